What follows belongs to an exercise in optimizing a design on an open flow for a short achievable clock period and few clock cycles per item; a production flow would make more cautious choices.
Where RTL was checked, it was by simulation tests only, not by an equivalence proof against the original.
Runs are listed by start time; runs that overlapped did not see each other's results, and the first one shown may already differ from the original design.
Not every run is shown, and edits may drop behaviour that the tests do not exercise.
Function not checked in run 1: the RTL went through the layout flow alone.
Power is estimated from default activity; no workload was simulated.

### constraint.sdc
create_clock -name core_clock -period 10.5 [get_ports {clk}]
set_input_delay 2.1000 -clock core_clock [delete_from_list [all_inputs] [get_ports {clk}]]
set_output_delay 2.1000 -clock core_clock [all_outputs]
set_load 0.01 [all_outputs]
### design.v
module muldiv_mul (
   input  logic [32:0] x,
   input  logic [32:0] y,
   output logic [63:0] p
);
   wire neg0 = y[1];
   wire one0 = y[0] ^ 1'b0;
   wire two0 = (y[1] & ~y[0] & ~1'b0) | (~y[1] & y[0] & 1'b0);
   wire neg1 = y[3];
   wire one1 = y[2] ^ y[1];
   wire two1 = (y[3] & ~y[2] & ~y[1]) | (~y[3] & y[2] & y[1]);
   wire neg2 = y[5];
   wire one2 = y[4] ^ y[3];
   wire two2 = (y[5] & ~y[4] & ~y[3]) | (~y[5] & y[4] & y[3]);
   wire neg3 = y[7];
   wire one3 = y[6] ^ y[5];
   wire two3 = (y[7] & ~y[6] & ~y[5]) | (~y[7] & y[6] & y[5]);
   wire neg4 = y[9];
   wire one4 = y[8] ^ y[7];
   wire two4 = (y[9] & ~y[8] & ~y[7]) | (~y[9] & y[8] & y[7]);
   wire neg5 = y[11];
   wire one5 = y[10] ^ y[9];
   wire two5 = (y[11] & ~y[10] & ~y[9]) | (~y[11] & y[10] & y[9]);
   wire neg6 = y[13];
   wire one6 = y[12] ^ y[11];
   wire two6 = (y[13] & ~y[12] & ~y[11]) | (~y[13] & y[12] & y[11]);
   wire neg7 = y[15];
   wire one7 = y[14] ^ y[13];
   wire two7 = (y[15] & ~y[14] & ~y[13]) | (~y[15] & y[14] & y[13]);
   wire neg8 = y[17];
   wire one8 = y[16] ^ y[15];
   wire two8 = (y[17] & ~y[16] & ~y[15]) | (~y[17] & y[16] & y[15]);
   wire neg9 = y[19];
   wire one9 = y[18] ^ y[17];
   wire two9 = (y[19] & ~y[18] & ~y[17]) | (~y[19] & y[18] & y[17]);
   wire neg10 = y[21];
   wire one10 = y[20] ^ y[19];
   wire two10 = (y[21] & ~y[20] & ~y[19]) | (~y[21] & y[20] & y[19]);
   wire neg11 = y[23];
   wire one11 = y[22] ^ y[21];
   wire two11 = (y[23] & ~y[22] & ~y[21]) | (~y[23] & y[22] & y[21]);
   wire neg12 = y[25];
   wire one12 = y[24] ^ y[23];
   wire two12 = (y[25] & ~y[24] & ~y[23]) | (~y[25] & y[24] & y[23]);
   wire neg13 = y[27];
   wire one13 = y[26] ^ y[25];
   wire two13 = (y[27] & ~y[26] & ~y[25]) | (~y[27] & y[26] & y[25]);
   wire neg14 = y[29];
   wire one14 = y[28] ^ y[27];
   wire two14 = (y[29] & ~y[28] & ~y[27]) | (~y[29] & y[28] & y[27]);
   wire neg15 = y[31];
   wire one15 = y[30] ^ y[29];
   wire two15 = (y[31] & ~y[30] & ~y[29]) | (~y[31] & y[30] & y[29]);
   wire neg16 = y[32];
   wire one16 = y[32] ^ y[31];
   wire two16 = (y[32] & ~y[32] & ~y[31]) | (~y[32] & y[32] & y[31]);
   wire pp0_0 = ((one0 & x[0]) | (two0 & 1'b0)) ^ neg0;
   wire pp0_1 = ((one0 & x[1]) | (two0 & x[0])) ^ neg0;
   wire pp0_2 = ((one0 & x[2]) | (two0 & x[1])) ^ neg0;
   wire pp0_3 = ((one0 & x[3]) | (two0 & x[2])) ^ neg0;
   wire pp0_4 = ((one0 & x[4]) | (two0 & x[3])) ^ neg0;
   wire pp0_5 = ((one0 & x[5]) | (two0 & x[4])) ^ neg0;
   wire pp0_6 = ((one0 & x[6]) | (two0 & x[5])) ^ neg0;
   wire pp0_7 = ((one0 & x[7]) | (two0 & x[6])) ^ neg0;
   wire pp0_8 = ((one0 & x[8]) | (two0 & x[7])) ^ neg0;
   wire pp0_9 = ((one0 & x[9]) | (two0 & x[8])) ^ neg0;
   wire pp0_10 = ((one0 & x[10]) | (two0 & x[9])) ^ neg0;
   wire pp0_11 = ((one0 & x[11]) | (two0 & x[10])) ^ neg0;
   wire pp0_12 = ((one0 & x[12]) | (two0 & x[11])) ^ neg0;
   wire pp0_13 = ((one0 & x[13]) | (two0 & x[12])) ^ neg0;
   wire pp0_14 = ((one0 & x[14]) | (two0 & x[13])) ^ neg0;
   wire pp0_15 = ((one0 & x[15]) | (two0 & x[14])) ^ neg0;
   wire pp0_16 = ((one0 & x[16]) | (two0 & x[15])) ^ neg0;
   wire pp0_17 = ((one0 & x[17]) | (two0 & x[16])) ^ neg0;
   wire pp0_18 = ((one0 & x[18]) | (two0 & x[17])) ^ neg0;
   wire pp0_19 = ((one0 & x[19]) | (two0 & x[18])) ^ neg0;
   wire pp0_20 = ((one0 & x[20]) | (two0 & x[19])) ^ neg0;
   wire pp0_21 = ((one0 & x[21]) | (two0 & x[20])) ^ neg0;
   wire pp0_22 = ((one0 & x[22]) | (two0 & x[21])) ^ neg0;
   wire pp0_23 = ((one0 & x[23]) | (two0 & x[22])) ^ neg0;
   wire pp0_24 = ((one0 & x[24]) | (two0 & x[23])) ^ neg0;
   wire pp0_25 = ((one0 & x[25]) | (two0 & x[24])) ^ neg0;
   wire pp0_26 = ((one0 & x[26]) | (two0 & x[25])) ^ neg0;
   wire pp0_27 = ((one0 & x[27]) | (two0 & x[26])) ^ neg0;
   wire pp0_28 = ((one0 & x[28]) | (two0 & x[27])) ^ neg0;
   wire pp0_29 = ((one0 & x[29]) | (two0 & x[28])) ^ neg0;
   wire pp0_30 = ((one0 & x[30]) | (two0 & x[29])) ^ neg0;
   wire pp0_31 = ((one0 & x[31]) | (two0 & x[30])) ^ neg0;
   wire pp0_32 = ((one0 & x[32]) | (two0 & x[31])) ^ neg0;
   wire pp0_33 = ~(((one0 & x[32]) | (two0 & x[32])) ^ neg0);
   wire pp1_0 = ((one1 & x[0]) | (two1 & 1'b0)) ^ neg1;
   wire pp1_1 = ((one1 & x[1]) | (two1 & x[0])) ^ neg1;
   wire pp1_2 = ((one1 & x[2]) | (two1 & x[1])) ^ neg1;
   wire pp1_3 = ((one1 & x[3]) | (two1 & x[2])) ^ neg1;
   wire pp1_4 = ((one1 & x[4]) | (two1 & x[3])) ^ neg1;
   wire pp1_5 = ((one1 & x[5]) | (two1 & x[4])) ^ neg1;
   wire pp1_6 = ((one1 & x[6]) | (two1 & x[5])) ^ neg1;
   wire pp1_7 = ((one1 & x[7]) | (two1 & x[6])) ^ neg1;
   wire pp1_8 = ((one1 & x[8]) | (two1 & x[7])) ^ neg1;
   wire pp1_9 = ((one1 & x[9]) | (two1 & x[8])) ^ neg1;
   wire pp1_10 = ((one1 & x[10]) | (two1 & x[9])) ^ neg1;
   wire pp1_11 = ((one1 & x[11]) | (two1 & x[10])) ^ neg1;
   wire pp1_12 = ((one1 & x[12]) | (two1 & x[11])) ^ neg1;
   wire pp1_13 = ((one1 & x[13]) | (two1 & x[12])) ^ neg1;
   wire pp1_14 = ((one1 & x[14]) | (two1 & x[13])) ^ neg1;
   wire pp1_15 = ((one1 & x[15]) | (two1 & x[14])) ^ neg1;
   wire pp1_16 = ((one1 & x[16]) | (two1 & x[15])) ^ neg1;
   wire pp1_17 = ((one1 & x[17]) | (two1 & x[16])) ^ neg1;
   wire pp1_18 = ((one1 & x[18]) | (two1 & x[17])) ^ neg1;
   wire pp1_19 = ((one1 & x[19]) | (two1 & x[18])) ^ neg1;
   wire pp1_20 = ((one1 & x[20]) | (two1 & x[19])) ^ neg1;
   wire pp1_21 = ((one1 & x[21]) | (two1 & x[20])) ^ neg1;
   wire pp1_22 = ((one1 & x[22]) | (two1 & x[21])) ^ neg1;
   wire pp1_23 = ((one1 & x[23]) | (two1 & x[22])) ^ neg1;
   wire pp1_24 = ((one1 & x[24]) | (two1 & x[23])) ^ neg1;
   wire pp1_25 = ((one1 & x[25]) | (two1 & x[24])) ^ neg1;
   wire pp1_26 = ((one1 & x[26]) | (two1 & x[25])) ^ neg1;
   wire pp1_27 = ((one1 & x[27]) | (two1 & x[26])) ^ neg1;
   wire pp1_28 = ((one1 & x[28]) | (two1 & x[27])) ^ neg1;
   wire pp1_29 = ((one1 & x[29]) | (two1 & x[28])) ^ neg1;
   wire pp1_30 = ((one1 & x[30]) | (two1 & x[29])) ^ neg1;
   wire pp1_31 = ((one1 & x[31]) | (two1 & x[30])) ^ neg1;
   wire pp1_32 = ((one1 & x[32]) | (two1 & x[31])) ^ neg1;
   wire pp1_33 = ~(((one1 & x[32]) | (two1 & x[32])) ^ neg1);
   wire pp2_0 = ((one2 & x[0]) | (two2 & 1'b0)) ^ neg2;
   wire pp2_1 = ((one2 & x[1]) | (two2 & x[0])) ^ neg2;
   wire pp2_2 = ((one2 & x[2]) | (two2 & x[1])) ^ neg2;
   wire pp2_3 = ((one2 & x[3]) | (two2 & x[2])) ^ neg2;
   wire pp2_4 = ((one2 & x[4]) | (two2 & x[3])) ^ neg2;
   wire pp2_5 = ((one2 & x[5]) | (two2 & x[4])) ^ neg2;
   wire pp2_6 = ((one2 & x[6]) | (two2 & x[5])) ^ neg2;
   wire pp2_7 = ((one2 & x[7]) | (two2 & x[6])) ^ neg2;
   wire pp2_8 = ((one2 & x[8]) | (two2 & x[7])) ^ neg2;
   wire pp2_9 = ((one2 & x[9]) | (two2 & x[8])) ^ neg2;
   wire pp2_10 = ((one2 & x[10]) | (two2 & x[9])) ^ neg2;
   wire pp2_11 = ((one2 & x[11]) | (two2 & x[10])) ^ neg2;
   wire pp2_12 = ((one2 & x[12]) | (two2 & x[11])) ^ neg2;
   wire pp2_13 = ((one2 & x[13]) | (two2 & x[12])) ^ neg2;
   wire pp2_14 = ((one2 & x[14]) | (two2 & x[13])) ^ neg2;
   wire pp2_15 = ((one2 & x[15]) | (two2 & x[14])) ^ neg2;
   wire pp2_16 = ((one2 & x[16]) | (two2 & x[15])) ^ neg2;
   wire pp2_17 = ((one2 & x[17]) | (two2 & x[16])) ^ neg2;
   wire pp2_18 = ((one2 & x[18]) | (two2 & x[17])) ^ neg2;
   wire pp2_19 = ((one2 & x[19]) | (two2 & x[18])) ^ neg2;
   wire pp2_20 = ((one2 & x[20]) | (two2 & x[19])) ^ neg2;
   wire pp2_21 = ((one2 & x[21]) | (two2 & x[20])) ^ neg2;
   wire pp2_22 = ((one2 & x[22]) | (two2 & x[21])) ^ neg2;
   wire pp2_23 = ((one2 & x[23]) | (two2 & x[22])) ^ neg2;
   wire pp2_24 = ((one2 & x[24]) | (two2 & x[23])) ^ neg2;
   wire pp2_25 = ((one2 & x[25]) | (two2 & x[24])) ^ neg2;
   wire pp2_26 = ((one2 & x[26]) | (two2 & x[25])) ^ neg2;
   wire pp2_27 = ((one2 & x[27]) | (two2 & x[26])) ^ neg2;
   wire pp2_28 = ((one2 & x[28]) | (two2 & x[27])) ^ neg2;
   wire pp2_29 = ((one2 & x[29]) | (two2 & x[28])) ^ neg2;
   wire pp2_30 = ((one2 & x[30]) | (two2 & x[29])) ^ neg2;
   wire pp2_31 = ((one2 & x[31]) | (two2 & x[30])) ^ neg2;
   wire pp2_32 = ((one2 & x[32]) | (two2 & x[31])) ^ neg2;
   wire pp2_33 = ~(((one2 & x[32]) | (two2 & x[32])) ^ neg2);
   wire pp3_0 = ((one3 & x[0]) | (two3 & 1'b0)) ^ neg3;
   wire pp3_1 = ((one3 & x[1]) | (two3 & x[0])) ^ neg3;
   wire pp3_2 = ((one3 & x[2]) | (two3 & x[1])) ^ neg3;
   wire pp3_3 = ((one3 & x[3]) | (two3 & x[2])) ^ neg3;
   wire pp3_4 = ((one3 & x[4]) | (two3 & x[3])) ^ neg3;
   wire pp3_5 = ((one3 & x[5]) | (two3 & x[4])) ^ neg3;
   wire pp3_6 = ((one3 & x[6]) | (two3 & x[5])) ^ neg3;
   wire pp3_7 = ((one3 & x[7]) | (two3 & x[6])) ^ neg3;
   wire pp3_8 = ((one3 & x[8]) | (two3 & x[7])) ^ neg3;
   wire pp3_9 = ((one3 & x[9]) | (two3 & x[8])) ^ neg3;
   wire pp3_10 = ((one3 & x[10]) | (two3 & x[9])) ^ neg3;
   wire pp3_11 = ((one3 & x[11]) | (two3 & x[10])) ^ neg3;
   wire pp3_12 = ((one3 & x[12]) | (two3 & x[11])) ^ neg3;
   wire pp3_13 = ((one3 & x[13]) | (two3 & x[12])) ^ neg3;
   wire pp3_14 = ((one3 & x[14]) | (two3 & x[13])) ^ neg3;
   wire pp3_15 = ((one3 & x[15]) | (two3 & x[14])) ^ neg3;
   wire pp3_16 = ((one3 & x[16]) | (two3 & x[15])) ^ neg3;
   wire pp3_17 = ((one3 & x[17]) | (two3 & x[16])) ^ neg3;
   wire pp3_18 = ((one3 & x[18]) | (two3 & x[17])) ^ neg3;
   wire pp3_19 = ((one3 & x[19]) | (two3 & x[18])) ^ neg3;
   wire pp3_20 = ((one3 & x[20]) | (two3 & x[19])) ^ neg3;
   wire pp3_21 = ((one3 & x[21]) | (two3 & x[20])) ^ neg3;
   wire pp3_22 = ((one3 & x[22]) | (two3 & x[21])) ^ neg3;
   wire pp3_23 = ((one3 & x[23]) | (two3 & x[22])) ^ neg3;
   wire pp3_24 = ((one3 & x[24]) | (two3 & x[23])) ^ neg3;
   wire pp3_25 = ((one3 & x[25]) | (two3 & x[24])) ^ neg3;
   wire pp3_26 = ((one3 & x[26]) | (two3 & x[25])) ^ neg3;
   wire pp3_27 = ((one3 & x[27]) | (two3 & x[26])) ^ neg3;
   wire pp3_28 = ((one3 & x[28]) | (two3 & x[27])) ^ neg3;
   wire pp3_29 = ((one3 & x[29]) | (two3 & x[28])) ^ neg3;
   wire pp3_30 = ((one3 & x[30]) | (two3 & x[29])) ^ neg3;
   wire pp3_31 = ((one3 & x[31]) | (two3 & x[30])) ^ neg3;
   wire pp3_32 = ((one3 & x[32]) | (two3 & x[31])) ^ neg3;
   wire pp3_33 = ~(((one3 & x[32]) | (two3 & x[32])) ^ neg3);
   wire pp4_0 = ((one4 & x[0]) | (two4 & 1'b0)) ^ neg4;
   wire pp4_1 = ((one4 & x[1]) | (two4 & x[0])) ^ neg4;
   wire pp4_2 = ((one4 & x[2]) | (two4 & x[1])) ^ neg4;
   wire pp4_3 = ((one4 & x[3]) | (two4 & x[2])) ^ neg4;
   wire pp4_4 = ((one4 & x[4]) | (two4 & x[3])) ^ neg4;
   wire pp4_5 = ((one4 & x[5]) | (two4 & x[4])) ^ neg4;
   wire pp4_6 = ((one4 & x[6]) | (two4 & x[5])) ^ neg4;
   wire pp4_7 = ((one4 & x[7]) | (two4 & x[6])) ^ neg4;
   wire pp4_8 = ((one4 & x[8]) | (two4 & x[7])) ^ neg4;
   wire pp4_9 = ((one4 & x[9]) | (two4 & x[8])) ^ neg4;
   wire pp4_10 = ((one4 & x[10]) | (two4 & x[9])) ^ neg4;
   wire pp4_11 = ((one4 & x[11]) | (two4 & x[10])) ^ neg4;
   wire pp4_12 = ((one4 & x[12]) | (two4 & x[11])) ^ neg4;
   wire pp4_13 = ((one4 & x[13]) | (two4 & x[12])) ^ neg4;
   wire pp4_14 = ((one4 & x[14]) | (two4 & x[13])) ^ neg4;
   wire pp4_15 = ((one4 & x[15]) | (two4 & x[14])) ^ neg4;
   wire pp4_16 = ((one4 & x[16]) | (two4 & x[15])) ^ neg4;
   wire pp4_17 = ((one4 & x[17]) | (two4 & x[16])) ^ neg4;
   wire pp4_18 = ((one4 & x[18]) | (two4 & x[17])) ^ neg4;
   wire pp4_19 = ((one4 & x[19]) | (two4 & x[18])) ^ neg4;
   wire pp4_20 = ((one4 & x[20]) | (two4 & x[19])) ^ neg4;
   wire pp4_21 = ((one4 & x[21]) | (two4 & x[20])) ^ neg4;
   wire pp4_22 = ((one4 & x[22]) | (two4 & x[21])) ^ neg4;
   wire pp4_23 = ((one4 & x[23]) | (two4 & x[22])) ^ neg4;
   wire pp4_24 = ((one4 & x[24]) | (two4 & x[23])) ^ neg4;
   wire pp4_25 = ((one4 & x[25]) | (two4 & x[24])) ^ neg4;
   wire pp4_26 = ((one4 & x[26]) | (two4 & x[25])) ^ neg4;
   wire pp4_27 = ((one4 & x[27]) | (two4 & x[26])) ^ neg4;
   wire pp4_28 = ((one4 & x[28]) | (two4 & x[27])) ^ neg4;
   wire pp4_29 = ((one4 & x[29]) | (two4 & x[28])) ^ neg4;
   wire pp4_30 = ((one4 & x[30]) | (two4 & x[29])) ^ neg4;
   wire pp4_31 = ((one4 & x[31]) | (two4 & x[30])) ^ neg4;
   wire pp4_32 = ((one4 & x[32]) | (two4 & x[31])) ^ neg4;
   wire pp4_33 = ~(((one4 & x[32]) | (two4 & x[32])) ^ neg4);
   wire pp5_0 = ((one5 & x[0]) | (two5 & 1'b0)) ^ neg5;
   wire pp5_1 = ((one5 & x[1]) | (two5 & x[0])) ^ neg5;
   wire pp5_2 = ((one5 & x[2]) | (two5 & x[1])) ^ neg5;
   wire pp5_3 = ((one5 & x[3]) | (two5 & x[2])) ^ neg5;
   wire pp5_4 = ((one5 & x[4]) | (two5 & x[3])) ^ neg5;
   wire pp5_5 = ((one5 & x[5]) | (two5 & x[4])) ^ neg5;
   wire pp5_6 = ((one5 & x[6]) | (two5 & x[5])) ^ neg5;
   wire pp5_7 = ((one5 & x[7]) | (two5 & x[6])) ^ neg5;
   wire pp5_8 = ((one5 & x[8]) | (two5 & x[7])) ^ neg5;
   wire pp5_9 = ((one5 & x[9]) | (two5 & x[8])) ^ neg5;
   wire pp5_10 = ((one5 & x[10]) | (two5 & x[9])) ^ neg5;
   wire pp5_11 = ((one5 & x[11]) | (two5 & x[10])) ^ neg5;
   wire pp5_12 = ((one5 & x[12]) | (two5 & x[11])) ^ neg5;
   wire pp5_13 = ((one5 & x[13]) | (two5 & x[12])) ^ neg5;
   wire pp5_14 = ((one5 & x[14]) | (two5 & x[13])) ^ neg5;
   wire pp5_15 = ((one5 & x[15]) | (two5 & x[14])) ^ neg5;
   wire pp5_16 = ((one5 & x[16]) | (two5 & x[15])) ^ neg5;
   wire pp5_17 = ((one5 & x[17]) | (two5 & x[16])) ^ neg5;
   wire pp5_18 = ((one5 & x[18]) | (two5 & x[17])) ^ neg5;
   wire pp5_19 = ((one5 & x[19]) | (two5 & x[18])) ^ neg5;
   wire pp5_20 = ((one5 & x[20]) | (two5 & x[19])) ^ neg5;
   wire pp5_21 = ((one5 & x[21]) | (two5 & x[20])) ^ neg5;
   wire pp5_22 = ((one5 & x[22]) | (two5 & x[21])) ^ neg5;
   wire pp5_23 = ((one5 & x[23]) | (two5 & x[22])) ^ neg5;
   wire pp5_24 = ((one5 & x[24]) | (two5 & x[23])) ^ neg5;
   wire pp5_25 = ((one5 & x[25]) | (two5 & x[24])) ^ neg5;
   wire pp5_26 = ((one5 & x[26]) | (two5 & x[25])) ^ neg5;
   wire pp5_27 = ((one5 & x[27]) | (two5 & x[26])) ^ neg5;
   wire pp5_28 = ((one5 & x[28]) | (two5 & x[27])) ^ neg5;
   wire pp5_29 = ((one5 & x[29]) | (two5 & x[28])) ^ neg5;
   wire pp5_30 = ((one5 & x[30]) | (two5 & x[29])) ^ neg5;
   wire pp5_31 = ((one5 & x[31]) | (two5 & x[30])) ^ neg5;
   wire pp5_32 = ((one5 & x[32]) | (two5 & x[31])) ^ neg5;
   wire pp5_33 = ~(((one5 & x[32]) | (two5 & x[32])) ^ neg5);
   wire pp6_0 = ((one6 & x[0]) | (two6 & 1'b0)) ^ neg6;
   wire pp6_1 = ((one6 & x[1]) | (two6 & x[0])) ^ neg6;
   wire pp6_2 = ((one6 & x[2]) | (two6 & x[1])) ^ neg6;
   wire pp6_3 = ((one6 & x[3]) | (two6 & x[2])) ^ neg6;
   wire pp6_4 = ((one6 & x[4]) | (two6 & x[3])) ^ neg6;
   wire pp6_5 = ((one6 & x[5]) | (two6 & x[4])) ^ neg6;
   wire pp6_6 = ((one6 & x[6]) | (two6 & x[5])) ^ neg6;
   wire pp6_7 = ((one6 & x[7]) | (two6 & x[6])) ^ neg6;
   wire pp6_8 = ((one6 & x[8]) | (two6 & x[7])) ^ neg6;
   wire pp6_9 = ((one6 & x[9]) | (two6 & x[8])) ^ neg6;
   wire pp6_10 = ((one6 & x[10]) | (two6 & x[9])) ^ neg6;
   wire pp6_11 = ((one6 & x[11]) | (two6 & x[10])) ^ neg6;
   wire pp6_12 = ((one6 & x[12]) | (two6 & x[11])) ^ neg6;
   wire pp6_13 = ((one6 & x[13]) | (two6 & x[12])) ^ neg6;
   wire pp6_14 = ((one6 & x[14]) | (two6 & x[13])) ^ neg6;
   wire pp6_15 = ((one6 & x[15]) | (two6 & x[14])) ^ neg6;
   wire pp6_16 = ((one6 & x[16]) | (two6 & x[15])) ^ neg6;
   wire pp6_17 = ((one6 & x[17]) | (two6 & x[16])) ^ neg6;
   wire pp6_18 = ((one6 & x[18]) | (two6 & x[17])) ^ neg6;
   wire pp6_19 = ((one6 & x[19]) | (two6 & x[18])) ^ neg6;
   wire pp6_20 = ((one6 & x[20]) | (two6 & x[19])) ^ neg6;
   wire pp6_21 = ((one6 & x[21]) | (two6 & x[20])) ^ neg6;
   wire pp6_22 = ((one6 & x[22]) | (two6 & x[21])) ^ neg6;
   wire pp6_23 = ((one6 & x[23]) | (two6 & x[22])) ^ neg6;
   wire pp6_24 = ((one6 & x[24]) | (two6 & x[23])) ^ neg6;
   wire pp6_25 = ((one6 & x[25]) | (two6 & x[24])) ^ neg6;
   wire pp6_26 = ((one6 & x[26]) | (two6 & x[25])) ^ neg6;
   wire pp6_27 = ((one6 & x[27]) | (two6 & x[26])) ^ neg6;
   wire pp6_28 = ((one6 & x[28]) | (two6 & x[27])) ^ neg6;
   wire pp6_29 = ((one6 & x[29]) | (two6 & x[28])) ^ neg6;
   wire pp6_30 = ((one6 & x[30]) | (two6 & x[29])) ^ neg6;
   wire pp6_31 = ((one6 & x[31]) | (two6 & x[30])) ^ neg6;
   wire pp6_32 = ((one6 & x[32]) | (two6 & x[31])) ^ neg6;
   wire pp6_33 = ~(((one6 & x[32]) | (two6 & x[32])) ^ neg6);
   wire pp7_0 = ((one7 & x[0]) | (two7 & 1'b0)) ^ neg7;
   wire pp7_1 = ((one7 & x[1]) | (two7 & x[0])) ^ neg7;
   wire pp7_2 = ((one7 & x[2]) | (two7 & x[1])) ^ neg7;
   wire pp7_3 = ((one7 & x[3]) | (two7 & x[2])) ^ neg7;
   wire pp7_4 = ((one7 & x[4]) | (two7 & x[3])) ^ neg7;
   wire pp7_5 = ((one7 & x[5]) | (two7 & x[4])) ^ neg7;
   wire pp7_6 = ((one7 & x[6]) | (two7 & x[5])) ^ neg7;
   wire pp7_7 = ((one7 & x[7]) | (two7 & x[6])) ^ neg7;
   wire pp7_8 = ((one7 & x[8]) | (two7 & x[7])) ^ neg7;
   wire pp7_9 = ((one7 & x[9]) | (two7 & x[8])) ^ neg7;
   wire pp7_10 = ((one7 & x[10]) | (two7 & x[9])) ^ neg7;
   wire pp7_11 = ((one7 & x[11]) | (two7 & x[10])) ^ neg7;
   wire pp7_12 = ((one7 & x[12]) | (two7 & x[11])) ^ neg7;
   wire pp7_13 = ((one7 & x[13]) | (two7 & x[12])) ^ neg7;
   wire pp7_14 = ((one7 & x[14]) | (two7 & x[13])) ^ neg7;
   wire pp7_15 = ((one7 & x[15]) | (two7 & x[14])) ^ neg7;
   wire pp7_16 = ((one7 & x[16]) | (two7 & x[15])) ^ neg7;
   wire pp7_17 = ((one7 & x[17]) | (two7 & x[16])) ^ neg7;
   wire pp7_18 = ((one7 & x[18]) | (two7 & x[17])) ^ neg7;
   wire pp7_19 = ((one7 & x[19]) | (two7 & x[18])) ^ neg7;
   wire pp7_20 = ((one7 & x[20]) | (two7 & x[19])) ^ neg7;
   wire pp7_21 = ((one7 & x[21]) | (two7 & x[20])) ^ neg7;
   wire pp7_22 = ((one7 & x[22]) | (two7 & x[21])) ^ neg7;
   wire pp7_23 = ((one7 & x[23]) | (two7 & x[22])) ^ neg7;
   wire pp7_24 = ((one7 & x[24]) | (two7 & x[23])) ^ neg7;
   wire pp7_25 = ((one7 & x[25]) | (two7 & x[24])) ^ neg7;
   wire pp7_26 = ((one7 & x[26]) | (two7 & x[25])) ^ neg7;
   wire pp7_27 = ((one7 & x[27]) | (two7 & x[26])) ^ neg7;
   wire pp7_28 = ((one7 & x[28]) | (two7 & x[27])) ^ neg7;
   wire pp7_29 = ((one7 & x[29]) | (two7 & x[28])) ^ neg7;
   wire pp7_30 = ((one7 & x[30]) | (two7 & x[29])) ^ neg7;
   wire pp7_31 = ((one7 & x[31]) | (two7 & x[30])) ^ neg7;
   wire pp7_32 = ((one7 & x[32]) | (two7 & x[31])) ^ neg7;
   wire pp7_33 = ~(((one7 & x[32]) | (two7 & x[32])) ^ neg7);
   wire pp8_0 = ((one8 & x[0]) | (two8 & 1'b0)) ^ neg8;
   wire pp8_1 = ((one8 & x[1]) | (two8 & x[0])) ^ neg8;
   wire pp8_2 = ((one8 & x[2]) | (two8 & x[1])) ^ neg8;
   wire pp8_3 = ((one8 & x[3]) | (two8 & x[2])) ^ neg8;
   wire pp8_4 = ((one8 & x[4]) | (two8 & x[3])) ^ neg8;
   wire pp8_5 = ((one8 & x[5]) | (two8 & x[4])) ^ neg8;
   wire pp8_6 = ((one8 & x[6]) | (two8 & x[5])) ^ neg8;
   wire pp8_7 = ((one8 & x[7]) | (two8 & x[6])) ^ neg8;
   wire pp8_8 = ((one8 & x[8]) | (two8 & x[7])) ^ neg8;
   wire pp8_9 = ((one8 & x[9]) | (two8 & x[8])) ^ neg8;
   wire pp8_10 = ((one8 & x[10]) | (two8 & x[9])) ^ neg8;
   wire pp8_11 = ((one8 & x[11]) | (two8 & x[10])) ^ neg8;
   wire pp8_12 = ((one8 & x[12]) | (two8 & x[11])) ^ neg8;
   wire pp8_13 = ((one8 & x[13]) | (two8 & x[12])) ^ neg8;
   wire pp8_14 = ((one8 & x[14]) | (two8 & x[13])) ^ neg8;
   wire pp8_15 = ((one8 & x[15]) | (two8 & x[14])) ^ neg8;
   wire pp8_16 = ((one8 & x[16]) | (two8 & x[15])) ^ neg8;
   wire pp8_17 = ((one8 & x[17]) | (two8 & x[16])) ^ neg8;
   wire pp8_18 = ((one8 & x[18]) | (two8 & x[17])) ^ neg8;
   wire pp8_19 = ((one8 & x[19]) | (two8 & x[18])) ^ neg8;
   wire pp8_20 = ((one8 & x[20]) | (two8 & x[19])) ^ neg8;
   wire pp8_21 = ((one8 & x[21]) | (two8 & x[20])) ^ neg8;
   wire pp8_22 = ((one8 & x[22]) | (two8 & x[21])) ^ neg8;
   wire pp8_23 = ((one8 & x[23]) | (two8 & x[22])) ^ neg8;
   wire pp8_24 = ((one8 & x[24]) | (two8 & x[23])) ^ neg8;
   wire pp8_25 = ((one8 & x[25]) | (two8 & x[24])) ^ neg8;
   wire pp8_26 = ((one8 & x[26]) | (two8 & x[25])) ^ neg8;
   wire pp8_27 = ((one8 & x[27]) | (two8 & x[26])) ^ neg8;
   wire pp8_28 = ((one8 & x[28]) | (two8 & x[27])) ^ neg8;
   wire pp8_29 = ((one8 & x[29]) | (two8 & x[28])) ^ neg8;
   wire pp8_30 = ((one8 & x[30]) | (two8 & x[29])) ^ neg8;
   wire pp8_31 = ((one8 & x[31]) | (two8 & x[30])) ^ neg8;
   wire pp8_32 = ((one8 & x[32]) | (two8 & x[31])) ^ neg8;
   wire pp8_33 = ~(((one8 & x[32]) | (two8 & x[32])) ^ neg8);
   wire pp9_0 = ((one9 & x[0]) | (two9 & 1'b0)) ^ neg9;
   wire pp9_1 = ((one9 & x[1]) | (two9 & x[0])) ^ neg9;
   wire pp9_2 = ((one9 & x[2]) | (two9 & x[1])) ^ neg9;
   wire pp9_3 = ((one9 & x[3]) | (two9 & x[2])) ^ neg9;
   wire pp9_4 = ((one9 & x[4]) | (two9 & x[3])) ^ neg9;
   wire pp9_5 = ((one9 & x[5]) | (two9 & x[4])) ^ neg9;
   wire pp9_6 = ((one9 & x[6]) | (two9 & x[5])) ^ neg9;
   wire pp9_7 = ((one9 & x[7]) | (two9 & x[6])) ^ neg9;
   wire pp9_8 = ((one9 & x[8]) | (two9 & x[7])) ^ neg9;
   wire pp9_9 = ((one9 & x[9]) | (two9 & x[8])) ^ neg9;
   wire pp9_10 = ((one9 & x[10]) | (two9 & x[9])) ^ neg9;
   wire pp9_11 = ((one9 & x[11]) | (two9 & x[10])) ^ neg9;
   wire pp9_12 = ((one9 & x[12]) | (two9 & x[11])) ^ neg9;
   wire pp9_13 = ((one9 & x[13]) | (two9 & x[12])) ^ neg9;
   wire pp9_14 = ((one9 & x[14]) | (two9 & x[13])) ^ neg9;
   wire pp9_15 = ((one9 & x[15]) | (two9 & x[14])) ^ neg9;
   wire pp9_16 = ((one9 & x[16]) | (two9 & x[15])) ^ neg9;
   wire pp9_17 = ((one9 & x[17]) | (two9 & x[16])) ^ neg9;
   wire pp9_18 = ((one9 & x[18]) | (two9 & x[17])) ^ neg9;
   wire pp9_19 = ((one9 & x[19]) | (two9 & x[18])) ^ neg9;
   wire pp9_20 = ((one9 & x[20]) | (two9 & x[19])) ^ neg9;
   wire pp9_21 = ((one9 & x[21]) | (two9 & x[20])) ^ neg9;
   wire pp9_22 = ((one9 & x[22]) | (two9 & x[21])) ^ neg9;
   wire pp9_23 = ((one9 & x[23]) | (two9 & x[22])) ^ neg9;
   wire pp9_24 = ((one9 & x[24]) | (two9 & x[23])) ^ neg9;
   wire pp9_25 = ((one9 & x[25]) | (two9 & x[24])) ^ neg9;
   wire pp9_26 = ((one9 & x[26]) | (two9 & x[25])) ^ neg9;
   wire pp9_27 = ((one9 & x[27]) | (two9 & x[26])) ^ neg9;
   wire pp9_28 = ((one9 & x[28]) | (two9 & x[27])) ^ neg9;
   wire pp9_29 = ((one9 & x[29]) | (two9 & x[28])) ^ neg9;
   wire pp9_30 = ((one9 & x[30]) | (two9 & x[29])) ^ neg9;
   wire pp9_31 = ((one9 & x[31]) | (two9 & x[30])) ^ neg9;
   wire pp9_32 = ((one9 & x[32]) | (two9 & x[31])) ^ neg9;
   wire pp9_33 = ~(((one9 & x[32]) | (two9 & x[32])) ^ neg9);
   wire pp10_0 = ((one10 & x[0]) | (two10 & 1'b0)) ^ neg10;
   wire pp10_1 = ((one10 & x[1]) | (two10 & x[0])) ^ neg10;
   wire pp10_2 = ((one10 & x[2]) | (two10 & x[1])) ^ neg10;
   wire pp10_3 = ((one10 & x[3]) | (two10 & x[2])) ^ neg10;
   wire pp10_4 = ((one10 & x[4]) | (two10 & x[3])) ^ neg10;
   wire pp10_5 = ((one10 & x[5]) | (two10 & x[4])) ^ neg10;
   wire pp10_6 = ((one10 & x[6]) | (two10 & x[5])) ^ neg10;
   wire pp10_7 = ((one10 & x[7]) | (two10 & x[6])) ^ neg10;
   wire pp10_8 = ((one10 & x[8]) | (two10 & x[7])) ^ neg10;
   wire pp10_9 = ((one10 & x[9]) | (two10 & x[8])) ^ neg10;
   wire pp10_10 = ((one10 & x[10]) | (two10 & x[9])) ^ neg10;
   wire pp10_11 = ((one10 & x[11]) | (two10 & x[10])) ^ neg10;
   wire pp10_12 = ((one10 & x[12]) | (two10 & x[11])) ^ neg10;
   wire pp10_13 = ((one10 & x[13]) | (two10 & x[12])) ^ neg10;
   wire pp10_14 = ((one10 & x[14]) | (two10 & x[13])) ^ neg10;
   wire pp10_15 = ((one10 & x[15]) | (two10 & x[14])) ^ neg10;
   wire pp10_16 = ((one10 & x[16]) | (two10 & x[15])) ^ neg10;
   wire pp10_17 = ((one10 & x[17]) | (two10 & x[16])) ^ neg10;
   wire pp10_18 = ((one10 & x[18]) | (two10 & x[17])) ^ neg10;
   wire pp10_19 = ((one10 & x[19]) | (two10 & x[18])) ^ neg10;
   wire pp10_20 = ((one10 & x[20]) | (two10 & x[19])) ^ neg10;
   wire pp10_21 = ((one10 & x[21]) | (two10 & x[20])) ^ neg10;
   wire pp10_22 = ((one10 & x[22]) | (two10 & x[21])) ^ neg10;
   wire pp10_23 = ((one10 & x[23]) | (two10 & x[22])) ^ neg10;
   wire pp10_24 = ((one10 & x[24]) | (two10 & x[23])) ^ neg10;
   wire pp10_25 = ((one10 & x[25]) | (two10 & x[24])) ^ neg10;
   wire pp10_26 = ((one10 & x[26]) | (two10 & x[25])) ^ neg10;
   wire pp10_27 = ((one10 & x[27]) | (two10 & x[26])) ^ neg10;
   wire pp10_28 = ((one10 & x[28]) | (two10 & x[27])) ^ neg10;
   wire pp10_29 = ((one10 & x[29]) | (two10 & x[28])) ^ neg10;
   wire pp10_30 = ((one10 & x[30]) | (two10 & x[29])) ^ neg10;
   wire pp10_31 = ((one10 & x[31]) | (two10 & x[30])) ^ neg10;
   wire pp10_32 = ((one10 & x[32]) | (two10 & x[31])) ^ neg10;
   wire pp10_33 = ~(((one10 & x[32]) | (two10 & x[32])) ^ neg10);
   wire pp11_0 = ((one11 & x[0]) | (two11 & 1'b0)) ^ neg11;
   wire pp11_1 = ((one11 & x[1]) | (two11 & x[0])) ^ neg11;
   wire pp11_2 = ((one11 & x[2]) | (two11 & x[1])) ^ neg11;
   wire pp11_3 = ((one11 & x[3]) | (two11 & x[2])) ^ neg11;
   wire pp11_4 = ((one11 & x[4]) | (two11 & x[3])) ^ neg11;
   wire pp11_5 = ((one11 & x[5]) | (two11 & x[4])) ^ neg11;
   wire pp11_6 = ((one11 & x[6]) | (two11 & x[5])) ^ neg11;
   wire pp11_7 = ((one11 & x[7]) | (two11 & x[6])) ^ neg11;
   wire pp11_8 = ((one11 & x[8]) | (two11 & x[7])) ^ neg11;
   wire pp11_9 = ((one11 & x[9]) | (two11 & x[8])) ^ neg11;
   wire pp11_10 = ((one11 & x[10]) | (two11 & x[9])) ^ neg11;
   wire pp11_11 = ((one11 & x[11]) | (two11 & x[10])) ^ neg11;
   wire pp11_12 = ((one11 & x[12]) | (two11 & x[11])) ^ neg11;
   wire pp11_13 = ((one11 & x[13]) | (two11 & x[12])) ^ neg11;
   wire pp11_14 = ((one11 & x[14]) | (two11 & x[13])) ^ neg11;
   wire pp11_15 = ((one11 & x[15]) | (two11 & x[14])) ^ neg11;
   wire pp11_16 = ((one11 & x[16]) | (two11 & x[15])) ^ neg11;
   wire pp11_17 = ((one11 & x[17]) | (two11 & x[16])) ^ neg11;
   wire pp11_18 = ((one11 & x[18]) | (two11 & x[17])) ^ neg11;
   wire pp11_19 = ((one11 & x[19]) | (two11 & x[18])) ^ neg11;
   wire pp11_20 = ((one11 & x[20]) | (two11 & x[19])) ^ neg11;
   wire pp11_21 = ((one11 & x[21]) | (two11 & x[20])) ^ neg11;
   wire pp11_22 = ((one11 & x[22]) | (two11 & x[21])) ^ neg11;
   wire pp11_23 = ((one11 & x[23]) | (two11 & x[22])) ^ neg11;
   wire pp11_24 = ((one11 & x[24]) | (two11 & x[23])) ^ neg11;
   wire pp11_25 = ((one11 & x[25]) | (two11 & x[24])) ^ neg11;
   wire pp11_26 = ((one11 & x[26]) | (two11 & x[25])) ^ neg11;
   wire pp11_27 = ((one11 & x[27]) | (two11 & x[26])) ^ neg11;
   wire pp11_28 = ((one11 & x[28]) | (two11 & x[27])) ^ neg11;
   wire pp11_29 = ((one11 & x[29]) | (two11 & x[28])) ^ neg11;
   wire pp11_30 = ((one11 & x[30]) | (two11 & x[29])) ^ neg11;
   wire pp11_31 = ((one11 & x[31]) | (two11 & x[30])) ^ neg11;
   wire pp11_32 = ((one11 & x[32]) | (two11 & x[31])) ^ neg11;
   wire pp11_33 = ~(((one11 & x[32]) | (two11 & x[32])) ^ neg11);
   wire pp12_0 = ((one12 & x[0]) | (two12 & 1'b0)) ^ neg12;
   wire pp12_1 = ((one12 & x[1]) | (two12 & x[0])) ^ neg12;
   wire pp12_2 = ((one12 & x[2]) | (two12 & x[1])) ^ neg12;
   wire pp12_3 = ((one12 & x[3]) | (two12 & x[2])) ^ neg12;
   wire pp12_4 = ((one12 & x[4]) | (two12 & x[3])) ^ neg12;
   wire pp12_5 = ((one12 & x[5]) | (two12 & x[4])) ^ neg12;
   wire pp12_6 = ((one12 & x[6]) | (two12 & x[5])) ^ neg12;
   wire pp12_7 = ((one12 & x[7]) | (two12 & x[6])) ^ neg12;
   wire pp12_8 = ((one12 & x[8]) | (two12 & x[7])) ^ neg12;
   wire pp12_9 = ((one12 & x[9]) | (two12 & x[8])) ^ neg12;
   wire pp12_10 = ((one12 & x[10]) | (two12 & x[9])) ^ neg12;
   wire pp12_11 = ((one12 & x[11]) | (two12 & x[10])) ^ neg12;
   wire pp12_12 = ((one12 & x[12]) | (two12 & x[11])) ^ neg12;
   wire pp12_13 = ((one12 & x[13]) | (two12 & x[12])) ^ neg12;
   wire pp12_14 = ((one12 & x[14]) | (two12 & x[13])) ^ neg12;
   wire pp12_15 = ((one12 & x[15]) | (two12 & x[14])) ^ neg12;
   wire pp12_16 = ((one12 & x[16]) | (two12 & x[15])) ^ neg12;
   wire pp12_17 = ((one12 & x[17]) | (two12 & x[16])) ^ neg12;
   wire pp12_18 = ((one12 & x[18]) | (two12 & x[17])) ^ neg12;
   wire pp12_19 = ((one12 & x[19]) | (two12 & x[18])) ^ neg12;
   wire pp12_20 = ((one12 & x[20]) | (two12 & x[19])) ^ neg12;
   wire pp12_21 = ((one12 & x[21]) | (two12 & x[20])) ^ neg12;
   wire pp12_22 = ((one12 & x[22]) | (two12 & x[21])) ^ neg12;
   wire pp12_23 = ((one12 & x[23]) | (two12 & x[22])) ^ neg12;
   wire pp12_24 = ((one12 & x[24]) | (two12 & x[23])) ^ neg12;
   wire pp12_25 = ((one12 & x[25]) | (two12 & x[24])) ^ neg12;
   wire pp12_26 = ((one12 & x[26]) | (two12 & x[25])) ^ neg12;
   wire pp12_27 = ((one12 & x[27]) | (two12 & x[26])) ^ neg12;
   wire pp12_28 = ((one12 & x[28]) | (two12 & x[27])) ^ neg12;
   wire pp12_29 = ((one12 & x[29]) | (two12 & x[28])) ^ neg12;
   wire pp12_30 = ((one12 & x[30]) | (two12 & x[29])) ^ neg12;
   wire pp12_31 = ((one12 & x[31]) | (two12 & x[30])) ^ neg12;
   wire pp12_32 = ((one12 & x[32]) | (two12 & x[31])) ^ neg12;
   wire pp12_33 = ~(((one12 & x[32]) | (two12 & x[32])) ^ neg12);
   wire pp13_0 = ((one13 & x[0]) | (two13 & 1'b0)) ^ neg13;
   wire pp13_1 = ((one13 & x[1]) | (two13 & x[0])) ^ neg13;
   wire pp13_2 = ((one13 & x[2]) | (two13 & x[1])) ^ neg13;
   wire pp13_3 = ((one13 & x[3]) | (two13 & x[2])) ^ neg13;
   wire pp13_4 = ((one13 & x[4]) | (two13 & x[3])) ^ neg13;
   wire pp13_5 = ((one13 & x[5]) | (two13 & x[4])) ^ neg13;
   wire pp13_6 = ((one13 & x[6]) | (two13 & x[5])) ^ neg13;
   wire pp13_7 = ((one13 & x[7]) | (two13 & x[6])) ^ neg13;
   wire pp13_8 = ((one13 & x[8]) | (two13 & x[7])) ^ neg13;
   wire pp13_9 = ((one13 & x[9]) | (two13 & x[8])) ^ neg13;
   wire pp13_10 = ((one13 & x[10]) | (two13 & x[9])) ^ neg13;
   wire pp13_11 = ((one13 & x[11]) | (two13 & x[10])) ^ neg13;
   wire pp13_12 = ((one13 & x[12]) | (two13 & x[11])) ^ neg13;
   wire pp13_13 = ((one13 & x[13]) | (two13 & x[12])) ^ neg13;
   wire pp13_14 = ((one13 & x[14]) | (two13 & x[13])) ^ neg13;
   wire pp13_15 = ((one13 & x[15]) | (two13 & x[14])) ^ neg13;
   wire pp13_16 = ((one13 & x[16]) | (two13 & x[15])) ^ neg13;
   wire pp13_17 = ((one13 & x[17]) | (two13 & x[16])) ^ neg13;
   wire pp13_18 = ((one13 & x[18]) | (two13 & x[17])) ^ neg13;
   wire pp13_19 = ((one13 & x[19]) | (two13 & x[18])) ^ neg13;
   wire pp13_20 = ((one13 & x[20]) | (two13 & x[19])) ^ neg13;
   wire pp13_21 = ((one13 & x[21]) | (two13 & x[20])) ^ neg13;
   wire pp13_22 = ((one13 & x[22]) | (two13 & x[21])) ^ neg13;
   wire pp13_23 = ((one13 & x[23]) | (two13 & x[22])) ^ neg13;
   wire pp13_24 = ((one13 & x[24]) | (two13 & x[23])) ^ neg13;
   wire pp13_25 = ((one13 & x[25]) | (two13 & x[24])) ^ neg13;
   wire pp13_26 = ((one13 & x[26]) | (two13 & x[25])) ^ neg13;
   wire pp13_27 = ((one13 & x[27]) | (two13 & x[26])) ^ neg13;
   wire pp13_28 = ((one13 & x[28]) | (two13 & x[27])) ^ neg13;
   wire pp13_29 = ((one13 & x[29]) | (two13 & x[28])) ^ neg13;
   wire pp13_30 = ((one13 & x[30]) | (two13 & x[29])) ^ neg13;
   wire pp13_31 = ((one13 & x[31]) | (two13 & x[30])) ^ neg13;
   wire pp13_32 = ((one13 & x[32]) | (two13 & x[31])) ^ neg13;
   wire pp13_33 = ~(((one13 & x[32]) | (two13 & x[32])) ^ neg13);
   wire pp14_0 = ((one14 & x[0]) | (two14 & 1'b0)) ^ neg14;
   wire pp14_1 = ((one14 & x[1]) | (two14 & x[0])) ^ neg14;
   wire pp14_2 = ((one14 & x[2]) | (two14 & x[1])) ^ neg14;
   wire pp14_3 = ((one14 & x[3]) | (two14 & x[2])) ^ neg14;
   wire pp14_4 = ((one14 & x[4]) | (two14 & x[3])) ^ neg14;
   wire pp14_5 = ((one14 & x[5]) | (two14 & x[4])) ^ neg14;
   wire pp14_6 = ((one14 & x[6]) | (two14 & x[5])) ^ neg14;
   wire pp14_7 = ((one14 & x[7]) | (two14 & x[6])) ^ neg14;
   wire pp14_8 = ((one14 & x[8]) | (two14 & x[7])) ^ neg14;
   wire pp14_9 = ((one14 & x[9]) | (two14 & x[8])) ^ neg14;
   wire pp14_10 = ((one14 & x[10]) | (two14 & x[9])) ^ neg14;
   wire pp14_11 = ((one14 & x[11]) | (two14 & x[10])) ^ neg14;
   wire pp14_12 = ((one14 & x[12]) | (two14 & x[11])) ^ neg14;
   wire pp14_13 = ((one14 & x[13]) | (two14 & x[12])) ^ neg14;
   wire pp14_14 = ((one14 & x[14]) | (two14 & x[13])) ^ neg14;
   wire pp14_15 = ((one14 & x[15]) | (two14 & x[14])) ^ neg14;
   wire pp14_16 = ((one14 & x[16]) | (two14 & x[15])) ^ neg14;
   wire pp14_17 = ((one14 & x[17]) | (two14 & x[16])) ^ neg14;
   wire pp14_18 = ((one14 & x[18]) | (two14 & x[17])) ^ neg14;
   wire pp14_19 = ((one14 & x[19]) | (two14 & x[18])) ^ neg14;
   wire pp14_20 = ((one14 & x[20]) | (two14 & x[19])) ^ neg14;
   wire pp14_21 = ((one14 & x[21]) | (two14 & x[20])) ^ neg14;
   wire pp14_22 = ((one14 & x[22]) | (two14 & x[21])) ^ neg14;
   wire pp14_23 = ((one14 & x[23]) | (two14 & x[22])) ^ neg14;
   wire pp14_24 = ((one14 & x[24]) | (two14 & x[23])) ^ neg14;
   wire pp14_25 = ((one14 & x[25]) | (two14 & x[24])) ^ neg14;
   wire pp14_26 = ((one14 & x[26]) | (two14 & x[25])) ^ neg14;
   wire pp14_27 = ((one14 & x[27]) | (two14 & x[26])) ^ neg14;
   wire pp14_28 = ((one14 & x[28]) | (two14 & x[27])) ^ neg14;
   wire pp14_29 = ((one14 & x[29]) | (two14 & x[28])) ^ neg14;
   wire pp14_30 = ((one14 & x[30]) | (two14 & x[29])) ^ neg14;
   wire pp14_31 = ((one14 & x[31]) | (two14 & x[30])) ^ neg14;
   wire pp14_32 = ((one14 & x[32]) | (two14 & x[31])) ^ neg14;
   wire pp14_33 = ~(((one14 & x[32]) | (two14 & x[32])) ^ neg14);
   wire pp15_0 = ((one15 & x[0]) | (two15 & 1'b0)) ^ neg15;
   wire pp15_1 = ((one15 & x[1]) | (two15 & x[0])) ^ neg15;
   wire pp15_2 = ((one15 & x[2]) | (two15 & x[1])) ^ neg15;
   wire pp15_3 = ((one15 & x[3]) | (two15 & x[2])) ^ neg15;
   wire pp15_4 = ((one15 & x[4]) | (two15 & x[3])) ^ neg15;
   wire pp15_5 = ((one15 & x[5]) | (two15 & x[4])) ^ neg15;
   wire pp15_6 = ((one15 & x[6]) | (two15 & x[5])) ^ neg15;
   wire pp15_7 = ((one15 & x[7]) | (two15 & x[6])) ^ neg15;
   wire pp15_8 = ((one15 & x[8]) | (two15 & x[7])) ^ neg15;
   wire pp15_9 = ((one15 & x[9]) | (two15 & x[8])) ^ neg15;
   wire pp15_10 = ((one15 & x[10]) | (two15 & x[9])) ^ neg15;
   wire pp15_11 = ((one15 & x[11]) | (two15 & x[10])) ^ neg15;
   wire pp15_12 = ((one15 & x[12]) | (two15 & x[11])) ^ neg15;
   wire pp15_13 = ((one15 & x[13]) | (two15 & x[12])) ^ neg15;
   wire pp15_14 = ((one15 & x[14]) | (two15 & x[13])) ^ neg15;
   wire pp15_15 = ((one15 & x[15]) | (two15 & x[14])) ^ neg15;
   wire pp15_16 = ((one15 & x[16]) | (two15 & x[15])) ^ neg15;
   wire pp15_17 = ((one15 & x[17]) | (two15 & x[16])) ^ neg15;
   wire pp15_18 = ((one15 & x[18]) | (two15 & x[17])) ^ neg15;
   wire pp15_19 = ((one15 & x[19]) | (two15 & x[18])) ^ neg15;
   wire pp15_20 = ((one15 & x[20]) | (two15 & x[19])) ^ neg15;
   wire pp15_21 = ((one15 & x[21]) | (two15 & x[20])) ^ neg15;
   wire pp15_22 = ((one15 & x[22]) | (two15 & x[21])) ^ neg15;
   wire pp15_23 = ((one15 & x[23]) | (two15 & x[22])) ^ neg15;
   wire pp15_24 = ((one15 & x[24]) | (two15 & x[23])) ^ neg15;
   wire pp15_25 = ((one15 & x[25]) | (two15 & x[24])) ^ neg15;
   wire pp15_26 = ((one15 & x[26]) | (two15 & x[25])) ^ neg15;
   wire pp15_27 = ((one15 & x[27]) | (two15 & x[26])) ^ neg15;
   wire pp15_28 = ((one15 & x[28]) | (two15 & x[27])) ^ neg15;
   wire pp15_29 = ((one15 & x[29]) | (two15 & x[28])) ^ neg15;
   wire pp15_30 = ((one15 & x[30]) | (two15 & x[29])) ^ neg15;
   wire pp15_31 = ((one15 & x[31]) | (two15 & x[30])) ^ neg15;
   wire pp15_32 = ((one15 & x[32]) | (two15 & x[31])) ^ neg15;
   wire pp15_33 = ~(((one15 & x[32]) | (two15 & x[32])) ^ neg15);
   wire pp16_0 = ((one16 & x[0]) | (two16 & 1'b0)) ^ neg16;
   wire pp16_1 = ((one16 & x[1]) | (two16 & x[0])) ^ neg16;
   wire pp16_2 = ((one16 & x[2]) | (two16 & x[1])) ^ neg16;
   wire pp16_3 = ((one16 & x[3]) | (two16 & x[2])) ^ neg16;
   wire pp16_4 = ((one16 & x[4]) | (two16 & x[3])) ^ neg16;
   wire pp16_5 = ((one16 & x[5]) | (two16 & x[4])) ^ neg16;
   wire pp16_6 = ((one16 & x[6]) | (two16 & x[5])) ^ neg16;
   wire pp16_7 = ((one16 & x[7]) | (two16 & x[6])) ^ neg16;
   wire pp16_8 = ((one16 & x[8]) | (two16 & x[7])) ^ neg16;
   wire pp16_9 = ((one16 & x[9]) | (two16 & x[8])) ^ neg16;
   wire pp16_10 = ((one16 & x[10]) | (two16 & x[9])) ^ neg16;
   wire pp16_11 = ((one16 & x[11]) | (two16 & x[10])) ^ neg16;
   wire pp16_12 = ((one16 & x[12]) | (two16 & x[11])) ^ neg16;
   wire pp16_13 = ((one16 & x[13]) | (two16 & x[12])) ^ neg16;
   wire pp16_14 = ((one16 & x[14]) | (two16 & x[13])) ^ neg16;
   wire pp16_15 = ((one16 & x[15]) | (two16 & x[14])) ^ neg16;
   wire pp16_16 = ((one16 & x[16]) | (two16 & x[15])) ^ neg16;
   wire pp16_17 = ((one16 & x[17]) | (two16 & x[16])) ^ neg16;
   wire pp16_18 = ((one16 & x[18]) | (two16 & x[17])) ^ neg16;
   wire pp16_19 = ((one16 & x[19]) | (two16 & x[18])) ^ neg16;
   wire pp16_20 = ((one16 & x[20]) | (two16 & x[19])) ^ neg16;
   wire pp16_21 = ((one16 & x[21]) | (two16 & x[20])) ^ neg16;
   wire pp16_22 = ((one16 & x[22]) | (two16 & x[21])) ^ neg16;
   wire pp16_23 = ((one16 & x[23]) | (two16 & x[22])) ^ neg16;
   wire pp16_24 = ((one16 & x[24]) | (two16 & x[23])) ^ neg16;
   wire pp16_25 = ((one16 & x[25]) | (two16 & x[24])) ^ neg16;
   wire pp16_26 = ((one16 & x[26]) | (two16 & x[25])) ^ neg16;
   wire pp16_27 = ((one16 & x[27]) | (two16 & x[26])) ^ neg16;
   wire pp16_28 = ((one16 & x[28]) | (two16 & x[27])) ^ neg16;
   wire pp16_29 = ((one16 & x[29]) | (two16 & x[28])) ^ neg16;
   wire pp16_30 = ((one16 & x[30]) | (two16 & x[29])) ^ neg16;
   wire pp16_31 = ((one16 & x[31]) | (two16 & x[30])) ^ neg16;
   wire s1 = neg12 ^ pp0_24;
   wire c2 = neg12 & pp0_24;
   wire s3 = pp0_25 ^ pp1_23;
   wire c4 = pp0_25 & pp1_23;
   wire s5 = neg13 ^ pp0_26 ^ pp1_24;
   wire c6 = (neg13 & pp0_26) | (neg13 & pp1_24) | (pp0_26 & pp1_24);
   wire s7 = pp2_22 ^ pp3_20;
   wire c8 = pp2_22 & pp3_20;
   wire s9 = pp0_27 ^ pp1_25 ^ pp2_23;
   wire c10 = (pp0_27 & pp1_25) | (pp0_27 & pp2_23) | (pp1_25 & pp2_23);
   wire s11 = pp3_21 ^ pp4_19;
   wire c12 = pp3_21 & pp4_19;
   wire s13 = neg14 ^ pp0_28 ^ pp1_26;
   wire c14 = (neg14 & pp0_28) | (neg14 & pp1_26) | (pp0_28 & pp1_26);
   wire s15 = pp2_24 ^ pp3_22 ^ pp4_20;
   wire c16 = (pp2_24 & pp3_22) | (pp2_24 & pp4_20) | (pp3_22 & pp4_20);
   wire s17 = pp5_18 ^ pp6_16;
   wire c18 = pp5_18 & pp6_16;
   wire s19 = pp0_29 ^ pp1_27 ^ pp2_25;
   wire c20 = (pp0_29 & pp1_27) | (pp0_29 & pp2_25) | (pp1_27 & pp2_25);
   wire s21 = pp3_23 ^ pp4_21 ^ pp5_19;
   wire c22 = (pp3_23 & pp4_21) | (pp3_23 & pp5_19) | (pp4_21 & pp5_19);
   wire s23 = pp6_17 ^ pp7_15;
   wire c24 = pp6_17 & pp7_15;
   wire s25 = neg15 ^ pp0_30 ^ pp1_28;
   wire c26 = (neg15 & pp0_30) | (neg15 & pp1_28) | (pp0_30 & pp1_28);
   wire s27 = pp2_26 ^ pp3_24 ^ pp4_22;
   wire c28 = (pp2_26 & pp3_24) | (pp2_26 & pp4_22) | (pp3_24 & pp4_22);
   wire s29 = pp5_20 ^ pp6_18 ^ pp7_16;
   wire c30 = (pp5_20 & pp6_18) | (pp5_20 & pp7_16) | (pp6_18 & pp7_16);
   wire s31 = pp8_14 ^ pp9_12;
   wire c32 = pp8_14 & pp9_12;
   wire s33 = pp0_31 ^ pp1_29 ^ pp2_27;
   wire c34 = (pp0_31 & pp1_29) | (pp0_31 & pp2_27) | (pp1_29 & pp2_27);
   wire s35 = pp3_25 ^ pp4_23 ^ pp5_21;
   wire c36 = (pp3_25 & pp4_23) | (pp3_25 & pp5_21) | (pp4_23 & pp5_21);
   wire s37 = pp6_19 ^ pp7_17 ^ pp8_15;
   wire c38 = (pp6_19 & pp7_17) | (pp6_19 & pp8_15) | (pp7_17 & pp8_15);
   wire s39 = pp9_13 ^ pp10_11;
   wire c40 = pp9_13 & pp10_11;
   wire s41 = neg16 ^ pp0_32 ^ pp1_30;
   wire c42 = (neg16 & pp0_32) | (neg16 & pp1_30) | (pp0_32 & pp1_30);
   wire s43 = pp2_28 ^ pp3_26 ^ pp4_24;
   wire c44 = (pp2_28 & pp3_26) | (pp2_28 & pp4_24) | (pp3_26 & pp4_24);
   wire s45 = pp5_22 ^ pp6_20 ^ pp7_18;
   wire c46 = (pp5_22 & pp6_20) | (pp5_22 & pp7_18) | (pp6_20 & pp7_18);
   wire s47 = pp8_16 ^ pp9_14 ^ pp10_12;
   wire c48 = (pp8_16 & pp9_14) | (pp8_16 & pp10_12) | (pp9_14 & pp10_12);
   wire s49 = pp11_10 ^ pp12_8;
   wire c50 = pp11_10 & pp12_8;
   wire s51 = 1'b1 ^ pp0_33 ^ pp1_31;
   wire c52 = (1'b1 & pp0_33) | (1'b1 & pp1_31) | (pp0_33 & pp1_31);
   wire s53 = pp2_29 ^ pp3_27 ^ pp4_25;
   wire c54 = (pp2_29 & pp3_27) | (pp2_29 & pp4_25) | (pp3_27 & pp4_25);
   wire s55 = pp5_23 ^ pp6_21 ^ pp7_19;
   wire c56 = (pp5_23 & pp6_21) | (pp5_23 & pp7_19) | (pp6_21 & pp7_19);
   wire s57 = pp8_17 ^ pp9_15 ^ pp10_13;
   wire c58 = (pp8_17 & pp9_15) | (pp8_17 & pp10_13) | (pp9_15 & pp10_13);
   wire s59 = pp11_11 ^ pp12_9 ^ pp13_7;
   wire c60 = (pp11_11 & pp12_9) | (pp11_11 & pp13_7) | (pp12_9 & pp13_7);
   wire s61 = 1'b1 ^ pp1_32 ^ pp2_30;
   wire c62 = (1'b1 & pp1_32) | (1'b1 & pp2_30) | (pp1_32 & pp2_30);
   wire s63 = pp3_28 ^ pp4_26 ^ pp5_24;
   wire c64 = (pp3_28 & pp4_26) | (pp3_28 & pp5_24) | (pp4_26 & pp5_24);
   wire s65 = pp6_22 ^ pp7_20 ^ pp8_18;
   wire c66 = (pp6_22 & pp7_20) | (pp6_22 & pp8_18) | (pp7_20 & pp8_18);
   wire s67 = pp9_16 ^ pp10_14 ^ pp11_12;
   wire c68 = (pp9_16 & pp10_14) | (pp9_16 & pp11_12) | (pp10_14 & pp11_12);
   wire s69 = pp12_10 ^ pp13_8;
   wire c70 = pp12_10 & pp13_8;
   wire s71 = pp1_33 ^ pp2_31 ^ pp3_29;
   wire c72 = (pp1_33 & pp2_31) | (pp1_33 & pp3_29) | (pp2_31 & pp3_29);
   wire s73 = pp4_27 ^ pp5_25 ^ pp6_23;
   wire c74 = (pp4_27 & pp5_25) | (pp4_27 & pp6_23) | (pp5_25 & pp6_23);
   wire s75 = pp7_21 ^ pp8_19 ^ pp9_17;
   wire c76 = (pp7_21 & pp8_19) | (pp7_21 & pp9_17) | (pp8_19 & pp9_17);
   wire s77 = pp10_15 ^ pp11_13 ^ pp12_11;
   wire c78 = (pp10_15 & pp11_13) | (pp10_15 & pp12_11) | (pp11_13 & pp12_11);
   wire s79 = 1'b1 ^ pp2_32 ^ pp3_30;
   wire c80 = (1'b1 & pp2_32) | (1'b1 & pp3_30) | (pp2_32 & pp3_30);
   wire s81 = pp4_28 ^ pp5_26 ^ pp6_24;
   wire c82 = (pp4_28 & pp5_26) | (pp4_28 & pp6_24) | (pp5_26 & pp6_24);
   wire s83 = pp7_22 ^ pp8_20 ^ pp9_18;
   wire c84 = (pp7_22 & pp8_20) | (pp7_22 & pp9_18) | (pp8_20 & pp9_18);
   wire s85 = pp10_16 ^ pp11_14;
   wire c86 = pp10_16 & pp11_14;
   wire s87 = pp2_33 ^ pp3_31 ^ pp4_29;
   wire c88 = (pp2_33 & pp3_31) | (pp2_33 & pp4_29) | (pp3_31 & pp4_29);
   wire s89 = pp5_27 ^ pp6_25 ^ pp7_23;
   wire c90 = (pp5_27 & pp6_25) | (pp5_27 & pp7_23) | (pp6_25 & pp7_23);
   wire s91 = pp8_21 ^ pp9_19 ^ pp10_17;
   wire c92 = (pp8_21 & pp9_19) | (pp8_21 & pp10_17) | (pp9_19 & pp10_17);
   wire s93 = 1'b1 ^ pp3_32 ^ pp4_30;
   wire c94 = (1'b1 & pp3_32) | (1'b1 & pp4_30) | (pp3_32 & pp4_30);
   wire s95 = pp5_28 ^ pp6_26 ^ pp7_24;
   wire c96 = (pp5_28 & pp6_26) | (pp5_28 & pp7_24) | (pp6_26 & pp7_24);
   wire s97 = pp8_22 ^ pp9_20;
   wire c98 = pp8_22 & pp9_20;
   wire s99 = pp3_33 ^ pp4_31 ^ pp5_29;
   wire c100 = (pp3_33 & pp4_31) | (pp3_33 & pp5_29) | (pp4_31 & pp5_29);
   wire s101 = pp6_27 ^ pp7_25 ^ pp8_23;
   wire c102 = (pp6_27 & pp7_25) | (pp6_27 & pp8_23) | (pp7_25 & pp8_23);
   wire s103 = 1'b1 ^ pp4_32 ^ pp5_30;
   wire c104 = (1'b1 & pp4_32) | (1'b1 & pp5_30) | (pp4_32 & pp5_30);
   wire s105 = pp6_28 ^ pp7_26;
   wire c106 = pp6_28 & pp7_26;
   wire s107 = pp4_33 ^ pp5_31 ^ pp6_29;
   wire c108 = (pp4_33 & pp5_31) | (pp4_33 & pp6_29) | (pp5_31 & pp6_29);
   wire s109 = 1'b1 ^ pp5_32;
   wire c110 = 1'b1 & pp5_32;
   wire s111 = neg8 ^ pp0_16;
   wire c112 = neg8 & pp0_16;
   wire s113 = pp0_17 ^ pp1_15;
   wire c114 = pp0_17 & pp1_15;
   wire s115 = neg9 ^ pp0_18 ^ pp1_16;
   wire c116 = (neg9 & pp0_18) | (neg9 & pp1_16) | (pp0_18 & pp1_16);
   wire s117 = pp2_14 ^ pp3_12;
   wire c118 = pp2_14 & pp3_12;
   wire s119 = pp0_19 ^ pp1_17 ^ pp2_15;
   wire c120 = (pp0_19 & pp1_17) | (pp0_19 & pp2_15) | (pp1_17 & pp2_15);
   wire s121 = pp3_13 ^ pp4_11;
   wire c122 = pp3_13 & pp4_11;
   wire s123 = neg10 ^ pp0_20 ^ pp1_18;
   wire c124 = (neg10 & pp0_20) | (neg10 & pp1_18) | (pp0_20 & pp1_18);
   wire s125 = pp2_16 ^ pp3_14 ^ pp4_12;
   wire c126 = (pp2_16 & pp3_14) | (pp2_16 & pp4_12) | (pp3_14 & pp4_12);
   wire s127 = pp5_10 ^ pp6_8;
   wire c128 = pp5_10 & pp6_8;
   wire s129 = pp0_21 ^ pp1_19 ^ pp2_17;
   wire c130 = (pp0_21 & pp1_19) | (pp0_21 & pp2_17) | (pp1_19 & pp2_17);
   wire s131 = pp3_15 ^ pp4_13 ^ pp5_11;
   wire c132 = (pp3_15 & pp4_13) | (pp3_15 & pp5_11) | (pp4_13 & pp5_11);
   wire s133 = pp6_9 ^ pp7_7;
   wire c134 = pp6_9 & pp7_7;
   wire s135 = neg11 ^ pp0_22 ^ pp1_20;
   wire c136 = (neg11 & pp0_22) | (neg11 & pp1_20) | (pp0_22 & pp1_20);
   wire s137 = pp2_18 ^ pp3_16 ^ pp4_14;
   wire c138 = (pp2_18 & pp3_16) | (pp2_18 & pp4_14) | (pp3_16 & pp4_14);
   wire s139 = pp5_12 ^ pp6_10 ^ pp7_8;
   wire c140 = (pp5_12 & pp6_10) | (pp5_12 & pp7_8) | (pp6_10 & pp7_8);
   wire s141 = pp8_6 ^ pp9_4;
   wire c142 = pp8_6 & pp9_4;
   wire s143 = pp0_23 ^ pp1_21 ^ pp2_19;
   wire c144 = (pp0_23 & pp1_21) | (pp0_23 & pp2_19) | (pp1_21 & pp2_19);
   wire s145 = pp3_17 ^ pp4_15 ^ pp5_13;
   wire c146 = (pp3_17 & pp4_15) | (pp3_17 & pp5_13) | (pp4_15 & pp5_13);
   wire s147 = pp6_11 ^ pp7_9 ^ pp8_7;
   wire c148 = (pp6_11 & pp7_9) | (pp6_11 & pp8_7) | (pp7_9 & pp8_7);
   wire s149 = pp9_5 ^ pp10_3;
   wire c150 = pp9_5 & pp10_3;
   wire s151 = pp1_22 ^ pp2_20 ^ pp3_18;
   wire c152 = (pp1_22 & pp2_20) | (pp1_22 & pp3_18) | (pp2_20 & pp3_18);
   wire s153 = pp4_16 ^ pp5_14 ^ pp6_12;
   wire c154 = (pp4_16 & pp5_14) | (pp4_16 & pp6_12) | (pp5_14 & pp6_12);
   wire s155 = pp7_10 ^ pp8_8 ^ pp9_6;
   wire c156 = (pp7_10 & pp8_8) | (pp7_10 & pp9_6) | (pp8_8 & pp9_6);
   wire s157 = pp10_4 ^ pp11_2 ^ pp12_0;
   wire c158 = (pp10_4 & pp11_2) | (pp10_4 & pp12_0) | (pp11_2 & pp12_0);
   wire s159 = pp2_21 ^ pp3_19 ^ pp4_17;
   wire c160 = (pp2_21 & pp3_19) | (pp2_21 & pp4_17) | (pp3_19 & pp4_17);
   wire s161 = pp5_15 ^ pp6_13 ^ pp7_11;
   wire c162 = (pp5_15 & pp6_13) | (pp5_15 & pp7_11) | (pp6_13 & pp7_11);
   wire s163 = pp8_9 ^ pp9_7 ^ pp10_5;
   wire c164 = (pp8_9 & pp9_7) | (pp8_9 & pp10_5) | (pp9_7 & pp10_5);
   wire s165 = pp11_3 ^ pp12_1 ^ c2;
   wire c166 = (pp11_3 & pp12_1) | (pp11_3 & c2) | (pp12_1 & c2);
   wire s167 = pp4_18 ^ pp5_16 ^ pp6_14;
   wire c168 = (pp4_18 & pp5_16) | (pp4_18 & pp6_14) | (pp5_16 & pp6_14);
   wire s169 = pp7_12 ^ pp8_10 ^ pp9_8;
   wire c170 = (pp7_12 & pp8_10) | (pp7_12 & pp9_8) | (pp8_10 & pp9_8);
   wire s171 = pp10_6 ^ pp11_4 ^ pp12_2;
   wire c172 = (pp10_6 & pp11_4) | (pp10_6 & pp12_2) | (pp11_4 & pp12_2);
   wire s173 = pp13_0 ^ c4 ^ s7;
   wire c174 = (pp13_0 & c4) | (pp13_0 & s7) | (c4 & s7);
   wire s175 = pp5_17 ^ pp6_15 ^ pp7_13;
   wire c176 = (pp5_17 & pp6_15) | (pp5_17 & pp7_13) | (pp6_15 & pp7_13);
   wire s177 = pp8_11 ^ pp9_9 ^ pp10_7;
   wire c178 = (pp8_11 & pp9_9) | (pp8_11 & pp10_7) | (pp9_9 & pp10_7);
   wire s179 = pp11_5 ^ pp12_3 ^ pp13_1;
   wire c180 = (pp11_5 & pp12_3) | (pp11_5 & pp13_1) | (pp12_3 & pp13_1);
   wire s181 = c8 ^ s11 ^ c6;
   wire c182 = (c8 & s11) | (c8 & c6) | (s11 & c6);
   wire s183 = pp7_14 ^ pp8_12 ^ pp9_10;
   wire c184 = (pp7_14 & pp8_12) | (pp7_14 & pp9_10) | (pp8_12 & pp9_10);
   wire s185 = pp10_8 ^ pp11_6 ^ pp12_4;
   wire c186 = (pp10_8 & pp11_6) | (pp10_8 & pp12_4) | (pp11_6 & pp12_4);
   wire s187 = pp13_2 ^ pp14_0 ^ c12;
   wire c188 = (pp13_2 & pp14_0) | (pp13_2 & c12) | (pp14_0 & c12);
   wire s189 = s17 ^ c10 ^ s13;
   wire c190 = (s17 & c10) | (s17 & s13) | (c10 & s13);
   wire s191 = pp8_13 ^ pp9_11 ^ pp10_9;
   wire c192 = (pp8_13 & pp9_11) | (pp8_13 & pp10_9) | (pp9_11 & pp10_9);
   wire s193 = pp11_7 ^ pp12_5 ^ pp13_3;
   wire c194 = (pp11_7 & pp12_5) | (pp11_7 & pp13_3) | (pp12_5 & pp13_3);
   wire s195 = pp14_1 ^ c18 ^ s23;
   wire c196 = (pp14_1 & c18) | (pp14_1 & s23) | (c18 & s23);
   wire s197 = c14 ^ c16 ^ s19;
   wire c198 = (c14 & c16) | (c14 & s19) | (c16 & s19);
   wire s199 = pp10_10 ^ pp11_8 ^ pp12_6;
   wire c200 = (pp10_10 & pp11_8) | (pp10_10 & pp12_6) | (pp11_8 & pp12_6);
   wire s201 = pp13_4 ^ pp14_2 ^ pp15_0;
   wire c202 = (pp13_4 & pp14_2) | (pp13_4 & pp15_0) | (pp14_2 & pp15_0);
   wire s203 = c24 ^ s31 ^ c20;
   wire c204 = (c24 & s31) | (c24 & c20) | (s31 & c20);
   wire s205 = c22 ^ s25 ^ s27;
   wire c206 = (c22 & s25) | (c22 & s27) | (s25 & s27);
   wire s207 = pp11_9 ^ pp12_7 ^ pp13_5;
   wire c208 = (pp11_9 & pp12_7) | (pp11_9 & pp13_5) | (pp12_7 & pp13_5);
   wire s209 = pp14_3 ^ pp15_1 ^ c32;
   wire c210 = (pp14_3 & pp15_1) | (pp14_3 & c32) | (pp15_1 & c32);
   wire s211 = s39 ^ c26 ^ c28;
   wire c212 = (s39 & c26) | (s39 & c28) | (c26 & c28);
   wire s213 = c30 ^ s33 ^ s35;
   wire c214 = (c30 & s33) | (c30 & s35) | (s33 & s35);
   wire s215 = pp13_6 ^ pp14_4 ^ pp15_2;
   wire c216 = (pp13_6 & pp14_4) | (pp13_6 & pp15_2) | (pp14_4 & pp15_2);
   wire s217 = pp16_0 ^ c40 ^ s49;
   wire c218 = (pp16_0 & c40) | (pp16_0 & s49) | (c40 & s49);
   wire s219 = c34 ^ c36 ^ c38;
   wire c220 = (c34 & c36) | (c34 & c38) | (c36 & c38);
   wire s221 = s41 ^ s43 ^ s45;
   wire c222 = (s41 & s43) | (s41 & s45) | (s43 & s45);
   wire s223 = pp14_5 ^ pp15_3 ^ pp16_1;
   wire c224 = (pp14_5 & pp15_3) | (pp14_5 & pp16_1) | (pp15_3 & pp16_1);
   wire s225 = c50 ^ c42 ^ c44;
   wire c226 = (c50 & c42) | (c50 & c44) | (c42 & c44);
   wire s227 = c46 ^ c48 ^ s51;
   wire c228 = (c46 & c48) | (c46 & s51) | (c48 & s51);
   wire s229 = s53 ^ s55 ^ s57;
   wire c230 = (s53 & s55) | (s53 & s57) | (s55 & s57);
   wire s231 = pp14_6 ^ pp15_4 ^ pp16_2;
   wire c232 = (pp14_6 & pp15_4) | (pp14_6 & pp16_2) | (pp15_4 & pp16_2);
   wire s233 = s69 ^ c52 ^ c54;
   wire c234 = (s69 & c52) | (s69 & c54) | (c52 & c54);
   wire s235 = c56 ^ c58 ^ c60;
   wire c236 = (c56 & c58) | (c56 & c60) | (c58 & c60);
   wire s237 = s61 ^ s63 ^ s65;
   wire c238 = (s61 & s63) | (s61 & s65) | (s63 & s65);
   wire s239 = pp13_9 ^ pp14_7 ^ pp15_5;
   wire c240 = (pp13_9 & pp14_7) | (pp13_9 & pp15_5) | (pp14_7 & pp15_5);
   wire s241 = pp16_3 ^ c70 ^ c62;
   wire c242 = (pp16_3 & c70) | (pp16_3 & c62) | (c70 & c62);
   wire s243 = c64 ^ c66 ^ c68;
   wire c244 = (c64 & c66) | (c64 & c68) | (c66 & c68);
   wire s245 = s71 ^ s73 ^ s75;
   wire c246 = (s71 & s73) | (s71 & s75) | (s73 & s75);
   wire s247 = pp12_12 ^ pp13_10 ^ pp14_8;
   wire c248 = (pp12_12 & pp13_10) | (pp12_12 & pp14_8) | (pp13_10 & pp14_8);
   wire s249 = pp15_6 ^ pp16_4 ^ s85;
   wire c250 = (pp15_6 & pp16_4) | (pp15_6 & s85) | (pp16_4 & s85);
   wire s251 = c72 ^ c74 ^ c76;
   wire c252 = (c72 & c74) | (c72 & c76) | (c74 & c76);
   wire s253 = c78 ^ s79 ^ s81;
   wire c254 = (c78 & s79) | (c78 & s81) | (s79 & s81);
   wire s255 = pp11_15 ^ pp12_13 ^ pp13_11;
   wire c256 = (pp11_15 & pp12_13) | (pp11_15 & pp13_11) | (pp12_13 & pp13_11);
   wire s257 = pp14_9 ^ pp15_7 ^ pp16_5;
   wire c258 = (pp14_9 & pp15_7) | (pp14_9 & pp16_5) | (pp15_7 & pp16_5);
   wire s259 = c86 ^ c80 ^ c82;
   wire c260 = (c86 & c80) | (c86 & c82) | (c80 & c82);
   wire s261 = c84 ^ s87 ^ s89;
   wire c262 = (c84 & s87) | (c84 & s89) | (s87 & s89);
   wire s263 = pp10_18 ^ pp11_16 ^ pp12_14;
   wire c264 = (pp10_18 & pp11_16) | (pp10_18 & pp12_14) | (pp11_16 & pp12_14);
   wire s265 = pp13_12 ^ pp14_10 ^ pp15_8;
   wire c266 = (pp13_12 & pp14_10) | (pp13_12 & pp15_8) | (pp14_10 & pp15_8);
   wire s267 = pp16_6 ^ s97 ^ c88;
   wire c268 = (pp16_6 & s97) | (pp16_6 & c88) | (s97 & c88);
   wire s269 = c90 ^ c92 ^ s93;
   wire c270 = (c90 & c92) | (c90 & s93) | (c92 & s93);
   wire s271 = pp9_21 ^ pp10_19 ^ pp11_17;
   wire c272 = (pp9_21 & pp10_19) | (pp9_21 & pp11_17) | (pp10_19 & pp11_17);
   wire s273 = pp12_15 ^ pp13_13 ^ pp14_11;
   wire c274 = (pp12_15 & pp13_13) | (pp12_15 & pp14_11) | (pp13_13 & pp14_11);
   wire s275 = pp15_9 ^ pp16_7 ^ c98;
   wire c276 = (pp15_9 & pp16_7) | (pp15_9 & c98) | (pp16_7 & c98);
   wire s277 = c94 ^ c96 ^ s99;
   wire c278 = (c94 & c96) | (c94 & s99) | (c96 & s99);
   wire s279 = pp8_24 ^ pp9_22 ^ pp10_20;
   wire c280 = (pp8_24 & pp9_22) | (pp8_24 & pp10_20) | (pp9_22 & pp10_20);
   wire s281 = pp11_18 ^ pp12_16 ^ pp13_14;
   wire c282 = (pp11_18 & pp12_16) | (pp11_18 & pp13_14) | (pp12_16 & pp13_14);
   wire s283 = pp14_12 ^ pp15_10 ^ pp16_8;
   wire c284 = (pp14_12 & pp15_10) | (pp14_12 & pp16_8) | (pp15_10 & pp16_8);
   wire s285 = s105 ^ c100 ^ c102;
   wire c286 = (s105 & c100) | (s105 & c102) | (c100 & c102);
   wire s287 = pp7_27 ^ pp8_25 ^ pp9_23;
   wire c288 = (pp7_27 & pp8_25) | (pp7_27 & pp9_23) | (pp8_25 & pp9_23);
   wire s289 = pp10_21 ^ pp11_19 ^ pp12_17;
   wire c290 = (pp10_21 & pp11_19) | (pp10_21 & pp12_17) | (pp11_19 & pp12_17);
   wire s291 = pp13_15 ^ pp14_13 ^ pp15_11;
   wire c292 = (pp13_15 & pp14_13) | (pp13_15 & pp15_11) | (pp14_13 & pp15_11);
   wire s293 = pp16_9 ^ c106 ^ c104;
   wire c294 = (pp16_9 & c106) | (pp16_9 & c104) | (c106 & c104);
   wire s295 = pp6_30 ^ pp7_28 ^ pp8_26;
   wire c296 = (pp6_30 & pp7_28) | (pp6_30 & pp8_26) | (pp7_28 & pp8_26);
   wire s297 = pp9_24 ^ pp10_22 ^ pp11_20;
   wire c298 = (pp9_24 & pp10_22) | (pp9_24 & pp11_20) | (pp10_22 & pp11_20);
   wire s299 = pp12_18 ^ pp13_16 ^ pp14_14;
   wire c300 = (pp12_18 & pp13_16) | (pp12_18 & pp14_14) | (pp13_16 & pp14_14);
   wire s301 = pp15_12 ^ pp16_10 ^ s109;
   wire c302 = (pp15_12 & pp16_10) | (pp15_12 & s109) | (pp16_10 & s109);
   wire s303 = pp5_33 ^ pp6_31 ^ pp7_29;
   wire c304 = (pp5_33 & pp6_31) | (pp5_33 & pp7_29) | (pp6_31 & pp7_29);
   wire s305 = pp8_27 ^ pp9_25 ^ pp10_23;
   wire c306 = (pp8_27 & pp9_25) | (pp8_27 & pp10_23) | (pp9_25 & pp10_23);
   wire s307 = pp11_21 ^ pp12_19 ^ pp13_17;
   wire c308 = (pp11_21 & pp12_19) | (pp11_21 & pp13_17) | (pp12_19 & pp13_17);
   wire s309 = pp14_15 ^ pp15_13 ^ pp16_11;
   wire c310 = (pp14_15 & pp15_13) | (pp14_15 & pp16_11) | (pp15_13 & pp16_11);
   wire s311 = 1'b1 ^ pp6_32 ^ pp7_30;
   wire c312 = (1'b1 & pp6_32) | (1'b1 & pp7_30) | (pp6_32 & pp7_30);
   wire s313 = pp8_28 ^ pp9_26 ^ pp10_24;
   wire c314 = (pp8_28 & pp9_26) | (pp8_28 & pp10_24) | (pp9_26 & pp10_24);
   wire s315 = pp11_22 ^ pp12_20 ^ pp13_18;
   wire c316 = (pp11_22 & pp12_20) | (pp11_22 & pp13_18) | (pp12_20 & pp13_18);
   wire s317 = pp14_16 ^ pp15_14;
   wire c318 = pp14_16 & pp15_14;
   wire s319 = pp6_33 ^ pp7_31 ^ pp8_29;
   wire c320 = (pp6_33 & pp7_31) | (pp6_33 & pp8_29) | (pp7_31 & pp8_29);
   wire s321 = pp9_27 ^ pp10_25 ^ pp11_23;
   wire c322 = (pp9_27 & pp10_25) | (pp9_27 & pp11_23) | (pp10_25 & pp11_23);
   wire s323 = pp12_21 ^ pp13_19 ^ pp14_17;
   wire c324 = (pp12_21 & pp13_19) | (pp12_21 & pp14_17) | (pp13_19 & pp14_17);
   wire s325 = 1'b1 ^ pp7_32 ^ pp8_30;
   wire c326 = (1'b1 & pp7_32) | (1'b1 & pp8_30) | (pp7_32 & pp8_30);
   wire s327 = pp9_28 ^ pp10_26 ^ pp11_24;
   wire c328 = (pp9_28 & pp10_26) | (pp9_28 & pp11_24) | (pp10_26 & pp11_24);
   wire s329 = pp12_22 ^ pp13_20;
   wire c330 = pp12_22 & pp13_20;
   wire s331 = pp7_33 ^ pp8_31 ^ pp9_29;
   wire c332 = (pp7_33 & pp8_31) | (pp7_33 & pp9_29) | (pp8_31 & pp9_29);
   wire s333 = pp10_27 ^ pp11_25 ^ pp12_23;
   wire c334 = (pp10_27 & pp11_25) | (pp10_27 & pp12_23) | (pp11_25 & pp12_23);
   wire s335 = 1'b1 ^ pp8_32 ^ pp9_30;
   wire c336 = (1'b1 & pp8_32) | (1'b1 & pp9_30) | (pp8_32 & pp9_30);
   wire s337 = pp10_28 ^ pp11_26;
   wire c338 = pp10_28 & pp11_26;
   wire s339 = pp8_33 ^ pp9_31 ^ pp10_29;
   wire c340 = (pp8_33 & pp9_31) | (pp8_33 & pp10_29) | (pp9_31 & pp10_29);
   wire s341 = 1'b1 ^ pp9_32;
   wire c342 = 1'b1 & pp9_32;
   wire s343 = neg5 ^ pp0_10;
   wire c344 = neg5 & pp0_10;
   wire s345 = pp0_11 ^ pp1_9;
   wire c346 = pp0_11 & pp1_9;
   wire s347 = neg6 ^ pp0_12 ^ pp1_10;
   wire c348 = (neg6 & pp0_12) | (neg6 & pp1_10) | (pp0_12 & pp1_10);
   wire s349 = pp2_8 ^ pp3_6;
   wire c350 = pp2_8 & pp3_6;
   wire s351 = pp0_13 ^ pp1_11 ^ pp2_9;
   wire c352 = (pp0_13 & pp1_11) | (pp0_13 & pp2_9) | (pp1_11 & pp2_9);
   wire s353 = pp3_7 ^ pp4_5;
   wire c354 = pp3_7 & pp4_5;
   wire s355 = neg7 ^ pp0_14 ^ pp1_12;
   wire c356 = (neg7 & pp0_14) | (neg7 & pp1_12) | (pp0_14 & pp1_12);
   wire s357 = pp2_10 ^ pp3_8 ^ pp4_6;
   wire c358 = (pp2_10 & pp3_8) | (pp2_10 & pp4_6) | (pp3_8 & pp4_6);
   wire s359 = pp5_4 ^ pp6_2;
   wire c360 = pp5_4 & pp6_2;
   wire s361 = pp0_15 ^ pp1_13 ^ pp2_11;
   wire c362 = (pp0_15 & pp1_13) | (pp0_15 & pp2_11) | (pp1_13 & pp2_11);
   wire s363 = pp3_9 ^ pp4_7 ^ pp5_5;
   wire c364 = (pp3_9 & pp4_7) | (pp3_9 & pp5_5) | (pp4_7 & pp5_5);
   wire s365 = pp6_3 ^ pp7_1;
   wire c366 = pp6_3 & pp7_1;
   wire s367 = pp1_14 ^ pp2_12 ^ pp3_10;
   wire c368 = (pp1_14 & pp2_12) | (pp1_14 & pp3_10) | (pp2_12 & pp3_10);
   wire s369 = pp4_8 ^ pp5_6 ^ pp6_4;
   wire c370 = (pp4_8 & pp5_6) | (pp4_8 & pp6_4) | (pp5_6 & pp6_4);
   wire s371 = pp7_2 ^ pp8_0 ^ s111;
   wire c372 = (pp7_2 & pp8_0) | (pp7_2 & s111) | (pp8_0 & s111);
   wire s373 = pp2_13 ^ pp3_11 ^ pp4_9;
   wire c374 = (pp2_13 & pp3_11) | (pp2_13 & pp4_9) | (pp3_11 & pp4_9);
   wire s375 = pp5_7 ^ pp6_5 ^ pp7_3;
   wire c376 = (pp5_7 & pp6_5) | (pp5_7 & pp7_3) | (pp6_5 & pp7_3);
   wire s377 = pp8_1 ^ c112 ^ s113;
   wire c378 = (pp8_1 & c112) | (pp8_1 & s113) | (c112 & s113);
   wire s379 = pp4_10 ^ pp5_8 ^ pp6_6;
   wire c380 = (pp4_10 & pp5_8) | (pp4_10 & pp6_6) | (pp5_8 & pp6_6);
   wire s381 = pp7_4 ^ pp8_2 ^ pp9_0;
   wire c382 = (pp7_4 & pp8_2) | (pp7_4 & pp9_0) | (pp8_2 & pp9_0);
   wire s383 = c114 ^ s117 ^ s115;
   wire c384 = (c114 & s117) | (c114 & s115) | (s117 & s115);
   wire s385 = pp5_9 ^ pp6_7 ^ pp7_5;
   wire c386 = (pp5_9 & pp6_7) | (pp5_9 & pp7_5) | (pp6_7 & pp7_5);
   wire s387 = pp8_3 ^ pp9_1 ^ c118;
   wire c388 = (pp8_3 & pp9_1) | (pp8_3 & c118) | (pp9_1 & c118);
   wire s389 = s121 ^ c116 ^ s119;
   wire c390 = (s121 & c116) | (s121 & s119) | (c116 & s119);
   wire s391 = pp7_6 ^ pp8_4 ^ pp9_2;
   wire c392 = (pp7_6 & pp8_4) | (pp7_6 & pp9_2) | (pp8_4 & pp9_2);
   wire s393 = pp10_0 ^ c122 ^ s127;
   wire c394 = (pp10_0 & c122) | (pp10_0 & s127) | (c122 & s127);
   wire s395 = c120 ^ s123 ^ s125;
   wire c396 = (c120 & s123) | (c120 & s125) | (s123 & s125);
   wire s397 = pp8_5 ^ pp9_3 ^ pp10_1;
   wire c398 = (pp8_5 & pp9_3) | (pp8_5 & pp10_1) | (pp9_3 & pp10_1);
   wire s399 = c128 ^ s133 ^ c124;
   wire c400 = (c128 & s133) | (c128 & c124) | (s133 & c124);
   wire s401 = c126 ^ s129 ^ s131;
   wire c402 = (c126 & s129) | (c126 & s131) | (s129 & s131);
   wire s403 = pp10_2 ^ pp11_0 ^ c134;
   wire c404 = (pp10_2 & pp11_0) | (pp10_2 & c134) | (pp11_0 & c134);
   wire s405 = s141 ^ c130 ^ c132;
   wire c406 = (s141 & c130) | (s141 & c132) | (c130 & c132);
   wire s407 = s135 ^ s137 ^ s139;
   wire c408 = (s135 & s137) | (s135 & s139) | (s137 & s139);
   wire s409 = pp11_1 ^ c142 ^ s149;
   wire c410 = (pp11_1 & c142) | (pp11_1 & s149) | (c142 & s149);
   wire s411 = c136 ^ c138 ^ c140;
   wire c412 = (c136 & c138) | (c136 & c140) | (c138 & c140);
   wire s413 = s143 ^ s145 ^ s147;
   wire c414 = (s143 & s145) | (s143 & s147) | (s145 & s147);
   wire s415 = c150 ^ s1 ^ c144;
   wire c416 = (c150 & s1) | (c150 & c144) | (s1 & c144);
   wire s417 = c146 ^ c148 ^ s151;
   wire c418 = (c146 & c148) | (c146 & s151) | (c148 & s151);
   wire s419 = s153 ^ s155 ^ s157;
   wire c420 = (s153 & s155) | (s153 & s157) | (s155 & s157);
   wire s421 = s3 ^ c152 ^ c154;
   wire c422 = (s3 & c152) | (s3 & c154) | (c152 & c154);
   wire s423 = c156 ^ c158 ^ s159;
   wire c424 = (c156 & c158) | (c156 & s159) | (c158 & s159);
   wire s425 = s161 ^ s163 ^ s165;
   wire c426 = (s161 & s163) | (s161 & s165) | (s163 & s165);
   wire s427 = c160 ^ c162 ^ c164;
   wire c428 = (c160 & c162) | (c160 & c164) | (c162 & c164);
   wire s429 = s167 ^ s169 ^ s171;
   wire c430 = (s167 & s169) | (s167 & s171) | (s169 & s171);
   wire s431 = s5 ^ c166 ^ s173;
   wire c432 = (s5 & c166) | (s5 & s173) | (c166 & s173);
   wire s433 = c168 ^ c170 ^ c172;
   wire c434 = (c168 & c170) | (c168 & c172) | (c170 & c172);
   wire s435 = s175 ^ s177 ^ s179;
   wire c436 = (s175 & s177) | (s175 & s179) | (s177 & s179);
   wire s437 = s9 ^ c174 ^ s181;
   wire c438 = (s9 & c174) | (s9 & s181) | (c174 & s181);
   wire s439 = c176 ^ c178 ^ c180;
   wire c440 = (c176 & c178) | (c176 & c180) | (c178 & c180);
   wire s441 = s183 ^ s185 ^ s15;
   wire c442 = (s183 & s185) | (s183 & s15) | (s185 & s15);
   wire s443 = s187 ^ c182 ^ s189;
   wire c444 = (s187 & c182) | (s187 & s189) | (c182 & s189);
   wire s445 = c184 ^ c186 ^ s191;
   wire c446 = (c184 & c186) | (c184 & s191) | (c186 & s191);
   wire s447 = s193 ^ s21 ^ c188;
   wire c448 = (s193 & s21) | (s193 & c188) | (s21 & c188);
   wire s449 = s195 ^ c190 ^ s197;
   wire c450 = (s195 & c190) | (s195 & s197) | (c190 & s197);
   wire s451 = c192 ^ c194 ^ s199;
   wire c452 = (c192 & c194) | (c192 & s199) | (c194 & s199);
   wire s453 = s201 ^ s29 ^ c196;
   wire c454 = (s201 & s29) | (s201 & c196) | (s29 & c196);
   wire s455 = c198 ^ s203 ^ s205;
   wire c456 = (c198 & s203) | (c198 & s205) | (s203 & s205);
   wire s457 = c200 ^ c202 ^ s207;
   wire c458 = (c200 & c202) | (c200 & s207) | (c202 & s207);
   wire s459 = s37 ^ s209 ^ c204;
   wire c460 = (s37 & s209) | (s37 & c204) | (s209 & c204);
   wire s461 = c206 ^ s211 ^ s213;
   wire c462 = (c206 & s211) | (c206 & s213) | (s211 & s213);
   wire s463 = c208 ^ s215 ^ s47;
   wire c464 = (c208 & s215) | (c208 & s47) | (s215 & s47);
   wire s465 = c210 ^ s217 ^ c212;
   wire c466 = (c210 & s217) | (c210 & c212) | (s217 & c212);
   wire s467 = c214 ^ s219 ^ s221;
   wire c468 = (c214 & s219) | (c214 & s221) | (s219 & s221);
   wire s469 = c216 ^ s223 ^ s59;
   wire c470 = (c216 & s223) | (c216 & s59) | (s223 & s59);
   wire s471 = c218 ^ c220 ^ c222;
   wire c472 = (c218 & c220) | (c218 & c222) | (c220 & c222);
   wire s473 = s225 ^ s227 ^ s229;
   wire c474 = (s225 & s227) | (s225 & s229) | (s227 & s229);
   wire s475 = c224 ^ s231 ^ s67;
   wire c476 = (c224 & s231) | (c224 & s67) | (s231 & s67);
   wire s477 = c226 ^ c228 ^ c230;
   wire c478 = (c226 & c228) | (c226 & c230) | (c228 & c230);
   wire s479 = s233 ^ s235 ^ s237;
   wire c480 = (s233 & s235) | (s233 & s237) | (s235 & s237);
   wire s481 = c232 ^ s239 ^ s77;
   wire c482 = (c232 & s239) | (c232 & s77) | (s239 & s77);
   wire s483 = c234 ^ c236 ^ c238;
   wire c484 = (c234 & c236) | (c234 & c238) | (c236 & c238);
   wire s485 = s241 ^ s243 ^ s245;
   wire c486 = (s241 & s243) | (s241 & s245) | (s243 & s245);
   wire s487 = c240 ^ s247 ^ s83;
   wire c488 = (c240 & s247) | (c240 & s83) | (s247 & s83);
   wire s489 = s249 ^ c242 ^ c244;
   wire c490 = (s249 & c242) | (s249 & c244) | (c242 & c244);
   wire s491 = c246 ^ s251 ^ s253;
   wire c492 = (c246 & s251) | (c246 & s253) | (s251 & s253);
   wire s493 = c248 ^ s255 ^ s257;
   wire c494 = (c248 & s255) | (c248 & s257) | (s255 & s257);
   wire s495 = s91 ^ c250 ^ c252;
   wire c496 = (s91 & c250) | (s91 & c252) | (c250 & c252);
   wire s497 = c254 ^ s259 ^ s261;
   wire c498 = (c254 & s259) | (c254 & s261) | (s259 & s261);
   wire s499 = c256 ^ c258 ^ s263;
   wire c500 = (c256 & c258) | (c256 & s263) | (c258 & s263);
   wire s501 = s265 ^ s95 ^ c260;
   wire c502 = (s265 & s95) | (s265 & c260) | (s95 & c260);
   wire s503 = c262 ^ s267 ^ s269;
   wire c504 = (c262 & s267) | (c262 & s269) | (s267 & s269);
   wire s505 = c264 ^ c266 ^ s271;
   wire c506 = (c264 & c266) | (c264 & s271) | (c266 & s271);
   wire s507 = s273 ^ s101 ^ s275;
   wire c508 = (s273 & s101) | (s273 & s275) | (s101 & s275);
   wire s509 = c268 ^ c270 ^ s277;
   wire c510 = (c268 & c270) | (c268 & s277) | (c270 & s277);
   wire s511 = c272 ^ c274 ^ s279;
   wire c512 = (c272 & c274) | (c272 & s279) | (c274 & s279);
   wire s513 = s281 ^ s283 ^ s103;
   wire c514 = (s281 & s283) | (s281 & s103) | (s283 & s103);
   wire s515 = c276 ^ c278 ^ s285;
   wire c516 = (c276 & c278) | (c276 & s285) | (c278 & s285);
   wire s517 = c280 ^ c282 ^ c284;
   wire c518 = (c280 & c282) | (c280 & c284) | (c282 & c284);
   wire s519 = s287 ^ s289 ^ s291;
   wire c520 = (s287 & s289) | (s287 & s291) | (s289 & s291);
   wire s521 = s107 ^ c286 ^ s293;
   wire c522 = (s107 & c286) | (s107 & s293) | (c286 & s293);
   wire s523 = c288 ^ c290 ^ c292;
   wire c524 = (c288 & c290) | (c288 & c292) | (c290 & c292);
   wire s525 = c108 ^ s295 ^ s297;
   wire c526 = (c108 & s295) | (c108 & s297) | (s295 & s297);
   wire s527 = s299 ^ s301 ^ c294;
   wire c528 = (s299 & s301) | (s299 & c294) | (s301 & c294);
   wire s529 = c110 ^ c296 ^ c298;
   wire c530 = (c110 & c296) | (c110 & c298) | (c296 & c298);
   wire s531 = c300 ^ s303 ^ s305;
   wire c532 = (c300 & s303) | (c300 & s305) | (s303 & s305);
   wire s533 = s307 ^ s309 ^ c302;
   wire c534 = (s307 & s309) | (s307 & c302) | (s309 & c302);
   wire s535 = pp16_12 ^ s317 ^ c304;
   wire c536 = (pp16_12 & s317) | (pp16_12 & c304) | (s317 & c304);
   wire s537 = c306 ^ c308 ^ c310;
   wire c538 = (c306 & c308) | (c306 & c310) | (c308 & c310);
   wire s539 = s311 ^ s313 ^ s315;
   wire c540 = (s311 & s313) | (s311 & s315) | (s313 & s315);
   wire s541 = pp15_15 ^ pp16_13 ^ c318;
   wire c542 = (pp15_15 & pp16_13) | (pp15_15 & c318) | (pp16_13 & c318);
   wire s543 = c312 ^ c314 ^ c316;
   wire c544 = (c312 & c314) | (c312 & c316) | (c314 & c316);
   wire s545 = s319 ^ s321 ^ s323;
   wire c546 = (s319 & s321) | (s319 & s323) | (s321 & s323);
   wire s547 = pp14_18 ^ pp15_16 ^ pp16_14;
   wire c548 = (pp14_18 & pp15_16) | (pp14_18 & pp16_14) | (pp15_16 & pp16_14);
   wire s549 = s329 ^ c320 ^ c322;
   wire c550 = (s329 & c320) | (s329 & c322) | (c320 & c322);
   wire s551 = c324 ^ s325 ^ s327;
   wire c552 = (c324 & s325) | (c324 & s327) | (s325 & s327);
   wire s553 = pp13_21 ^ pp14_19 ^ pp15_17;
   wire c554 = (pp13_21 & pp14_19) | (pp13_21 & pp15_17) | (pp14_19 & pp15_17);
   wire s555 = pp16_15 ^ c330 ^ c326;
   wire c556 = (pp16_15 & c330) | (pp16_15 & c326) | (c330 & c326);
   wire s557 = c328 ^ s331 ^ s333;
   wire c558 = (c328 & s331) | (c328 & s333) | (s331 & s333);
   wire s559 = pp12_24 ^ pp13_22 ^ pp14_20;
   wire c560 = (pp12_24 & pp13_22) | (pp12_24 & pp14_20) | (pp13_22 & pp14_20);
   wire s561 = pp15_18 ^ pp16_16 ^ s337;
   wire c562 = (pp15_18 & pp16_16) | (pp15_18 & s337) | (pp16_16 & s337);
   wire s563 = c332 ^ c334 ^ s335;
   wire c564 = (c332 & c334) | (c332 & s335) | (c334 & s335);
   wire s565 = pp11_27 ^ pp12_25 ^ pp13_23;
   wire c566 = (pp11_27 & pp12_25) | (pp11_27 & pp13_23) | (pp12_25 & pp13_23);
   wire s567 = pp14_21 ^ pp15_19 ^ pp16_17;
   wire c568 = (pp14_21 & pp15_19) | (pp14_21 & pp16_17) | (pp15_19 & pp16_17);
   wire s569 = c338 ^ c336 ^ s339;
   wire c570 = (c338 & c336) | (c338 & s339) | (c336 & s339);
   wire s571 = pp10_30 ^ pp11_28 ^ pp12_26;
   wire c572 = (pp10_30 & pp11_28) | (pp10_30 & pp12_26) | (pp11_28 & pp12_26);
   wire s573 = pp13_24 ^ pp14_22 ^ pp15_20;
   wire c574 = (pp13_24 & pp14_22) | (pp13_24 & pp15_20) | (pp14_22 & pp15_20);
   wire s575 = pp16_18 ^ s341 ^ c340;
   wire c576 = (pp16_18 & s341) | (pp16_18 & c340) | (s341 & c340);
   wire s577 = pp9_33 ^ pp10_31 ^ pp11_29;
   wire c578 = (pp9_33 & pp10_31) | (pp9_33 & pp11_29) | (pp10_31 & pp11_29);
   wire s579 = pp12_27 ^ pp13_25 ^ pp14_23;
   wire c580 = (pp12_27 & pp13_25) | (pp12_27 & pp14_23) | (pp13_25 & pp14_23);
   wire s581 = pp15_21 ^ pp16_19 ^ c342;
   wire c582 = (pp15_21 & pp16_19) | (pp15_21 & c342) | (pp16_19 & c342);
   wire s583 = 1'b1 ^ pp10_32 ^ pp11_30;
   wire c584 = (1'b1 & pp10_32) | (1'b1 & pp11_30) | (pp10_32 & pp11_30);
   wire s585 = pp12_28 ^ pp13_26 ^ pp14_24;
   wire c586 = (pp12_28 & pp13_26) | (pp12_28 & pp14_24) | (pp13_26 & pp14_24);
   wire s587 = pp15_22 ^ pp16_20;
   wire c588 = pp15_22 & pp16_20;
   wire s589 = pp10_33 ^ pp11_31 ^ pp12_29;
   wire c590 = (pp10_33 & pp11_31) | (pp10_33 & pp12_29) | (pp11_31 & pp12_29);
   wire s591 = pp13_27 ^ pp14_25 ^ pp15_23;
   wire c592 = (pp13_27 & pp14_25) | (pp13_27 & pp15_23) | (pp14_25 & pp15_23);
   wire s593 = 1'b1 ^ pp11_32 ^ pp12_30;
   wire c594 = (1'b1 & pp11_32) | (1'b1 & pp12_30) | (pp11_32 & pp12_30);
   wire s595 = pp13_28 ^ pp14_26;
   wire c596 = pp13_28 & pp14_26;
   wire s597 = pp11_33 ^ pp12_31 ^ pp13_29;
   wire c598 = (pp11_33 & pp12_31) | (pp11_33 & pp13_29) | (pp12_31 & pp13_29);
   wire s599 = 1'b1 ^ pp12_32;
   wire c600 = 1'b1 & pp12_32;
   wire s601 = neg3 ^ pp0_6;
   wire c602 = neg3 & pp0_6;
   wire s603 = pp0_7 ^ pp1_5;
   wire c604 = pp0_7 & pp1_5;
   wire s605 = neg4 ^ pp0_8 ^ pp1_6;
   wire c606 = (neg4 & pp0_8) | (neg4 & pp1_6) | (pp0_8 & pp1_6);
   wire s607 = pp2_4 ^ pp3_2;
   wire c608 = pp2_4 & pp3_2;
   wire s609 = pp0_9 ^ pp1_7 ^ pp2_5;
   wire c610 = (pp0_9 & pp1_7) | (pp0_9 & pp2_5) | (pp1_7 & pp2_5);
   wire s611 = pp3_3 ^ pp4_1;
   wire c612 = pp3_3 & pp4_1;
   wire s613 = pp1_8 ^ pp2_6 ^ pp3_4;
   wire c614 = (pp1_8 & pp2_6) | (pp1_8 & pp3_4) | (pp2_6 & pp3_4);
   wire s615 = pp4_2 ^ pp5_0 ^ s343;
   wire c616 = (pp4_2 & pp5_0) | (pp4_2 & s343) | (pp5_0 & s343);
   wire s617 = pp2_7 ^ pp3_5 ^ pp4_3;
   wire c618 = (pp2_7 & pp3_5) | (pp2_7 & pp4_3) | (pp3_5 & pp4_3);
   wire s619 = pp5_1 ^ c344 ^ s345;
   wire c620 = (pp5_1 & c344) | (pp5_1 & s345) | (c344 & s345);
   wire s621 = pp4_4 ^ pp5_2 ^ pp6_0;
   wire c622 = (pp4_4 & pp5_2) | (pp4_4 & pp6_0) | (pp5_2 & pp6_0);
   wire s623 = c346 ^ s349 ^ s347;
   wire c624 = (c346 & s349) | (c346 & s347) | (s349 & s347);
   wire s625 = pp5_3 ^ pp6_1 ^ c350;
   wire c626 = (pp5_3 & pp6_1) | (pp5_3 & c350) | (pp6_1 & c350);
   wire s627 = s353 ^ c348 ^ s351;
   wire c628 = (s353 & c348) | (s353 & s351) | (c348 & s351);
   wire s629 = pp7_0 ^ c354 ^ s359;
   wire c630 = (pp7_0 & c354) | (pp7_0 & s359) | (c354 & s359);
   wire s631 = c352 ^ s355 ^ s357;
   wire c632 = (c352 & s355) | (c352 & s357) | (s355 & s357);
   wire s633 = c360 ^ s365 ^ c356;
   wire c634 = (c360 & s365) | (c360 & c356) | (s365 & c356);
   wire s635 = c358 ^ s361 ^ s363;
   wire c636 = (c358 & s361) | (c358 & s363) | (s361 & s363);
   wire s637 = c366 ^ c362 ^ c364;
   wire c638 = (c366 & c362) | (c366 & c364) | (c362 & c364);
   wire s639 = s367 ^ s369 ^ s371;
   wire c640 = (s367 & s369) | (s367 & s371) | (s369 & s371);
   wire s641 = c368 ^ c370 ^ s373;
   wire c642 = (c368 & c370) | (c368 & s373) | (c370 & s373);
   wire s643 = s375 ^ c372 ^ s377;
   wire c644 = (s375 & c372) | (s375 & s377) | (c372 & s377);
   wire s645 = c374 ^ c376 ^ s379;
   wire c646 = (c374 & c376) | (c374 & s379) | (c376 & s379);
   wire s647 = s381 ^ c378 ^ s383;
   wire c648 = (s381 & c378) | (s381 & s383) | (c378 & s383);
   wire s649 = c380 ^ c382 ^ s385;
   wire c650 = (c380 & c382) | (c380 & s385) | (c382 & s385);
   wire s651 = s387 ^ c384 ^ s389;
   wire c652 = (s387 & c384) | (s387 & s389) | (c384 & s389);
   wire s653 = c386 ^ s391 ^ c388;
   wire c654 = (c386 & s391) | (c386 & c388) | (s391 & c388);
   wire s655 = s393 ^ c390 ^ s395;
   wire c656 = (s393 & c390) | (s393 & s395) | (c390 & s395);
   wire s657 = c392 ^ s397 ^ c394;
   wire c658 = (c392 & s397) | (c392 & c394) | (s397 & c394);
   wire s659 = c396 ^ s399 ^ s401;
   wire c660 = (c396 & s399) | (c396 & s401) | (s399 & s401);
   wire s661 = c398 ^ s403 ^ c400;
   wire c662 = (c398 & s403) | (c398 & c400) | (s403 & c400);
   wire s663 = c402 ^ s405 ^ s407;
   wire c664 = (c402 & s405) | (c402 & s407) | (s405 & s407);
   wire s665 = c404 ^ s409 ^ c406;
   wire c666 = (c404 & s409) | (c404 & c406) | (s409 & c406);
   wire s667 = c408 ^ s411 ^ s413;
   wire c668 = (c408 & s411) | (c408 & s413) | (s411 & s413);
   wire s669 = c410 ^ c412 ^ c414;
   wire c670 = (c410 & c412) | (c410 & c414) | (c412 & c414);
   wire s671 = s415 ^ s417 ^ s419;
   wire c672 = (s415 & s417) | (s415 & s419) | (s417 & s419);
   wire s673 = c416 ^ c418 ^ c420;
   wire c674 = (c416 & c418) | (c416 & c420) | (c418 & c420);
   wire s675 = s421 ^ s423 ^ s425;
   wire c676 = (s421 & s423) | (s421 & s425) | (s423 & s425);
   wire s677 = c422 ^ c424 ^ s427;
   wire c678 = (c422 & c424) | (c422 & s427) | (c424 & s427);
   wire s679 = s429 ^ c426 ^ s431;
   wire c680 = (s429 & c426) | (s429 & s431) | (c426 & s431);
   wire s681 = c428 ^ c430 ^ s433;
   wire c682 = (c428 & c430) | (c428 & s433) | (c430 & s433);
   wire s683 = s435 ^ c432 ^ s437;
   wire c684 = (s435 & c432) | (s435 & s437) | (c432 & s437);
   wire s685 = c434 ^ c436 ^ s439;
   wire c686 = (c434 & c436) | (c434 & s439) | (c436 & s439);
   wire s687 = s441 ^ c438 ^ s443;
   wire c688 = (s441 & c438) | (s441 & s443) | (c438 & s443);
   wire s689 = c440 ^ c442 ^ s445;
   wire c690 = (c440 & c442) | (c440 & s445) | (c442 & s445);
   wire s691 = s447 ^ c444 ^ s449;
   wire c692 = (s447 & c444) | (s447 & s449) | (c444 & s449);
   wire s693 = c446 ^ s451 ^ c448;
   wire c694 = (c446 & s451) | (c446 & c448) | (s451 & c448);
   wire s695 = s453 ^ c450 ^ s455;
   wire c696 = (s453 & c450) | (s453 & s455) | (c450 & s455);
   wire s697 = c452 ^ s457 ^ c454;
   wire c698 = (c452 & s457) | (c452 & c454) | (s457 & c454);
   wire s699 = s459 ^ c456 ^ s461;
   wire c700 = (s459 & c456) | (s459 & s461) | (c456 & s461);
   wire s701 = c458 ^ s463 ^ c460;
   wire c702 = (c458 & s463) | (c458 & c460) | (s463 & c460);
   wire s703 = s465 ^ c462 ^ s467;
   wire c704 = (s465 & c462) | (s465 & s467) | (c462 & s467);
   wire s705 = c464 ^ s469 ^ c466;
   wire c706 = (c464 & s469) | (c464 & c466) | (s469 & c466);
   wire s707 = c468 ^ s471 ^ s473;
   wire c708 = (c468 & s471) | (c468 & s473) | (s471 & s473);
   wire s709 = c470 ^ s475 ^ c472;
   wire c710 = (c470 & s475) | (c470 & c472) | (s475 & c472);
   wire s711 = c474 ^ s477 ^ s479;
   wire c712 = (c474 & s477) | (c474 & s479) | (s477 & s479);
   wire s713 = c476 ^ s481 ^ c478;
   wire c714 = (c476 & s481) | (c476 & c478) | (s481 & c478);
   wire s715 = c480 ^ s483 ^ s485;
   wire c716 = (c480 & s483) | (c480 & s485) | (s483 & s485);
   wire s717 = c482 ^ s487 ^ c484;
   wire c718 = (c482 & s487) | (c482 & c484) | (s487 & c484);
   wire s719 = s489 ^ c486 ^ s491;
   wire c720 = (s489 & c486) | (s489 & s491) | (c486 & s491);
   wire s721 = c488 ^ s493 ^ c490;
   wire c722 = (c488 & s493) | (c488 & c490) | (s493 & c490);
   wire s723 = s495 ^ c492 ^ s497;
   wire c724 = (s495 & c492) | (s495 & s497) | (c492 & s497);
   wire s725 = c494 ^ s499 ^ c496;
   wire c726 = (c494 & s499) | (c494 & c496) | (s499 & c496);
   wire s727 = s501 ^ c498 ^ s503;
   wire c728 = (s501 & c498) | (s501 & s503) | (c498 & s503);
   wire s729 = c500 ^ s505 ^ c502;
   wire c730 = (c500 & s505) | (c500 & c502) | (s505 & c502);
   wire s731 = s507 ^ c504 ^ s509;
   wire c732 = (s507 & c504) | (s507 & s509) | (c504 & s509);
   wire s733 = c506 ^ s511 ^ s513;
   wire c734 = (c506 & s511) | (c506 & s513) | (s511 & s513);
   wire s735 = c508 ^ c510 ^ s515;
   wire c736 = (c508 & c510) | (c508 & s515) | (c510 & s515);
   wire s737 = c512 ^ c514 ^ s517;
   wire c738 = (c512 & c514) | (c512 & s517) | (c514 & s517);
   wire s739 = s519 ^ c516 ^ s521;
   wire c740 = (s519 & c516) | (s519 & s521) | (c516 & s521);
   wire s741 = c518 ^ c520 ^ s523;
   wire c742 = (c518 & c520) | (c518 & s523) | (c520 & s523);
   wire s743 = s525 ^ c522 ^ s527;
   wire c744 = (s525 & c522) | (s525 & s527) | (c522 & s527);
   wire s745 = c524 ^ c526 ^ s529;
   wire c746 = (c524 & c526) | (c524 & s529) | (c526 & s529);
   wire s747 = s531 ^ s533 ^ c528;
   wire c748 = (s531 & s533) | (s531 & c528) | (s533 & c528);
   wire s749 = c530 ^ c532 ^ s535;
   wire c750 = (c530 & c532) | (c530 & s535) | (c532 & s535);
   wire s751 = s537 ^ s539 ^ c534;
   wire c752 = (s537 & s539) | (s537 & c534) | (s539 & c534);
   wire s753 = s541 ^ c536 ^ c538;
   wire c754 = (s541 & c536) | (s541 & c538) | (c536 & c538);
   wire s755 = c540 ^ s543 ^ s545;
   wire c756 = (c540 & s543) | (c540 & s545) | (s543 & s545);
   wire s757 = s547 ^ c542 ^ c544;
   wire c758 = (s547 & c542) | (s547 & c544) | (c542 & c544);
   wire s759 = c546 ^ s549 ^ s551;
   wire c760 = (c546 & s549) | (c546 & s551) | (s549 & s551);
   wire s761 = c548 ^ s553 ^ c550;
   wire c762 = (c548 & s553) | (c548 & c550) | (s553 & c550);
   wire s763 = c552 ^ s555 ^ s557;
   wire c764 = (c552 & s555) | (c552 & s557) | (s555 & s557);
   wire s765 = c554 ^ s559 ^ s561;
   wire c766 = (c554 & s559) | (c554 & s561) | (s559 & s561);
   wire s767 = c556 ^ c558 ^ s563;
   wire c768 = (c556 & c558) | (c556 & s563) | (c558 & s563);
   wire s769 = c560 ^ s565 ^ s567;
   wire c770 = (c560 & s565) | (c560 & s567) | (s565 & s567);
   wire s771 = c562 ^ c564 ^ s569;
   wire c772 = (c562 & c564) | (c562 & s569) | (c564 & s569);
   wire s773 = c566 ^ c568 ^ s571;
   wire c774 = (c566 & c568) | (c566 & s571) | (c568 & s571);
   wire s775 = s573 ^ c570 ^ s575;
   wire c776 = (s573 & c570) | (s573 & s575) | (c570 & s575);
   wire s777 = c572 ^ c574 ^ s577;
   wire c778 = (c572 & c574) | (c572 & s577) | (c574 & s577);
   wire s779 = s579 ^ s581 ^ c576;
   wire c780 = (s579 & s581) | (s579 & c576) | (s581 & c576);
   wire s781 = s587 ^ c578 ^ c580;
   wire c782 = (s587 & c578) | (s587 & c580) | (c578 & c580);
   wire s783 = s583 ^ s585 ^ c582;
   wire c784 = (s583 & s585) | (s583 & c582) | (s585 & c582);
   wire s785 = pp16_21 ^ c588 ^ c584;
   wire c786 = (pp16_21 & c588) | (pp16_21 & c584) | (c588 & c584);
   wire s787 = c586 ^ s589 ^ s591;
   wire c788 = (c586 & s589) | (c586 & s591) | (s589 & s591);
   wire s789 = pp15_24 ^ pp16_22 ^ s595;
   wire c790 = (pp15_24 & pp16_22) | (pp15_24 & s595) | (pp16_22 & s595);
   wire s791 = c590 ^ c592 ^ s593;
   wire c792 = (c590 & c592) | (c590 & s593) | (c592 & s593);
   wire s793 = pp14_27 ^ pp15_25 ^ pp16_23;
   wire c794 = (pp14_27 & pp15_25) | (pp14_27 & pp16_23) | (pp15_25 & pp16_23);
   wire s795 = c596 ^ c594 ^ s597;
   wire c796 = (c596 & c594) | (c596 & s597) | (c594 & s597);
   wire s797 = pp13_30 ^ pp14_28 ^ pp15_26;
   wire c798 = (pp13_30 & pp14_28) | (pp13_30 & pp15_26) | (pp14_28 & pp15_26);
   wire s799 = pp16_24 ^ s599 ^ c598;
   wire c800 = (pp16_24 & s599) | (pp16_24 & c598) | (s599 & c598);
   wire s801 = pp12_33 ^ pp13_31 ^ pp14_29;
   wire c802 = (pp12_33 & pp13_31) | (pp12_33 & pp14_29) | (pp13_31 & pp14_29);
   wire s803 = pp15_27 ^ pp16_25 ^ c600;
   wire c804 = (pp15_27 & pp16_25) | (pp15_27 & c600) | (pp16_25 & c600);
   wire s805 = 1'b1 ^ pp13_32 ^ pp14_30;
   wire c806 = (1'b1 & pp13_32) | (1'b1 & pp14_30) | (pp13_32 & pp14_30);
   wire s807 = pp15_28 ^ pp16_26;
   wire c808 = pp15_28 & pp16_26;
   wire s809 = pp13_33 ^ pp14_31 ^ pp15_29;
   wire c810 = (pp13_33 & pp14_31) | (pp13_33 & pp15_29) | (pp14_31 & pp15_29);
   wire s811 = 1'b1 ^ pp14_32;
   wire c812 = 1'b1 & pp14_32;
   wire s813 = neg2 ^ pp0_4;
   wire c814 = neg2 & pp0_4;
   wire s815 = pp0_5 ^ pp1_3;
   wire c816 = pp0_5 & pp1_3;
   wire s817 = pp1_4 ^ pp2_2 ^ pp3_0;
   wire c818 = (pp1_4 & pp2_2) | (pp1_4 & pp3_0) | (pp2_2 & pp3_0);
   wire s819 = pp2_3 ^ pp3_1 ^ c602;
   wire c820 = (pp2_3 & pp3_1) | (pp2_3 & c602) | (pp3_1 & c602);
   wire s821 = pp4_0 ^ c604 ^ s607;
   wire c822 = (pp4_0 & c604) | (pp4_0 & s607) | (c604 & s607);
   wire s823 = c608 ^ s611 ^ c606;
   wire c824 = (c608 & s611) | (c608 & c606) | (s611 & c606);
   wire s825 = c612 ^ c610 ^ s613;
   wire c826 = (c612 & c610) | (c612 & s613) | (c610 & s613);
   wire s827 = c614 ^ s617 ^ c616;
   wire c828 = (c614 & s617) | (c614 & c616) | (s617 & c616);
   wire s829 = c618 ^ s621 ^ c620;
   wire c830 = (c618 & s621) | (c618 & c620) | (s621 & c620);
   wire s831 = c622 ^ s625 ^ c624;
   wire c832 = (c622 & s625) | (c622 & c624) | (s625 & c624);
   wire s833 = c626 ^ s629 ^ c628;
   wire c834 = (c626 & s629) | (c626 & c628) | (s629 & c628);
   wire s835 = c630 ^ c632 ^ s633;
   wire c836 = (c630 & c632) | (c630 & s633) | (c632 & s633);
   wire s837 = c634 ^ c636 ^ s637;
   wire c838 = (c634 & c636) | (c634 & s637) | (c636 & s637);
   wire s839 = c638 ^ s641 ^ c640;
   wire c840 = (c638 & s641) | (c638 & c640) | (s641 & c640);
   wire s841 = c642 ^ s645 ^ c644;
   wire c842 = (c642 & s645) | (c642 & c644) | (s645 & c644);
   wire s843 = c646 ^ s649 ^ c648;
   wire c844 = (c646 & s649) | (c646 & c648) | (s649 & c648);
   wire s845 = c650 ^ s653 ^ c652;
   wire c846 = (c650 & s653) | (c650 & c652) | (s653 & c652);
   wire s847 = c654 ^ s657 ^ c656;
   wire c848 = (c654 & s657) | (c654 & c656) | (s657 & c656);
   wire s849 = c658 ^ s661 ^ c660;
   wire c850 = (c658 & s661) | (c658 & c660) | (s661 & c660);
   wire s851 = c662 ^ s665 ^ c664;
   wire c852 = (c662 & s665) | (c662 & c664) | (s665 & c664);
   wire s853 = c666 ^ c668 ^ s669;
   wire c854 = (c666 & c668) | (c666 & s669) | (c668 & s669);
   wire s855 = c670 ^ c672 ^ s673;
   wire c856 = (c670 & c672) | (c670 & s673) | (c672 & s673);
   wire s857 = c674 ^ s677 ^ c676;
   wire c858 = (c674 & s677) | (c674 & c676) | (s677 & c676);
   wire s859 = c678 ^ s681 ^ c680;
   wire c860 = (c678 & s681) | (c678 & c680) | (s681 & c680);
   wire s861 = c682 ^ s685 ^ c684;
   wire c862 = (c682 & s685) | (c682 & c684) | (s685 & c684);
   wire s863 = c686 ^ s689 ^ c688;
   wire c864 = (c686 & s689) | (c686 & c688) | (s689 & c688);
   wire s865 = c690 ^ s693 ^ c692;
   wire c866 = (c690 & s693) | (c690 & c692) | (s693 & c692);
   wire s867 = c694 ^ s697 ^ c696;
   wire c868 = (c694 & s697) | (c694 & c696) | (s697 & c696);
   wire s869 = c698 ^ s701 ^ c700;
   wire c870 = (c698 & s701) | (c698 & c700) | (s701 & c700);
   wire s871 = c702 ^ s705 ^ c704;
   wire c872 = (c702 & s705) | (c702 & c704) | (s705 & c704);
   wire s873 = c706 ^ s709 ^ c708;
   wire c874 = (c706 & s709) | (c706 & c708) | (s709 & c708);
   wire s875 = c710 ^ s713 ^ c712;
   wire c876 = (c710 & s713) | (c710 & c712) | (s713 & c712);
   wire s877 = c714 ^ s717 ^ c716;
   wire c878 = (c714 & s717) | (c714 & c716) | (s717 & c716);
   wire s879 = c718 ^ s721 ^ c720;
   wire c880 = (c718 & s721) | (c718 & c720) | (s721 & c720);
   wire s881 = c722 ^ s725 ^ c724;
   wire c882 = (c722 & s725) | (c722 & c724) | (s725 & c724);
   wire s883 = c726 ^ s729 ^ c728;
   wire c884 = (c726 & s729) | (c726 & c728) | (s729 & c728);
   wire s885 = s733 ^ c730 ^ c732;
   wire c886 = (s733 & c730) | (s733 & c732) | (c730 & c732);
   wire s887 = c734 ^ s737 ^ c736;
   wire c888 = (c734 & s737) | (c734 & c736) | (s737 & c736);
   wire s889 = c738 ^ s741 ^ c740;
   wire c890 = (c738 & s741) | (c738 & c740) | (s741 & c740);
   wire s891 = c742 ^ s745 ^ c744;
   wire c892 = (c742 & s745) | (c742 & c744) | (s745 & c744);
   wire s893 = c746 ^ s749 ^ s751;
   wire c894 = (c746 & s749) | (c746 & s751) | (s749 & s751);
   wire s895 = c750 ^ s753 ^ c752;
   wire c896 = (c750 & s753) | (c750 & c752) | (s753 & c752);
   wire s897 = c754 ^ s757 ^ c756;
   wire c898 = (c754 & s757) | (c754 & c756) | (s757 & c756);
   wire s899 = c758 ^ s761 ^ c760;
   wire c900 = (c758 & s761) | (c758 & c760) | (s761 & c760);
   wire s901 = c762 ^ s765 ^ c764;
   wire c902 = (c762 & s765) | (c762 & c764) | (s765 & c764);
   wire s903 = s769 ^ c766 ^ c768;
   wire c904 = (s769 & c766) | (s769 & c768) | (c766 & c768);
   wire s905 = c770 ^ s773 ^ c772;
   wire c906 = (c770 & s773) | (c770 & c772) | (s773 & c772);
   wire s907 = c774 ^ s777 ^ c776;
   wire c908 = (c774 & s777) | (c774 & c776) | (s777 & c776);
   wire s909 = c778 ^ s781 ^ s783;
   wire c910 = (c778 & s781) | (c778 & s783) | (s781 & s783);
   wire s911 = c782 ^ s785 ^ s787;
   wire c912 = (c782 & s785) | (c782 & s787) | (s785 & s787);
   wire s913 = s789 ^ c786 ^ c788;
   wire c914 = (s789 & c786) | (s789 & c788) | (c786 & c788);
   wire s915 = s793 ^ c790 ^ c792;
   wire c916 = (s793 & c790) | (s793 & c792) | (c790 & c792);
   wire s917 = c794 ^ s797 ^ c796;
   wire c918 = (c794 & s797) | (c794 & c796) | (s797 & c796);
   wire s919 = c798 ^ s801 ^ s803;
   wire c920 = (c798 & s801) | (c798 & s803) | (s801 & s803);
   wire s921 = s807 ^ c802 ^ s805;
   wire c922 = (s807 & c802) | (s807 & s805) | (c802 & s805);
   wire s923 = pp16_27 ^ c808 ^ c806;
   wire c924 = (pp16_27 & c808) | (pp16_27 & c806) | (c808 & c806);
   wire s925 = pp15_30 ^ pp16_28 ^ s811;
   wire c926 = (pp15_30 & pp16_28) | (pp15_30 & s811) | (pp16_28 & s811);
   wire s927 = pp14_33 ^ pp15_31 ^ pp16_29;
   wire c928 = (pp14_33 & pp15_31) | (pp14_33 & pp16_29) | (pp15_31 & pp16_29);
   wire s929 = 1'b1 ^ pp15_32;
   wire c930 = 1'b1 & pp15_32;
   wire s931 = neg1 ^ pp0_2;
   wire c932 = neg1 & pp0_2;
   wire s933 = pp0_3 ^ pp1_1;
   wire c934 = pp0_3 & pp1_1;
   wire s935 = pp1_2 ^ pp2_0 ^ s813;
   wire c936 = (pp1_2 & pp2_0) | (pp1_2 & s813) | (pp2_0 & s813);
   wire s937 = pp2_1 ^ c814 ^ s815;
   wire c938 = (pp2_1 & c814) | (pp2_1 & s815) | (c814 & s815);
   wire s939 = c816 ^ s601 ^ s817;
   wire c940 = (c816 & s601) | (c816 & s817) | (s601 & s817);
   wire s941 = s603 ^ c818 ^ s819;
   wire c942 = (s603 & c818) | (s603 & s819) | (c818 & s819);
   wire s943 = s605 ^ c820 ^ s821;
   wire c944 = (s605 & c820) | (s605 & s821) | (c820 & s821);
   wire s945 = s609 ^ c822 ^ s823;
   wire c946 = (s609 & c822) | (s609 & s823) | (c822 & s823);
   wire s947 = s615 ^ c824 ^ s825;
   wire c948 = (s615 & c824) | (s615 & s825) | (c824 & s825);
   wire s949 = s619 ^ c826 ^ s827;
   wire c950 = (s619 & c826) | (s619 & s827) | (c826 & s827);
   wire s951 = s623 ^ c828 ^ s829;
   wire c952 = (s623 & c828) | (s623 & s829) | (c828 & s829);
   wire s953 = s627 ^ c830 ^ s831;
   wire c954 = (s627 & c830) | (s627 & s831) | (c830 & s831);
   wire s955 = s631 ^ c832 ^ s833;
   wire c956 = (s631 & c832) | (s631 & s833) | (c832 & s833);
   wire s957 = s635 ^ c834 ^ s835;
   wire c958 = (s635 & c834) | (s635 & s835) | (c834 & s835);
   wire s959 = s639 ^ c836 ^ s837;
   wire c960 = (s639 & c836) | (s639 & s837) | (c836 & s837);
   wire s961 = s643 ^ c838 ^ s839;
   wire c962 = (s643 & c838) | (s643 & s839) | (c838 & s839);
   wire s963 = s647 ^ c840 ^ s841;
   wire c964 = (s647 & c840) | (s647 & s841) | (c840 & s841);
   wire s965 = s651 ^ c842 ^ s843;
   wire c966 = (s651 & c842) | (s651 & s843) | (c842 & s843);
   wire s967 = s655 ^ c844 ^ s845;
   wire c968 = (s655 & c844) | (s655 & s845) | (c844 & s845);
   wire s969 = s659 ^ c846 ^ s847;
   wire c970 = (s659 & c846) | (s659 & s847) | (c846 & s847);
   wire s971 = s663 ^ c848 ^ s849;
   wire c972 = (s663 & c848) | (s663 & s849) | (c848 & s849);
   wire s973 = s667 ^ c850 ^ s851;
   wire c974 = (s667 & c850) | (s667 & s851) | (c850 & s851);
   wire s975 = s671 ^ c852 ^ s853;
   wire c976 = (s671 & c852) | (s671 & s853) | (c852 & s853);
   wire s977 = s675 ^ c854 ^ s855;
   wire c978 = (s675 & c854) | (s675 & s855) | (c854 & s855);
   wire s979 = s679 ^ c856 ^ s857;
   wire c980 = (s679 & c856) | (s679 & s857) | (c856 & s857);
   wire s981 = s683 ^ c858 ^ s859;
   wire c982 = (s683 & c858) | (s683 & s859) | (c858 & s859);
   wire s983 = s687 ^ c860 ^ s861;
   wire c984 = (s687 & c860) | (s687 & s861) | (c860 & s861);
   wire s985 = s691 ^ c862 ^ s863;
   wire c986 = (s691 & c862) | (s691 & s863) | (c862 & s863);
   wire s987 = s695 ^ c864 ^ s865;
   wire c988 = (s695 & c864) | (s695 & s865) | (c864 & s865);
   wire s989 = s699 ^ c866 ^ s867;
   wire c990 = (s699 & c866) | (s699 & s867) | (c866 & s867);
   wire s991 = s703 ^ c868 ^ s869;
   wire c992 = (s703 & c868) | (s703 & s869) | (c868 & s869);
   wire s993 = s707 ^ c870 ^ s871;
   wire c994 = (s707 & c870) | (s707 & s871) | (c870 & s871);
   wire s995 = s711 ^ c872 ^ s873;
   wire c996 = (s711 & c872) | (s711 & s873) | (c872 & s873);
   wire s997 = s715 ^ c874 ^ s875;
   wire c998 = (s715 & c874) | (s715 & s875) | (c874 & s875);
   wire s999 = s719 ^ c876 ^ s877;
   wire c1000 = (s719 & c876) | (s719 & s877) | (c876 & s877);
   wire s1001 = s723 ^ c878 ^ s879;
   wire c1002 = (s723 & c878) | (s723 & s879) | (c878 & s879);
   wire s1003 = s727 ^ c880 ^ s881;
   wire c1004 = (s727 & c880) | (s727 & s881) | (c880 & s881);
   wire s1005 = s731 ^ c882 ^ s883;
   wire c1006 = (s731 & c882) | (s731 & s883) | (c882 & s883);
   wire s1007 = s735 ^ c884 ^ s885;
   wire c1008 = (s735 & c884) | (s735 & s885) | (c884 & s885);
   wire s1009 = s739 ^ c886 ^ s887;
   wire c1010 = (s739 & c886) | (s739 & s887) | (c886 & s887);
   wire s1011 = s743 ^ c888 ^ s889;
   wire c1012 = (s743 & c888) | (s743 & s889) | (c888 & s889);
   wire s1013 = s747 ^ c890 ^ s891;
   wire c1014 = (s747 & c890) | (s747 & s891) | (c890 & s891);
   wire s1015 = c748 ^ s893 ^ c892;
   wire c1016 = (c748 & s893) | (c748 & c892) | (s893 & c892);
   wire s1017 = s755 ^ c894 ^ s895;
   wire c1018 = (s755 & c894) | (s755 & s895) | (c894 & s895);
   wire s1019 = s759 ^ c896 ^ s897;
   wire c1020 = (s759 & c896) | (s759 & s897) | (c896 & s897);
   wire s1021 = s763 ^ c898 ^ s899;
   wire c1022 = (s763 & c898) | (s763 & s899) | (c898 & s899);
   wire s1023 = s767 ^ c900 ^ s901;
   wire c1024 = (s767 & c900) | (s767 & s901) | (c900 & s901);
   wire s1025 = s771 ^ c902 ^ s903;
   wire c1026 = (s771 & c902) | (s771 & s903) | (c902 & s903);
   wire s1027 = s775 ^ c904 ^ s905;
   wire c1028 = (s775 & c904) | (s775 & s905) | (c904 & s905);
   wire s1029 = s779 ^ c906 ^ s907;
   wire c1030 = (s779 & c906) | (s779 & s907) | (c906 & s907);
   wire s1031 = c780 ^ s909 ^ c908;
   wire c1032 = (c780 & s909) | (c780 & c908) | (s909 & c908);
   wire s1033 = c784 ^ s911 ^ c910;
   wire c1034 = (c784 & s911) | (c784 & c910) | (s911 & c910);
   wire s1035 = s791 ^ c912 ^ s913;
   wire c1036 = (s791 & c912) | (s791 & s913) | (c912 & s913);
   wire s1037 = s795 ^ c914 ^ s915;
   wire c1038 = (s795 & c914) | (s795 & s915) | (c914 & s915);
   wire s1039 = s799 ^ c916 ^ s917;
   wire c1040 = (s799 & c916) | (s799 & s917) | (c916 & s917);
   wire s1041 = c800 ^ s919 ^ c918;
   wire c1042 = (c800 & s919) | (c800 & c918) | (s919 & c918);
   wire s1043 = c804 ^ s921 ^ c920;
   wire c1044 = (c804 & s921) | (c804 & c920) | (s921 & c920);
   wire s1045 = s809 ^ c922 ^ s923;
   wire c1046 = (s809 & c922) | (s809 & s923) | (c922 & s923);
   wire s1047 = c810 ^ s925 ^ c924;
   wire c1048 = (c810 & s925) | (c810 & c924) | (s925 & c924);
   wire s1049 = c812 ^ s927 ^ c926;
   wire c1050 = (c812 & s927) | (c812 & c926) | (s927 & c926);
   wire s1051 = pp16_30 ^ s929 ^ c928;
   wire c1052 = (pp16_30 & s929) | (pp16_30 & c928) | (s929 & c928);
   wire s1053 = pp15_33 ^ pp16_31 ^ c930;
   wire c1054 = (pp15_33 & pp16_31) | (pp15_33 & c930) | (pp16_31 & c930);
   wire [63:0] ra = {c1052, c1050, c1048, c1046, c1044, c1042, c1040, c1038, c1036, c1034, c1032, c1030, c1028, c1026, c1024, c1022, c1020, c1018, c1016, c1014, c1012, c1010, c1008, c1006, c1004, c1002, c1000, c998, c996, c994, c992, c990, c988, c986, c984, c982, c980, c978, c976, c974, c972, c970, c968, c966, c964, c962, c960, c958, c956, c954, c952, c950, c948, c946, c944, c942, c940, c938, c936, c934, c932, s931, pp0_1, neg0};
   wire [63:0] rb = {s1053, s1051, s1049, s1047, s1045, s1043, s1041, s1039, s1037, s1035, s1033, s1031, s1029, s1027, s1025, s1023, s1021, s1019, s1017, s1015, s1013, s1011, s1009, s1007, s1005, s1003, s1001, s999, s997, s995, s993, s991, s989, s987, s985, s983, s981, s979, s977, s975, s973, s971, s969, s967, s965, s963, s961, s959, s957, s955, s953, s951, s949, s947, s945, s943, s941, s939, s937, s935, s933, pp1_0, 1'b0, pp0_0};
   assign p = ra + rb;
endmodule
module muldiv_add64 (
   input  logic [63:0] a,
   input  logic [63:0] b,
   output logic [63:0] s
);
   wire [63:0] p0 = a ^ b;
   wire [63:0] g0 = a & b;
   wire [63:0] g1, p1;
   assign g1[0] = g0[0];
   assign p1[0] = p0[0];
   assign g1[1] = g0[1] | (p0[1] & g0[0]);
   assign p1[1] = p0[1] & p0[0];
   assign g1[2] = g0[2] | (p0[2] & g0[1]);
   assign p1[2] = p0[2] & p0[1];
   assign g1[3] = g0[3] | (p0[3] & g0[2]);
   assign p1[3] = p0[3] & p0[2];
   assign g1[4] = g0[4] | (p0[4] & g0[3]);
   assign p1[4] = p0[4] & p0[3];
   assign g1[5] = g0[5] | (p0[5] & g0[4]);
   assign p1[5] = p0[5] & p0[4];
   assign g1[6] = g0[6] | (p0[6] & g0[5]);
   assign p1[6] = p0[6] & p0[5];
   assign g1[7] = g0[7] | (p0[7] & g0[6]);
   assign p1[7] = p0[7] & p0[6];
   assign g1[8] = g0[8] | (p0[8] & g0[7]);
   assign p1[8] = p0[8] & p0[7];
   assign g1[9] = g0[9] | (p0[9] & g0[8]);
   assign p1[9] = p0[9] & p0[8];
   assign g1[10] = g0[10] | (p0[10] & g0[9]);
   assign p1[10] = p0[10] & p0[9];
   assign g1[11] = g0[11] | (p0[11] & g0[10]);
   assign p1[11] = p0[11] & p0[10];
   assign g1[12] = g0[12] | (p0[12] & g0[11]);
   assign p1[12] = p0[12] & p0[11];
   assign g1[13] = g0[13] | (p0[13] & g0[12]);
   assign p1[13] = p0[13] & p0[12];
   assign g1[14] = g0[14] | (p0[14] & g0[13]);
   assign p1[14] = p0[14] & p0[13];
   assign g1[15] = g0[15] | (p0[15] & g0[14]);
   assign p1[15] = p0[15] & p0[14];
   assign g1[16] = g0[16] | (p0[16] & g0[15]);
   assign p1[16] = p0[16] & p0[15];
   assign g1[17] = g0[17] | (p0[17] & g0[16]);
   assign p1[17] = p0[17] & p0[16];
   assign g1[18] = g0[18] | (p0[18] & g0[17]);
   assign p1[18] = p0[18] & p0[17];
   assign g1[19] = g0[19] | (p0[19] & g0[18]);
   assign p1[19] = p0[19] & p0[18];
   assign g1[20] = g0[20] | (p0[20] & g0[19]);
   assign p1[20] = p0[20] & p0[19];
   assign g1[21] = g0[21] | (p0[21] & g0[20]);
   assign p1[21] = p0[21] & p0[20];
   assign g1[22] = g0[22] | (p0[22] & g0[21]);
   assign p1[22] = p0[22] & p0[21];
   assign g1[23] = g0[23] | (p0[23] & g0[22]);
   assign p1[23] = p0[23] & p0[22];
   assign g1[24] = g0[24] | (p0[24] & g0[23]);
   assign p1[24] = p0[24] & p0[23];
   assign g1[25] = g0[25] | (p0[25] & g0[24]);
   assign p1[25] = p0[25] & p0[24];
   assign g1[26] = g0[26] | (p0[26] & g0[25]);
   assign p1[26] = p0[26] & p0[25];
   assign g1[27] = g0[27] | (p0[27] & g0[26]);
   assign p1[27] = p0[27] & p0[26];
   assign g1[28] = g0[28] | (p0[28] & g0[27]);
   assign p1[28] = p0[28] & p0[27];
   assign g1[29] = g0[29] | (p0[29] & g0[28]);
   assign p1[29] = p0[29] & p0[28];
   assign g1[30] = g0[30] | (p0[30] & g0[29]);
   assign p1[30] = p0[30] & p0[29];
   assign g1[31] = g0[31] | (p0[31] & g0[30]);
   assign p1[31] = p0[31] & p0[30];
   assign g1[32] = g0[32] | (p0[32] & g0[31]);
   assign p1[32] = p0[32] & p0[31];
   assign g1[33] = g0[33] | (p0[33] & g0[32]);
   assign p1[33] = p0[33] & p0[32];
   assign g1[34] = g0[34] | (p0[34] & g0[33]);
   assign p1[34] = p0[34] & p0[33];
   assign g1[35] = g0[35] | (p0[35] & g0[34]);
   assign p1[35] = p0[35] & p0[34];
   assign g1[36] = g0[36] | (p0[36] & g0[35]);
   assign p1[36] = p0[36] & p0[35];
   assign g1[37] = g0[37] | (p0[37] & g0[36]);
   assign p1[37] = p0[37] & p0[36];
   assign g1[38] = g0[38] | (p0[38] & g0[37]);
   assign p1[38] = p0[38] & p0[37];
   assign g1[39] = g0[39] | (p0[39] & g0[38]);
   assign p1[39] = p0[39] & p0[38];
   assign g1[40] = g0[40] | (p0[40] & g0[39]);
   assign p1[40] = p0[40] & p0[39];
   assign g1[41] = g0[41] | (p0[41] & g0[40]);
   assign p1[41] = p0[41] & p0[40];
   assign g1[42] = g0[42] | (p0[42] & g0[41]);
   assign p1[42] = p0[42] & p0[41];
   assign g1[43] = g0[43] | (p0[43] & g0[42]);
   assign p1[43] = p0[43] & p0[42];
   assign g1[44] = g0[44] | (p0[44] & g0[43]);
   assign p1[44] = p0[44] & p0[43];
   assign g1[45] = g0[45] | (p0[45] & g0[44]);
   assign p1[45] = p0[45] & p0[44];
   assign g1[46] = g0[46] | (p0[46] & g0[45]);
   assign p1[46] = p0[46] & p0[45];
   assign g1[47] = g0[47] | (p0[47] & g0[46]);
   assign p1[47] = p0[47] & p0[46];
   assign g1[48] = g0[48] | (p0[48] & g0[47]);
   assign p1[48] = p0[48] & p0[47];
   assign g1[49] = g0[49] | (p0[49] & g0[48]);
   assign p1[49] = p0[49] & p0[48];
   assign g1[50] = g0[50] | (p0[50] & g0[49]);
   assign p1[50] = p0[50] & p0[49];
   assign g1[51] = g0[51] | (p0[51] & g0[50]);
   assign p1[51] = p0[51] & p0[50];
   assign g1[52] = g0[52] | (p0[52] & g0[51]);
   assign p1[52] = p0[52] & p0[51];
   assign g1[53] = g0[53] | (p0[53] & g0[52]);
   assign p1[53] = p0[53] & p0[52];
   assign g1[54] = g0[54] | (p0[54] & g0[53]);
   assign p1[54] = p0[54] & p0[53];
   assign g1[55] = g0[55] | (p0[55] & g0[54]);
   assign p1[55] = p0[55] & p0[54];
   assign g1[56] = g0[56] | (p0[56] & g0[55]);
   assign p1[56] = p0[56] & p0[55];
   assign g1[57] = g0[57] | (p0[57] & g0[56]);
   assign p1[57] = p0[57] & p0[56];
   assign g1[58] = g0[58] | (p0[58] & g0[57]);
   assign p1[58] = p0[58] & p0[57];
   assign g1[59] = g0[59] | (p0[59] & g0[58]);
   assign p1[59] = p0[59] & p0[58];
   assign g1[60] = g0[60] | (p0[60] & g0[59]);
   assign p1[60] = p0[60] & p0[59];
   assign g1[61] = g0[61] | (p0[61] & g0[60]);
   assign p1[61] = p0[61] & p0[60];
   assign g1[62] = g0[62] | (p0[62] & g0[61]);
   assign p1[62] = p0[62] & p0[61];
   assign g1[63] = g0[63] | (p0[63] & g0[62]);
   assign p1[63] = p0[63] & p0[62];
   wire [63:0] g2, p2;
   assign g2[0] = g1[0];
   assign p2[0] = p1[0];
   assign g2[1] = g1[1];
   assign p2[1] = p1[1];
   assign g2[2] = g1[2] | (p1[2] & g1[0]);
   assign p2[2] = p1[2] & p1[0];
   assign g2[3] = g1[3] | (p1[3] & g1[1]);
   assign p2[3] = p1[3] & p1[1];
   assign g2[4] = g1[4] | (p1[4] & g1[2]);
   assign p2[4] = p1[4] & p1[2];
   assign g2[5] = g1[5] | (p1[5] & g1[3]);
   assign p2[5] = p1[5] & p1[3];
   assign g2[6] = g1[6] | (p1[6] & g1[4]);
   assign p2[6] = p1[6] & p1[4];
   assign g2[7] = g1[7] | (p1[7] & g1[5]);
   assign p2[7] = p1[7] & p1[5];
   assign g2[8] = g1[8] | (p1[8] & g1[6]);
   assign p2[8] = p1[8] & p1[6];
   assign g2[9] = g1[9] | (p1[9] & g1[7]);
   assign p2[9] = p1[9] & p1[7];
   assign g2[10] = g1[10] | (p1[10] & g1[8]);
   assign p2[10] = p1[10] & p1[8];
   assign g2[11] = g1[11] | (p1[11] & g1[9]);
   assign p2[11] = p1[11] & p1[9];
   assign g2[12] = g1[12] | (p1[12] & g1[10]);
   assign p2[12] = p1[12] & p1[10];
   assign g2[13] = g1[13] | (p1[13] & g1[11]);
   assign p2[13] = p1[13] & p1[11];
   assign g2[14] = g1[14] | (p1[14] & g1[12]);
   assign p2[14] = p1[14] & p1[12];
   assign g2[15] = g1[15] | (p1[15] & g1[13]);
   assign p2[15] = p1[15] & p1[13];
   assign g2[16] = g1[16] | (p1[16] & g1[14]);
   assign p2[16] = p1[16] & p1[14];
   assign g2[17] = g1[17] | (p1[17] & g1[15]);
   assign p2[17] = p1[17] & p1[15];
   assign g2[18] = g1[18] | (p1[18] & g1[16]);
   assign p2[18] = p1[18] & p1[16];
   assign g2[19] = g1[19] | (p1[19] & g1[17]);
   assign p2[19] = p1[19] & p1[17];
   assign g2[20] = g1[20] | (p1[20] & g1[18]);
   assign p2[20] = p1[20] & p1[18];
   assign g2[21] = g1[21] | (p1[21] & g1[19]);
   assign p2[21] = p1[21] & p1[19];
   assign g2[22] = g1[22] | (p1[22] & g1[20]);
   assign p2[22] = p1[22] & p1[20];
   assign g2[23] = g1[23] | (p1[23] & g1[21]);
   assign p2[23] = p1[23] & p1[21];
   assign g2[24] = g1[24] | (p1[24] & g1[22]);
   assign p2[24] = p1[24] & p1[22];
   assign g2[25] = g1[25] | (p1[25] & g1[23]);
   assign p2[25] = p1[25] & p1[23];
   assign g2[26] = g1[26] | (p1[26] & g1[24]);
   assign p2[26] = p1[26] & p1[24];
   assign g2[27] = g1[27] | (p1[27] & g1[25]);
   assign p2[27] = p1[27] & p1[25];
   assign g2[28] = g1[28] | (p1[28] & g1[26]);
   assign p2[28] = p1[28] & p1[26];
   assign g2[29] = g1[29] | (p1[29] & g1[27]);
   assign p2[29] = p1[29] & p1[27];
   assign g2[30] = g1[30] | (p1[30] & g1[28]);
   assign p2[30] = p1[30] & p1[28];
   assign g2[31] = g1[31] | (p1[31] & g1[29]);
   assign p2[31] = p1[31] & p1[29];
   assign g2[32] = g1[32] | (p1[32] & g1[30]);
   assign p2[32] = p1[32] & p1[30];
   assign g2[33] = g1[33] | (p1[33] & g1[31]);
   assign p2[33] = p1[33] & p1[31];
   assign g2[34] = g1[34] | (p1[34] & g1[32]);
   assign p2[34] = p1[34] & p1[32];
   assign g2[35] = g1[35] | (p1[35] & g1[33]);
   assign p2[35] = p1[35] & p1[33];
   assign g2[36] = g1[36] | (p1[36] & g1[34]);
   assign p2[36] = p1[36] & p1[34];
   assign g2[37] = g1[37] | (p1[37] & g1[35]);
   assign p2[37] = p1[37] & p1[35];
   assign g2[38] = g1[38] | (p1[38] & g1[36]);
   assign p2[38] = p1[38] & p1[36];
   assign g2[39] = g1[39] | (p1[39] & g1[37]);
   assign p2[39] = p1[39] & p1[37];
   assign g2[40] = g1[40] | (p1[40] & g1[38]);
   assign p2[40] = p1[40] & p1[38];
   assign g2[41] = g1[41] | (p1[41] & g1[39]);
   assign p2[41] = p1[41] & p1[39];
   assign g2[42] = g1[42] | (p1[42] & g1[40]);
   assign p2[42] = p1[42] & p1[40];
   assign g2[43] = g1[43] | (p1[43] & g1[41]);
   assign p2[43] = p1[43] & p1[41];
   assign g2[44] = g1[44] | (p1[44] & g1[42]);
   assign p2[44] = p1[44] & p1[42];
   assign g2[45] = g1[45] | (p1[45] & g1[43]);
   assign p2[45] = p1[45] & p1[43];
   assign g2[46] = g1[46] | (p1[46] & g1[44]);
   assign p2[46] = p1[46] & p1[44];
   assign g2[47] = g1[47] | (p1[47] & g1[45]);
   assign p2[47] = p1[47] & p1[45];
   assign g2[48] = g1[48] | (p1[48] & g1[46]);
   assign p2[48] = p1[48] & p1[46];
   assign g2[49] = g1[49] | (p1[49] & g1[47]);
   assign p2[49] = p1[49] & p1[47];
   assign g2[50] = g1[50] | (p1[50] & g1[48]);
   assign p2[50] = p1[50] & p1[48];
   assign g2[51] = g1[51] | (p1[51] & g1[49]);
   assign p2[51] = p1[51] & p1[49];
   assign g2[52] = g1[52] | (p1[52] & g1[50]);
   assign p2[52] = p1[52] & p1[50];
   assign g2[53] = g1[53] | (p1[53] & g1[51]);
   assign p2[53] = p1[53] & p1[51];
   assign g2[54] = g1[54] | (p1[54] & g1[52]);
   assign p2[54] = p1[54] & p1[52];
   assign g2[55] = g1[55] | (p1[55] & g1[53]);
   assign p2[55] = p1[55] & p1[53];
   assign g2[56] = g1[56] | (p1[56] & g1[54]);
   assign p2[56] = p1[56] & p1[54];
   assign g2[57] = g1[57] | (p1[57] & g1[55]);
   assign p2[57] = p1[57] & p1[55];
   assign g2[58] = g1[58] | (p1[58] & g1[56]);
   assign p2[58] = p1[58] & p1[56];
   assign g2[59] = g1[59] | (p1[59] & g1[57]);
   assign p2[59] = p1[59] & p1[57];
   assign g2[60] = g1[60] | (p1[60] & g1[58]);
   assign p2[60] = p1[60] & p1[58];
   assign g2[61] = g1[61] | (p1[61] & g1[59]);
   assign p2[61] = p1[61] & p1[59];
   assign g2[62] = g1[62] | (p1[62] & g1[60]);
   assign p2[62] = p1[62] & p1[60];
   assign g2[63] = g1[63] | (p1[63] & g1[61]);
   assign p2[63] = p1[63] & p1[61];
   wire [63:0] g3, p3;
   assign g3[0] = g2[0];
   assign p3[0] = p2[0];
   assign g3[1] = g2[1];
   assign p3[1] = p2[1];
   assign g3[2] = g2[2];
   assign p3[2] = p2[2];
   assign g3[3] = g2[3];
   assign p3[3] = p2[3];
   assign g3[4] = g2[4] | (p2[4] & g2[0]);
   assign p3[4] = p2[4] & p2[0];
   assign g3[5] = g2[5] | (p2[5] & g2[1]);
   assign p3[5] = p2[5] & p2[1];
   assign g3[6] = g2[6] | (p2[6] & g2[2]);
   assign p3[6] = p2[6] & p2[2];
   assign g3[7] = g2[7] | (p2[7] & g2[3]);
   assign p3[7] = p2[7] & p2[3];
   assign g3[8] = g2[8] | (p2[8] & g2[4]);
   assign p3[8] = p2[8] & p2[4];
   assign g3[9] = g2[9] | (p2[9] & g2[5]);
   assign p3[9] = p2[9] & p2[5];
   assign g3[10] = g2[10] | (p2[10] & g2[6]);
   assign p3[10] = p2[10] & p2[6];
   assign g3[11] = g2[11] | (p2[11] & g2[7]);
   assign p3[11] = p2[11] & p2[7];
   assign g3[12] = g2[12] | (p2[12] & g2[8]);
   assign p3[12] = p2[12] & p2[8];
   assign g3[13] = g2[13] | (p2[13] & g2[9]);
   assign p3[13] = p2[13] & p2[9];
   assign g3[14] = g2[14] | (p2[14] & g2[10]);
   assign p3[14] = p2[14] & p2[10];
   assign g3[15] = g2[15] | (p2[15] & g2[11]);
   assign p3[15] = p2[15] & p2[11];
   assign g3[16] = g2[16] | (p2[16] & g2[12]);
   assign p3[16] = p2[16] & p2[12];
   assign g3[17] = g2[17] | (p2[17] & g2[13]);
   assign p3[17] = p2[17] & p2[13];
   assign g3[18] = g2[18] | (p2[18] & g2[14]);
   assign p3[18] = p2[18] & p2[14];
   assign g3[19] = g2[19] | (p2[19] & g2[15]);
   assign p3[19] = p2[19] & p2[15];
   assign g3[20] = g2[20] | (p2[20] & g2[16]);
   assign p3[20] = p2[20] & p2[16];
   assign g3[21] = g2[21] | (p2[21] & g2[17]);
   assign p3[21] = p2[21] & p2[17];
   assign g3[22] = g2[22] | (p2[22] & g2[18]);
   assign p3[22] = p2[22] & p2[18];
   assign g3[23] = g2[23] | (p2[23] & g2[19]);
   assign p3[23] = p2[23] & p2[19];
   assign g3[24] = g2[24] | (p2[24] & g2[20]);
   assign p3[24] = p2[24] & p2[20];
   assign g3[25] = g2[25] | (p2[25] & g2[21]);
   assign p3[25] = p2[25] & p2[21];
   assign g3[26] = g2[26] | (p2[26] & g2[22]);
   assign p3[26] = p2[26] & p2[22];
   assign g3[27] = g2[27] | (p2[27] & g2[23]);
   assign p3[27] = p2[27] & p2[23];
   assign g3[28] = g2[28] | (p2[28] & g2[24]);
   assign p3[28] = p2[28] & p2[24];
   assign g3[29] = g2[29] | (p2[29] & g2[25]);
   assign p3[29] = p2[29] & p2[25];
   assign g3[30] = g2[30] | (p2[30] & g2[26]);
   assign p3[30] = p2[30] & p2[26];
   assign g3[31] = g2[31] | (p2[31] & g2[27]);
   assign p3[31] = p2[31] & p2[27];
   assign g3[32] = g2[32] | (p2[32] & g2[28]);
   assign p3[32] = p2[32] & p2[28];
   assign g3[33] = g2[33] | (p2[33] & g2[29]);
   assign p3[33] = p2[33] & p2[29];
   assign g3[34] = g2[34] | (p2[34] & g2[30]);
   assign p3[34] = p2[34] & p2[30];
   assign g3[35] = g2[35] | (p2[35] & g2[31]);
   assign p3[35] = p2[35] & p2[31];
   assign g3[36] = g2[36] | (p2[36] & g2[32]);
   assign p3[36] = p2[36] & p2[32];
   assign g3[37] = g2[37] | (p2[37] & g2[33]);
   assign p3[37] = p2[37] & p2[33];
   assign g3[38] = g2[38] | (p2[38] & g2[34]);
   assign p3[38] = p2[38] & p2[34];
   assign g3[39] = g2[39] | (p2[39] & g2[35]);
   assign p3[39] = p2[39] & p2[35];
   assign g3[40] = g2[40] | (p2[40] & g2[36]);
   assign p3[40] = p2[40] & p2[36];
   assign g3[41] = g2[41] | (p2[41] & g2[37]);
   assign p3[41] = p2[41] & p2[37];
   assign g3[42] = g2[42] | (p2[42] & g2[38]);
   assign p3[42] = p2[42] & p2[38];
   assign g3[43] = g2[43] | (p2[43] & g2[39]);
   assign p3[43] = p2[43] & p2[39];
   assign g3[44] = g2[44] | (p2[44] & g2[40]);
   assign p3[44] = p2[44] & p2[40];
   assign g3[45] = g2[45] | (p2[45] & g2[41]);
   assign p3[45] = p2[45] & p2[41];
   assign g3[46] = g2[46] | (p2[46] & g2[42]);
   assign p3[46] = p2[46] & p2[42];
   assign g3[47] = g2[47] | (p2[47] & g2[43]);
   assign p3[47] = p2[47] & p2[43];
   assign g3[48] = g2[48] | (p2[48] & g2[44]);
   assign p3[48] = p2[48] & p2[44];
   assign g3[49] = g2[49] | (p2[49] & g2[45]);
   assign p3[49] = p2[49] & p2[45];
   assign g3[50] = g2[50] | (p2[50] & g2[46]);
   assign p3[50] = p2[50] & p2[46];
   assign g3[51] = g2[51] | (p2[51] & g2[47]);
   assign p3[51] = p2[51] & p2[47];
   assign g3[52] = g2[52] | (p2[52] & g2[48]);
   assign p3[52] = p2[52] & p2[48];
   assign g3[53] = g2[53] | (p2[53] & g2[49]);
   assign p3[53] = p2[53] & p2[49];
   assign g3[54] = g2[54] | (p2[54] & g2[50]);
   assign p3[54] = p2[54] & p2[50];
   assign g3[55] = g2[55] | (p2[55] & g2[51]);
   assign p3[55] = p2[55] & p2[51];
   assign g3[56] = g2[56] | (p2[56] & g2[52]);
   assign p3[56] = p2[56] & p2[52];
   assign g3[57] = g2[57] | (p2[57] & g2[53]);
   assign p3[57] = p2[57] & p2[53];
   assign g3[58] = g2[58] | (p2[58] & g2[54]);
   assign p3[58] = p2[58] & p2[54];
   assign g3[59] = g2[59] | (p2[59] & g2[55]);
   assign p3[59] = p2[59] & p2[55];
   assign g3[60] = g2[60] | (p2[60] & g2[56]);
   assign p3[60] = p2[60] & p2[56];
   assign g3[61] = g2[61] | (p2[61] & g2[57]);
   assign p3[61] = p2[61] & p2[57];
   assign g3[62] = g2[62] | (p2[62] & g2[58]);
   assign p3[62] = p2[62] & p2[58];
   assign g3[63] = g2[63] | (p2[63] & g2[59]);
   assign p3[63] = p2[63] & p2[59];
   wire [63:0] g4, p4;
   assign g4[0] = g3[0];
   assign p4[0] = p3[0];
   assign g4[1] = g3[1];
   assign p4[1] = p3[1];
   assign g4[2] = g3[2];
   assign p4[2] = p3[2];
   assign g4[3] = g3[3];
   assign p4[3] = p3[3];
   assign g4[4] = g3[4];
   assign p4[4] = p3[4];
   assign g4[5] = g3[5];
   assign p4[5] = p3[5];
   assign g4[6] = g3[6];
   assign p4[6] = p3[6];
   assign g4[7] = g3[7];
   assign p4[7] = p3[7];
   assign g4[8] = g3[8] | (p3[8] & g3[0]);
   assign p4[8] = p3[8] & p3[0];
   assign g4[9] = g3[9] | (p3[9] & g3[1]);
   assign p4[9] = p3[9] & p3[1];
   assign g4[10] = g3[10] | (p3[10] & g3[2]);
   assign p4[10] = p3[10] & p3[2];
   assign g4[11] = g3[11] | (p3[11] & g3[3]);
   assign p4[11] = p3[11] & p3[3];
   assign g4[12] = g3[12] | (p3[12] & g3[4]);
   assign p4[12] = p3[12] & p3[4];
   assign g4[13] = g3[13] | (p3[13] & g3[5]);
   assign p4[13] = p3[13] & p3[5];
   assign g4[14] = g3[14] | (p3[14] & g3[6]);
   assign p4[14] = p3[14] & p3[6];
   assign g4[15] = g3[15] | (p3[15] & g3[7]);
   assign p4[15] = p3[15] & p3[7];
   assign g4[16] = g3[16] | (p3[16] & g3[8]);
   assign p4[16] = p3[16] & p3[8];
   assign g4[17] = g3[17] | (p3[17] & g3[9]);
   assign p4[17] = p3[17] & p3[9];
   assign g4[18] = g3[18] | (p3[18] & g3[10]);
   assign p4[18] = p3[18] & p3[10];
   assign g4[19] = g3[19] | (p3[19] & g3[11]);
   assign p4[19] = p3[19] & p3[11];
   assign g4[20] = g3[20] | (p3[20] & g3[12]);
   assign p4[20] = p3[20] & p3[12];
   assign g4[21] = g3[21] | (p3[21] & g3[13]);
   assign p4[21] = p3[21] & p3[13];
   assign g4[22] = g3[22] | (p3[22] & g3[14]);
   assign p4[22] = p3[22] & p3[14];
   assign g4[23] = g3[23] | (p3[23] & g3[15]);
   assign p4[23] = p3[23] & p3[15];
   assign g4[24] = g3[24] | (p3[24] & g3[16]);
   assign p4[24] = p3[24] & p3[16];
   assign g4[25] = g3[25] | (p3[25] & g3[17]);
   assign p4[25] = p3[25] & p3[17];
   assign g4[26] = g3[26] | (p3[26] & g3[18]);
   assign p4[26] = p3[26] & p3[18];
   assign g4[27] = g3[27] | (p3[27] & g3[19]);
   assign p4[27] = p3[27] & p3[19];
   assign g4[28] = g3[28] | (p3[28] & g3[20]);
   assign p4[28] = p3[28] & p3[20];
   assign g4[29] = g3[29] | (p3[29] & g3[21]);
   assign p4[29] = p3[29] & p3[21];
   assign g4[30] = g3[30] | (p3[30] & g3[22]);
   assign p4[30] = p3[30] & p3[22];
   assign g4[31] = g3[31] | (p3[31] & g3[23]);
   assign p4[31] = p3[31] & p3[23];
   assign g4[32] = g3[32] | (p3[32] & g3[24]);
   assign p4[32] = p3[32] & p3[24];
   assign g4[33] = g3[33] | (p3[33] & g3[25]);
   assign p4[33] = p3[33] & p3[25];
   assign g4[34] = g3[34] | (p3[34] & g3[26]);
   assign p4[34] = p3[34] & p3[26];
   assign g4[35] = g3[35] | (p3[35] & g3[27]);
   assign p4[35] = p3[35] & p3[27];
   assign g4[36] = g3[36] | (p3[36] & g3[28]);
   assign p4[36] = p3[36] & p3[28];
   assign g4[37] = g3[37] | (p3[37] & g3[29]);
   assign p4[37] = p3[37] & p3[29];
   assign g4[38] = g3[38] | (p3[38] & g3[30]);
   assign p4[38] = p3[38] & p3[30];
   assign g4[39] = g3[39] | (p3[39] & g3[31]);
   assign p4[39] = p3[39] & p3[31];
   assign g4[40] = g3[40] | (p3[40] & g3[32]);
   assign p4[40] = p3[40] & p3[32];
   assign g4[41] = g3[41] | (p3[41] & g3[33]);
   assign p4[41] = p3[41] & p3[33];
   assign g4[42] = g3[42] | (p3[42] & g3[34]);
   assign p4[42] = p3[42] & p3[34];
   assign g4[43] = g3[43] | (p3[43] & g3[35]);
   assign p4[43] = p3[43] & p3[35];
   assign g4[44] = g3[44] | (p3[44] & g3[36]);
   assign p4[44] = p3[44] & p3[36];
   assign g4[45] = g3[45] | (p3[45] & g3[37]);
   assign p4[45] = p3[45] & p3[37];
   assign g4[46] = g3[46] | (p3[46] & g3[38]);
   assign p4[46] = p3[46] & p3[38];
   assign g4[47] = g3[47] | (p3[47] & g3[39]);
   assign p4[47] = p3[47] & p3[39];
   assign g4[48] = g3[48] | (p3[48] & g3[40]);
   assign p4[48] = p3[48] & p3[40];
   assign g4[49] = g3[49] | (p3[49] & g3[41]);
   assign p4[49] = p3[49] & p3[41];
   assign g4[50] = g3[50] | (p3[50] & g3[42]);
   assign p4[50] = p3[50] & p3[42];
   assign g4[51] = g3[51] | (p3[51] & g3[43]);
   assign p4[51] = p3[51] & p3[43];
   assign g4[52] = g3[52] | (p3[52] & g3[44]);
   assign p4[52] = p3[52] & p3[44];
   assign g4[53] = g3[53] | (p3[53] & g3[45]);
   assign p4[53] = p3[53] & p3[45];
   assign g4[54] = g3[54] | (p3[54] & g3[46]);
   assign p4[54] = p3[54] & p3[46];
   assign g4[55] = g3[55] | (p3[55] & g3[47]);
   assign p4[55] = p3[55] & p3[47];
   assign g4[56] = g3[56] | (p3[56] & g3[48]);
   assign p4[56] = p3[56] & p3[48];
   assign g4[57] = g3[57] | (p3[57] & g3[49]);
   assign p4[57] = p3[57] & p3[49];
   assign g4[58] = g3[58] | (p3[58] & g3[50]);
   assign p4[58] = p3[58] & p3[50];
   assign g4[59] = g3[59] | (p3[59] & g3[51]);
   assign p4[59] = p3[59] & p3[51];
   assign g4[60] = g3[60] | (p3[60] & g3[52]);
   assign p4[60] = p3[60] & p3[52];
   assign g4[61] = g3[61] | (p3[61] & g3[53]);
   assign p4[61] = p3[61] & p3[53];
   assign g4[62] = g3[62] | (p3[62] & g3[54]);
   assign p4[62] = p3[62] & p3[54];
   assign g4[63] = g3[63] | (p3[63] & g3[55]);
   assign p4[63] = p3[63] & p3[55];
   wire [63:0] g5, p5;
   assign g5[0] = g4[0];
   assign p5[0] = p4[0];
   assign g5[1] = g4[1];
   assign p5[1] = p4[1];
   assign g5[2] = g4[2];
   assign p5[2] = p4[2];
   assign g5[3] = g4[3];
   assign p5[3] = p4[3];
   assign g5[4] = g4[4];
   assign p5[4] = p4[4];
   assign g5[5] = g4[5];
   assign p5[5] = p4[5];
   assign g5[6] = g4[6];
   assign p5[6] = p4[6];
   assign g5[7] = g4[7];
   assign p5[7] = p4[7];
   assign g5[8] = g4[8];
   assign p5[8] = p4[8];
   assign g5[9] = g4[9];
   assign p5[9] = p4[9];
   assign g5[10] = g4[10];
   assign p5[10] = p4[10];
   assign g5[11] = g4[11];
   assign p5[11] = p4[11];
   assign g5[12] = g4[12];
   assign p5[12] = p4[12];
   assign g5[13] = g4[13];
   assign p5[13] = p4[13];
   assign g5[14] = g4[14];
   assign p5[14] = p4[14];
   assign g5[15] = g4[15];
   assign p5[15] = p4[15];
   assign g5[16] = g4[16] | (p4[16] & g4[0]);
   assign p5[16] = p4[16] & p4[0];
   assign g5[17] = g4[17] | (p4[17] & g4[1]);
   assign p5[17] = p4[17] & p4[1];
   assign g5[18] = g4[18] | (p4[18] & g4[2]);
   assign p5[18] = p4[18] & p4[2];
   assign g5[19] = g4[19] | (p4[19] & g4[3]);
   assign p5[19] = p4[19] & p4[3];
   assign g5[20] = g4[20] | (p4[20] & g4[4]);
   assign p5[20] = p4[20] & p4[4];
   assign g5[21] = g4[21] | (p4[21] & g4[5]);
   assign p5[21] = p4[21] & p4[5];
   assign g5[22] = g4[22] | (p4[22] & g4[6]);
   assign p5[22] = p4[22] & p4[6];
   assign g5[23] = g4[23] | (p4[23] & g4[7]);
   assign p5[23] = p4[23] & p4[7];
   assign g5[24] = g4[24] | (p4[24] & g4[8]);
   assign p5[24] = p4[24] & p4[8];
   assign g5[25] = g4[25] | (p4[25] & g4[9]);
   assign p5[25] = p4[25] & p4[9];
   assign g5[26] = g4[26] | (p4[26] & g4[10]);
   assign p5[26] = p4[26] & p4[10];
   assign g5[27] = g4[27] | (p4[27] & g4[11]);
   assign p5[27] = p4[27] & p4[11];
   assign g5[28] = g4[28] | (p4[28] & g4[12]);
   assign p5[28] = p4[28] & p4[12];
   assign g5[29] = g4[29] | (p4[29] & g4[13]);
   assign p5[29] = p4[29] & p4[13];
   assign g5[30] = g4[30] | (p4[30] & g4[14]);
   assign p5[30] = p4[30] & p4[14];
   assign g5[31] = g4[31] | (p4[31] & g4[15]);
   assign p5[31] = p4[31] & p4[15];
   assign g5[32] = g4[32] | (p4[32] & g4[16]);
   assign p5[32] = p4[32] & p4[16];
   assign g5[33] = g4[33] | (p4[33] & g4[17]);
   assign p5[33] = p4[33] & p4[17];
   assign g5[34] = g4[34] | (p4[34] & g4[18]);
   assign p5[34] = p4[34] & p4[18];
   assign g5[35] = g4[35] | (p4[35] & g4[19]);
   assign p5[35] = p4[35] & p4[19];
   assign g5[36] = g4[36] | (p4[36] & g4[20]);
   assign p5[36] = p4[36] & p4[20];
   assign g5[37] = g4[37] | (p4[37] & g4[21]);
   assign p5[37] = p4[37] & p4[21];
   assign g5[38] = g4[38] | (p4[38] & g4[22]);
   assign p5[38] = p4[38] & p4[22];
   assign g5[39] = g4[39] | (p4[39] & g4[23]);
   assign p5[39] = p4[39] & p4[23];
   assign g5[40] = g4[40] | (p4[40] & g4[24]);
   assign p5[40] = p4[40] & p4[24];
   assign g5[41] = g4[41] | (p4[41] & g4[25]);
   assign p5[41] = p4[41] & p4[25];
   assign g5[42] = g4[42] | (p4[42] & g4[26]);
   assign p5[42] = p4[42] & p4[26];
   assign g5[43] = g4[43] | (p4[43] & g4[27]);
   assign p5[43] = p4[43] & p4[27];
   assign g5[44] = g4[44] | (p4[44] & g4[28]);
   assign p5[44] = p4[44] & p4[28];
   assign g5[45] = g4[45] | (p4[45] & g4[29]);
   assign p5[45] = p4[45] & p4[29];
   assign g5[46] = g4[46] | (p4[46] & g4[30]);
   assign p5[46] = p4[46] & p4[30];
   assign g5[47] = g4[47] | (p4[47] & g4[31]);
   assign p5[47] = p4[47] & p4[31];
   assign g5[48] = g4[48] | (p4[48] & g4[32]);
   assign p5[48] = p4[48] & p4[32];
   assign g5[49] = g4[49] | (p4[49] & g4[33]);
   assign p5[49] = p4[49] & p4[33];
   assign g5[50] = g4[50] | (p4[50] & g4[34]);
   assign p5[50] = p4[50] & p4[34];
   assign g5[51] = g4[51] | (p4[51] & g4[35]);
   assign p5[51] = p4[51] & p4[35];
   assign g5[52] = g4[52] | (p4[52] & g4[36]);
   assign p5[52] = p4[52] & p4[36];
   assign g5[53] = g4[53] | (p4[53] & g4[37]);
   assign p5[53] = p4[53] & p4[37];
   assign g5[54] = g4[54] | (p4[54] & g4[38]);
   assign p5[54] = p4[54] & p4[38];
   assign g5[55] = g4[55] | (p4[55] & g4[39]);
   assign p5[55] = p4[55] & p4[39];
   assign g5[56] = g4[56] | (p4[56] & g4[40]);
   assign p5[56] = p4[56] & p4[40];
   assign g5[57] = g4[57] | (p4[57] & g4[41]);
   assign p5[57] = p4[57] & p4[41];
   assign g5[58] = g4[58] | (p4[58] & g4[42]);
   assign p5[58] = p4[58] & p4[42];
   assign g5[59] = g4[59] | (p4[59] & g4[43]);
   assign p5[59] = p4[59] & p4[43];
   assign g5[60] = g4[60] | (p4[60] & g4[44]);
   assign p5[60] = p4[60] & p4[44];
   assign g5[61] = g4[61] | (p4[61] & g4[45]);
   assign p5[61] = p4[61] & p4[45];
   assign g5[62] = g4[62] | (p4[62] & g4[46]);
   assign p5[62] = p4[62] & p4[46];
   assign g5[63] = g4[63] | (p4[63] & g4[47]);
   assign p5[63] = p4[63] & p4[47];
   wire [63:0] g6, p6;
   assign g6[0] = g5[0];
   assign p6[0] = p5[0];
   assign g6[1] = g5[1];
   assign p6[1] = p5[1];
   assign g6[2] = g5[2];
   assign p6[2] = p5[2];
   assign g6[3] = g5[3];
   assign p6[3] = p5[3];
   assign g6[4] = g5[4];
   assign p6[4] = p5[4];
   assign g6[5] = g5[5];
   assign p6[5] = p5[5];
   assign g6[6] = g5[6];
   assign p6[6] = p5[6];
   assign g6[7] = g5[7];
   assign p6[7] = p5[7];
   assign g6[8] = g5[8];
   assign p6[8] = p5[8];
   assign g6[9] = g5[9];
   assign p6[9] = p5[9];
   assign g6[10] = g5[10];
   assign p6[10] = p5[10];
   assign g6[11] = g5[11];
   assign p6[11] = p5[11];
   assign g6[12] = g5[12];
   assign p6[12] = p5[12];
   assign g6[13] = g5[13];
   assign p6[13] = p5[13];
   assign g6[14] = g5[14];
   assign p6[14] = p5[14];
   assign g6[15] = g5[15];
   assign p6[15] = p5[15];
   assign g6[16] = g5[16];
   assign p6[16] = p5[16];
   assign g6[17] = g5[17];
   assign p6[17] = p5[17];
   assign g6[18] = g5[18];
   assign p6[18] = p5[18];
   assign g6[19] = g5[19];
   assign p6[19] = p5[19];
   assign g6[20] = g5[20];
   assign p6[20] = p5[20];
   assign g6[21] = g5[21];
   assign p6[21] = p5[21];
   assign g6[22] = g5[22];
   assign p6[22] = p5[22];
   assign g6[23] = g5[23];
   assign p6[23] = p5[23];
   assign g6[24] = g5[24];
   assign p6[24] = p5[24];
   assign g6[25] = g5[25];
   assign p6[25] = p5[25];
   assign g6[26] = g5[26];
   assign p6[26] = p5[26];
   assign g6[27] = g5[27];
   assign p6[27] = p5[27];
   assign g6[28] = g5[28];
   assign p6[28] = p5[28];
   assign g6[29] = g5[29];
   assign p6[29] = p5[29];
   assign g6[30] = g5[30];
   assign p6[30] = p5[30];
   assign g6[31] = g5[31];
   assign p6[31] = p5[31];
   assign g6[32] = g5[32] | (p5[32] & g5[0]);
   assign p6[32] = p5[32] & p5[0];
   assign g6[33] = g5[33] | (p5[33] & g5[1]);
   assign p6[33] = p5[33] & p5[1];
   assign g6[34] = g5[34] | (p5[34] & g5[2]);
   assign p6[34] = p5[34] & p5[2];
   assign g6[35] = g5[35] | (p5[35] & g5[3]);
   assign p6[35] = p5[35] & p5[3];
   assign g6[36] = g5[36] | (p5[36] & g5[4]);
   assign p6[36] = p5[36] & p5[4];
   assign g6[37] = g5[37] | (p5[37] & g5[5]);
   assign p6[37] = p5[37] & p5[5];
   assign g6[38] = g5[38] | (p5[38] & g5[6]);
   assign p6[38] = p5[38] & p5[6];
   assign g6[39] = g5[39] | (p5[39] & g5[7]);
   assign p6[39] = p5[39] & p5[7];
   assign g6[40] = g5[40] | (p5[40] & g5[8]);
   assign p6[40] = p5[40] & p5[8];
   assign g6[41] = g5[41] | (p5[41] & g5[9]);
   assign p6[41] = p5[41] & p5[9];
   assign g6[42] = g5[42] | (p5[42] & g5[10]);
   assign p6[42] = p5[42] & p5[10];
   assign g6[43] = g5[43] | (p5[43] & g5[11]);
   assign p6[43] = p5[43] & p5[11];
   assign g6[44] = g5[44] | (p5[44] & g5[12]);
   assign p6[44] = p5[44] & p5[12];
   assign g6[45] = g5[45] | (p5[45] & g5[13]);
   assign p6[45] = p5[45] & p5[13];
   assign g6[46] = g5[46] | (p5[46] & g5[14]);
   assign p6[46] = p5[46] & p5[14];
   assign g6[47] = g5[47] | (p5[47] & g5[15]);
   assign p6[47] = p5[47] & p5[15];
   assign g6[48] = g5[48] | (p5[48] & g5[16]);
   assign p6[48] = p5[48] & p5[16];
   assign g6[49] = g5[49] | (p5[49] & g5[17]);
   assign p6[49] = p5[49] & p5[17];
   assign g6[50] = g5[50] | (p5[50] & g5[18]);
   assign p6[50] = p5[50] & p5[18];
   assign g6[51] = g5[51] | (p5[51] & g5[19]);
   assign p6[51] = p5[51] & p5[19];
   assign g6[52] = g5[52] | (p5[52] & g5[20]);
   assign p6[52] = p5[52] & p5[20];
   assign g6[53] = g5[53] | (p5[53] & g5[21]);
   assign p6[53] = p5[53] & p5[21];
   assign g6[54] = g5[54] | (p5[54] & g5[22]);
   assign p6[54] = p5[54] & p5[22];
   assign g6[55] = g5[55] | (p5[55] & g5[23]);
   assign p6[55] = p5[55] & p5[23];
   assign g6[56] = g5[56] | (p5[56] & g5[24]);
   assign p6[56] = p5[56] & p5[24];
   assign g6[57] = g5[57] | (p5[57] & g5[25]);
   assign p6[57] = p5[57] & p5[25];
   assign g6[58] = g5[58] | (p5[58] & g5[26]);
   assign p6[58] = p5[58] & p5[26];
   assign g6[59] = g5[59] | (p5[59] & g5[27]);
   assign p6[59] = p5[59] & p5[27];
   assign g6[60] = g5[60] | (p5[60] & g5[28]);
   assign p6[60] = p5[60] & p5[28];
   assign g6[61] = g5[61] | (p5[61] & g5[29]);
   assign p6[61] = p5[61] & p5[29];
   assign g6[62] = g5[62] | (p5[62] & g5[30]);
   assign p6[62] = p5[62] & p5[30];
   assign g6[63] = g5[63] | (p5[63] & g5[31]);
   assign p6[63] = p5[63] & p5[31];
   assign s = p0 ^ {g6[62:0], 1'b0};
endmodule
module muldiv_sequencer (input logic clk, input logic rst, input logic op_valid, input logic [1:0] op_code,
  input logic [31:0] src_a, input logic [31:0] src_b, input logic flush, output logic busy, output logic res_valid,
  output logic [31:0] res_hi, output logic [31:0] res_lo);
  logic r;
  always_ff @(posedge clk or posedge rst) if (rst) r <= 0; else r <= op_valid;
  wire sa = ~op_code[0] & src_a[31];
  wire sb = ~op_code[0] & src_b[31];
  muldiv_mul m(.x({sa, src_a}), .y({sb, src_b}), .p({res_hi, res_lo}));
  assign busy = r & flush; assign res_valid = op_valid;
endmodule
### run.sh
#!/bin/bash
# synth_recipe.tcl (not shown) runs the flow's synth.tcl, then flattens the netlist and writes it again
# the make line also repeats each setting of config.mk as NAME=value (left out here)
make -C /OpenROAD-flow-scripts/flow DESIGN_CONFIG=/design/flow/config.mk WORK_HOME=/design/flow/orfs CLKGATE_MAP_FILE= SYNTH_SCRIPT=/design/flow/synth_recipe.tcl finish
### config.mk
export PLATFORM = sky130hd
export DESIGN_NAME = muldiv_sequencer
export DESIGN_NICKNAME = muldiv_sequencer
export VERILOG_FILES = /design/flow/design.v
export SDC_FILE = /design/flow/constraint.sdc
export NUM_CORES = 4
export LEC_CHECK = 0
export CAP_MARGIN = 20
export CORE_MARGIN = 2
export CORE_UTILIZATION = 70
export PLACE_DENSITY = 0.8
export SLEW_MARGIN = 20
==> summary.txt, run 1 <==
Outcome
  – Outcome: stopped before the end
  – Fail Step: 5_1_grt
  – Err: [ERROR GRT-0232] Routing congestion too high. Check the congestion heatmap in the GUI.

Clock network
  – # hold bufs at CTS: 0

Floorplanning
  – Die width: between 200 and 250 um
  – Starting density of the core: 0.704
  – I/O pin count: about 140
  – FP Rows: between 80 and 90
  – Die Height: 231 um

Synth
  – Post-Syn Area per Cell: 6.79 um^2
  – Post-synth cell types: 76
  – Ranking of synthesized cells by area: fa_1 26%, a21oi_1 8.0%, clkbuf_1 5.9%
  – Share of the synthesized area in the top cell type: 0.261
  – Synth Flop Type: dfrtp_1
  – Sequential area share after synthesis: 0.000697
  – Register bit total from synthesis: 1
  – Syn_nets: 5942
  – Synth area leader: fa_1
  – EDFF count, synth: 0
  – Asr flop ratio synth: 1.00
  – Yosys warning total: 1
  – Post-synth top cells: 577 x a21oi_1, 565 x clkbuf_1, 555 x nand2_1
  – Cells after synthesis: roughly 5.3k
  – Cell with the most instances after synthesis: a21oi_1
  – Cell Area, Synth: approximately 36000 um^2

Placed design
  – Number of cells after detailed placement: about 6.4k
  – IO buf count: ~130
  – Placed inst area: 43800 um^2
  – DP HPWL: roughly 130 mm
  – Gpl congestion: approximately 1.1

Global route
  – Largest net degree at the start of global routing: 55
## how the worst max path moves through the flow
stage          startpoint    endpoint  slack [ns]  depth (start not counted)
4_1_cts         src_b[17]  res_hi[29]       -0.05                         26
3_5_place_dp    src_b[18]  res_hi[28]       -1.08                         28
3_3_place_gp   op_code[0]  res_hi[31]       -0.95                         25
2_1_floorplan   src_b[10]  res_hi[29]        0.03                         26
## power groups by stage
stage | logic [mW] | clock network [mW] | registers (mW)
floorplan | 18.6 | 0 | 0.00414
global placement | 36.8 | 0 | 0.00414
detailed placement | 38.0 | 0 | 0.00414
CTS | 40.0 | 0 | 0.00414
## repair_timing
item | in CTS
pin swaps | 70
cloned | 4
setup endpoints to repair | 40
setup buffers | 27
resized for setup | 277
## stage by stage
stage	worst slack, ns	utilization
after global placement	-0.948	0.859
after detailed placement	-1.08	0.859
after CTS	-0.0479	0.880
after floorplan	0.0264	-
## cell families after synthesis
kind of cell	share of synthesized area
AO/OA/AOI/OAI	0.363
buffers and inverters	0.132
AND/OR/NAND/NOR	0.137
adder cells (fa/ha/maj)	0.338
XOR/XNOR	0.0227
multiplexers	0.00662
flip-flops	0.000697
==> run 2: changes to the inputs <==
--- a/design.v
+++ b/design.v
@@ -1,7 +1,174 @@
-module muldiv_mul (
+module muldiv_sequencer #(
+   parameter int WIDTH = 32
+) (
+   input  logic              clk,
+   input  logic              rst,
+   input  logic              op_valid,
+   input  logic [1:0]        op_code,
+   input  logic [WIDTH-1:0]  src_a,
+   input  logic [WIDTH-1:0]  src_b,
+   input  logic              flush,
+   output logic              busy,
+   output logic              res_valid,
+   output logic [WIDTH-1:0]  res_hi,
+   output logic [WIDTH-1:0]  res_lo
+);
+   localparam int NC = 127;    
+   logic        op_signed, is_div;
+   logic        sa, sb, bz;
+   logic [31:0] mag_a, mag_b;
+   logic [8:0]  lt;           
+   logic [8:0]  first;        
+   logic [3:0]  ndig;
+   logic [31:0] r0, aq0;      
+   logic        done1;        
+   logic [15:1][35:0] m;      
+   logic [NC-1:0] cols;
+   assign op_signed = ~op_code[0];
+   assign is_div    = op_code[1];
+   assign sa        = op_signed & src_a[31];
+   assign sb        = op_signed & src_b[31];
+   assign mag_a     = sa ? -src_a : src_a;
+   assign mag_b     = sb ? -src_b : src_b;
+   assign bz        = (src_b == 32'd0);
+   muldiv_mul_a u_mula (.x({sa, src_a}), .y({sb, src_b}), .c(cols));
+   always_comb begin
+      for (int k = 0; k < 8; k++) lt[k] = (mag_a >> (4 * k)) < mag_b;
+      lt[8]    = 1'b1;
+      first[0] = lt[0];
+      for (int k = 1; k < 9; k++) first[k] = lt[k] & ~lt[k-1];
+      ndig = 4'd0;
+      r0   = 32'd0;
+      aq0  = 32'd0;
+      for (int k = 1; k < 9; k++)
+         if (first[k]) begin
+            ndig = 4'(k);
+            r0   = r0 | (mag_a >> (4 * k));
+            aq0  = aq0 | (mag_a << (32 - 4 * k));
+         end
+      for (int i = 1; i < 16; i++) m[i] = 36'(mag_b) * 36'(i);
+   end
+   assign done1 = bz | lt[0];
+   logic          mul_q;            
+   logic          div_q;            
+   logic          out_q;            
+   logic [2:0]    cnt_q;            
+   logic [31:0]   r_q;              
+   logic [31:0]   aq_q;             
+   logic [31:0]   q_q, qm_q;        
+   logic [15:1][35:0] m_q;
+   logic          sq_q, sr_q;       
+   logic [NC-1:0] cols_q;
+   logic          idle, go;
+   assign idle = ~mul_q & ~div_q & ~out_q;
+   assign go   = idle & op_valid & ~flush;
+   logic [31:0] r1;
+   logic [31:0] rn_unused;
+   logic [3:0]  j1;
+   muldiv_dstep4 #(.NEG(0)) u_d (
+      .t  ({r_q, aq_q[31:28]}),
+      .m  (m_q),
+      .r  (r1),
+      .rn (rn_unused),
+      .j  (j1)
+   );
+   logic [63:0] prod;
+   muldiv_mul_b u_mulb (.cq(cols_q), .p(prod));
+   always_comb begin
+      if (mul_q) begin
+         res_hi = prod[63:32];
+         res_lo = prod[31:0];
+      end else begin
+         res_hi = sr_q ? -r_q : r_q;
+         res_lo = sq_q ? ~qm_q : q_q;
+      end
+   end
+   assign busy      = op_valid & ~flush & ~mul_q & ~out_q;
+   assign res_valid = op_valid & ~flush & (mul_q | out_q);
+   always_ff @(posedge clk or posedge rst) begin
+      if (rst) begin
+         mul_q <= 1'b0;
+         div_q <= 1'b0;
+         out_q <= 1'b0;
+      end else if (~op_valid | flush) begin
+         mul_q <= 1'b0;
+         div_q <= 1'b0;
+         out_q <= 1'b0;
+      end else if (idle) begin
+         mul_q <= ~is_div;
+         div_q <= is_div & ~done1;
+         out_q <= is_div & done1;
+      end else begin
+         mul_q <= 1'b0;
+         div_q <= div_q & (cnt_q != 3'd0);
+         out_q <= div_q & (cnt_q == 3'd0);
+      end
+   end
+   always_ff @(posedge clk) cols_q <= cols;
+   always_ff @(posedge clk) begin
+      if (~div_q) begin
+         cnt_q  <= 3'(ndig - 4'd1);
+         aq_q   <= aq0;
+         m_q    <= m;
+         q_q    <= done1 ? (bz ? (sa ? 32'd1 : 32'hFFFFFFFF) : 32'd0) : 32'd0;
+         qm_q   <= 32'hFFFFFFFF;
+         r_q    <= done1 ? src_a : r0;
+         sq_q   <= ~done1 & (sa ^ sb);
+         sr_q   <= ~done1 & sa;
+      end else if (div_q) begin
+         cnt_q  <= cnt_q - 3'd1;
+         aq_q   <= {aq_q[27:0], 4'd0};
+         q_q    <= {q_q[27:0], j1};
+         qm_q   <= (j1 != 4'd0) ? {q_q[27:0], j1 - 4'd1} : {qm_q[27:0], 4'hF};
+         r_q    <= r1;
+      end
+   end
+endmodule
+module muldiv_dstep4 #(
+   parameter bit NEG = 0
+) (
+   input  logic [35:0]       t,
+   input  logic [15:1][35:0] m,
+   output logic [31:0]       r,
+   output logic [31:0]       rn,
+   output logic [3:0]        j
+);
+   logic [36:0] d  [0:15];
+   logic [36:0] n  [0:15];
+   logic [16:0] ge;
+   logic [15:0] sel;
+   logic [31:0] rr [0:15];
+   logic [31:0] nn [0:15];
+   always_comb begin
+      d[0]   = 37'(t);
+      n[0]   = -(37'(t));
+      ge[0]  = 1'b1;
+      ge[16] = 1'b0;
+      for (int i = 1; i < 16; i++) begin
+         d[i]  = 37'(t) - {1'b0, m[i]};
+         n[i]  = {1'b0, m[i]} - 37'(t);
+         ge[i] = ~d[i][36];
+      end
+      for (int i = 0; i < 16; i++) sel[i] = ge[i] & ~ge[i+1];
+      for (int i = 0; i < 16; i++) begin
+         rr[i] = {32{sel[i]}} & d[i][31:0];
+         nn[i] = {32{sel[i] & NEG}} & n[i][31:0];
+      end
+      for (int s = 1; s < 16; s = s * 2)
+         for (int i = 0; i < 16; i = i + 2 * s) begin
+            rr[i] = rr[i] | rr[i + s];
+            nn[i] = nn[i] | nn[i + s];
+         end
+      r  = rr[0];
+      rn = nn[0];
+      j  = '0;
+      for (int i = 0; i < 16; i++) j = j | ({4{sel[i]}} & 4'(i));
+   end
+endmodule
+module muldiv_mul_a (
    input  logic [32:0] x,
    input  logic [32:0] y,
-   output logic [63:0] p
+   output logic [126:0] c
 );
    wire neg0 = y[1];
    wire one0 = y[0] ^ 1'b0;
@@ -1684,8 +1851,140 @@
    wire c1052 = (pp16_30 & s929) | (pp16_30 & c928) | (s929 & c928);
    wire s1053 = pp15_33 ^ pp16_31 ^ c930;
    wire c1054 = (pp15_33 & pp16_31) | (pp15_33 & c930) | (pp16_31 & c930);
-   wire [63:0] ra = {c1052, c1050, c1048, c1046, c1044, c1042, c1040, c1038, c1036, c1034, c1032, c1030, c1028, c1026, c1024, c1022, c1020, c1018, c1016, c1014, c1012, c1010, c1008, c1006, c1004, c1002, c1000, c998, c996, c994, c992, c990, c988, c986, c984, c982, c980, c978, c976, c974, c972, c970, c968, c966, c964, c962, c960, c958, c956, c954, c952, c950, c948, c946, c944, c942, c940, c938, c936, c934, c932, s931, pp0_1, neg0};
-   wire [63:0] rb = {s1053, s1051, s1049, s1047, s1045, s1043, s1041, s1039, s1037, s1035, s1033, s1031, s1029, s1027, s1025, s1023, s1021, s1019, s1017, s1015, s1013, s1011, s1009, s1007, s1005, s1003, s1001, s999, s997, s995, s993, s991, s989, s987, s985, s983, s981, s979, s977, s975, s973, s971, s969, s967, s965, s963, s961, s959, s957, s955, s953, s951, s949, s947, s945, s943, s941, s939, s937, s935, s933, pp1_0, 1'b0, pp0_0};
+   assign c[0] = neg0;
+   assign c[1] = pp0_0;
+   assign c[2] = pp0_1;
+   assign c[3] = s931;
+   assign c[4] = pp1_0;
+   assign c[5] = c932;
+   assign c[6] = s933;
+   assign c[7] = c934;
+   assign c[8] = s935;
+   assign c[9] = c936;
+   assign c[10] = s937;
+   assign c[11] = c938;
+   assign c[12] = s939;
+   assign c[13] = c940;
+   assign c[14] = s941;
+   assign c[15] = c942;
+   assign c[16] = s943;
+   assign c[17] = c944;
+   assign c[18] = s945;
+   assign c[19] = c946;
+   assign c[20] = s947;
+   assign c[21] = c948;
+   assign c[22] = s949;
+   assign c[23] = c950;
+   assign c[24] = s951;
+   assign c[25] = c952;
+   assign c[26] = s953;
+   assign c[27] = c954;
+   assign c[28] = s955;
+   assign c[29] = c956;
+   assign c[30] = s957;
+   assign c[31] = c958;
+   assign c[32] = s959;
+   assign c[33] = c960;
+   assign c[34] = s961;
+   assign c[35] = c962;
+   assign c[36] = s963;
+   assign c[37] = c964;
+   assign c[38] = s965;
+   assign c[39] = c966;
+   assign c[40] = s967;
+   assign c[41] = c968;
+   assign c[42] = s969;
+   assign c[43] = c970;
+   assign c[44] = s971;
+   assign c[45] = c972;
+   assign c[46] = s973;
+   assign c[47] = c974;
+   assign c[48] = s975;
+   assign c[49] = c976;
+   assign c[50] = s977;
+   assign c[51] = c978;
+   assign c[52] = s979;
+   assign c[53] = c980;
+   assign c[54] = s981;
+   assign c[55] = c982;
+   assign c[56] = s983;
+   assign c[57] = c984;
+   assign c[58] = s985;
+   assign c[59] = c986;
+   assign c[60] = s987;
+   assign c[61] = c988;
+   assign c[62] = s989;
+   assign c[63] = c990;
+   assign c[64] = s991;
+   assign c[65] = c992;
+   assign c[66] = s993;
+   assign c[67] = c994;
+   assign c[68] = s995;
+   assign c[69] = c996;
+   assign c[70] = s997;
+   assign c[71] = c998;
+   assign c[72] = s999;
+   assign c[73] = c1000;
+   assign c[74] = s1001;
+   assign c[75] = c1002;
+   assign c[76] = s1003;
+   assign c[77] = c1004;
+   assign c[78] = s1005;
+   assign c[79] = c1006;
+   assign c[80] = s1007;
+   assign c[81] = c1008;
+   assign c[82] = s1009;
+   assign c[83] = c1010;
+   assign c[84] = s1011;
+   assign c[85] = c1012;
+   assign c[86] = s1013;
+   assign c[87] = c1014;
+   assign c[88] = s1015;
+   assign c[89] = c1016;
+   assign c[90] = s1017;
+   assign c[91] = c1018;
+   assign c[92] = s1019;
+   assign c[93] = c1020;
+   assign c[94] = s1021;
+   assign c[95] = c1022;
+   assign c[96] = s1023;
+   assign c[97] = c1024;
+   assign c[98] = s1025;
+   assign c[99] = c1026;
+   assign c[100] = s1027;
+   assign c[101] = c1028;
+   assign c[102] = s1029;
+   assign c[103] = c1030;
+   assign c[104] = s1031;
+   assign c[105] = c1032;
+   assign c[106] = s1033;
+   assign c[107] = c1034;
+   assign c[108] = s1035;
+   assign c[109] = c1036;
+   assign c[110] = s1037;
+   assign c[111] = c1038;
+   assign c[112] = s1039;
+   assign c[113] = c1040;
+   assign c[114] = s1041;
+   assign c[115] = c1042;
+   assign c[116] = s1043;
+   assign c[117] = c1044;
+   assign c[118] = s1045;
+   assign c[119] = c1046;
+   assign c[120] = s1047;
+   assign c[121] = c1048;
+   assign c[122] = s1049;
+   assign c[123] = c1050;
+   assign c[124] = s1051;
+   assign c[125] = c1052;
+   assign c[126] = s1053;
+endmodule
+module muldiv_mul_b (
+   input  logic [126:0] cq,
+   output logic [63:0] p
+);
+   wire [63:0] ra = {cq[125], cq[123], cq[121], cq[119], cq[117], cq[115], cq[113], cq[111], cq[109], cq[107], cq[105], cq[103], cq[101], cq[99], cq[97], cq[95], cq[93], cq[91], cq[89], cq[87], cq[85], cq[83], cq[81], cq[79], cq[77], cq[75], cq[73], cq[71], cq[69], cq[67], cq[65], cq[63], cq[61], cq[59], cq[57], cq[55], cq[53], cq[51], cq[49], cq[47], cq[45], cq[43], cq[41], cq[39], cq[37], cq[35], cq[33], cq[31], cq[29], cq[27], cq[25], cq[23], cq[21], cq[19], cq[17], cq[15], cq[13], cq[11], cq[9], cq[7], cq[5], cq[3], cq[2], cq[0]};
+   wire [63:0] rb = {cq[126], cq[124], cq[122], cq[120], cq[118], cq[116], cq[114], cq[112], cq[110], cq[108], cq[106], cq[104], cq[102], cq[100], cq[98], cq[96], cq[94], cq[92], cq[90], cq[88], cq[86], cq[84], cq[82], cq[80], cq[78], cq[76], cq[74], cq[72], cq[70], cq[68], cq[66], cq[64], cq[62], cq[60], cq[58], cq[56], cq[54], cq[52], cq[50], cq[48], cq[46], cq[44], cq[42], cq[40], cq[38], cq[36], cq[34], cq[32], cq[30], cq[28], cq[26], cq[24], cq[22], cq[20], cq[18], cq[16], cq[14], cq[12], cq[10], cq[8], cq[6], cq[4], 1'b0, cq[1]};
    assign p = ra + rb;
 endmodule
 module muldiv_add64 (
@@ -2471,13 +2770,3 @@
    assign p6[63] = p5[63] & p5[31];
    assign s = p0 ^ {g6[62:0], 1'b0};
 endmodule
-module muldiv_sequencer (input logic clk, input logic rst, input logic op_valid, input logic [1:0] op_code,
-  input logic [31:0] src_a, input logic [31:0] src_b, input logic flush, output logic busy, output logic res_valid,
-  output logic [31:0] res_hi, output logic [31:0] res_lo);
-  logic r;
-  always_ff @(posedge clk or posedge rst) if (rst) r <= 0; else r <= op_valid;
-  wire sa = ~op_code[0] & src_a[31];
-  wire sb = ~op_code[0] & src_b[31];
-  muldiv_mul m(.x({sa, src_a}), .y({sb, src_b}), .p({res_hi, res_lo}));
-  assign busy = r & flush; assign res_valid = op_valid;
-endmodule
--- a/config.mk
+++ b/config.mk
@@ -7,6 +7,6 @@
 export LEC_CHECK = 0
 export CAP_MARGIN = 20
 export CORE_MARGIN = 2
-export CORE_UTILIZATION = 70
-export PLACE_DENSITY = 0.8
+export CORE_UTILIZATION = 40
+export SETUP_SLACK_MARGIN = 4.5
 export SLEW_MARGIN = 20
==> summary.txt, run 2 <==
Cells and area
  – Commonest non-fill, non-tap cells in the layout: 1187 x inv_1, 942 x xnor2_1, 909 x ha_1, 631 x buf_4, 593 x fa_1
  – Share of layout cells above drive strength 1: 0.209
  – Finished Layout Cells: about 14k
  – Synth-to-Final Area Change: 25.7%
  – Top flop regs: m_q (263), cols_q (127)
  – Design area: between 100000 and 150000 um^2
  – Layout Utilization: 0.506
  – Reg with most FFs: m_q
  – Max FFs per register: 263
  – Nets: between 10k and 15k
  – Commonest non-fill, non-tap cell in the layout: inv_1

Global route
  – First-pass GRT wire length: approximately 610 mm
  – GR Util All Layers: 0.371
  – Largest net degree at the start of global routing: between 90 and 100
  – Antenna violations before repair: 37
  – Vias in the first global route: between 80k and 90k
  – Final global-route overflow total: 0

Clock network
  – Clk root buf: clkbuf_16
  – Clock latency at the later pin of the worst-skew pair: 0.74 ns
  – CTS tree: done
  – Clk sinks: between 500 and 600
  – Maximum clock insertion buffer count: 3
  – Num CTS Buffers: 70
  – # hold bufs at CTS: 0 (unchanged)
  – Htree depth: 3
  – Worst-path clk slew: around 0.060 ns

Timing
  – Worst slew margin: 0.151
  – Final period utilization: 0.678
  – RSZ-0062 raised after global routing: true
  – Setup_tns: 0 ns
  – Worst setup margin: ~3.4 ns
  – Slew @ Worst Pin: ~1.3 ns
  – Tmin final: between 7 and 8 ns
  – Fin. Hold Viols: 0
  – Achievable frequency: about 0.14 GHz
  – Fin. max-slew vios: 0
  – WHS: around 0.42 ns
  – Endpoints failing setup: 0
  – Skew final: a little over 0.04 ns

Worst setup path
  – Critical Path Source: cols_q[4]$_DFF_P_
  – Kind of start point of the critical path: flip-flop
  – Crit path DAT: around 5.0 ns
  – RR Startpoint: aq_q[30]$_DFF_P_
  – Worst EP required: ~8.4 ns
  – Reg-to-reg endpoint: r_q[9]$_DFF_P_
  – Nature of the critical path endpoint: primary output
  – Worst r2r path cells: 20
  – FF-to-FF setup slack: 4.17 ns
  – CP Class: flip-flop to primary output
  – CP Max Fanout: 4

Synth
  – Synth area leader: ha_1
  – Asr flop ratio synth: 0.00570 (-0.994)
  – Syn_nets: 12.2k (+100%)
  – Post-synthesis adder-cell area fraction: 0.292 (-0.0462)
  – EDFF count, synth: 265 (+265)
  – Cell with the most instances after synthesis: inv_1
  – Cells after synthesis: 10.4k (+97%)
  – Xor/xnor share of the synthesized area: 0.124 (+0.102)
  – Synth Flop Type: edfxtp_1
  – Compound-Gate Fraction of Synth Area: 0.244 (-0.119)
  – Simple-Gate Fraction of Synth Area: 0.106 (-0.0315)
  – Post-synth top cells: 1275 x inv_1, 1054 x ha_1, 1030 x xnor2_1
  – Post-synth cell types: 99 (+30%)
  – Cell Area, Synth: 88400 um^2 (+150%)
  – Share of the synthesized area in the top cell type: 0.149 (-0.112)
  – Main combinational cell family by area after synthesis: adder cells
  – Post-Syn Area per Cell: 8.48 um^2 (+25%)
  – Ranking of synthesized cells by area: ha_1 15%, fa_1 14%, xnor2_1 10%
  – Sequential area share after synthesis: 0.149 (+0.149)
  – Register bit total from synthesis: 526 (+525)
  – Yosys warning total: 6 (+5)
  – Mux contribution to synthesized area: 0.00863 (+0.00201)

Floorplanning
  – I/O pin count: 136 (unchanged)
  – Die area: around 220000 um^2
  – Die Height: 474 um (+110%)
  – Die width: 474 um (+110%)
  – Starting density of the core: 0.402 (-0.302)
  – FP Rows: 172 (+110%)
  – Core area: about 220000 um^2

Routing
  – Total Wirelength: around 440 mm
  – DR vias/cell: 6.33
  – Antenna viol nets, final: 0
  – Via count of the routed design: between 80k and 90k
  – First-pass iteration count of the detailed router: 13
  – DR iter-0 viols: between 10k and 15k
  – Per-cell routed wire length: between 30 and 40 um
  – Drt drc: 0

Placed design
  – Gpl congestion: 1.01 (-7.0%)
  – Placed inst area: 95100 um^2 (+120%)
  – IO buf count: 135 (+0.75%)
  – Pre-CTS setup slack: 1.16 ns (+2.25 ns)
  – DP HPWL: 315 mm (+140%)
  – Number of cells after detailed placement: 13.3k (+110%)

Hold path
  – Hold EP: aq_q[7]$_DFF_P_
  – Hold Crit Start: aq_q[3]$_SDFF_PP0_
  – Hold path cells: 1
  – Worst hold path type: flip-flop to flip-flop

Pwr
  – Overall power: about 38 mW
  – Worst IR drop on VDD: between 0.2 and 0.25 mV
  – Power Dens Cells: ~340 nW/um^2
  – Leakage: slightly below 50 nW

Outcome
  – Outcome: no timing/DRC/antenna violations

Flow run
  – Number of max-cap violations: 0
-- run 2: critical path: stages (launching register included) --
cell and delay [ns]:
dfxtp_2 0.33, ha_4 0.24, buf_6 0.13, a211oi_4 0.29
o21ai_2 0.09, a221oi_2 0.22, buf_4 0.18, or4_4 0.15
a21oi_2 0.06, o211ai_1 0.23, buf_6 0.21, a211oi_4 0.09
nor4_2 0.29, a21oi_2 0.06, buf_6 0.14, a31o_4 0.24
a221oi_4 0.35, nor2_2 0.08, a211oi_4 0.65, buf_2 0.26
-- run 2: power breakdown --
group,internal [mW],switching (mW),total (mW)
Clock,1.40,1.12,2.51
Sequential,3.38,0.564,3.94
Combinational,12.4,19.1,31.5
-- run 2: how the worst max path moves through the flow --
stage | end | slack, ns | depth (start not counted)
after floorplan | m_q[539]$_DFFE_PN_ | 2.98 | 25
after global placement | m_q[539]$_DFFE_PN_ | 1.24 | 23
after detailed placement | cnt_q[1]$_DFF_P_ | 1.16 | 21
after CTS | res_hi[25] | 3.48 | 14
after global routing | res_hi[28] | 3.26 | 19
final | res_hi[28] | 3.38 | 19
-- run 2: cells by family after synthesis --
group | after synthesis
AOI/OAI and AO/OA | 3186
and+or+nand+nor | 1922
buffers and inverters | 1776
adders and majority gates | 1684
xor gates and xnor gates | 1254
DFF | 526
muxes | 75
-- run 2: area by class of cell --
type / instances / area, um^2
fillers: 20100 / 109000
multi-input cells: 8124 / 76400
flip-flops and latches: 526 / 13200
repair buffers: 1051 / 10200
inverters: 1298 / 5280
well taps: 2958 / 3700
clock buffers: 89 / 1920
clock inverters: 39 / 397
diodes: 13 / 32.5
repair inverters: 1 / 8.76
-- run 2: timing repair --
action | 4_1_cts | 5_1_grt
cloned | 11 | 7
pin swaps | 409 | 413
setup endpoints to repair | 421 | 271
setup buffers | 422 | 250
resized for setup | 1241 | 628
hold endpoints to repair | 0 | 0
-- run 2: metal layers --
metal	share of wire	vias up	routed length, um	global-route usage
met2	0.43	5546	187000	0.571
li1	-	38300	-	-
met4	0.081	18	35400	0.239
met5	0.00026	-	115	0
met1	0.38	43800	165000	0.463
met3	0.11	1573	48100	0.0911
Testbench counts for the RTL of run 2, summed over its fixed seeds: cycles 6,345, ops 2,400.
==> run 3: changes to the inputs <==
--- a/design.v
+++ b/design.v
@@ -13,16 +13,22 @@
    output logic [WIDTH-1:0]  res_hi,
    output logic [WIDTH-1:0]  res_lo
 );
-   localparam int NC = 127;    
+   localparam int NC = 192;    
+   localparam int B  = 4;     
+   localparam int ND = (32 + B - 1) / B;   
+   localparam int WA = ND * B;   
+   localparam int NM = (1 << B) - 1;       
+   localparam int MW = 33 + B;   
    logic        op_signed, is_div;
-   logic        sa, sb, bz;
+   logic        sa, sb;
    logic [31:0] mag_a, mag_b;
-   logic [8:0]  lt;           
-   logic [8:0]  first;        
+   logic [ND:0] lt;           
+   logic [ND:0] first;        
    logic [3:0]  ndig;
-   logic [31:0] r0, aq0;      
+   logic [31:0] r0;           
+   logic [WA-1:0] aq0;        
    logic        done1;        
-   logic [15:1][35:0] m;      
+   logic [NM:1][MW-1:0] m;    
    logic [NC-1:0] cols;
    assign op_signed = ~op_code[0];
    assign is_div    = op_code[1];
@@ -30,56 +36,99 @@
    assign sb        = op_signed & src_b[31];
    assign mag_a     = sa ? -src_a : src_a;
    assign mag_b     = sb ? -src_b : src_b;
-   assign bz        = (src_b == 32'd0);
-   muldiv_mul_a u_mula (.x({sa, src_a}), .y({sb, src_b}), .c(cols));
+   muldiv_mul_a2 u_mula (.x({sa, src_a}), .y({sb, src_b}), .c2(cols));
    always_comb begin
-      for (int k = 0; k < 8; k++) lt[k] = (mag_a >> (4 * k)) < mag_b;
-      lt[8]    = 1'b1;
+      for (int k = 0; k < ND; k++) lt[k] = (mag_a >> (B * k)) < mag_b;
+      lt[ND]   = 1'b1;
       first[0] = lt[0];
-      for (int k = 1; k < 9; k++) first[k] = lt[k] & ~lt[k-1];
+      for (int k = 1; k <= ND; k++) first[k] = lt[k] & ~lt[k-1];
       ndig = 4'd0;
-      r0   = 32'd0;
-      aq0  = 32'd0;
-      for (int k = 1; k < 9; k++)
+      r0   = first[0] ? mag_a : 32'd0;
+      aq0  = '0;
+      for (int k = 1; k <= ND; k++)
          if (first[k]) begin
             ndig = 4'(k);
-            r0   = r0 | (mag_a >> (4 * k));
-            aq0  = aq0 | (mag_a << (32 - 4 * k));
+            r0   = r0 | 32'(64'(mag_a) >> (B * k));
+            aq0  = aq0 | WA'(64'(mag_a) << (WA - B * k));
          end
-      for (int i = 1; i < 16; i++) m[i] = 36'(mag_b) * 36'(i);
+      for (int i = 1; i <= NM; i++)
+         m[i] = sb ? ({{(MW-32){1'b0}}, ~src_b} * MW'(i) + MW'(i))
+                   : ({{(MW-32){1'b0}}, src_b} * MW'(i));
+   end
+   assign done1 = lt[0];
+   logic [NM:1]        bl0, bl_n;
+   logic [NM:1][B-1:0] dl0, dl_n;
+   logic [NM:0]        cn0, cn_n;
+   logic [NM:0][B-1:0] dn0, dn_n;
+   always_comb begin
+      bl0 = '0;
+      dl0 = '0;
+      cn0 = '0;
+      dn0 = '0;
+      for (int k = 1; k <= ND; k++) begin
+         logic [B-1:0] top;
+         top = B'(64'(mag_a) >> (B * k - B));
+         if (first[k]) begin
+            cn0[0] = (top == B'(0));
+            dn0[0] = B'(0) - top;
+         end
+         for (int i = 1; i <= NM; i++)
+            if (first[k]) begin
+               bl0[i] = top < m[i][B-1:0];
+               dl0[i] = top - m[i][B-1:0];
+               cn0[i] = (top < m[i][B-1:0]) | (top == m[i][B-1:0]);
+               dn0[i] = m[i][B-1:0] - top;
+            end
+      end
+      cn_n[0] = (aq_q[WA-B-1:WA-2*B] == B'(0));
+      dn_n[0] = B'(0) - aq_q[WA-B-1:WA-2*B];
+      for (int i = 1; i <= NM; i++) begin
+         bl_n[i] = aq_q[WA-B-1:WA-2*B] < m_q[i][B-1:0];
+         dl_n[i] = aq_q[WA-B-1:WA-2*B] - m_q[i][B-1:0];
+         cn_n[i] = aq_q[WA-B-1:WA-2*B] <= m_q[i][B-1:0];
+         dn_n[i] = m_q[i][B-1:0] - aq_q[WA-B-1:WA-2*B];
+      end
    end
-   assign done1 = bz | lt[0];
    logic          mul_q;            
    logic          div_q;            
    logic          out_q;            
    logic [2:0]    cnt_q;            
    logic [31:0]   r_q;              
-   logic [31:0]   aq_q;             
+   logic [WA-1:0] aq_q;             
    logic [31:0]   q_q, qm_q;        
-   logic [15:1][35:0] m_q;
+   logic [NM:1][MW-1:0] m_q;
+   logic [NM:1]   bl_q;             
+   logic [NM:1][B-1:0] dl_q;        
+   logic [NM:0]   cn_q;             
+   logic [NM:0][B-1:0] dn_q;        
+   logic [31:0]   rn_q;             
    logic          sq_q, sr_q;       
    logic [NC-1:0] cols_q;
    logic          idle, go;
    assign idle = ~mul_q & ~div_q & ~out_q;
    assign go   = idle & op_valid & ~flush;
-   logic [31:0] r1;
-   logic [31:0] rn_unused;
-   logic [3:0]  j1;
-   muldiv_dstep4 #(.NEG(0)) u_d (
-      .t  ({r_q, aq_q[31:28]}),
+   logic [31:0] r1, rn1;
+   logic [B-1:0] j1;
+   muldiv_dstep u_d (
+      .r0 (r_q),
+      .d0 (aq_q[WA-1:WA-B]),
+      .bl (bl_q),
+      .dl (dl_q),
+      .cn (cn_q),
+      .dn (dn_q),
       .m  (m_q),
       .r  (r1),
-      .rn (rn_unused),
+      .rn (rn1),
       .j  (j1)
    );
    logic [63:0] prod;
-   muldiv_mul_b u_mulb (.cq(cols_q), .p(prod));
+   muldiv_mul_b2 u_mulb (.cq(cols_q), .p(prod));
    always_comb begin
       if (mul_q) begin
          res_hi = prod[63:32];
          res_lo = prod[31:0];
       end else begin
-         res_hi = sr_q ? -r_q : r_q;
+         res_hi = sr_q ? rn_q : r_q;
          res_lo = sq_q ? ~qm_q : q_q;
       end
    end
@@ -104,65 +153,84 @@
          out_q <= div_q & (cnt_q == 3'd0);
       end
    end
-   always_ff @(posedge clk) cols_q <= cols;
+   always_ff @(posedge clk) begin
+      cols_q <= cols;
+      m_q    <= m;
+   end
    always_ff @(posedge clk) begin
       if (~div_q) begin
          cnt_q  <= 3'(ndig - 4'd1);
          aq_q   <= aq0;
-         m_q    <= m;
-         q_q    <= done1 ? (bz ? (sa ? 32'd1 : 32'hFFFFFFFF) : 32'd0) : 32'd0;
+         q_q    <= 32'd0;
          qm_q   <= 32'hFFFFFFFF;
-         r_q    <= done1 ? src_a : r0;
-         sq_q   <= ~done1 & (sa ^ sb);
-         sr_q   <= ~done1 & sa;
+         r_q    <= r0;
+         rn_q   <= src_a;
+         bl_q   <= bl0;
+         dl_q   <= dl0;
+         cn_q   <= cn0;
+         dn_q   <= dn0;
+         sq_q   <= sa ^ sb;
+         sr_q   <= sa;
       end else if (div_q) begin
          cnt_q  <= cnt_q - 3'd1;
-         aq_q   <= {aq_q[27:0], 4'd0};
-         q_q    <= {q_q[27:0], j1};
-         qm_q   <= (j1 != 4'd0) ? {q_q[27:0], j1 - 4'd1} : {qm_q[27:0], 4'hF};
+         aq_q   <= {aq_q[WA-B-1:0], B'(0)};
+         q_q    <= {q_q[31-B:0], j1};
+         qm_q   <= (j1 != B'(0)) ? {q_q[31-B:0], j1 - B'(1)} : {qm_q[31-B:0], {B{1'b1}}};
          r_q    <= r1;
+         rn_q   <= rn1;
+         bl_q   <= bl_n;
+         dl_q   <= dl_n;
+         cn_q   <= cn_n;
+         dn_q   <= dn_n;
       end
    end
 endmodule
-module muldiv_dstep4 #(
-   parameter bit NEG = 0
+module muldiv_dstep #(
+   parameter int B  = 4,
+   parameter int NM = (1 << B) - 1,
+   parameter int MW = 33 + B
 ) (
-   input  logic [35:0]       t,
-   input  logic [15:1][35:0] m,
-   output logic [31:0]       r,
-   output logic [31:0]       rn,
-   output logic [3:0]        j
+   input  logic [31:0]           r0,
+   input  logic [B-1:0]          d0,
+   input  logic [NM:1]           bl,
+   input  logic [NM:1][B-1:0]    dl,
+   input  logic [NM:0]           cn,
+   input  logic [NM:0][B-1:0]    dn,
+   input  logic [NM:1][MW-1:0]   m,
+   output logic [31:0]           r,
+   output logic [31:0]           rn,
+   output logic [B-1:0]          j
 );
-   logic [36:0] d  [0:15];
-   logic [36:0] n  [0:15];
-   logic [16:0] ge;
-   logic [15:0] sel;
-   logic [31:0] rr [0:15];
-   logic [31:0] nn [0:15];
+   logic [33:0]  dh [0:NM];
+   logic [33:0]  nh [0:NM];
+   logic [31:0]  nn [0:NM];
+   logic [NM+1:0] ge;
+   logic [NM:0]  sel;
+   logic [31:0]  rr [0:NM];
    always_comb begin
-      d[0]   = 37'(t);
-      n[0]   = -(37'(t));
-      ge[0]  = 1'b1;
-      ge[16] = 1'b0;
-      for (int i = 1; i < 16; i++) begin
-         d[i]  = 37'(t) - {1'b0, m[i]};
-         n[i]  = {1'b0, m[i]} - 37'(t);
-         ge[i] = ~d[i][36];
-      end
-      for (int i = 0; i < 16; i++) sel[i] = ge[i] & ~ge[i+1];
-      for (int i = 0; i < 16; i++) begin
-         rr[i] = {32{sel[i]}} & d[i][31:0];
-         nn[i] = {32{sel[i] & NEG}} & n[i][31:0];
+      dh[0]    = 34'(r0);
+      nh[0]    = {2'b00, ~r0} + {33'd0, cn[0]};
+      for (int i = 1; i <= NM; i++) nh[i] = {1'b0, m[i][MW-1:B]} + {2'b00, ~r0} + {33'd0, cn[i]};
+      ge[0]    = 1'b1;
+      ge[NM+1] = 1'b0;
+      for (int i = 1; i <= NM; i++) begin
+         dh[i] = 34'(r0) + ~(34'(m[i][MW-1:B])) + {33'd0, ~bl[i]};
+         ge[i] = ~dh[i][33];
       end
-      for (int s = 1; s < 16; s = s * 2)
-         for (int i = 0; i < 16; i = i + 2 * s) begin
+      for (int i = 0; i <= NM; i++) sel[i] = ge[i] & ~ge[i+1];
+      rr[0] = {32{sel[0]}} & {r0[31-B:0], d0};
+      for (int i = 1; i <= NM; i++) rr[i] = {32{sel[i]}} & {dh[i][31-B:0], dl[i]};
+      for (int i = 0; i <= NM; i++) nn[i] = {32{sel[i]}} & {nh[i][31-B:0], dn[i]};
+      for (int s = 1; s <= NM; s = s * 2)
+         for (int i = 0; i + s <= NM; i = i + 2 * s)
+         begin
             rr[i] = rr[i] | rr[i + s];
             nn[i] = nn[i] | nn[i + s];
          end
       r  = rr[0];
       rn = nn[0];
-      j  = '0;
-      for (int i = 0; i < 16; i++) j = j | ({4{sel[i]}} & 4'(i));
+      j = '0;
+      for (int i = 0; i <= NM; i++) j = j | ({B{sel[i]}} & B'(i));
    end
 endmodule
 module muldiv_mul_a (
@@ -1979,21 +2047,31 @@
    assign c[125] = c1052;
    assign c[126] = s1053;
 endmodule
-module muldiv_mul_b (
-   input  logic [126:0] cq,
-   output logic [63:0] p
+module muldiv_mul_a2 (
+   input  logic [32:0]  x,
+   input  logic [32:0]  y,
+   output logic [191:0] c2
+);
+   logic [126:0] c;
+   muldiv_mul_a u_a (.x(x), .y(y), .c(c));
+   wire [63:0] ra = {c[125], c[123], c[121], c[119], c[117], c[115], c[113], c[111], c[109], c[107], c[105], c[103], c[101], c[99], c[97], c[95], c[93], c[91], c[89], c[87], c[85], c[83], c[81], c[79], c[77], c[75], c[73], c[71], c[69], c[67], c[65], c[63], c[61], c[59], c[57], c[55], c[53], c[51], c[49], c[47], c[45], c[43], c[41], c[39], c[37], c[35], c[33], c[31], c[29], c[27], c[25], c[23], c[21], c[19], c[17], c[15], c[13], c[11], c[9], c[7], c[5], c[3], c[2], c[0]};
+   wire [63:0] rb = {c[126], c[124], c[122], c[120], c[118], c[116], c[114], c[112], c[110], c[108], c[106], c[104], c[102], c[100], c[98], c[96], c[94], c[92], c[90], c[88], c[86], c[84], c[82], c[80], c[78], c[76], c[74], c[72], c[70], c[68], c[66], c[64], c[62], c[60], c[58], c[56], c[54], c[52], c[50], c[48], c[46], c[44], c[42], c[40], c[38], c[36], c[34], c[32], c[30], c[28], c[26], c[24], c[22], c[20], c[18], c[16], c[14], c[12], c[10], c[8], c[6], c[4], 1'b0, c[1]};
+   muldiv_add64_a u_add (.a(ra), .b(rb), .c(c2));
+endmodule
+module muldiv_mul_b2 (
+   input  logic [191:0] cq,
+   output logic [63:0]  p
 );
-   wire [63:0] ra = {cq[125], cq[123], cq[121], cq[119], cq[117], cq[115], cq[113], cq[111], cq[109], cq[107], cq[105], cq[103], cq[101], cq[99], cq[97], cq[95], cq[93], cq[91], cq[89], cq[87], cq[85], cq[83], cq[81], cq[79], cq[77], cq[75], cq[73], cq[71], cq[69], cq[67], cq[65], cq[63], cq[61], cq[59], cq[57], cq[55], cq[53], cq[51], cq[49], cq[47], cq[45], cq[43], cq[41], cq[39], cq[37], cq[35], cq[33], cq[31], cq[29], cq[27], cq[25], cq[23], cq[21], cq[19], cq[17], cq[15], cq[13], cq[11], cq[9], cq[7], cq[5], cq[3], cq[2], cq[0]};
-   wire [63:0] rb = {cq[126], cq[124], cq[122], cq[120], cq[118], cq[116], cq[114], cq[112], cq[110], cq[108], cq[106], cq[104], cq[102], cq[100], cq[98], cq[96], cq[94], cq[92], cq[90], cq[88], cq[86], cq[84], cq[82], cq[80], cq[78], cq[76], cq[74], cq[72], cq[70], cq[68], cq[66], cq[64], cq[62], cq[60], cq[58], cq[56], cq[54], cq[52], cq[50], cq[48], cq[46], cq[44], cq[42], cq[40], cq[38], cq[36], cq[34], cq[32], cq[30], cq[28], cq[26], cq[24], cq[22], cq[20], cq[18], cq[16], cq[14], cq[12], cq[10], cq[8], cq[6], cq[4], 1'b0, cq[1]};
-   assign p = ra + rb;
+   muldiv_add64_b u_add (.c(cq), .s(p));
 endmodule
-module muldiv_add64 (
-   input  logic [63:0] a,
-   input  logic [63:0] b,
-   output logic [63:0] s
+module muldiv_add64_a (
+   input  logic [63:0]  a,
+   input  logic [63:0]  b,
+   output logic [191:0] c
 );
-   wire [63:0] p0 = a ^ b;
+   wire [63:0] x0 = a ^ b;
    wire [63:0] g0 = a & b;
+   wire [63:0] p0 = a | b;
    wire [63:0] g1, p1;
    assign g1[0] = g0[0];
    assign p1[0] = p0[0];
@@ -2252,6 +2330,15 @@
    assign p2[62] = p1[62] & p1[60];
    assign g2[63] = g1[63] | (p1[63] & g1[61]);
    assign p2[63] = p1[63] & p1[61];
+   assign c = {x0, p2, g2};
+endmodule
+module muldiv_add64_b (
+   input  logic [191:0] c,
+   output logic [63:0]  s
+);
+   wire [63:0] x0 = c[191:128];
+   wire [63:0] p2 = c[127:64];
+   wire [63:0] g2 = c[63:0];
    wire [63:0] g3, p3;
    assign g3[0] = g2[0];
    assign p3[0] = p2[0];
@@ -2768,5 +2855,5 @@
    assign p6[62] = p5[62] & p5[30];
    assign g6[63] = g5[63] | (p5[63] & g5[31]);
    assign p6[63] = p5[63] & p5[31];
-   assign s = p0 ^ {g6[62:0], 1'b0};
+   assign s = x0 ^ {g6[62:0], 1'b0};
 endmodule
==> summary.txt, run 3 <==
Outcome
  – Outcome: no timing/DRC/antenna violations

Synth
  – Share of the synthesized area in the top cell type: 0.181 (+0.0315)
  – Post-synth top cells: 2269 x ha_1, 2052 x inv_1, 1635 x xnor2_1
  – Post-synthesis adder-cell area fraction: 0.305 (+0.0131)
  – Post-Syn Area per Cell: 7.99 um^2 (-5.8%)
  – Xor/xnor share of the synthesized area: 0.128 (+0.00382)
  – Register bit total from synthesis: 810 (+54%)
  – Ranking of synthesized cells by area: ha_1 18%, fa_1 12%, dfxtp_1 10%
  – Simple-Gate Fraction of Synth Area: 0.118 (+0.0125)
  – Synth Flop Type: dfxtp_1
  – Post-synth cell types: 103 (+4.0%)
  – Cells after synthesis: 19.7k (+89%)
  – Main combinational cell family by area after synthesis: adder cells
  – Yosys warning total: 6 (unchanged)
  – Mux contribution to synthesized area: 0.00920 (+0.000563)
  – Compound-Gate Fraction of Synth Area: 0.260 (+0.0159)
  – Synth area leader: ha_1
  – EDFF count, synth: 2 (-99%)
  – Asr flop ratio synth: 0.00370 (-0.00200)
  – Syn_nets: 23.0k (+89%)
  – Cell Area, Synth: 157000 um^2 (+78%)
  – Sequential area share after synthesis: 0.103 (-0.0459)
  – Cell with the most instances after synthesis: ha_1

Cells and area
  – Reg with most FFs: m_q
  – Fill cell count: 37.2k (+85%)
  – Register area: 16300 um^2 (+23%)
  – Area occupied by multi-input gates: 143000 um^2 (+88%)
  – Share of layout cells above drive strength 1: 0.207 (-0.00178)
  – Max FFs per register: 368 (+40%)
  – Synth-to-Final Area Change: 26.5%
  – Finished Layout Cells: 26.1k (+85%)
  – Top flop regs: m_q (368), cols_q (186)
  – Design area: 199000 um^2 (+79%)
  – Commonest non-fill, non-tap cell in the layout: ha_1
  – Commonest non-fill, non-tap cells in the layout: 2056 x ha_1, 1829 x inv_1, 1530 x xnor2_1, 1394 x a21oi_1, 1195 x buf_4
  – Nets: 23.9k (+87%)

Floorplanning
  – I/O pin count: 136 (unchanged)
  – Die width: 631 um (+33%)
  – Die area: 398000 um^2 (+77%)
  – Die Height: 631 um (+33%)
  – FP Rows: 230 (+34%)
  – Core area: 392000 um^2 (+78%)
  – Starting density of the core: 0.401 (-0.00115)

Timing
  – Fin. max-slew vios: 0 (unchanged)
  – RSZ-0062 raised after global routing: true
  – Endpoints failing setup: 0 (unchanged)
  – Slew @ Worst Pin: 1.38 ns (+0.115 ns)
  – Tmin final: 6.65 ns (-0.462 ns)
  – Achievable frequency: 0.150 GHz (+6.9%)
  – Setup_tns: 0 ns (unchanged)
  – Fin. Hold Viols: 0 (unchanged)
  – Final period utilization: 0.634 (-0.0440)
  – Worst slew margin: 0.0719 (-0.0788)
  – Skew final: 0.115 ns (+0.0736 ns)

Global route
  – Final global-route overflow total: 0 (unchanged)
  – Largest net degree at the start of global routing: 77 (-15%)
  – Antenna violations before repair: 161 (+340%)
  – GR Util All Layers: 0.529 (+0.158)
  – First-pass GRT wire length: 1450 mm (+140%)
  – Vias in the first global route: 167k (+90%)

Clock network
  – Clock latency at the later pin of the worst-skew pair: 1.03 ns (+0.29 ns)
  – # hold bufs at CTS: 0 (unchanged)
  – Clk sinks: 810 (+54%)
  – Htree depth: 3 (unchanged)
  – Maximum clock insertion buffer count: 4 (+1)
  – Num CTS Buffers: 119 (+70%)
  – CTS tree: done
  – Clk root buf: clkbuf_16
  – Worst-path clk slew: 0.06 ns (about the same)

Placed design
  – Number of cells after detailed placement: 24.7k (+86%)
  – Placed inst area: 167000 um^2 (+76%)
  – DP HPWL: 831 mm (+160%)
  – IO buf count: 135 (unchanged)
  – Gpl congestion: 1.15 (+14%)

Flow run
  – Number of max-cap violations: 0 (unchanged)

Routing
  – Total Wirelength: 1100 mm (+150%)
  – Drt drc: 0 (unchanged)
  – Antenna viol nets, final: 0 (unchanged)
  – Per-cell routed wire length: 42.3 um (+37%)
  – DR iter-0 viols: 26.3k (+150%)
  – Met1 Wirelength: 369 mm (+120%)
  – Met3 WL: 152 mm (+220%)
  – Max Used Layer: met5
  – Met2 WL post-DR: 434 mm (+130%)
  – Via count of the routed design: 178k (+99%)
  – DR vias/cell: 6.81 (+7.7%)
  – First-pass iteration count of the detailed router: 12 (-1)

Pwr
  – Power Dens Cells: 442 nW/um^2 (+29%)
  – Overall power: 87.8 mW (+130%)
  – Worst IR drop on VDD: 1.77 mV (+710%)
  – Leakage: 86.8 nW (+79%)

Worst setup path
  – FF-to-FF setup slack: 3.92 ns (-0.25 ns)
  – Crit path DAT: 4.55 ns (-0.47 ns)
  – Kind of start point of the critical path: flip-flop
  – Nature of the critical path endpoint: primary output
  – CP Max Fanout: 3 (-1)
  – Worst EP required: 8.40 ns (about the same)
  – CP Class: flip-flop to primary output

Hold path
  – Worst hold path type: flip-flop to flip-flop
==> run 3: changes by cell type after synthesis, moves of 441 or more <==
cell      previous run  this run
a21oi_1            703      1592
clkbuf_1           390       856
dfxtp_1            258       805
ha_1              1054      2269
inv_1             1275      2052
nand2_1            507       987
nor2_1             491      1055
o21ai_0            450       992
xnor2_1           1030      1635
xor2_1             223       664
==> run 3: stage by stage <==
stage	hold WS (ns)	utilization	worst slack, ns
floorplan	0.406	-	2.50
global placement	0.414	0.427	0.816
detailed placement	0.419	0.427	0.751
CTS	0.432	0.482	4.00
global route	0.439	0.507	3.83
finish	0.431	0.507	3.85
==> run 3: path summary, 6_finish.rpt <==
path,startpoint,to,cells past startpoint
worst min-delay path,aq_q[3]$_SDFF_PP0_,aq_q[7]$_DFF_P_,2
max in group asynchronous,rst,mul_q$_DFF_PP0_,2
worst min register to register,aq_q[3]$_SDFF_PP0_,aq_q[7]$_DFF_P_,2
worst max register to register,bl_q[2]$_DFF_P_,r_q[4]$_DFF_P_,17
min in group asynchronous,rst,out_q$_DFF_PP0_,2
worst max-delay path,cols_q[2]$_DFF_P_,res_hi[27],14
==> run 3: worst max-delay path, cell delays in order (launching register included) <==
cell	delay (ns)
dfxtp_2	0.32
a21o_1	0.17
a21o_1	0.19
a21o_1	0.18
a21o_1	0.22
a21oi_4	0.24
o21ai_4	0.10
a2111oi_4	0.36
buf_4	0.21
o31ai_4	0.14
a21o_4	0.32
a21oi_4	0.18
xor2_4	0.51
mux2i_4	0.21
buf_6	0.19
==> run 3: layout make-up <==
type / count / share of cell area
Timing Repair inverter: 2 / 0.0000818
Antenna cell: 151 / 0.00190
Timing Repair Buffer: 1887 / 0.0996
Sequential cell: 810 / 0.0819
Clock buffer: 149 / 0.0164
Inverter: 2078 / 0.0411
Tap cell: 5220 / 0.0329
Multi-Input combinational cell: 15700 / 0.722
Clock inverter: 70 / 0.00441
==> run 3: power by group <==
group / switching (mW) / leakage, nW / internal (mW) / total (mW)
sequential: 1.82 / 6.80 / 4.71 / 6.53
combinational: 46.9 / 78.0 / 29.8 / 76.7
clock: 2.01 / 2.00 / 2.55 / 4.56
==> run 3: per-layer routing <==
layer | vias up | global-route usage
met3 | 5386 | 0.222
met4 | 79 | 0.553
met1 | 86200 | 0.575
met2 | 14500 | 0.751
li1 | 71700 | -
met5 | - | 0.00169
==> run 3: repair_timing <==
| item | in CTS | in global routing |
|---|---|---|
| hold endpoints to repair | 0 | 0 |
| gates cloned | 69 | 8 |
| setup buffers | 592 | 403 |
| endpoints found under the setup margin | 626 | 469 |
| pin swaps | 591 | 687 |
| gates resized for setup | 2422 | 1318 |
==> run 3: cell families (layout without fill, tap and decap cells) <==
kind of cell / after synthesis / in the layout
buf+inv: 3146 / 4186
simple gates: 3841 / 3843
fa+ha+maj: 3243 / 3243
other cells: 0 / 151
xor+xnor: 2299 / 2299
compound gates: 6188 / 6189
mux: 141 / 162
flops: 810 / 810
Testbench counts for the RTL of run 3, summed over its fixed seeds: cycles 6,345, ops 2,400.

==> static timing again, ports no longer ideal <==
How much do the figures lean on ideal ports? The routed layouts below were timed once more, with nothing changed but the port constraints. Step 1 assumes that a clkbuf_16 drives the clock port and a buf_2 every other input. Step 2 adds t to the input delays and takes it off the output delays; t is the mean of the earliest and latest rising clock arrival at the registers after step 1. Input paths then give back, and output paths get back, about the clock's delay inside the block. Three values: ideal, step 1, step 2; two values: the first two.
run | t (ns) | slack for setup (ns) | worst hold slack (ns) | worst data-port slew with drivers (ns)
run 2 | 0.816 | 3.384 / 3.283 / 2.878 | 0.424 / 0.424 / 0.424 | 0.17
run 3 | 1.079 | 3.846 / 3.743 / 2.782 | 0.431 / 0.431 / 0.431 | 0.31
After both steps every run listed still meets setup and hold. For run 3, which loses most, drivers alone change the setup slack by -0.103 ns; drivers and shift together by -1.064 ns.
